Source: an optimization exercise on an open RTL-to-GDS flow (aim: small area). Production flows keep margins and buffers that such runs may drop. At most, simulation tests tie the RTL to the original design; equivalence was not proved. Runs are listed by start time; runs that overlapped did not see each other's results, and the first one shown may already differ from the original design. The series may have gaps, and a smaller design here may also do less where the tests do not look. The RTL of runs 2 to 5, 14 and 21 was laid out without a check of its function. Power figures rest on the tool's default switching activity, not on a simulated workload.

[config.mk]
export PLATFORM = sky130hd
export DESIGN_NAME = accumulatorCalc
export DESIGN_NICKNAME = accumulatorCalc
export VERILOG_FILES = /design/flow/design.v
export SDC_FILE = /design/flow/constraint.sdc
export NUM_CORES = 4
export LEC_CHECK = 0
export CAP_MARGIN = 20
export CORE_MARGIN = 2
export CORE_UTILIZATION = 40
export SLEW_MARGIN = 20
[constraint.sdc]
create_clock -name core_clock -period 32.0 [get_ports {clk}]
set_input_delay 6.4000 -clock core_clock [delete_from_list [all_inputs] [get_ports {clk}]]
set_output_delay 6.4000 -clock core_clock [all_outputs]
set_load 0.01 [all_outputs]
[design.v]
package calcDataPkg;
	typedef logic [16-1:0] operandT;
	typedef logic [32-1:0] resultT;
endpackage
package calcCtrlPkg;
	typedef logic [4-1:0] opcodeT;
	typedef logic [1:0] errorT;
endpackage
module addSub (
	input  calcDataPkg::operandT a,
	input  calcDataPkg::operandT b,
	input  logic    subtract,
	output calcDataPkg::operandT diff,
	output logic    carryOut
);
	calcDataPkg::operandT                      bInv;   
	logic [16:0] carry;  
	assign bInv     = b ^ {16{subtract}};
	assign carry[0] = subtract;  
	genvar i;
	generate
		for (i = 0; i < 16; i++)
		begin : gFullAdder
			logic p;  
			logic g;  
			assign p            = a[i] ^ bInv[i];
			assign g            = a[i] & bInv[i];
			assign diff[i]      = p ^ carry[i];
			assign carry[i + 1] = g | (p & carry[i]);
		end
	endgenerate
	assign carryOut = carry[16];
endmodule
module arrayMultiplier (
	input  calcDataPkg::operandT a,
	input  calcDataPkg::operandT b,
	output calcDataPkg::resultT  product
);
	localparam int Rows = 16 - 1;  
	calcDataPkg::operandT                      partial [16];  
	calcDataPkg::operandT                      augend  [Rows];                 
	logic [16:0] rowSum  [Rows];                 
	genvar i;
	generate
		for (i = 0; i < 16; i++)
		begin : gPartial
			assign partial[i] = b & {16{a[i]}};
		end
	endgenerate
	generate
		for (i = 0; i < Rows; i++)
		begin : gRow
			if (i == 0)
			begin : gFirst
				assign augend[i] = {1'b0, partial[0][16-1:1]};
			end
			else
			begin : gNext
				assign augend[i] = rowSum[i - 1][16:1];
			end
			assign rowSum[i] = {1'b0, augend[i]} + {1'b0, partial[i + 1]};
		end
	endgenerate
	assign product[0] = partial[0][0];  
	generate
		for (i = 0; i < Rows - 1; i++)
		begin : gLowBits
			assign product[i + 1] = rowSum[i][0];
		end
	endgenerate
	assign product[32-1:Rows] = rowSum[Rows - 1];
endmodule
module divider (
	input  calcDataPkg::operandT dividend,
	input  calcDataPkg::operandT divisor,
	output calcDataPkg::operandT quotient,
	output calcDataPkg::operandT remainder,
	output logic    divByZero
);
	assign divByZero = (divisor == '0);
	always_comb
	begin
		if (divByZero)
		begin
			quotient  = '0;  
			remainder = '0;
		end
		else
		begin
			quotient  = dividend / divisor;
			remainder = dividend % divisor;
		end
	end
endmodule
module accumulatorCalc (
	input  logic    clk,
	input  logic    reset,
	input  calcCtrlPkg::opcodeT  opcode,
	input  calcDataPkg::operandT operand,
	output calcDataPkg::resultT  result,
	output calcCtrlPkg::errorT   error
);
	calcDataPkg::resultT  acc;      
	calcCtrlPkg::errorT   errReg;   
	calcDataPkg::operandT accLow;   
	calcDataPkg::resultT  nextAcc;
	calcCtrlPkg::errorT   nextErr;
	logic    subtract;
	calcDataPkg::operandT diff;
	logic    carryOut;
	calcDataPkg::resultT  product;
	calcDataPkg::operandT quotient;
	calcDataPkg::operandT remainder;
	logic    divByZero;
	assign accLow   = acc[16-1:0];
	assign subtract = (opcode == 4'd3);
	addSub uAddSub (
		.a        (operand),
		.b        (accLow),
		.subtract (subtract),
		.diff     (diff),
		.carryOut (carryOut)
	);
	arrayMultiplier uMultiplier (
		.a       (operand),
		.b       (accLow),
		.product (product)
	);
	divider uDivider (
		.dividend  (operand),
		.divisor   (accLow),
		.quotient  (quotient),
		.remainder (remainder),
		.divByZero (divByZero)
	);
	always_comb
	begin
		nextErr = '0;  
		case (opcode)
			4'd0:   nextAcc = acc;
			4'd1:  nextAcc = '0;
			4'd15: nextAcc = 32'(1);
			4'd2:
			begin
				nextAcc    = 32'(diff);
				nextErr[0] = carryOut;   
			end
			4'd3:
			begin
				nextAcc    = 32'(diff);
				nextErr[0] = ~carryOut;  
			end
			4'd4:    nextAcc = product;
			4'd5:
			begin
				nextAcc    = divByZero ? acc : 32'(quotient);
				nextErr[1] = divByZero;
			end
			4'd6:
			begin
				nextAcc    = divByZero ? acc : 32'(remainder);
				nextErr[1] = divByZero;
			end
			default:         nextAcc = acc;  
		endcase
	end
	always_ff @(posedge clk)
	begin
		if (reset)
		begin
			acc    <= '0;
			errReg <= '0;
		end
		else
		begin
			acc    <= nextAcc;
			errReg <= nextErr;
		end
	end
	assign result = acc;
	assign error  = errReg;
endmodule
[run.sh]
#!/bin/bash
# synth_recipe.tcl (not shown) runs the flow's synth.tcl, then flattens the netlist and writes it again
# the make line also repeats each setting of config.mk as NAME=value (left out here)
make -C /OpenROAD-flow-scripts/flow DESIGN_CONFIG=/design/flow/config.mk WORK_HOME=/design/flow/orfs CLKGATE_MAP_FILE= SYNTH_SCRIPT=/design/flow/synth_recipe.tcl finish
==> parameters.txt, run 1 <==
Parameter                              Value

Global route
  Total gr overflow    0
  Wire length of the first global-routing pass    111000 um
  Initial antenna violation count    1
  Gr usage total    26.5%
  Number of global-route vias before repair    20.6k
  Largest net degree at the start of global routing    26

Route
  Total Routed Length    71600 um
  Remaining number of nets flagged by the antenna check after routing    0
  Number of violations reported at the end of detailed-routing iteration 0    1456
  Average wire length per cell after detail routing    19.8 um
  Via density per instance    5.84
  DRC violation count after routing    0
  Via total after detailed routing    21.2k
  Pre-Repair DR Iteration Count    8

Setup path
  Launching element type of the critical path    input pin
  Startpoint-to-endpoint class of the critical path    in2reg
  Data arrival time at the worst-slack endpoint    31.21 ns
  Standard cell with the maximum stage delay on the critical path    sky130_fd_sc_hd__or4b_1
  Worst path max stage delay    0.50 ns
  Worst endpoint required time    32.18 ns
  Kind of capture point of the worst setup path    flop
  Largest fanout of any net on the critical path    19
  Cell occurring most often along the worst timing path    sky130_fd_sc_hd__ha_1

Clocking
  Worst-skew pair later-pin latency    0.29 ns
  CTS H-Tree Depth    2
  Buffer levels on the longest clock path    2
  Clock tree from TritonCTS    done
  Cts hold-fix bufs    0
  Clock buffers created by TritonCTS    5
  Worst-path clk slew    0.06 ns
  TritonCTS sink count    34
  Clock root buffer master    sky130_fd_sc_hd__clkbuf_16

Finish
  Synth-to-Final Area Change    15.0%
  Filler Cell Count    5075
  Antenna diode count    0
  Most common cell after layout, fill and taps aside    sky130_fd_sc_hd__ha_1
  Fraction of final layout cells sized beyond drive strength 1    13.1%
  Final #Nets    3380
  Utilization after layout    46.7%
  Most frequent cells in the layout    373 x sky130_fd_sc_hd__ha_1, 342 x sky130_fd_sc_hd__nor2_1, 214 x sky130_fd_sc_hd__xnor2_1

Floorplan
  Std-Cell Core Area    0.0502 mm^2
  Site row count    82
  # IOs    56
  Die Area    0.0527 mm^2
  Chip width    230 um
  Starting Density    40.6%
  Die Span Y    230 um

STA
  Final Hold Slack    0.479 ns
  Max-slew violations    0
  Slew HR    31.3%
  Total count of hold-check failures in the final report    0
  Final setup violation count    0
  Maximum achievable frequency    0.0322 GHz
  Worst Skew    0.00578 ns
  Least-Margin Pin Slew    1.03 ns
  Final Critical Period    31.03 ns
  Total negative setup slack    0 ns
  Final critical-path share of the clock period    97.0%

Synth
  Cell area after synthesis    0.0204 mm^2
  Top flip-flop cell by instance count after synthesis    sky130_fd_sc_hd__dfxtp_1
  Number of storage elements in the synthesis netlist    34
  Avg Inst Size Synth    7.25 um^2
  Synthesized netlist cell count    2810
  Part of the Yosys area used for sequential elements    3.34%
  Distinct cells, synth    111
  Count of synthesis-stage warnings from yosys    6
  Share of async-settable or async-resettable flops after synthesis    0%
  EDFF count, synth    0

Worst hold path
  Hold Crit Class    reg2reg

Status
  Result of the run    finished clean

Place
  Post-DP HPWL    54800 um
  Count of port buffers added during placement    55
  Routability cong.    0.976

Flow run
  Number of maximum-capacitance constraint violations    0
==> flip-flops by register name, summed over array words and instances, names as in the netlist <==
register	flops
acc	32
errReg	2
==> final cells by class <==
class	instances	area, um^2	area share, %
flip-flops and latches	34	681	2.91
clock inverters	1	5.00	0.0214
repair buffers	221	1810	7.73
inverters	190	713	3.04
multi-input cells	2495	19200	82.1
well taps	672	841	3.59
clock buffers	7	143	0.609
==> metal layers <==
| metal | share of wire [%] | global-route usage [%] | vias up |
|---|---|---|---|
| li1 | - | - | 10452 |
| met5 | 0.021 | 0 | - |
| met3 | 4.5 | 1.98 | 147 |
| met2 | 46 | 46.0 | 526 |
| met4 | 4.1 | 9.09 | 2 |
| met1 | 45 | 34.3 | 10030 |
==> critical path: cells and delay by family <==
family,cells,cell delay (ns)
AO/OA/AOI/OAI,59,12.31
adder cells (fa/ha/maj),16,4.60
AND/OR/NAND/NOR,21,4.56
buffers and inverters,11,2.01
multiplexers,4,1.25
==> path summary, 6_finish.rpt <==
| check | from | end | slack, ns | depth (start not counted) |
|---|---|---|---|---|
| setup / recovery | operand[15] | acc[13]$_SDFFE_PP0P_ | 0.97 | 111 |
| hold / removal | acc[30]$_SDFFE_PP0P_ | acc[30]$_SDFFE_PP0P_ | 0.48 | 1 |
| setup reg to reg | acc[12]$_SDFFE_PP0P_ | acc[13]$_SDFFE_PP0P_ | 5.92 | 112 |
| hold reg to reg | acc[30]$_SDFFE_PP0P_ | acc[30]$_SDFFE_PP0P_ | 0.48 | 1 |
==> Yosys cell counts, drive strengths merged, types with 56 or more instances <==
cell | count | area (um^2)
o21ai | 136 | 692
inv | 188 | 706
a21o | 80 | 612
xnor2 | 214 | 1870
clkbuf | 76 | 315
nand2 | 164 | 631
ha | 380 | 4750
o21a | 57 | 428
nand3 | 56 | 280
a21oi | 203 | 1030
nor3 | 80 | 415
nor2 | 346 | 1300
and2 | 143 | 905
xor2 | 73 | 639
==> timing repair <==
item | CTS | global route
setup endpoints to repair | 16 | 16
cloned | 0 | 0
setup buffers | 2 | 17
resized for setup | 17 | 120
pin swaps | 4 | 33
==> kinds of logic after synthesis <==
| group | Yosys count | synth area share, % |
|---|---|---|
| buffers and inverters | 281 | 5.51 |
| AND/OR/NAND/NOR | 946 | 22.7 |
| flip-flops | 34 | 3.34 |
| AO/OA/AOI/OAI | 820 | 28.0 |
| XOR/XNOR | 287 | 12.3 |
| multiplexers | 31 | 1.66 |
| adder cells (fa/ha/maj) | 411 | 26.4 |
==> stage by stage <==
stage | instances | setup slack (ns) | instance area [um^2]
2_1_floorplan | 2810 | 0.144 | 20400
3_3_place_gp | 3593 | -0.493 | 22500
3_5_place_dp | 3593 | -0.804 | 22500
4_1_cts | 3603 | 0.0199 | 22700
5_1_grt | 3620 | -0.201 | 23400
6_report | 3620 | 0.975 | 23400
Power of run 1 is left out: the tool's default activity adds up to more than one toggle a clock period on the data nets, which glitch-free logic cannot reach.
==> inputs of run 2 (changes only) <==
--- a/design.v
+++ b/design.v
@@ -14,5 +14,5 @@
 	output logic    carryOut
 );
-	calcDataPkg::operandT                      bInv;   
+	calcDataPkg::operandT         bInv;   
 	logic [16:0] carry;  
 	assign bInv     = b ^ {16{subtract}};
@@ -22,10 +22,6 @@
 		for (i = 0; i < 16; i++)
 		begin : gFullAdder
-			logic p;  
-			logic g;  
-			assign p            = a[i] ^ bInv[i];
-			assign g            = a[i] & bInv[i];
-			assign diff[i]      = p ^ carry[i];
-			assign carry[i + 1] = g | (p & carry[i]);
+			assign diff[i]      = a[i] ^ bInv[i] ^ carry[i];
+			assign carry[i + 1] = (a[i] & bInv[i]) | (a[i] & carry[i]) | (bInv[i] & carry[i]);
 		end
 	endgenerate
@@ -37,31 +33,44 @@
 	output calcDataPkg::resultT  product
 );
-	localparam int Rows = 16 - 1;  
-	calcDataPkg::operandT                      partial [16];  
-	calcDataPkg::operandT                      augend  [Rows];                 
-	logic [16:0] rowSum  [Rows];                 
-	genvar i;
+	localparam int N    = 16;
+	localparam int Rows = N - 1;  
+	logic [N-1:0] partial [N];     
+	logic [N-1:0] augend  [Rows];  
+	logic [N-1:0] rowSum  [Rows];
+	logic [N:0]   carry   [Rows];  
+	genvar i, j;
 	generate
-		for (i = 0; i < 16; i++)
+		for (i = 0; i < N; i++)
 		begin : gPartial
-			assign partial[i] = b & {16{a[i]}};
-		end
-	endgenerate
-	generate
+			assign partial[i] = b & {N{a[i]}};
+		end
 		for (i = 0; i < Rows; i++)
 		begin : gRow
 			if (i == 0)
 			begin : gFirst
-				assign augend[i] = {1'b0, partial[0][16-1:1]};
+				assign augend[i] = {1'b0, partial[0][N-1:1]};
 			end
 			else
 			begin : gNext
-				assign augend[i] = rowSum[i - 1][16:1];
-			end
-			assign rowSum[i] = {1'b0, augend[i]} + {1'b0, partial[i + 1]};
-		end
-	endgenerate
-	assign product[0] = partial[0][0];  
-	generate
+				assign augend[i] = {carry[i - 1][N], rowSum[i - 1][N-1:1]};
+			end
+			assign carry[i][0] = 1'b0;
+			for (j = 0; j < N; j++)
+			begin : gBit
+				if (j == 0)
+				begin : gHalf
+					assign rowSum[i][j]    = augend[i][j] ^ partial[i + 1][j];
+					assign carry[i][j + 1] = augend[i][j] & partial[i + 1][j];
+				end
+				else
+				begin : gFull
+					assign rowSum[i][j]    = augend[i][j] ^ partial[i + 1][j] ^ carry[i][j];
+					assign carry[i][j + 1] = (augend[i][j] & partial[i + 1][j]) |
+					                         (augend[i][j] & carry[i][j]) |
+					                         (partial[i + 1][j] & carry[i][j]);
+				end
+			end
+		end
+		assign product[0] = partial[0][0];
 		for (i = 0; i < Rows - 1; i++)
 		begin : gLowBits
@@ -69,5 +78,5 @@
 		end
 	endgenerate
-	assign product[32-1:Rows] = rowSum[Rows - 1];
+	assign product[2*N-1:Rows] = {carry[Rows - 1][N], rowSum[Rows - 1]};
 endmodule
 module divider (
@@ -78,18 +87,44 @@
 	output logic    divByZero
 );
+	localparam int N = 16;
+	logic [N-1:0] rem [N+1];  
 	assign divByZero = (divisor == '0);
-	always_comb
-	begin
-		if (divByZero)
-		begin
-			quotient  = '0;  
-			remainder = '0;
-		end
-		else
-		begin
-			quotient  = dividend / divisor;
-			remainder = dividend % divisor;
-		end
-	end
+	assign rem[N]    = '0;
+	genvar k;
+	generate
+		for (k = N - 1; k >= 0; k--)
+		begin : gRow
+			localparam int W = N - k;  
+			logic [W-1:0] trial;  
+			logic [W:0]   diff;   
+			logic         fits;   
+			if (W == 1)
+			begin : gTop
+				assign trial = dividend[k];
+				assign fits  = (divisor[N-1:1] == '0);
+			end
+			else if (W == N)
+			begin : gBottom
+				assign trial = {rem[k + 1][W-2:0], dividend[k]};
+				assign fits  = 1'b1;
+			end
+			else
+			begin : gMid
+				assign trial = {rem[k + 1][W-2:0], dividend[k]};
+				assign fits  = (divisor[N-1:W] == '0);
+			end
+			assign diff        = {1'b0, trial} - {1'b0, divisor[W-1:0]};
+			assign quotient[k] = fits & ~diff[W];
+			if (W == N)
+			begin : gFull
+				assign rem[k] = quotient[k] ? diff[W-1:0] : trial;
+			end
+			else
+			begin : gPart
+				assign rem[k] = {{(N-W){1'b0}}, (quotient[k] ? diff[W-1:0] : trial)};
+			end
+		end
+	endgenerate
+	assign remainder = rem[0];
 endmodule
 module accumulatorCalc (
==> run 2 against run 1 <==
Against the previous run:
- still clean
- maximum frequency barely moved
- first-iteration DRC count is 2.0% higher
- sequential cell count did not move
- utilization up 2.3 points
- wire length decreased by 18%
- via count down 23%
- count of clock-buffer cells in the layout is the same
- critical path depth rose by 9
- clock skew is 0.0098 ns higher
- cell count is 24% lower
- global-route usage up 0.69 points
- critical endpoint is now acc[0]$_SDFFE_PP0P_
==> parameters.txt, run 2 <==
Parameter                              Value

STA
  Least-Margin Pin Slew    1.11 ns
  Final Critical Period    31.02 ns
  Worst Skew    0.0156 ns
  Maximum achievable frequency    0.0322 GHz
  Slew HR    25.2%
  Total negative setup slack    0 ns
  Final critical-path share of the clock period    96.9%
  Final setup violation count    0
  Max-slew violations    0
  Total count of hold-check failures in the final report    0
  Worst path setup slack after routing    0.979 ns

Finish
  Antenna diode count    0
  Most frequent cells in the layout    344 x sky130_fd_sc_hd__nor2_1, 250 x sky130_fd_sc_hd__fa_1, 216 x sky130_fd_sc_hd__buf_4
  Total non-filler cell area in the finished layout    0.0199 mm^2
  Utilization after layout    49.0%
  Synth-to-Final Area Change    21.3%
  Filler Cell Count    3985
  Largest Register    acc
  Final #Nets    2669
  Fraction of final layout cells sized beyond drive strength 1    17.8%
  Most common cell after layout, fill and taps aside    sky130_fd_sc_hd__nor2_1
  Largest registers    acc: 32 flops, errReg: 2 flops
  Number of flip-flops in the largest register    32

Synth
  Synthesized netlist cell count    2019
  Part of the Yosys area used for sequential elements    4.14%
  Distinct cells, synth    84
  Share of async-settable or async-resettable flops after synthesis    0%
  EDFF count, synth    0
  Largest cells by area after synthesis    sky130_fd_sc_hd__fa_1 31%, sky130_fd_sc_hd__ha_1 13%, sky130_fd_sc_hd__nor2_1 8.0%
  Top flip-flop cell by instance count after synthesis    sky130_fd_sc_hd__dfxtp_1
  Avg Inst Size Synth    8.14 um^2
  Count of synthesis-stage warnings from yosys    8
  Cell area after synthesis    0.0164 mm^2
  Top cell type's share of synthesized area    30.9%
  Most repeated cell in the gate-level netlist after synthesis    sky130_fd_sc_hd__nor2_1
  Most frequent cells after synthesis    352 x sky130_fd_sc_hd__nor2_1, 254 x sky130_fd_sc_hd__fa_1, 167 x sky130_fd_sc_hd__ha_1
  Library cell occupying the most area in the post-synthesis netlist    sky130_fd_sc_hd__fa_1
  Number of storage elements in the synthesis netlist    34

Clocking
  TritonCTS sink count    34
  Clock root buffer master    sky130_fd_sc_hd__clkbuf_16
  Clock tree from TritonCTS    done
  CTS H-Tree Depth    2
  Buffer levels on the longest clock path    2
  Worst-path clk slew    0.07 ns
  Worst-skew pair later-pin latency    0.30 ns
  Clock buffers created by TritonCTS    5

Worst hold path
  Hold Crit Class    reg2reg

Setup path
  Startpoint-to-endpoint class of the critical path    in2reg
  Worst path max stage delay    0.55 ns
  Worst endpoint required time    32.18 ns
  Largest fanout of any net on the critical path    12
  Data arrival time at the worst-slack endpoint    31.20 ns
  Kind of capture point of the worst setup path    flop
  Cell occurring most often along the worst timing path    sky130_fd_sc_hd__ha_1
  Standard cell with the maximum stage delay on the critical path    sky130_fd_sc_hd__or4_1
  Launching element type of the critical path    input pin

Place
  Routability cong.    1.01
  Pre-CTS worst setup slack    -0.822 ns
  Placed standard-cell area    0.0188 mm^2
  Post-DP HPWL    46100 um
  Count of port buffers added during placement    55

Floorplan
  Std-Cell Core Area    0.0406 mm^2
  Die Area    0.0427 mm^2
  Die Span Y    207 um
  Site row count    74
  Starting Density    40.4%
  Chip width    207 um
  # IOs    56

Global route
  Total gr overflow    0
  Number of global-route vias before repair    15.6k
  Wire length of the first global-routing pass    88600 um
  Largest net degree at the start of global routing    36
  Gr usage total    27.2%
  Initial antenna violation count    0

Route
  Via total after detailed routing    16.2k
  Remaining number of nets flagged by the antenna check after routing    0
  Number of violations reported at the end of detailed-routing iteration 0    1485
  Total Routed Length    58600 um
  Average wire length per cell after detail routing    21.2 um
  Via density per instance    5.87
  Pre-Repair DR Iteration Count    8
  DRC violation count after routing    0

Status
  Result of the run    finished clean

Flow run
  Number of maximum-capacitance constraint violations    0
run 2: changes by cell type after synthesis, sizes merged, moves of 18 or more:
cell    previous run  this run
xnor2            214        63
inv              188       140
o31ai             43        15
ha               380       167
o21ai            136       101
fa                31       254
o21bai            24         6
a21oi            203       102
clkbuf            76        51
a21o              80        21
and2             143        10
xor2              73        22
nor3              80        34
nand3             56        20
run 2: cell type report:
class                      count  area, um^2  share of cell area [%]
multi-input combinational   1751       15600                    78.2
timing repair buffer         280        2270                    11.4
sequential                    34         682                    3.42
tap                          532         666                    3.34
inverter                     154         578                    2.90
clock buffer                   7         143                   0.716
clock inverter                 1        5.00                  0.0251
run 2: path summary, 6_finish.rpt:
| path | slack [ns] | cells after the start | startpoint | end |
|---|---|---|---|---|
| setup / recovery | 0.98 | 120 | operand[15] | acc[0]$_SDFFE_PP0P_ |
| hold / removal | 0.50 | 2 | acc[31]$_SDFFE_PP0P_ | acc[31]$_SDFFE_PP0P_ |
| setup reg to reg | 5.73 | 120 | acc[10]$_SDFFE_PP0P_ | acc[0]$_SDFFE_PP0P_ |
| hold reg to reg | 0.50 | 2 | acc[31]$_SDFFE_PP0P_ | acc[31]$_SDFFE_PP0P_ |
run 2: critical path: cells and delay by family:
family                     cells  cell delay (ns)
AOI/OAI and AO/OA             57            10.71
and+or+nand+nor               28             5.79
adders and majority gates     16             4.60
buffers and inverters         15             2.34
muxes                          4             1.33
run 2: cells by family (layout without fill, tap and decap cells):
group	Yosys count	in the layout	share of synthesized area, %
compound gates	504	505	21.0
xor+xnor	85	85	4.53
fa+ha+maj	421	421	43.7
buf+inv	235	442	5.50
flops	34	34	4.14
mux	28	28	1.81
simple gates	712	712	19.4
run 2: through the flow:
| stage | hold slack, ns | std cells |
|---|---|---|
| after floorplan | 0.524 | 2019 |
| after global placement | 0.472 | 2716 |
| after detailed placement | 0.487 | 2716 |
| after CTS | 0.499 | 2725 |
| after global routing | 0.528 | 2759 |
| final | 0.495 | 2759 |
run 2: timing repair:
| action | CTS | global route |
|---|---|---|
| gates resized for setup | 12 | 153 |
| setup buffers | 1 | 31 |
| pin swaps | 1 | 49 |
| endpoints found under the setup margin | 16 | 16 |
| hold buffers | 0 | 0 |
| gates cloned | 0 | 3 |
run 2: per-layer routing:
metal	GRT usage, %	routed length, um	part of all wire [%]
met5	0	0	0
met4	8.92	2010	3.4
met3	3.64	4600	7.8
met2	43.1	26100	44
met1	38.3	26000	44
Power of run 2 is left out for the same reason.
==> inputs of run 3 (changes only) <==
--- a/design.v
+++ b/design.v
@@ -80,4 +80,47 @@
 	assign product[2*N-1:Rows] = {carry[Rows - 1][N], rowSum[Rows - 1]};
 endmodule
+module divRow #(
+	parameter int W = 16
+) (
+	input  logic [W-1:0] trial,    
+	input  logic [W-1:0] divisor,  
+	input  logic         fits,     
+	output logic         q,        
+	output logic [W-1:0] rem       
+);
+	localparam int L = (W > 1) ? $clog2(W) : 1;
+	logic [W-1:0] b;          
+	logic [W-1:0] gen [L+1];  
+	logic [W-1:0] pro [L+1];  
+	logic [W:0]   c;          
+	logic [W-1:0] diff;
+	assign b = ~divisor;
+	assign gen[0] = {trial[W-1:1] & b[W-1:1], trial[0] | b[0]};
+	assign pro[0] = {trial[W-1:1] | b[W-1:1], 1'b0};
+	genvar l, j;
+	generate
+		for (l = 0; l < L; l++)
+		begin : gLevel
+			for (j = 0; j < W; j++)
+			begin : gBit
+				if ((j >> l) & 1)
+				begin : gMerge
+					localparam int M = ((j >> l) << l) - 1;
+					assign gen[l + 1][j] = gen[l][j] | (pro[l][j] & gen[l][M]);
+					assign pro[l + 1][j] = pro[l][j] & pro[l][M];
+				end
+				else
+				begin : gPass
+					assign gen[l + 1][j] = gen[l][j];
+					assign pro[l + 1][j] = pro[l][j];
+				end
+			end
+		end
+	endgenerate
+	assign c    = {gen[L], 1'b1};
+	assign diff = b ^ c[W-1:0];
+	assign q    = fits & c[W];
+	assign rem  = trial ^ (diff & {W{q}});
+endmodule
 module divider (
 	input  calcDataPkg::operandT dividend,
@@ -96,7 +139,7 @@
 		begin : gRow
 			localparam int W = N - k;  
-			logic [W-1:0] trial;  
-			logic [W:0]   diff;   
-			logic         fits;   
+			logic [W-1:0] trial;
+			logic [W-1:0] rowRem;
+			logic         fits;
 			if (W == 1)
 			begin : gTop
@@ -114,13 +157,18 @@
 				assign fits  = (divisor[N-1:W] == '0);
 			end
-			assign diff        = {1'b0, trial} - {1'b0, divisor[W-1:0]};
-			assign quotient[k] = fits & ~diff[W];
+			divRow #(.W(W)) uRow (
+				.trial   (trial),
+				.divisor (divisor[W-1:0]),
+				.fits    (fits),
+				.q       (quotient[k]),
+				.rem     (rowRem)
+			);
 			if (W == N)
 			begin : gFull
-				assign rem[k] = quotient[k] ? diff[W-1:0] : trial;
+				assign rem[k] = rowRem;
 			end
 			else
 			begin : gPart
-				assign rem[k] = {{(N-W){1'b0}}, (quotient[k] ? diff[W-1:0] : trial)};
+				assign rem[k] = {{(N-W){1'b0}}, rowRem};
 			end
 		end
==> run 3 against run 2 <==
Against the previous run:
- utilization decreased by 6.5 points
- via count increased by 16%
- synthesized area grew 18%
- critical endpoint is now acc[12]$_SDFFE_PP0P_
- clock skew decreased by 0.012 ns
- still clean
- hold slack about the same
- setup slack better by 0.11 ns
- maximum frequency increased by 0.37%
- first-iteration DRC count rose by 30%
- non-clock buffer count down 140
==> parameters.txt, run 3 <==
Parameter                              Value

Status
  Result of the run    finished clean

Synth
  Cell area after synthesis    0.0193 mm^2
  Largest cells by area after synthesis    sky130_fd_sc_hd__fa_1 25%, sky130_fd_sc_hd__xnor2_1 7.2%, sky130_fd_sc_hd__nor2_1 5.8%
  Number of storage elements in the synthesis netlist    34
  Most repeated cell in the gate-level netlist after synthesis    sky130_fd_sc_hd__nor2_1
  Top cell type's share of synthesized area    24.8%
  Synthesized netlist cell count    2356
  Share of async-settable or async-resettable flops after synthesis    0%
  Avg Inst Size Synth    8.20 um^2
  Most frequent cells after synthesis    297 x sky130_fd_sc_hd__nor2_1, 239 x sky130_fd_sc_hd__fa_1, 203 x sky130_fd_sc_hd__nand2_1
  Top flip-flop cell by instance count after synthesis    sky130_fd_sc_hd__dfxtp_1
  Library cell occupying the most area in the post-synthesis netlist    sky130_fd_sc_hd__fa_1
  Count of synthesis-stage warnings from yosys    60
  Distinct cells, synth    141
  EDFF count, synth    0
  Part of the Yosys area used for sequential elements    3.52%

Route
  Number of violations reported at the end of detailed-routing iteration 0    1934
  Via density per instance    6.41
  Total Routed Length    69700 um
  Average wire length per cell after detail routing    23.7 um
  Pre-Repair DR Iteration Count    5
  Via total after detailed routing    18.8k
  Remaining number of nets flagged by the antenna check after routing    0
  DRC violation count after routing    0

Place
  Count of port buffers added during placement    55
  Pre-CTS worst setup slack    -0.212 ns
  Post-DP HPWL    50900 um
  Routability cong.    0.942
  # placed instances    2897

Setup path
  Data arrival time at the worst-slack endpoint    31.05 ns
  Worst path max stage delay    0.71 ns
  Standard cell with the maximum stage delay on the critical path    sky130_fd_sc_hd__clkdlybuf4s50_1
  Top delay family on crit path    compound AO/OA/AOI/OAI gates
  Worst endpoint required time    32.14 ns
  Launching element type of the critical path    input pin
  Startpoint-to-endpoint class of the critical path    in2reg
  Kind of capture point of the worst setup path    flop
  Buffering stage count on the worst path with inverters included    6
  Largest fanout of any net on the critical path    16
  Register-to-register setup slack    6.32 ns

Clocking
  Clock root buffer master    sky130_fd_sc_hd__clkbuf_16
  CTS H-Tree Depth    2
  Clock tree from TritonCTS    done
  TritonCTS sink count    34
  Clock buffers created by TritonCTS    5
  Cts hold-fix bufs    0
  Buffer levels on the longest clock path    2
  Worst-path clk slew    0.05 ns
  Worst-skew pair later-pin latency    0.28 ns

Finish
  Filler Cell Count    4829
  Number of non-filler instances in the completed layout    2940
  Most common cell after layout, fill and taps aside    sky130_fd_sc_hd__nor2_1
  Most frequent cells in the layout    297 x sky130_fd_sc_hd__nor2_1, 239 x sky130_fd_sc_hd__fa_1, 203 x sky130_fd_sc_hd__nand2_1
  Antenna diode count    0
  Fraction of final layout cells sized beyond drive strength 1    11.4%
  Number of flip-flops in the largest register    32
  Largest registers    acc: 32 flops, errReg: 2 flops
  Synth-to-Final Area Change    4.87%
  Largest Register    acc
  Final #Nets    2603

STA
  Maximum achievable frequency    0.0324 GHz
  Total negative setup slack    0 ns
  Final setup violation count    0
  Final critical-path share of the clock period    96.6%
  Least-Margin Pin Slew    1.07 ns
  Max-slew violations    0
  Slew HR    28.8%
  Worst path setup slack after routing    1.09 ns
  Final Critical Period    30.91 ns
  Total count of hold-check failures in the final report    0
  Worst Skew    0.00394 ns

Power and ir drop
  Cell area power density    45.4 mW/mm^2
  Pleak    0.00817 uW
  VDD IR max    0.0206 mV

Global route
  Wire length of the first global-routing pass    106000 um
  Largest net degree at the start of global routing    48
  Gr usage total    27.0%
  Total gr overflow    0
  Initial antenna violation count    2
  Number of global-route vias before repair    18.0k

Floorplan
  Site row count    80
  Die Span Y    224 um
  Std-Cell Core Area    0.0476 mm^2
  Starting Density    40.5%
  # IOs    56
  Die Area    0.0500 mm^2
  Chip width    224 um

Flow run
  Number of maximum-capacitance constraint violations    0

Worst hold path
  Hold Crit Class    reg2reg
==> run 3: cell types whose count changed after synthesis, sizes merged, moves of 27 or more <==
cell | before | now
and2 | 10 | 107
buf | 30 | 126
ha | 167 | 18
inv | 140 | 113
maj3 | 0 | 46
nand2 | 158 | 206
nand3 | 20 | 48
nor2 | 353 | 301
xnor2 | 63 | 163
==> run 3: area by class of cell <==
cell class                      instances  area, um^2  area share (%)
Multi-Input combinational cell       2022       17000            83.8
Timing Repair Buffer                  140        1210            5.96
Tap cell                              615         769            3.80
Sequential cell                        34         692            3.42
Inverter                              119         454            2.24
Clock buffer                            7         143           0.704
Timing Repair inverter                  2        10.0          0.0494
Clock inverter                          1        5.00          0.0247
==> run 3: kinds of logic (layout without fill, tap and decap cells) <==
kind of cell,Yosys count,in the layout,synth area share (%)
mux,26,26,1.41
flops,34,34,3.52
xor+xnor,188,188,8.86
simple gates,892,893,22.9
buf+inv,301,269,9.75
compound gates,612,612,25.2
fa+ha+maj,303,303,28.4
==> run 3: final timing paths <==
path | endpoint | startpoint | cells after the start
worst min-delay path | acc[30]$_SDFFE_PP0P_ | acc[30]$_SDFFE_PP0P_ | 2
worst max register to register | acc[12]$_SDFFE_PP0P_ | acc[12]$_SDFFE_PP0P_ | 81
worst min register to register | acc[30]$_SDFFE_PP0P_ | acc[30]$_SDFFE_PP0P_ | 2
worst max-delay path | acc[12]$_SDFFE_PP0P_ | operand[15] | 81
==> run 3: worst min-delay path, cell delays in order (launching register included) <==
cell and delay [ns]:
sky130_fd_sc_hd__dfxtp_1 0.33, sky130_fd_sc_hd__a21oi_1 0.07, sky130_fd_sc_hd__nor2_1 0.07
==> run 3: per-layer routing <==
layer	vias up	share of wire, %	global-route usage [%]	wire length (um)
li1	8340	-	-	-
met1	9441	42	36.7	29400
met2	916	47	44.9	32600
met3	147	8.1	3.11	5620
met4	2	2.9	8.24	2030
met5	-	0.013	0	9
==> run 3: timing repair <==
item                                    4_1_cts  5_1_grt
setup buffers                                 0       32
endpoints found under the setup margin        0       16
resized for setup                             0       35
==> run 3: through the flow <==
step	cell area [um^2]	util, %	total power, uW	hold slack [ns]
floorplan	19300	-	640	0.524
global placement	19600	41.2	816	0.470
detailed placement	19600	41.2	821	0.488
CTS	19800	41.5	873	0.501
global route	20300	42.5	984	0.557
finish	20300	42.5	919	0.496
==> run 3: where the power goes <==
part / total, uW / leakage [uW] / internal (uW) / switching, uW
Combinational: 822 / 0.00782 / 282 / 541
Sequential: 47.2 / 0.000279 / 44.2 / 3.00
Clock: 49.0 / 0.0000739 / 30.8 / 18.2
==> inputs of run 4 (changes only) <==
--- a/config.mk
+++ b/config.mk
@@ -10,2 +10,3 @@
 export CORE_UTILIZATION = 40
 export SLEW_MARGIN = 20
+export SYNTH_HIERARCHICAL = 1
==> run 4 against run 3 <==
Against the previous run:
- utilization increased by 1.4 points
- via count down 25%
- largest power group unchanged
- synthesized cell count is 16% lower
- first-iteration DRC count fell by 62%
- still clean on timing, DRC and antenna
- power rose by 15%
- clock power is 7.3% higher
- sequential power increased by 8.9%
- cell count decreased by 13%
- critical path type unchanged
- maximum frequency increased by 1.5%
- sequential share of layout area increased by 0.36 points
- non-clock buffer count decreased by 34
==> parameters.txt, run 4 <==
Parameter                              Value

STA
  Final setup violation count    0
  Max-slew violations    0
  Worst Skew    0.00381 ns
  Final critical-path share of the clock period    95.2%
  Maximum achievable frequency    0.0328 GHz
  Total count of hold-check failures in the final report    0
  Final Critical Period    30.45 ns
  Least-Margin Pin Slew    1.10 ns
  Slew HR    26.7%

Finish
  Final #Nets    2290
  Largest registers    acc: 32 flops, errReg: 2 flops
  Fraction of final layout cells sized beyond drive strength 1    13.7%
  Most frequent cells in the layout    239 x sky130_fd_sc_hd__fa_1, 186 x sky130_fd_sc_hd__inv_1, 176 x sky130_fd_sc_hd__and2_1
  Largest Register    acc
  Multi-input logic area    0.0152 mm^2
  Synth-to-Final Area Change    8.60%
  Total non-filler cell area in the finished layout    0.0184 mm^2
  Number of flip-flops in the largest register    32
  Total area of sequential cells    693 um^2
  Most common cell after layout, fill and taps aside    sky130_fd_sc_hd__fa_1
  Filler Cell Count    4145
  Utilization after layout    43.9%

Synth
  Library cell occupying the most area in the post-synthesis netlist    sky130_fd_sc_hd__fa_1
  Top cell type's share of synthesized area    28.3%
  Number of storage elements in the synthesis netlist    34
  Count of synthesis-stage warnings from yosys    66
  Part of the Yosys area used for sequential elements    4.02%
  Most repeated cell in the gate-level netlist after synthesis    sky130_fd_sc_hd__fa_1
  Largest cells by area after synthesis    sky130_fd_sc_hd__fa_1 28%, sky130_fd_sc_hd__xnor2_1 8.5%, sky130_fd_sc_hd__and2_1 6.5%
  EDFF count, synth    0
  Synthesized netlist cell count    1969
  Share of async-settable or async-resettable flops after synthesis    0%
  Distinct cells, synth    133
  Most frequent cells after synthesis    239 x sky130_fd_sc_hd__fa_1, 186 x sky130_fd_sc_hd__inv_1, 176 x sky130_fd_sc_hd__and2_1
  Avg Inst Size Synth    8.59 um^2
  Top flip-flop cell by instance count after synthesis    sky130_fd_sc_hd__dfxtp_1
  Cell area after synthesis    0.0169 mm^2

Place
  Placed standard-cell area    0.0178 mm^2
  Count of port buffers added during placement    55
  Routability cong.    0.873
  Post-DP HPWL    32000 um

Power and ir drop
  VDD IR max    0.0271 mV
  Cell area power density    57.6 mW/mm^2
  Total power consumption of the routed design    1060 uW
  Pleak    0.00798 uW

Route
  Via density per instance    5.53
  Total Routed Length    44000 um
  DRC violation count after routing    0
  Remaining number of nets flagged by the antenna check after routing    0
  Number of violations reported at the end of detailed-routing iteration 0    743
  Pre-Repair DR Iteration Count    5
  Average wire length per cell after detail routing    17.2 um
  Via total after detailed routing    14.1k

Global route
  Wire length of the first global-routing pass    71900 um
  Total gr overflow    0
  Largest net degree at the start of global routing    60
  Number of global-route vias before repair    14.4k
  Initial antenna violation count    0
  Gr usage total    20.1%

Floorplan
  Die Area    0.0439 mm^2
  # IOs    56
  Chip width    210 um
  Starting Density    40.4%
  Site row count    75
  Die Span Y    210 um
  Std-Cell Core Area    0.0419 mm^2

Setup path
  Kind of capture point of the worst setup path    flop
  Start of the worst register-to-register path    acc[15]$_SDFFE_PP0P_
  Cell occurring most often along the worst timing path    sky130_fd_sc_hd__nand2_1
  Top delay family on crit path    compound AO/OA/AOI/OAI gates
  Buffering stage count on the worst path with inverters included    7
  Data arrival time at the worst-slack endpoint    30.67 ns
  Worst R2R Path Depth    108
  Worst path max stage delay    0.56 ns
  Startpoint-to-endpoint class of the critical path    in2reg
  Launching element of the worst setup path    operand[15]
  Critical path depth in cells    107
  Worst endpoint required time    32.22 ns
  Standard cell with the maximum stage delay on the critical path    sky130_fd_sc_hd__or4b_1
  Launching element type of the critical path    input pin
  Largest fanout of any net on the critical path    16

Clocking
  Worst-path clk slew    0.06 ns
  CTS H-Tree Depth    2
  Cts hold-fix bufs    0
  Clock tree from TritonCTS    done
  Worst-skew pair later-pin latency    0.29 ns
  Buffer levels on the longest clock path    2
  TritonCTS sink count    34
  Clock buffers created by TritonCTS    5
  Clock root buffer master    sky130_fd_sc_hd__clkbuf_16

Flow run
  Number of maximum-capacitance constraint violations    0

Worst hold path
  HP Start    acc[31]$_SDFFE_PP0P_
  Cells on Worst Hold Path    2
  Hold Crit Class    reg2reg

Status
  Result of the run    finished clean
==> run 4: changes by cell type after synthesis, sizes merged, moves of 61 or more <==
cell    delta
nand2b    +77
and2     +117
nor2     -186
inv       +76
buf       -62
nand2     -61
==> run 4: worst register-to-register path: cells and delay by family (launching register included) <==
family / cells / cell delay (ns)
and+or+nand+nor: 36 / 7.60
xor gates and xnor gates: 11 / 2.68
buffers and inverters: 6 / 0.92
DFF: 1 / 0.30
AOI/OAI and AO/OA: 47 / 11.09
adders and majority gates: 8 / 2.96
==> run 4: worst paths after layout <==
| check | slack [ns] | end |
|---|---|---|
| worst min register to register | 0.51 | acc[31]$_SDFFE_PP0P_ |
| worst min-delay path | 0.51 | acc[31]$_SDFFE_PP0P_ |
| worst max register to register | 6.36 | acc[14]$_SDFFE_PP0P_ |
| worst max-delay path | 1.55 | acc[14]$_SDFFE_PP0P_ |
==> run 4: area by class of cell <==
type,count,area share [%]
Clock buffer,6,0.756
Antenna cell,1,0.0136
Multi-Input combinational cell,1677,82.8
Inverter,189,3.86
Clock inverter,2,0.0681
Timing Repair Buffer,106,5.07
Sequential cell,34,3.77
Tap cell,539,3.67
==> run 4: power by group <==
group	total, uW	internal [uW]	leakage [uW]	switching, uW
logic	954	373	0.00763	581
registers	51.4	44.6	0.000280	6.82
clock network	52.6	30.9	0.0000729	21.7
total	1060	449	0.00798	609
==> run 4: stage by stage <==
stage                     setup TNS (ns)  std cells  worst slack, ns  hold WS (ns)
after detailed placement               0       2526            0.185         0.507
final                                  0       2554             1.55         0.514
after CTS                              0       2534            0.396         0.522
after global routing              -0.206       2553           -0.139         0.542
after global placement                 0       2526            0.996         0.494
after floorplan                        0       1972             3.86         0.550
==> run 4: logic make-up (layout without fill, tap and decap cells) <==
group                    after synthesis  after routing  synth area share [%]
AND/OR/NAND/NOR                      797            797                  27.3
AO/OA/AOI/OAI                        314            314                  14.8
adder cells (fa/ha/maj)              311            311                  33.0
buffers and inverters                262            303                  7.68
XOR/XNOR                             226            227                  11.7
flip-flops                            34             34                  4.02
multiplexers                          24             24                  1.45
other                                  1              5                0.0222
==> run 4: Yosys stat by module, one instance, submodules excluded, excerpt <==
module           flops+latches  area [um^2]  cells inside  times used
accumulatorCalc             34         2000           244           1
addSub                       0          581            60           1
arrayMultiplier              0         6750           573           1
divider                      0          123            24           1
==> run 4: repair_timing <==
action,CTS,global route
endpoints found under the hold margin,0,0
setup buffers,0,18
gates resized for setup,0,33
setup endpoints to repair,0,16
==> run 4: routing by layer <==
layer  global-route usage, %  vias to the layer above  wire (um)
met5                       0                        -          0
li1                        -                     6617          -
met1                    25.2                     7103      18500
met4                    7.65                        0       1310
met3                    1.39                       84       1780
met2                    36.0                      308      22400
==> inputs of run 5 (changes only) <==
==> flow/run.sh (new file) <==
#!/bin/bash
# The standard layout, with synthesis mapping the logic through an area-oriented ABC script.
set -euo pipefail
here=$(pwd)
export FLOW_ABC_SCRIPT=$here/flow/abc.script
export FLOW_ABC_D=20000
bash standard.sh SYNTH_SCRIPT=$here/flow/synth.tcl finish > $here/make.log 2>&1
==> flow/abc.script (new file) <==
strash
dch
map -a -B 0.9
topo
stime -c
buffer -c
upsize -c
dnsize -c
==> flow/synth.tcl (new file) <==
# Standard synthesis (synth_recipe.tcl), with ABC run on an area-oriented script
proc synth {args} { yosys synth -nofsm -noshare {*}$args }
proc abc {args} {
  set i [lsearch -exact $args -script]
  if {$i >= 0} { set args [lreplace $args $i [expr {$i + 1}] -script $::env(FLOW_ABC_SCRIPT)] }
  set j [lsearch -exact $args -D]
  if {$j >= 0} { set args [lreplace $args $j [expr {$j + 1}] -D $::env(FLOW_ABC_D)] }
  puts "abc with: $args"
  yosys abc {*}$args
}
source $::env(SCRIPTS_DIR)/synth.tcl
# left out here: clear keep_hierarchy, flatten, clean up, hide names made inside functions, write 1_2_yosys.v
==> standard.sh (new file) <==
#!/bin/bash
# synth_recipe.tcl (not shown) runs the flow's synth.tcl, then flattens the netlist and writes it again
# the make line also repeats each setting of config.mk as NAME=value (left out here)
make -C /OpenROAD-flow-scripts/flow DESIGN_CONFIG=/design/flow/config.mk WORK_HOME=/design/flow/orfs CLKGATE_MAP_FILE= SYNTH_SCRIPT=/design/flow/synth_recipe.tcl "${@:-finish}"
--- a/config.mk
+++ b/config.mk
@@ -10,3 +10,2 @@
 export CORE_UTILIZATION = 40
 export SLEW_MARGIN = 20
-export SYNTH_HIERARCHICAL = 1
removed: run.sh
==> run 5 against run 4 <==
Against the previous run:
- non-clock buffer count fell by 18
- die area fell by 15%
- wire length fell by 8.1%
- final area fell by 18%
- still clean
- power fell by 37%
- utilization fell by 1.1 points
==> parameters.txt, run 5 <==
Parameter                              Value

Clocking
  CTS resizes    0
  CTS H-Tree Depth    2
  Worst-skew pair later-pin latency    0.29 ns
  Clock tree from TritonCTS    done
  Cts hold-fix bufs    0
  Clock buffers created by TritonCTS    5
  Worst-path clk slew    0.06 ns
  Clock root buffer master    sky130_fd_sc_hd__clkbuf_16
  TritonCTS sink count    34
  Buffer levels on the longest clock path    2
  Buffers inserted during post-CTS setup optimization    0

Setup path
  Register-to-register setup slack    8.65 ns
  Startpoint-to-endpoint class of the critical path    in2reg
  Largest fanout of any net on the critical path    23
  Start of the worst register-to-register path    acc[12]$_SDFFE_PP0P_
  Launching element type of the critical path    input pin
  Worst endpoint required time    32.16 ns
  Worst path max stage delay    0.71 ns
  Data arrival time at the worst-slack endpoint    28.89 ns
  Standard cell with the maximum stage delay on the critical path    sky130_fd_sc_hd__clkdlybuf4s50_1
  Top delay family on crit path    compound AO/OA/AOI/OAI gates
  Cell occurring most often along the worst timing path    sky130_fd_sc_hd__a21oi_1
  Worst R2R Path Depth    156
  Kind of capture point of the worst setup path    flop
  Buffering stage count on the worst path with inverters included    23
  Worst reg2reg path endpoint    acc[0]$_SDFFE_PP0P_

Synth
  Number of storage elements in the synthesis netlist    34
  Top flip-flop cell by instance count after synthesis    sky130_fd_sc_hd__dfxtp_1
  Distinct cells, synth    68
  Cell area after synthesis    0.0143 mm^2
  Largest cells by area after synthesis    sky130_fd_sc_hd__fa_1 33%, sky130_fd_sc_hd__nor2_1 10%, sky130_fd_sc_hd__xor2_1 9.0%
  Count of synthesis-stage warnings from yosys    60
  Share of async-settable or async-resettable flops after synthesis    0%
  Library cell occupying the most area in the post-synthesis netlist    sky130_fd_sc_hd__fa_1
  EDFF count, synth    0
  Part of the Yosys area used for sequential elements    4.75%
  Synthesized netlist cell count    1969
  Most repeated cell in the gate-level netlist after synthesis    sky130_fd_sc_hd__nor2_1
  Avg Inst Size Synth    7.28 um^2
  Most frequent cells after synthesis    390 x sky130_fd_sc_hd__nor2_1, 334 x sky130_fd_sc_hd__nand2_1, 239 x sky130_fd_sc_hd__fa_1
  Top cell type's share of synthesized area    33.4%

Finish
  Most frequent cells in the layout    387 x sky130_fd_sc_hd__nor2_1, 334 x sky130_fd_sc_hd__nand2_1, 239 x sky130_fd_sc_hd__fa_1
  Most common cell after layout, fill and taps aside    sky130_fd_sc_hd__nor2_1
  Largest registers    acc: 32 flops, errReg: 2 flops
  Fraction of final layout cells sized beyond drive strength 1    8.12%
  Final #Nets    2237
  Number of flip-flops in the largest register    32
  Largest Register    acc
  Synth-to-Final Area Change    5.62%
  Antenna diode count    0
  Total non-filler cell area in the finished layout    0.0151 mm^2
  Utilization after layout    42.8%

Place
  Routability cong.    0.906
  Placed standard-cell area    0.0150 mm^2
  Post-DP HPWL    31800 um
  Count of port buffers added during placement    55

Floorplan
  Die Area    0.0374 mm^2
  # IOs    56
  Starting Density    40.5%
  Std-Cell Core Area    0.0354 mm^2
  Chip width    193 um
  Die Span Y    193 um
  Site row count    69

Route
  Via total after detailed routing    12.9k
  Average wire length per cell after detail routing    16.7 um
  Pre-Repair DR Iteration Count    7
  Total Routed Length    40400 um
  Number of violations reported at the end of detailed-routing iteration 0    843
  DRC violation count after routing    0
  Remaining number of nets flagged by the antenna check after routing    0
  Via density per instance    5.31

Power and ir drop
  Cell area power density    43.9 mW/mm^2
  Pleak    0.00736 uW
  Total power consumption of the routed design    664 uW
  VDD IR max    0.0221 mV

Worst hold path
  Cells on Worst Hold Path    2
  Hold Crit Class    reg2reg
  HP Start    acc[31]$_SDFFE_PP0P_
  Worst-case hold path end point    acc[31]$_SDFFE_PP0P_

Global route
  Wire length of the first global-routing pass    65600 um
  Initial antenna violation count    0
  Largest net degree at the start of global routing    51
  GR Layer Usage met3    3.77%
  Total gr overflow    0
  Most used routing layer in global routing    met2
  Number of global-route vias before repair    12.4k
  GR met2 Demand/Resource    35.3%
  Met1 Track Usage GR    30.2%
  Gr usage total    21.8%

STA
  Total negative setup slack    0 ns
  Total count of hold-check failures in the final report    0
  Slew HR    40.6%
  Least-Margin Pin Slew    0.889 ns
  Maximum achievable frequency    0.0348 GHz
  Worst Skew    0.00650 ns
  Final setup violation count    0
  Final Critical Period    28.73 ns
  Max-slew violations    0
  RSZ-0062 raised after global routing    no
  Final critical-path share of the clock period    89.8%

Flow run
  Number of maximum-capacitance constraint violations    0

Status
  Result of the run    finished clean
==> run 5: worst max-delay path by stage <==
| stage | start | to | slack (ns) | cells after the start |
|---|---|---|---|---|
| floorplan | operand[1] | acc[30]$_SDFFE_PP0P_ | 6.71 | 54 |
| global placement | operand[15] | acc[0]$_SDFFE_PP0P_ | 3.57 | 153 |
| detailed placement | operand[15] | acc[0]$_SDFFE_PP0P_ | 3.23 | 153 |
| CTS | operand[15] | acc[0]$_SDFFE_PP0P_ | 3.43 | 153 |
| global route | operand[15] | acc[0]$_SDFFE_PP0P_ | 0.79 | 149 |
| finish | operand[15] | acc[0]$_SDFFE_PP0P_ | 3.27 | 153 |
==> run 5: area by class of cell <==
type / instances / area (um^2)
clock buffer: 7 / 143
inverter: 244 / 927
clock inverter: 1 / 5.00
timing repair buffer: 88 / 798
fill: 3616 / 20300
multi-input combinational: 1585 / 12000
tap: 461 / 577
sequential: 34 / 681
==> run 5: kinds of logic after synthesis <==
| family | after synthesis | share of synthesized area [%] |
|---|---|---|
| AO/OA/AOI/OAI | 322 | 14.0 |
| flip-flops | 34 | 4.75 |
| adder cells (fa/ha/maj) | 258 | 35.0 |
| AND/OR/NAND/NOR | 830 | 23.8 |
| XOR/XNOR | 175 | 10.8 |
| buffers and inverters | 350 | 11.6 |
==> run 5: through the flow <==
step           cells  hold slack, ns  worst slack, ns
6_report        2420           0.464             3.27
5_1_grt         2420           0.493            0.791
3_3_place_gp    2412           0.449             3.57
4_1_cts         2420           0.469             3.43
3_5_place_dp    2412           0.454             3.23
2_1_floorplan   1969           0.486             6.71
==> run 5: layer usage <==
metal	share of wire, %	vias to the layer above
met5	0	-
met4	2.3	0
met3	7.1	62
met2	45	404
met1	45	6287
li1	-	6099
==> run 5: worst min-delay path, delay by kind of cell (launching register included) <==
family	cells	cell delay (ns)
AO/OA/AOI/OAI	1	0.05
flip-flops	1	0.31
AND/OR/NAND/NOR	1	0.06
==> run 5: power breakdown <==
group / internal, uW / switching [uW] / total, uW
sequential: 44.3 / 1.65 / 45.9
combinational: 185 / 381 / 566
clock: 31.0 / 21.0 / 51.9
==> inputs of run 6 (changes only) <==
--- a/design.v
+++ b/design.v
@@ -89,5 +89,5 @@
 	output logic [W-1:0] rem       
 );
-	localparam int L = (W > 1) ? $clog2(W) : 1;
+	localparam int L = (W > 8) ? 4 : (W > 4) ? 3 : (W > 2) ? 2 : 1;  
 	logic [W-1:0] b;          
 	logic [W-1:0] gen [L+1];  
==> run 6 against run 5 <==
Against the previous run:
- first-iteration DRC count did not move
- critical path type unchanged
- synthesized cell count did not move
- largest cell class unchanged
- hold slack did not move
- clock skew did not move
- sequential share of layout area did not move
- global-route usage did not move
- final area did not move
- critical endpoint unchanged
- sequential cell count did not move
- sequential power barely moved
- combinational power barely moved
- critical path depth did not move
- power did not move
==> parameters.txt, run 6 <==
Parameter                              Value

Status
  Result of the run    finished clean

Finish
  Synth-to-Final Area Change    5.62%
  Most frequent cells in the layout    387 x sky130_fd_sc_hd__nor2_1, 334 x sky130_fd_sc_hd__nand2_1, 239 x sky130_fd_sc_hd__fa_1
  Most common cell after layout, fill and taps aside    sky130_fd_sc_hd__nor2_1
  Antenna diode count    0
  Filler Cell Count    3616
  Final #Nets    2237
  Number of flip-flops in the largest register    32
  Largest registers    acc: 32 flops, errReg: 2 flops
  Total area of sequential cells    681 um^2
  Fraction of final layout cells sized beyond drive strength 1    8.12%
  Largest Register    acc
  Multi-input logic area    0.0120 mm^2
  Total non-filler cell area in the finished layout    0.0151 mm^2

STA
  Worst Skew    0.00650 ns
  Maximum achievable frequency    0.0348 GHz
  Total negative setup slack    0 ns
  Slew HR    40.6%
  Least-Margin Pin Slew    0.889 ns
  Worst path setup slack after routing    3.27 ns
  Final Critical Period    28.73 ns
  Final setup violation count    0
  RSZ-0062 raised after global routing    no
  Total count of hold-check failures in the final report    0
  Final critical-path share of the clock period    89.8%
  Max-slew violations    0

Setup path
  Largest fanout of any net on the critical path    23
  Worst R2R Path Depth    156
  Start of the worst register-to-register path    acc[12]$_SDFFE_PP0P_
  Register-to-register setup slack    8.65 ns
  Data arrival time at the worst-slack endpoint    28.89 ns
  Launching element of the worst setup path    operand[15]
  End of the critical path    acc[0]$_SDFFE_PP0P_
  Launching element type of the critical path    input pin
  Standard cell with the maximum stage delay on the critical path    sky130_fd_sc_hd__clkdlybuf4s50_1
  Kind of capture point of the worst setup path    flop
  Worst reg2reg path endpoint    acc[0]$_SDFFE_PP0P_
  Startpoint-to-endpoint class of the critical path    in2reg
  Worst path max stage delay    0.71 ns
  Cell occurring most often along the worst timing path    sky130_fd_sc_hd__a21oi_1
  Worst endpoint required time    32.16 ns

Synth
  Synthesized netlist cell count    1969
  Most repeated cell in the gate-level netlist after synthesis    sky130_fd_sc_hd__nor2_1
  Cell area after synthesis    0.0143 mm^2
  Top flip-flop cell by instance count after synthesis    sky130_fd_sc_hd__dfxtp_1
  Number of storage elements in the synthesis netlist    34
  EDFF count, synth    0
  Largest cells by area after synthesis    sky130_fd_sc_hd__fa_1 33%, sky130_fd_sc_hd__nor2_1 10%, sky130_fd_sc_hd__xor2_1 9.0%
  Part of the Yosys area used for sequential elements    4.75%
  Avg Inst Size Synth    7.28 um^2
  Library cell occupying the most area in the post-synthesis netlist    sky130_fd_sc_hd__fa_1
  Share of async-settable or async-resettable flops after synthesis    0%
  Most frequent cells after synthesis    390 x sky130_fd_sc_hd__nor2_1, 334 x sky130_fd_sc_hd__nand2_1, 239 x sky130_fd_sc_hd__fa_1
  Distinct cells, synth    68
  Top cell type's share of synthesized area    33.4%
  Count of synthesis-stage warnings from yosys    60

Route
  Via density per instance    5.31
  Pre-Repair DR Iteration Count    7
  Total Routed Length    40400 um
  Number of violations reported at the end of detailed-routing iteration 0    843
  Remaining number of nets flagged by the antenna check after routing    0
  Via total after detailed routing    12.9k
  DRC violation count after routing    0
  Average wire length per cell after detail routing    16.7 um

Power and ir drop
  Pleak    0.00736 uW
  VDD IR max    0.0221 mV
  Cell area power density    43.9 mW/mm^2
  Total power consumption of the routed design    664 uW

Floorplan
  Std-Cell Core Area    0.0354 mm^2
  Chip width    193 um
  Die Span Y    193 um
  # IOs    56
  Site row count    69
  Starting Density    40.5%
  Die Area    0.0374 mm^2

Clocking
  Worst-path clk slew    0.06 ns
  Buffer levels on the longest clock path    2
  CTS H-Tree Depth    2
  Clock tree from TritonCTS    done
  Clock buffers created by TritonCTS    5
  Worst-skew pair later-pin latency    0.29 ns
  CTS resizes    0
  Buffers inserted during post-CTS setup optimization    0
  Cts hold-fix bufs    0
  Clock root buffer master    sky130_fd_sc_hd__clkbuf_16
  TritonCTS sink count    34

Place
  Pre-CTS worst setup slack    3.23 ns
  Placed standard-cell area    0.0150 mm^2
  Routability cong.    0.906
  Post-DP HPWL    31800 um
  Count of port buffers added during placement    55

Worst hold path
  Hold Crit Class    reg2reg

Global route
  Largest net degree at the start of global routing    51
  Gr usage total    21.8%
  Wire length of the first global-routing pass    65600 um
  Number of global-route vias before repair    12.4k
  Total gr overflow    0
  Initial antenna violation count    0

Flow run
  Number of maximum-capacitance constraint violations    0
==> run 6: cell counts after synthesis <==
No cell type changed its count.
==> run 6: worst max-delay path: cells and delay by family <==
family,cells,cell delay (ns)
fa+ha+maj,1,0.33
simple gates,53,6.08
buf+inv,23,3.20
xor+xnor,5,1.55
compound gates,71,11.24
==> run 6: worst min path at each step <==
| stage | slack, ns | cells past startpoint | to | startpoint |
|---|---|---|---|---|
| after floorplan | 0.49 | 2 | acc[16]$_SDFFE_PP0P_ | acc[16]$_SDFFE_PP0P_ |
| after global placement | 0.45 | 2 | acc[22]$_SDFFE_PP0P_ | acc[22]$_SDFFE_PP0P_ |
| after detailed placement | 0.45 | 2 | acc[21]$_SDFFE_PP0P_ | acc[21]$_SDFFE_PP0P_ |
| after CTS | 0.47 | 2 | acc[22]$_SDFFE_PP0P_ | acc[22]$_SDFFE_PP0P_ |
| after global routing | 0.49 | 2 | acc[18]$_SDFFE_PP0P_ | acc[18]$_SDFFE_PP0P_ |
| final | 0.46 | 2 | acc[31]$_SDFFE_PP0P_ | acc[31]$_SDFFE_PP0P_ |
==> run 6: where the power goes <==
part / leakage, uW / switching [uW] / internal, uW
combinational: 0.00701 / 381 / 185
clock: 0.0000739 / 21.0 / 31.0
sequential: 0.000275 / 1.65 / 44.3
==> run 6: layer usage <==
| metal | up-vias | global-route usage (%) | wire length [um] |
|---|---|---|---|
| met4 | 0 | 5.65 | 925 |
| met1 | 6287 | 30.2 | 18300 |
| met2 | 404 | 35.3 | 18300 |
| met3 | 62 | 3.77 | 2880 |
| met5 | - | 0 | 0 |
| li1 | 6099 | - | - |
==> run 6: cell type report <==
class / instances / area share (%)
clock inverter: 1 / 0.0331
inverter: 244 / 6.12
tap: 461 / 3.81
multi-input combinational: 1585 / 79.3
clock buffer: 7 / 0.942
timing repair buffer: 88 / 5.27
sequential: 34 / 4.50
==> run 6: through the flow <==
step,utilization (%),hold WS (ns),instances
floorplan,-,0.486,1969
global placement,42.3,0.449,2412
detailed placement,42.3,0.454,2412
CTS,42.8,0.469,2420
global route,42.8,0.493,2420
finish,42.8,0.464,2420
==> run 6: cells by family after synthesis <==
family	after synthesis	share of synthesized area (%)
flip-flops	34	4.75
adder cells (fa/ha/maj)	258	35.0
buffers and inverters	350	11.6
XOR/XNOR	175	10.8
AND/OR/NAND/NOR	830	23.8
AO/OA/AOI/OAI	322	14.0
==> inputs of run 7 (changes only) <==
--- a/design.v
+++ b/design.v
@@ -11,20 +11,38 @@
 	input  calcDataPkg::operandT b,
 	input  logic    subtract,
+	input  logic    restore,
 	output calcDataPkg::operandT diff,
 	output logic    carryOut
 );
-	calcDataPkg::operandT         bInv;   
-	logic [16:0] carry;  
-	assign bInv     = b ^ {16{subtract}};
-	assign carry[0] = subtract;  
-	genvar i;
-	generate
-		for (i = 0; i < 16; i++)
-		begin : gFullAdder
-			assign diff[i]      = a[i] ^ bInv[i] ^ carry[i];
-			assign carry[i + 1] = (a[i] & bInv[i]) | (a[i] & carry[i]) | (bInv[i] & carry[i]);
-		end
-	endgenerate
-	assign carryOut = carry[16];
+	localparam int N = 16;
+	calcDataPkg::operandT bInv;  
+	calcDataPkg::operandT gen;   
+	calcDataPkg::operandT pro;   
+	logic [N:0]           c;     
+	logic                 take;  
+	assign bInv = b ^ {N{subtract}};
+	always_comb
+	begin
+		gen = a & bInv;
+		pro = a | bInv;
+		gen[0] = (a[0] & bInv[0]) | (pro[0] & subtract);
+		pro[0] = 1'b0;
+		for (int d = 1; d < N; d = d * 2)
+			for (int j = 2 * d - 1; j < N; j = j + 2 * d)
+			begin
+				gen[j] = gen[j] | (pro[j] & gen[j - d]);
+				pro[j] = pro[j] & pro[j - d];
+			end
+		for (int d = N / 4; d >= 1; d = d / 2)
+			for (int j = 3 * d - 1; j < N; j = j + 2 * d)
+			begin
+				gen[j] = gen[j] | (pro[j] & gen[j - d]);
+				pro[j] = pro[j] & pro[j - d];
+			end
+	end
+	assign c        = {gen, subtract};
+	assign carryOut = c[N];
+	assign take     = ~restore | carryOut;
+	assign diff     = a ^ ((bInv ^ c[N-1:0]) & {N{take}});
 endmodule
 module arrayMultiplier (
@@ -126,6 +144,9 @@
 	input  calcDataPkg::operandT dividend,
 	input  calcDataPkg::operandT divisor,
+	input  logic    add,        
+	input  logic    sub,        
 	output calcDataPkg::operandT quotient,
-	output calcDataPkg::operandT remainder,
+	output calcDataPkg::operandT remainder,  
+	output logic    carryOut,   
 	output logic    divByZero
 );
@@ -136,5 +157,5 @@
 	genvar k;
 	generate
-		for (k = N - 1; k >= 0; k--)
+		for (k = N - 1; k >= 1; k--)
 		begin : gRow
 			localparam int W = N - k;  
@@ -145,16 +166,10 @@
 			begin : gTop
 				assign trial = dividend[k];
-				assign fits  = (divisor[N-1:1] == '0);
-			end
-			else if (W == N)
-			begin : gBottom
-				assign trial = {rem[k + 1][W-2:0], dividend[k]};
-				assign fits  = 1'b1;
 			end
 			else
 			begin : gMid
 				assign trial = {rem[k + 1][W-2:0], dividend[k]};
-				assign fits  = (divisor[N-1:W] == '0);
-			end
+			end
+			assign fits = (divisor[N-1:W] == '0);
 			divRow #(.W(W)) uRow (
 				.trial   (trial),
@@ -164,14 +179,16 @@
 				.rem     (rowRem)
 			);
-			if (W == N)
-			begin : gFull
-				assign rem[k] = rowRem;
-			end
-			else
-			begin : gPart
-				assign rem[k] = {{(N-W){1'b0}}, rowRem};
-			end
+			assign rem[k] = {{(N-W){1'b0}}, rowRem};
 		end
 	endgenerate
+	addSub uLastRow (
+		.a        (add | sub ? dividend : {rem[1][N-2:0], dividend[0]}),
+		.b        (divisor),
+		.subtract (~add),
+		.restore  (~(add | sub)),
+		.diff     (rem[0]),
+		.carryOut (carryOut)
+	);
+	assign quotient[0] = carryOut;
 	assign remainder = rem[0];
 endmodule
@@ -189,20 +206,19 @@
 	calcDataPkg::resultT  nextAcc;
 	calcCtrlPkg::errorT   nextErr;
-	logic    subtract;
-	calcDataPkg::operandT diff;
-	logic    carryOut;
+	logic    opAdd, opSub, opMul, opDiv, opMod, opPreset, opReset;
+	logic    sumCarry;   
 	calcDataPkg::resultT  product;
 	calcDataPkg::operandT quotient;
-	calcDataPkg::operandT remainder;
+	calcDataPkg::operandT remainder;  
 	logic    divByZero;
-	assign accLow   = acc[16-1:0];
-	assign subtract = (opcode == 4'd3);
-	addSub uAddSub (
-		.a        (operand),
-		.b        (accLow),
-		.subtract (subtract),
-		.diff     (diff),
-		.carryOut (carryOut)
-	);
+	logic    takeQuot, takeRem, hold;
+	assign accLow = acc[16-1:0];
+	assign opAdd    = (opcode == 4'd2);
+	assign opSub    = (opcode == 4'd3);
+	assign opMul    = (opcode == 4'd4);
+	assign opDiv    = (opcode == 4'd5);
+	assign opMod    = (opcode == 4'd6);
+	assign opPreset = (opcode == 4'd15);
+	assign opReset  = (opcode == 4'd1);
 	arrayMultiplier uMultiplier (
 		.a       (operand),
@@ -213,39 +229,25 @@
 		.dividend  (operand),
 		.divisor   (accLow),
+		.add       (opAdd),
+		.sub       (opSub),
 		.quotient  (quotient),
 		.remainder (remainder),
+		.carryOut  (sumCarry),
 		.divByZero (divByZero)
 	);
-	always_comb
-	begin
-		nextErr = '0;  
-		case (opcode)
-			4'd0:   nextAcc = acc;
-			4'd1:  nextAcc = '0;
-			4'd15: nextAcc = 32'(1);
-			4'd2:
-			begin
-				nextAcc    = 32'(diff);
-				nextErr[0] = carryOut;   
-			end
-			4'd3:
-			begin
-				nextAcc    = 32'(diff);
-				nextErr[0] = ~carryOut;  
-			end
-			4'd4:    nextAcc = product;
-			4'd5:
-			begin
-				nextAcc    = divByZero ? acc : 32'(quotient);
-				nextErr[1] = divByZero;
-			end
-			4'd6:
-			begin
-				nextAcc    = divByZero ? acc : 32'(remainder);
-				nextErr[1] = divByZero;
-			end
-			default:         nextAcc = acc;  
-		endcase
-	end
+	assign takeQuot = opDiv & ~divByZero;
+	assign takeRem  = (opMod & ~divByZero) | opAdd | opSub;
+	assign hold     = ~(opAdd | opSub | opMul | takeQuot | (opMod & ~divByZero) | opPreset | opReset);
+	assign nextAcc[32-1:16] =
+		({16{opMul}} & product[32-1:16]) |
+		({16{hold}}  & acc[32-1:16]);
+	assign nextAcc[16-1:0] =
+		({16{opMul}}    & product[16-1:0]) |
+		({16{takeQuot}} & quotient) |
+		({16{takeRem}}  & remainder) |
+		({16{hold}}     & accLow) |
+		16'(opPreset);
+	assign nextErr[0] = (opAdd & sumCarry) | (opSub & ~sumCarry);  
+	assign nextErr[1] = (opDiv | opMod) & divByZero;
 	always_ff @(posedge clk)
 	begin
==> flow/run.sh (replaced) <==
#!/bin/bash
# The standard layout, with synthesis mapping the logic through an area-oriented ABC script
# and the ports buffered with the smallest buffer.
set -euo pipefail
here=$(pwd)
export FLOW_ABC_SCRIPT=$here/flow/abc.script
export FLOW_ABC_D=20000
export BUFFER_PORTS_ARGS="-buffer_cell sky130_fd_sc_hd__buf_1"
bash standard.sh SYNTH_SCRIPT=$here/flow/synth.tcl "BUFFER_PORTS_ARGS=$BUFFER_PORTS_ARGS" finish > $here/make.log 2>&1
==> flow/abc.script (replaced) <==
strash
ifraig
dch -f
map -a
strash
dch -f
map -a
topo
stime -c
dnsize -c
==> run 7 against run 6 <==
Against the previous run:
- final area decreased by 3.6%
- critical path depth increased by 27
- critical endpoint is now acc[15]$_SDFF_PP0_
- first-iteration DRC count increased by 9.0%
- global-route usage increased by 1.9 points
- synthesized area decreased by 11%
- count of clock-buffer cells in the layout unchanged
- die area decreased by 11%
- critical path type unchanged
- sequential cell count unchanged
- utilization increased by 3.6 points
- clock skew increased by 0.0041 ns
- largest cell class unchanged
- via count decreased by 1.8%
==> parameters.txt, run 7 <==
Parameter                              Value

Status
  Result of the run    finished clean

Global route
  Number of global-route vias before repair    12.2k
  Total gr overflow    0
  Wire length of the first global-routing pass    62400 um
  Initial antenna violation count    0
  Largest net degree at the start of global routing    45
  Gr usage total    23.7%

Synth
  Top cell type's share of synthesized area    35.2%
  Count of synthesis-stage warnings from yosys    59
  Share of async-settable or async-resettable flops after synthesis    0%
  Synthesized netlist cell count    1796
  EDFF count, synth    0
  Number of storage elements in the synthesis netlist    34
  Avg Inst Size Synth    7.09 um^2
  Cell area after synthesis    0.0127 mm^2
  Library cell occupying the most area in the post-synthesis netlist    sky130_fd_sc_hd__fa_1
  Most frequent cells after synthesis    410 x sky130_fd_sc_hd__nor2_1, 293 x sky130_fd_sc_hd__nand2_1, 248 x sky130_fd_sc_hd__clkinv_1
  Distinct cells, synth    39
  Part of the Yosys area used for sequential elements    5.35%
  Largest cells by area after synthesis    sky130_fd_sc_hd__fa_1 35%, sky130_fd_sc_hd__nor2_1 12%, sky130_fd_sc_hd__xor2_1 9.4%
  Most repeated cell in the gate-level netlist after synthesis    sky130_fd_sc_hd__nor2_1
  Top flip-flop cell by instance count after synthesis    sky130_fd_sc_hd__dfxtp_1

Floorplan
  Chip width    182 um
  Die Span Y    182 um
  # IOs    56
  Site row count    65
  Std-Cell Core Area    0.0315 mm^2
  Die Area    0.0333 mm^2
  Starting Density    40.4%

Finish
  Filler Cell Count    3265
  Antenna diode count    0
  Largest registers    acc: 32 flops, errReg: 2 flops
  Total non-filler cell area in the finished layout    0.0146 mm^2
  Most common cell after layout, fill and taps aside    sky130_fd_sc_hd__nor2_1
  Most frequent cells in the layout    405 x sky130_fd_sc_hd__nor2_1, 286 x sky130_fd_sc_hd__nand2_1, 235 x sky130_fd_sc_hd__clkinv_1
  Largest Register    acc
  Final #Nets    2206
  Number of flip-flops in the largest register    32
  Fraction of final layout cells sized beyond drive strength 1    9.56%
  Synth-to-Final Area Change    14.7%

Clocking
  Worst-path clk slew    0.06 ns
  Clock tree from TritonCTS    done
  Worst-skew pair later-pin latency    0.29 ns
  Cts hold-fix bufs    0
  Buffer levels on the longest clock path    2
  CTS H-Tree Depth    2
  Clock buffers created by TritonCTS    5
  Clock root buffer master    sky130_fd_sc_hd__clkbuf_16
  TritonCTS sink count    34

STA
  Worst Skew    0.0106 ns
  Maximum achievable frequency    0.0336 GHz
  Final setup violation count    0
  Final Critical Period    29.75 ns
  Final critical-path share of the clock period    93.0%
  Slew HR    35.0%
  Total count of hold-check failures in the final report    0
  Least-Margin Pin Slew    0.970 ns
  Total negative setup slack    0 ns
  Max-slew violations    0

Worst hold path
  Cells on Worst Hold Path    2
  Worst-case hold path end point    acc[16]$_SDFF_PP0_
  Hold Crit Class    reg2reg
  HP Start    acc[16]$_SDFF_PP0_

Setup path
  Worst R2R Path Depth    189
  Cell occurring most often along the worst timing path    sky130_fd_sc_hd__nand2_1
  Kind of capture point of the worst setup path    flop
  Worst reg2reg path endpoint    acc[15]$_SDFF_PP0_
  Standard cell with the maximum stage delay on the critical path    sky130_fd_sc_hd__a2111oi_2
  Worst path max stage delay    0.39 ns
  Launching element type of the critical path    input pin
  Worst endpoint required time    32.21 ns
  Startpoint-to-endpoint class of the critical path    in2reg
  Start of the worst register-to-register path    acc[15]$_SDFF_PP0_
  Register-to-register setup slack    6.07 ns
  Largest fanout of any net on the critical path    11
  Data arrival time at the worst-slack endpoint    29.96 ns

Route
  Via density per instance    5.38
  DRC violation count after routing    0
  Remaining number of nets flagged by the antenna check after routing    0
  Total Routed Length    39200 um
  Number of violations reported at the end of detailed-routing iteration 0    919
  Via total after detailed routing    12.6k
  Pre-Repair DR Iteration Count    6
  Average wire length per cell after detail routing    16.7 um

Place
  Routability cong.    0.935
  Placed standard-cell area    0.0138 mm^2
  Post-DP HPWL    29700 um
  Count of port buffers added during placement    55

Flow run
  Number of maximum-capacitance constraint violations    0
## run 7: changes by cell type after synthesis, sizes merged, moves of 20 or more
cell | before | now
inv | 234 | 0
clkinv | 10 | 248
o21ai | 102 | 127
buf | 59 | 1
clkbuf | 43 | 0
a22oi | 14 | 34
a21oi | 134 | 100
o211ai | 28 | 7
nand2 | 361 | 293
## run 7: how the worst max path moves through the flow
| stage | start | end | slack [ns] | cells after the start |
|---|---|---|---|---|
| after floorplan | operand[15] | acc[7]$_SDFF_PP0_ | 1.96 | 177 |
| after global placement | operand[15] | acc[3]$_SDFF_PP0_ | -0.23 | 171 |
| after detailed placement | operand[15] | acc[7]$_SDFF_PP0_ | -1.39 | 178 |
| after CTS | operand[15] | acc[3]$_SDFF_PP0_ | 0.09 | 178 |
| after global routing | operand[15] | acc[15]$_SDFF_PP0_ | -0.42 | 181 |
| final | operand[15] | acc[15]$_SDFF_PP0_ | 2.25 | 180 |
## run 7: stage by stage
stage | hold slack [ns] | setup WS (ns) | cells | util (%)
floorplan | 0.480 | 1.96 | 1796 | -
global placement | 0.451 | -0.231 | 2297 | 43.7
detailed placement | 0.457 | -1.39 | 2297 | 43.7
CTS | 0.466 | 0.0875 | 2305 | 44.3
global route | 0.485 | -0.422 | 2347 | 46.4
finish | 0.466 | 2.25 | 2347 | 46.4
## run 7: kinds of logic after synthesis
logic type	after synthesis	synth area share (%)
compound gates	321	14.4
xor+xnor	171	11.8
fa+ha+maj	242	37.0
buf+inv	249	7.37
flops	34	5.35
simple gates	779	24.1
## run 7: critical path: cells and delay by family
family,cells,cell delay (ns)
buffers and inverters,30,3.38
xor gates and xnor gates,9,1.84
AOI/OAI and AO/OA,77,11.26
adders and majority gates,1,0.25
and+or+nand+nor,63,6.78
## run 7: layout make-up
cell class	instances	area (um^2)	area share [%]
multi-input combinational	1513	11500	78.5
inverter	248	951	6.52
timing repair buffer	142	857	5.87
sequential	34	681	4.67
tap	402	503	3.45
clock buffer	7	143	0.978
clock inverter	1	5.00	0.0343
## run 7: routing by layer
| layer | routed length (um) | part of all wire [%] | vias up | track usage [%] |
|---|---|---|---|---|
| met2 | 19900 | 51 | 340 | 43.7 |
| li1 | - | - | 6003 | - |
| met1 | 16400 | 42 | 6195 | 30.2 |
| met5 | 0 | 0 | - | 0 |
| met3 | 1770 | 4.5 | 83 | 1.42 |
| met4 | 1120 | 2.9 | 0 | 6.42 |
## run 7: what timing repair did
action,4_1_cts,5_1_grt
setup buffers,0,42
cloned,0,0
pin swaps,0,29
endpoints found under the setup margin,17,17
resized for setup,10,105
Power of run 7 is left out: the tool's default activity adds up to more than one toggle a clock period on the data nets, which glitch-free logic cannot reach.
==> inputs of run 8 (changes only) <==
==> flow/abc.script (replaced) <==
strash
dch
map -a
topo
stime -c
dnsize -c
==> run 8 against run 7 <==
Against the previous run:
- final area is 1.3% lower
- via count is 3.2% higher
- setup slack better by 0.50 ns
- synthesized cell count is 3.7% higher
- wire length is 3.0% higher
- count of clock-buffer cells in the layout is 1 lower
- still clean
- hold slack worse by 0.00063 ns
- synthesized area is 1.7% higher
==> parameters.txt, run 8 <==
Parameter                              Value

Status
  Result of the run    finished clean

Setup path
  Kind of capture point of the worst setup path    flop
  Startpoint-to-endpoint class of the critical path    in2reg
  Launching element type of the critical path    input pin
  Largest fanout of any net on the critical path    17
  Standard cell with the maximum stage delay on the critical path    sky130_fd_sc_hd__nor3_1
  Worst reg2reg path endpoint    acc[4]$_SDFF_PP0_
  Launching element of the worst setup path    operand[15]
  Data arrival time at the worst-slack endpoint    29.48 ns
  Start of the worst register-to-register path    acc[11]$_SDFF_PP0_
  Register-to-register setup slack    6.75 ns
  Worst path max stage delay    0.37 ns
  Worst endpoint required time    32.22 ns
  Cell occurring most often along the worst timing path    sky130_fd_sc_hd__nand2_1
  Worst R2R Path Depth    164
  End of the critical path    acc[4]$_SDFF_PP0_

STA
  Maximum achievable frequency    0.0342 GHz
  Least-Margin Pin Slew    1.00 ns
  Final setup violation count    0
  Final critical-path share of the clock period    91.4%
  Total count of hold-check failures in the final report    0
  Final Critical Period    29.25 ns
  Slew HR    32.7%
  Max-slew violations    0
  Worst Skew    0.0111 ns

Synth
  Adder and majority cell fraction of the synthesized area    36.4%
  Parity-gate share of the synthesized area counting xor and xnor cells    10.6%
  Synthesized netlist cell count    1863
  Count of synthesis-stage warnings from yosys    59
  Library cell occupying the most area in the post-synthesis netlist    sky130_fd_sc_hd__fa_1
  Distinct cells, synth    36
  Part of the Yosys area used for sequential elements    5.26%
  EDFF count, synth    0
  Top cell type's share of synthesized area    34.7%
  Multiplexer fraction of the synthesized cell area    0%
  Avg Inst Size Synth    6.94 um^2
  Number of storage elements in the synthesis netlist    34
  Main combinational cell family by area after synthesis    adder cells
  Most repeated cell in the gate-level netlist after synthesis    sky130_fd_sc_hd__nor2_1
  Cell area after synthesis    0.0129 mm^2
  Share of async-settable or async-resettable flops after synthesis    0%
  Largest cells by area after synthesis    sky130_fd_sc_hd__fa_1 35%, sky130_fd_sc_hd__nor2_1 14%, sky130_fd_sc_hd__xor2_1 8.5%
  Complex-gate fraction of the synthesized area    14.3%
  Top flip-flop cell by instance count after synthesis    sky130_fd_sc_hd__dfxtp_1
  Simple-Gate Fraction of Synth Area    25.8%
  Most frequent cells after synthesis    473 x sky130_fd_sc_hd__nor2_1, 275 x sky130_fd_sc_hd__nand2_1, 260 x sky130_fd_sc_hd__clkinv_1

Place
  Routability cong.    0.938
  Post-DP HPWL    30900 um
  # placed instances    2351
  Count of port buffers added during placement    55

Route
  Number of violations reported at the end of detailed-routing iteration 0    970
  Pre-Repair DR Iteration Count    5
  Average wire length per cell after detail routing    16.9 um
  DRC violation count after routing    0
  Via density per instance    5.46
  Remaining number of nets flagged by the antenna check after routing    0
  Total Routed Length    40400 um
  Via total after detailed routing    13.0k

Global route
  Total gr overflow    0
  Initial antenna violation count    0
  Number of global-route vias before repair    12.4k
  Wire length of the first global-routing pass    64600 um
  Largest net degree at the start of global routing    41
  Gr usage total    24.2%

Finish
  Number of non-filler instances in the completed layout    2385
  Synth-to-Final Area Change    11.3%
  Largest Register    acc
  Filler Cell Count    3276
  Most common cell after layout, fill and taps aside    sky130_fd_sc_hd__nor2_1
  Most frequent cells in the layout    469 x sky130_fd_sc_hd__nor2_1, 274 x sky130_fd_sc_hd__nand2_1, 251 x sky130_fd_sc_hd__clkinv_1
  Number of flip-flops in the largest register    32
  Largest registers    acc: 32 flops, errReg: 2 flops
  Final #Nets    2244
  Fraction of final layout cells sized beyond drive strength 1    6.05%
  Antenna diode count    0

Worst hold path
  Hold Crit Class    reg2reg

Floorplan
  Site row count    65
  Std-Cell Core Area    0.0317 mm^2
  Die Area    0.0338 mm^2
  # IOs    56
  Starting Density    40.8%
  Die Span Y    184 um
  Chip width    184 um

Clocking
  CTS H-Tree Depth    2
  Clock tree from TritonCTS    done
  Worst-skew pair later-pin latency    0.30 ns
  Worst-path clk slew    0.07 ns
  Clock root buffer master    sky130_fd_sc_hd__clkbuf_16
  Clock buffers created by TritonCTS    5
  Buffer levels on the longest clock path    2
  TritonCTS sink count    34

Flow run
  Number of maximum-capacitance constraint violations    0
## run 8: cell families after synthesis
kind of cell	Yosys count
simple gates	846
compound gates	322
buf+inv	261
fa+ha+maj	243
xor+xnor	157
flops	34
## run 8: metal layers
layer	wire length (um)	track usage (%)	vias to the layer above	part of all wire, %
met5	0	0	-	0
met4	1440	8.48	0	3.6
met3	3010	4.66	92	7.4
met2	17800	38.5	440	44
met1	18200	33.0	6330	45
li1	-	-	6161	-
## run 8: how the worst min path moves through the flow
stage / slack [ns] / from / depth (start not counted) / end
floorplan: 0.48 / acc[16]$_SDFF_PP0_ / 2 / acc[16]$_SDFF_PP0_
global placement: 0.45 / acc[16]$_SDFF_PP0_ / 2 / acc[16]$_SDFF_PP0_
detailed placement: 0.46 / acc[16]$_SDFF_PP0_ / 2 / acc[16]$_SDFF_PP0_
CTS: 0.47 / acc[16]$_SDFF_PP0_ / 2 / acc[16]$_SDFF_PP0_
global route: 0.49 / acc[31]$_SDFF_PP0_ / 2 / acc[31]$_SDFF_PP0_
finish: 0.47 / acc[16]$_SDFF_PP0_ / 2 / acc[16]$_SDFF_PP0_
## run 8: what timing repair did
item / 4_1_cts / 5_1_grt
resized for setup: 0 / 43
hold buffers: 0 / 0
setup buffers: 0 / 25
endpoints found under the setup margin: 0 / 17
## run 8: cell type report
cell class                 count  area, um^2  share of cell area [%]
multi-input combinational   1568       11400                    79.3
inverter                     260        1000                    6.96
sequential                    34         681                    4.73
timing repair buffer         113         649                    4.51
tap                          402         503                    3.49
clock buffer                   6         139                   0.965
clock inverter                 2        12.5                  0.0869
## run 8: worst max-delay path: cells and delay by family
kind	cells	cell delay [ns]
XOR/XNOR	7	1.66
AO/OA/AOI/OAI	59	9.58
buffers and inverters	32	4.33
AND/OR/NAND/NOR	60	7.45
## run 8: metrics by stage
step | setup WS, ns | instance area, um^2 | hold slack [ns] | setup TNS, ns | utilization [%]
after floorplan | 4.62 | 12900 | 0.480 | 0 | -
after global routing | -0.245 | 14400 | 0.489 | -2.01 | 45.4
after CTS | 1.07 | 14000 | 0.469 | 0 | 44.2
final | 2.75 | 14400 | 0.466 | 0 | 45.4
after global placement | 1.83 | 13900 | 0.446 | 0 | 43.8
after detailed placement | 0.901 | 13900 | 0.459 | 0 | 43.8
Power of run 8 is left out for the same reason.
==> inputs of run 9 (changes only) <==
--- a/config.mk
+++ b/config.mk
@@ -6,6 +6,6 @@
 export NUM_CORES = 4
 export LEC_CHECK = 0
-export CAP_MARGIN = 20
+export CAP_MARGIN = 0
 export CORE_MARGIN = 2
 export CORE_UTILIZATION = 40
-export SLEW_MARGIN = 20
+export SLEW_MARGIN = 0
==> run 9 against run 8 <==
Against the previous run:
- register-to-register slack improved by 0.06 ns
- wire length decreased by 0.17%
- still clean
- cell count about the same
- sequential cell count unchanged
- clock skew increased by 0.0021 ns
- critical path depth increased by 4
- synthesized area unchanged
- non-clock buffer count decreased by 1
- first-iteration DRC count decreased by 11%
- utilization about the same
- global-route usage unchanged
- die area unchanged
- highest routed layer unchanged
==> parameters.txt, run 9 <==
Parameter                              Value

Synth
  Number of storage elements in the synthesis netlist    34
  Top flip-flop cell by instance count after synthesis    sky130_fd_sc_hd__dfxtp_1
  Most repeated cell in the gate-level netlist after synthesis    sky130_fd_sc_hd__nor2_1
  Avg Inst Size Synth    6.94 um^2
  Cell area after synthesis    0.0129 mm^2
  Library cell occupying the most area in the post-synthesis netlist    sky130_fd_sc_hd__fa_1
  Distinct cells, synth    36
  Synthesized netlist cell count    1863
  Top cell type's share of synthesized area    34.7%
  Part of the Yosys area used for sequential elements    5.26%
  EDFF count, synth    0
  Most frequent cells after synthesis    473 x sky130_fd_sc_hd__nor2_1, 275 x sky130_fd_sc_hd__nand2_1, 260 x sky130_fd_sc_hd__clkinv_1
  Share of async-settable or async-resettable flops after synthesis    0%
  Largest cells by area after synthesis    sky130_fd_sc_hd__fa_1 35%, sky130_fd_sc_hd__nor2_1 14%, sky130_fd_sc_hd__xor2_1 8.5%
  Count of synthesis-stage warnings from yosys    59

Flow run
  Number of maximum-capacitance constraint violations    0

Setup path
  Critical path depth in cells    162
  Kind of capture point of the worst setup path    flop
  Cell occurring most often along the worst timing path    sky130_fd_sc_hd__nand2_1
  Top delay family on crit path    compound AO/OA/AOI/OAI gates
  Startpoint-to-endpoint class of the critical path    in2reg
  Worst reg2reg path endpoint    acc[1]$_SDFF_PP0_
  Launching element type of the critical path    input pin
  Register-to-register setup slack    6.81 ns
  Launching element of the worst setup path    operand[15]
  Worst endpoint required time    32.22 ns
  Buffering stage count on the worst path with inverters included    31
  Data arrival time at the worst-slack endpoint    29.41 ns
  End of the critical path    acc[1]$_SDFF_PP0_
  Standard cell with the maximum stage delay on the critical path    sky130_fd_sc_hd__nor3_1
  Largest fanout of any net on the critical path    17
  Worst R2R Path Depth    168
  Worst path max stage delay    0.38 ns
  Start of the worst register-to-register path    acc[11]$_SDFF_PP0_

Route
  DRC violation count after routing    0
  Total Routed Length    40300 um
  Average wire length per cell after detail routing    16.9 um
  Remaining number of nets flagged by the antenna check after routing    0
  Number of violations reported at the end of detailed-routing iteration 0    863
  Via density per instance    5.45
  Via total after detailed routing    13.0k
  Pre-Repair DR Iteration Count    5

Clocking
  TritonCTS sink count    34
  Clock tree from TritonCTS    done
  Clock buffers created by TritonCTS    5
  CTS H-Tree Depth    2
  Cts hold-fix bufs    0
  Worst-path clk slew    0.07 ns
  Buffer levels on the longest clock path    2
  Clock root buffer master    sky130_fd_sc_hd__clkbuf_16
  Worst-skew pair later-pin latency    0.30 ns

Place
  Placed standard-cell area    0.0139 mm^2
  Count of port buffers added during placement    55
  Routability cong.    0.938
  Post-DP HPWL    30900 um

Finish
  Most common cell after layout, fill and taps aside    sky130_fd_sc_hd__nor2_1
  Utilization after layout    45.3%
  Largest registers    acc: 32 flops, errReg: 2 flops
  Total non-filler cell area in the finished layout    0.0144 mm^2
  Largest Register    acc
  Antenna diode count    0
  Fraction of final layout cells sized beyond drive strength 1    6.00%
  Filler Cell Count    3277
  Most frequent cells in the layout    469 x sky130_fd_sc_hd__nor2_1, 274 x sky130_fd_sc_hd__nand2_1, 251 x sky130_fd_sc_hd__clkinv_1
  Synth-to-Final Area Change    11.2%
  Final #Nets    2243
  Number of flip-flops in the largest register    32

STA
  Final critical-path share of the clock period    91.2%
  Total negative setup slack    0 ns
  Worst Skew    0.0133 ns
  Final setup violation count    0
  Maximum achievable frequency    0.0343 GHz
  Final Critical Period    29.19 ns
  Total count of hold-check failures in the final report    0
  Max-slew violations    0
  Final Hold Slack    0.466 ns
  Least-Margin Pin Slew    1.11 ns
  Slew HR    25.7%

Global route
  Total gr overflow    0
  Largest net degree at the start of global routing    41
  Initial antenna violation count    0
  Number of global-route vias before repair    12.4k
  Gr usage total    24.2%
  Wire length of the first global-routing pass    64600 um

Floorplan
  Chip width    184 um
  # IOs    56
  Starting Density    40.8%
  Site row count    65
  Die Span Y    184 um
  Die Area    0.0338 mm^2
  Std-Cell Core Area    0.0317 mm^2

Status
  Result of the run    finished clean

Worst hold path
  Hold Crit Class    reg2reg
run 9: cell counts after synthesis:
Identical to the previous run, type by type.
run 9: cell families after synthesis:
kind of cell	share of synthesized area, %
AND/OR/NAND/NOR	25.8
AO/OA/AOI/OAI	14.3
buffers and inverters	7.60
adder cells (fa/ha/maj)	36.4
XOR/XNOR	10.6
flip-flops	5.26
run 9: area by class of cell:
| class | count | area [um^2] | share of cell area [%] |
|---|---|---|---|
| flip-flops and latches | 34 | 681 | 4.73 |
| repair buffers | 112 | 634 | 4.41 |
| multi-input cells | 1568 | 11400 | 79.3 |
| clock buffers | 6 | 139 | 0.966 |
| clock inverters | 2 | 12.5 | 0.0870 |
| well taps | 402 | 503 | 3.50 |
| inverters | 260 | 1000 | 6.97 |
run 9: worst min-delay path, delay by kind of cell, from the launching register on:
family,cells,cell delay (ns)
AND/OR/NAND/NOR,1,0.06
flip-flops,1,0.31
AO/OA/AOI/OAI,1,0.05
run 9: stage by stage:
| step | cells | worst slack (ns) |
|---|---|---|
| 6_report | 2384 | 2.81 |
| 5_1_grt | 2384 | -0.247 |
| 4_1_cts | 2359 | 1.07 |
| 3_5_place_dp | 2351 | 0.901 |
| 3_3_place_gp | 2351 | 1.83 |
| 2_1_floorplan | 1863 | 4.62 |
run 9: per-layer routing:
layer | wire, um | vias up | track usage, %
li1 | - | 6152 | -
met1 | 18100 | 6341 | 33.0
met2 | 17800 | 418 | 38.5
met3 | 3060 | 83 | 4.66
met4 | 1370 | 0 | 8.48
met5 | 0 | - | 0
run 9: repair_timing:
| action | in CTS | in global routing |
|---|---|---|
| setup buffers | 0 | 25 |
| setup endpoints to repair | 0 | 17 |
| gates resized for setup | 0 | 43 |
run 9: worst min path at each step:
stage	cells after the start	start	slack, ns	to
after floorplan	2	acc[16]$_SDFF_PP0_	0.48	acc[16]$_SDFF_PP0_
after global placement	2	acc[16]$_SDFF_PP0_	0.45	acc[16]$_SDFF_PP0_
after detailed placement	2	acc[16]$_SDFF_PP0_	0.46	acc[16]$_SDFF_PP0_
after CTS	2	acc[16]$_SDFF_PP0_	0.47	acc[16]$_SDFF_PP0_
after global routing	2	acc[31]$_SDFF_PP0_	0.49	acc[31]$_SDFF_PP0_
final	2	acc[16]$_SDFF_PP0_	0.47	acc[16]$_SDFF_PP0_
Power of run 9 is left out for the same reason.
==> inputs of run 10 (changes only) <==
--- a/flow/run.sh
+++ b/flow/run.sh
@@ -6,4 +6,4 @@
 export FLOW_ABC_SCRIPT=$here/flow/abc.script
 export FLOW_ABC_D=20000
-export BUFFER_PORTS_ARGS="-buffer_cell sky130_fd_sc_hd__buf_1"
+export BUFFER_PORTS_ARGS="-buffer_cell sky130_fd_sc_hd__buf_2"
 bash standard.sh SYNTH_SCRIPT=$here/flow/synth.tcl "BUFFER_PORTS_ARGS=$BUFFER_PORTS_ARGS" finish > $here/make.log 2>&1
--- a/config.mk
+++ b/config.mk
@@ -8,4 +8,4 @@
 export CAP_MARGIN = 0
 export CORE_MARGIN = 2
-export CORE_UTILIZATION = 40
+export CORE_UTILIZATION = 65
 export SLEW_MARGIN = 0
==> run 10 against run 9 <==
Against the previous run:
- synthesized area unchanged
- wire length down 0.27%
- still clean
- hold slack worse by 0.0056 ns
==> parameters.txt, run 10 <==
Parameter                              Value

Place
  Post-DP HPWL    29400 um
  Count of port buffers added during placement    55
  Placed standard-cell area    0.0138 mm^2
  Routability cong.    0.983
  Pre-CTS worst setup slack    0.632 ns
  # placed instances    2211

Setup path
  Worst path max stage delay    0.32 ns
  Worst R2R Path Depth    163
  Standard cell with the maximum stage delay on the critical path    sky130_fd_sc_hd__o31ai_2
  Launching element type of the critical path    input pin
  Kind of capture point of the worst setup path    flop
  Top delay family on crit path    compound AO/OA/AOI/OAI gates
  Cell occurring most often along the worst timing path    sky130_fd_sc_hd__clkinv_1
  Largest fanout of any net on the critical path    16
  Worst endpoint required time    32.22 ns
  Critical path depth in cells    163
  Startpoint-to-endpoint class of the critical path    in2reg
  Data arrival time at the worst-slack endpoint    29.53 ns
  Buffering stage count on the worst path with inverters included    36

Route
  Via density per instance    5.91
  Pre-Repair DR Iteration Count    6
  Number of violations reported at the end of detailed-routing iteration 0    1234
  Remaining number of nets flagged by the antenna check after routing    0
  DRC violation count after routing    0
  Average wire length per cell after detail routing    17.9 um
  Via total after detailed routing    13.3k
  Total Routed Length    40200 um

STA
  Final Critical Period    29.31 ns
  Final setup violation count    0
  Maximum achievable frequency    0.0341 GHz
  Slew HR    30.8%
  Worst path setup slack after routing    2.69 ns
  Max-slew violations    0
  Total count of hold-check failures in the final report    0
  Least-Margin Pin Slew    1.03 ns
  Final Hold Slack    0.460 ns
  Final critical-path share of the clock period    91.6%
  Worst Skew    0.00935 ns

Synth
  Cell area after synthesis    0.0129 mm^2
  Top cell type's share of synthesized area    34.7%
  Part of the Yosys area used for sequential elements    5.26%
  Distinct cells, synth    36
  Most repeated cell in the gate-level netlist after synthesis    sky130_fd_sc_hd__nor2_1
  Share of async-settable or async-resettable flops after synthesis    0%
  EDFF count, synth    0
  Count of synthesis-stage warnings from yosys    59
  Library cell occupying the most area in the post-synthesis netlist    sky130_fd_sc_hd__fa_1
  Most frequent cells after synthesis    473 x sky130_fd_sc_hd__nor2_1, 275 x sky130_fd_sc_hd__nand2_1, 260 x sky130_fd_sc_hd__clkinv_1
  Top flip-flop cell by instance count after synthesis    sky130_fd_sc_hd__dfxtp_1
  Synthesized netlist cell count    1863
  Largest cells by area after synthesis    sky130_fd_sc_hd__fa_1 35%, sky130_fd_sc_hd__nor2_1 14%, sky130_fd_sc_hd__xor2_1 8.5%
  Number of storage elements in the synthesis netlist    34
  Avg Inst Size Synth    6.94 um^2

Global route
  Largest net degree at the start of global routing    39
  Wire length of the first global-routing pass    64100 um
  Number of global-route vias before repair    12.5k
  Total gr overflow    0
  Gr usage total    37.9%
  Initial antenna violation count    0

Clocking
  Clock tree from TritonCTS    done
  Clock buffers created by TritonCTS    5
  Worst-path clk slew    0.06 ns
  TritonCTS sink count    34
  Worst-skew pair later-pin latency    0.29 ns
  CTS H-Tree Depth    2
  Clock root buffer master    sky130_fd_sc_hd__clkbuf_16
  Buffer levels on the longest clock path    2

Floorplan
  Die Area    0.0210 mm^2
  Std-Cell Core Area    0.0195 mm^2
  Starting Density    66.3%
  Chip width    145 um
  Site row count    51
  # IOs    56
  Die Span Y    145 um

Finish
  Largest Register    acc
  Total area of sequential cells    681 um^2
  Synth-to-Final Area Change    10.9%
  Number of flip-flops in the largest register    32
  Most common cell after layout, fill and taps aside    sky130_fd_sc_hd__nor2_1
  Final #Nets    2241
  Largest registers    acc: 32 flops, errReg: 2 flops
  Total non-filler cell area in the finished layout    0.0143 mm^2
  Number of non-filler instances in the completed layout    2246
  Filler Cell Count    1679
  Fraction of final layout cells sized beyond drive strength 1    8.99%
  Multi-input logic area    0.0115 mm^2
  Most frequent cells in the layout    469 x sky130_fd_sc_hd__nor2_1, 274 x sky130_fd_sc_hd__nand2_1, 251 x sky130_fd_sc_hd__clkinv_1

Flow run
  Number of maximum-capacitance constraint violations    0

Status
  Result of the run    finished clean

Worst hold path
  Cells on Worst Hold Path    2
  Hold Crit Class    reg2reg
[run 10: path summary, 6_finish.rpt]
| kind | slack, ns | endpoint | from |
|---|---|---|---|
| worst max-delay path | 2.69 | acc[4]$_SDFF_PP0_ | operand[15] |
| worst max register to register | 6.56 | acc[4]$_SDFF_PP0_ | acc[0]$_SDFF_PP0_ |
| worst min-delay path | 0.46 | acc[31]$_SDFF_PP0_ | acc[31]$_SDFF_PP0_ |
| worst min register to register | 0.46 | acc[31]$_SDFF_PP0_ | acc[31]$_SDFF_PP0_ |
[run 10: timing repair]
action | in CTS | in global routing
endpoints found under the setup margin | 0 | 17
hold buffers | 0 | 0
setup buffers | 0 | 25
resized for setup | 0 | 54
[run 10: worst register-to-register path: cells and delay by family (launching register included)]
family / cells / cell delay [ns]
flops: 1 / 1.00
xor+xnor: 6 / 1.35
simple gates: 60 / 7.19
buf+inv: 37 / 6.12
compound gates: 60 / 9.71
[run 10: cell families (layout without fill, tap and decap cells)]
| group | count (synthesis) | in the layout | synth area share [%] |
|---|---|---|---|
| simple gates | 846 | 846 | 25.8 |
| compound gates | 322 | 322 | 14.3 |
| buf+inv | 261 | 378 | 7.60 |
| fa+ha+maj | 243 | 243 | 36.4 |
| xor+xnor | 157 | 157 | 10.6 |
| flops | 34 | 34 | 5.26 |
| other cells | 0 | 1 | 0 |
[run 10: final cells by class]
type                       count  area share, %
inverter                     260           7.01
timing repair inverter         1         0.0523
clock buffer                   8           1.16
timing repair buffer         109           4.82
multi-input combinational   1568           79.9
sequential                    34           4.75
tap                          265           2.31
antenna                        1         0.0174
[run 10: metal layers]
layer	vias up	track usage, %	wire length [um]
li1	6154	-	-
met5	-	0	0
met4	0	11.7	1460
met2	769	58.2	17400
met1	6230	55.4	16300
met3	115	6.48	5080
[run 10: stage by stage]
stage	setup TNS [ns]	util (%)
after floorplan	0	-
after global placement	0	70.4
after detailed placement	0	70.4
after CTS	0	71.3
after global routing	-0.643	73.4
final	0	73.5
Power of run 10 is left out for the same reason.
==> inputs of run 11 (changes only) <==
--- a/flow/run.sh
+++ b/flow/run.sh
@@ -6,4 +6,4 @@
 export FLOW_ABC_SCRIPT=$here/flow/abc.script
 export FLOW_ABC_D=20000
-export BUFFER_PORTS_ARGS="-buffer_cell sky130_fd_sc_hd__buf_2"
+export BUFFER_PORTS_ARGS="-buffer_cell sky130_fd_sc_hd__buf_1"
 bash standard.sh SYNTH_SCRIPT=$here/flow/synth.tcl "BUFFER_PORTS_ARGS=$BUFFER_PORTS_ARGS" finish > $here/make.log 2>&1
==> run 11 against run 10 <==
Against the previous run:
- wire length fell by 1.6%
- via count rose by 0.54%
- synthesized area did not move
- highest routed layer unchanged
- clock skew fell by 0.0034 ns
- critical path type unchanged
- final area fell by 1.4%
- largest cell class unchanged
- utilization fell by 1.0 points
- setup slack got worse by 0.46 ns
- first-iteration DRC count fell by 8.3%
==> parameters.txt, run 11 <==
Parameter                              Value

Synth
  EDFF count, synth    0
  Distinct cells, synth    36
  Top cell type's share of synthesized area    34.7%
  Part of the Yosys area used for sequential elements    5.26%
  Avg Inst Size Synth    6.94 um^2
  Count of synthesis-stage warnings from yosys    59
  Most repeated cell in the gate-level netlist after synthesis    sky130_fd_sc_hd__nor2_1
  Number of storage elements in the synthesis netlist    34
  Share of async-settable or async-resettable flops after synthesis    0%
  Synthesized netlist cell count    1863
  Library cell occupying the most area in the post-synthesis netlist    sky130_fd_sc_hd__fa_1
  Cell area after synthesis    0.0129 mm^2
  Largest cells by area after synthesis    sky130_fd_sc_hd__fa_1 35%, sky130_fd_sc_hd__nor2_1 14%, sky130_fd_sc_hd__xor2_1 8.5%
  Most frequent cells after synthesis    473 x sky130_fd_sc_hd__nor2_1, 275 x sky130_fd_sc_hd__nand2_1, 260 x sky130_fd_sc_hd__clkinv_1
  Top flip-flop cell by instance count after synthesis    sky130_fd_sc_hd__dfxtp_1

Finish
  Antenna diode count    0
  Largest registers    acc: 32 flops, errReg: 2 flops
  Most frequent cells in the layout    470 x sky130_fd_sc_hd__nor2_1, 274 x sky130_fd_sc_hd__nand2_1, 251 x sky130_fd_sc_hd__clkinv_1
  Utilization after layout    72.5%
  Largest Register    acc
  Filler Cell Count    1685
  Number of flip-flops in the largest register    32
  Fraction of final layout cells sized beyond drive strength 1    5.45%
  Final #Nets    2244
  Multi-input logic area    0.0113 mm^2
  Synth-to-Final Area Change    9.36%
  Total area of sequential cells    681 um^2
  Most common cell after layout, fill and taps aside    sky130_fd_sc_hd__nor2_1
  Number of non-filler instances in the completed layout    2248

Floorplan
  Chip width    145 um
  Site row count    51
  Die Span Y    145 um
  Starting Density    66.3%
  # IOs    56
  Die Area    0.0210 mm^2
  Std-Cell Core Area    0.0195 mm^2

Setup path
  Launching element type of the critical path    input pin
  Worst R2R Path Depth    167
  Kind of capture point of the worst setup path    flop
  Startpoint-to-endpoint class of the critical path    in2reg
  Cell occurring most often along the worst timing path    sky130_fd_sc_hd__nand2_1
  Worst endpoint required time    32.19 ns
  Data arrival time at the worst-slack endpoint    29.96 ns
  Worst path max stage delay    0.35 ns
  Standard cell with the maximum stage delay on the critical path    sky130_fd_sc_hd__maj3_1
  Largest fanout of any net on the critical path    16

STA
  Slew HR    31.9%
  Worst Skew    0.00597 ns
  Least-Margin Pin Slew    1.01 ns
  Total count of hold-check failures in the final report    0
  Max-slew violations    0
  Final Hold Slack    0.459 ns
  Maximum achievable frequency    0.0336 GHz
  Final Critical Period    29.77 ns
  Final critical-path share of the clock period    93.0%
  Total negative setup slack    0 ns
  Final setup violation count    0

Route
  Total Routed Length    39600 um
  Remaining number of nets flagged by the antenna check after routing    0
  Average wire length per cell after detail routing    17.6 um
  Via total after detailed routing    13.3k
  Pre-Repair DR Iteration Count    5
  DRC violation count after routing    0
  Via density per instance    5.93
  Number of violations reported at the end of detailed-routing iteration 0    1132

Status
  Result of the run    finished clean

Global route
  Wire length of the first global-routing pass    62700 um
  Number of global-route vias before repair    12.2k
  Largest net degree at the start of global routing    42
  Total gr overflow    0
  Initial antenna violation count    1
  Gr usage total    37.3%

Worst hold path
  Cells on Worst Hold Path    2
  Hold Crit Class    reg2reg

Clocking
  Buffer levels on the longest clock path    2
  TritonCTS sink count    34
  Clock buffers created by TritonCTS    5
  CTS H-Tree Depth    2
  Worst-skew pair later-pin latency    0.29 ns
  Clock root buffer master    sky130_fd_sc_hd__clkbuf_16
  Cts hold-fix bufs    0
  Clock tree from TritonCTS    done
  Worst-path clk slew    0.06 ns

Flow run
  Number of maximum-capacitance constraint violations    0

Place
  # placed instances    2215
  Count of port buffers added during placement    55
  Routability cong.    1.00
  Post-DP HPWL    29400 um
## run 11: cell types whose count changed in the layout (fill, tap and decap cells not counted), moves of 3 or more
cell,before,now
sky130_fd_sc_hd__xor2_1,115,123
sky130_fd_sc_hd__a21oi_2,6,3
sky130_fd_sc_hd__a21oi_1,116,120
sky130_fd_sc_hd__o21ai_0,100,104
sky130_fd_sc_hd__xor2_2,10,2
sky130_fd_sc_hd__buf_4,52,57
sky130_fd_sc_hd__buf_2,55,0
sky130_fd_sc_hd__o21ai_1,8,3
sky130_fd_sc_hd__buf_1,0,55
## run 11: logic make-up (layout without fill, tap and decap cells)
group | after synthesis | count (layout) | synth area share [%]
simple gates | 846 | 846 | 25.8
fa+ha+maj | 243 | 243 | 36.4
compound gates | 322 | 322 | 14.3
flops | 34 | 34 | 5.26
buf+inv | 261 | 381 | 7.60
xor+xnor | 157 | 157 | 10.6
## run 11: through the flow
step	setup WS [ns]	instance area, um^2
final	2.23	14100
after global routing	-0.180	14100
after CTS	1.31	13900
after detailed placement	1.11	13700
after global placement	2.10	13700
after floorplan	4.62	12900
## run 11: final cells by class
type,instances,area share (%)
sequential,34,4.81
multi-input combinational,1568,80.2
tap,265,2.34
clock inverter,1,0.0354
timing repair inverter,1,0.0531
timing repair buffer,112,4.48
inverter,260,7.08
clock buffer,7,1.01
## run 11: worst paths after layout
| kind | from | end | slack, ns |
|---|---|---|---|
| min | acc[16]$_SDFF_PP0_ | acc[16]$_SDFF_PP0_ | 0.46 |
| max | operand[15] | acc[6]$_SDFF_PP0_ | 2.23 |
| max reg2reg | acc[12]$_SDFF_PP0_ | acc[6]$_SDFF_PP0_ | 7.07 |
| min reg2reg | acc[16]$_SDFF_PP0_ | acc[16]$_SDFF_PP0_ | 0.46 |
## run 11: layer usage
layer  part of all wire [%]  vias to the layer above  GRT usage, %
li1                       -                     6167             -
met1                     41                     6327          55.1
met2                     43                      736          57.2
met3                     12                      109          5.63
met4                    3.8                        0          11.6
met5                      0                        -             0
## run 11: critical path: cells and delay by family
family	cells	cell delay (ns)
AND/OR/NAND/NOR	62	7.41
AO/OA/AOI/OAI	58	9.46
XOR/XNOR	7	1.38
buffers and inverters	36	4.89
adder cells (fa/ha/maj)	1	0.35
## run 11: repair_timing
item / in CTS / in global routing
setup buffers: 0 / 24
endpoints found under the setup margin: 0 / 17
gates resized for setup: 0 / 31
hold endpoints to repair: 0 / 0
Power of run 11 is left out for the same reason.
==> inputs of run 12 (changes only) <==
--- a/config.mk
+++ b/config.mk
@@ -9,3 +9,4 @@
 export CORE_MARGIN = 2
 export CORE_UTILIZATION = 65
+export GPL_TIMING_DRIVEN = 0
 export SLEW_MARGIN = 0
==> run 12 against run 11 <==
Against the previous run:
- still clean on timing, DRC and antenna
- hold slack improved by 0.0040 ns
- final area rose by 0.18%
- count of clock-buffer cells in the layout did not move
==> parameters.txt, run 12 <==
Parameter                              Value

Worst hold path
  Hold Crit Class    reg2reg

Setup path
  Register-to-register setup slack    5.77 ns
  Launching element of the worst setup path    operand[14]
  Start of the worst register-to-register path    acc[9]$_SDFF_PP0_
  Worst R2R Path Depth    164
  Cell occurring most often along the worst timing path    sky130_fd_sc_hd__nand2_1
  Worst endpoint required time    32.14 ns
  Launching element type of the critical path    input pin
  Data arrival time at the worst-slack endpoint    29.92 ns
  Kind of capture point of the worst setup path    flop
  Standard cell with the maximum stage delay on the critical path    sky130_fd_sc_hd__maj3_1
  Largest fanout of any net on the critical path    17
  Worst reg2reg path endpoint    acc[2]$_SDFF_PP0_
  Worst path max stage delay    0.39 ns
  End of the critical path    acc[2]$_SDFF_PP0_
  Startpoint-to-endpoint class of the critical path    in2reg

Floorplan
  Std-Cell Core Area    0.0195 mm^2
  Chip width    145 um
  Site row count    51
  Die Area    0.0210 mm^2
  Die Span Y    145 um
  Starting Density    66.3%
  # IOs    56

STA
  Total count of hold-check failures in the final report    0
  Total negative setup slack    0 ns
  Maximum achievable frequency    0.0336 GHz
  Final Hold Slack    0.463 ns
  Max-slew violations    0
  Final critical-path share of the clock period    93.1%
  Worst Skew    0.00556 ns
  Final Critical Period    29.78 ns
  Slew HR    7.94%
  Least-Margin Pin Slew    1.37 ns
  Final setup violation count    0

Clocking
  Clock tree from TritonCTS    done
  Clock buffers created by TritonCTS    5
  Buffer levels on the longest clock path    2
  Worst-skew pair later-pin latency    0.28 ns
  TritonCTS sink count    34
  Clock root buffer master    sky130_fd_sc_hd__clkbuf_16
  Cts hold-fix bufs    0
  Worst-path clk slew    0.06 ns
  CTS H-Tree Depth    2

Global route
  Wire length of the first global-routing pass    58600 um
  Gr usage total    34.3%
  Total gr overflow    0
  Largest net degree at the start of global routing    42
  Initial antenna violation count    2
  Number of global-route vias before repair    11.7k

Place
  Routability cong.    0.971
  Post-DP HPWL    27100 um
  Placed standard-cell area    0.0135 mm^2
  Count of port buffers added during placement    55

Finish
  Final #Nets    2219
  Most common cell after layout, fill and taps aside    sky130_fd_sc_hd__nor2_1
  Total non-filler cell area in the finished layout    0.0142 mm^2
  Largest registers    acc: 32 flops, errReg: 2 flops
  Synth-to-Final Area Change    9.56%
  Number of flip-flops in the largest register    32
  Largest Register    acc
  Antenna diode count    0
  Filler Cell Count    1677
  Fraction of final layout cells sized beyond drive strength 1    6.13%
  Most frequent cells in the layout    467 x sky130_fd_sc_hd__nor2_1, 273 x sky130_fd_sc_hd__nand2_1, 246 x sky130_fd_sc_hd__clkinv_1
  Utilization after layout    72.6%

Synth
  Share of async-settable or async-resettable flops after synthesis    0%
  Library cell occupying the most area in the post-synthesis netlist    sky130_fd_sc_hd__fa_1
  Number of storage elements in the synthesis netlist    34
  Distinct cells, synth    36
  Top cell type's share of synthesized area    34.7%
  Avg Inst Size Synth    6.94 um^2
  Part of the Yosys area used for sequential elements    5.26%
  Top flip-flop cell by instance count after synthesis    sky130_fd_sc_hd__dfxtp_1
  EDFF count, synth    0
  Synthesized netlist cell count    1863
  Most frequent cells after synthesis    473 x sky130_fd_sc_hd__nor2_1, 275 x sky130_fd_sc_hd__nand2_1, 260 x sky130_fd_sc_hd__clkinv_1
  Count of synthesis-stage warnings from yosys    59
  Most repeated cell in the gate-level netlist after synthesis    sky130_fd_sc_hd__nor2_1
  Cell area after synthesis    0.0129 mm^2
  Largest cells by area after synthesis    sky130_fd_sc_hd__fa_1 35%, sky130_fd_sc_hd__nor2_1 14%, sky130_fd_sc_hd__xor2_1 8.5%

Route
  DRC violation count after routing    0
  Via total after detailed routing    13.1k
  Average wire length per cell after detail routing    16.6 um
  Total Routed Length    36900 um
  Remaining number of nets flagged by the antenna check after routing    0
  Via density per instance    5.87
  Pre-Repair DR Iteration Count    6
  Number of violations reported at the end of detailed-routing iteration 0    1142

Flow run
  Number of maximum-capacitance constraint violations    0

Status
  Result of the run    finished clean
-- run 12: logic make-up (layout without fill, tap and decap cells) --
group,count (synthesis),count (layout),share of synthesized area (%)
xor gates and xnor gates,157,157,10.6
buffers and inverters,261,355,7.60
adders and majority gates,243,243,36.4
AOI/OAI and AO/OA,322,323,14.3
and+or+nand+nor,846,846,25.8
DFF,34,34,5.26
-- run 12: repair_timing --
action                     CTS  global route
cloned                       0             2
setup endpoints to repair   17            17
setup buffers                5            24
resized for setup            8            75
pin swaps                    1            20
-- run 12: how the worst min path moves through the flow --
stage,startpoint,to,slack [ns],depth (start not counted)
floorplan,acc[16]$_SDFF_PP0_,acc[16]$_SDFF_PP0_,0.48,2
global placement,acc[30]$_SDFF_PP0_,acc[30]$_SDFF_PP0_,0.45,2
detailed placement,acc[16]$_SDFF_PP0_,acc[16]$_SDFF_PP0_,0.45,2
CTS,acc[16]$_SDFF_PP0_,acc[16]$_SDFF_PP0_,0.46,2
global route,acc[30]$_SDFF_PP0_,acc[30]$_SDFF_PP0_,0.48,2
finish,acc[16]$_SDFF_PP0_,acc[16]$_SDFF_PP0_,0.46,2
-- run 12: stage by stage --
stage,instances,setup WS (ns)
after CTS,2196,0.00962
final,2223,2.22
after global routing,2223,-0.167
after floorplan,1863,4.62
after detailed placement,2183,-1.85
after global placement,2183,-1.36
-- run 12: worst max-delay path, delay by kind of cell --
| family | cells | cell delay (ns) |
|---|---|---|
| buf+inv | 41 | 5.87 |
| fa+ha+maj | 1 | 0.39 |
| compound gates | 44 | 7.04 |
| xor+xnor | 10 | 2.06 |
| simple gates | 65 | 8.18 |
-- run 12: cell type report --
type                       count  area (um^2)  area share (%)
buffer                         1         7.51          0.0530
clock buffer                   7          143            1.01
clock inverter                 1         5.00          0.0353
inverter                     260         1000            7.07
multi-input combinational   1569        11500            81.4
sequential                    34          683            4.82
tap                          265          332            2.34
timing repair buffer          85          453            3.20
timing repair inverter         1         7.51          0.0530
-- run 12: routing by layer --
metal	vias up	part of all wire [%]	global-route usage (%)
met2	621	43	52.5
met5	-	0	0
met4	0	2.9	9.75
li1	6116	-	-
met3	76	12	6.45
met1	6244	42	50.4
Power of run 12 is left out for the same reason.
==> inputs of run 13 (changes only) <==
--- a/config.mk
+++ b/config.mk
@@ -9,4 +9,5 @@
 export CORE_MARGIN = 2
 export CORE_UTILIZATION = 65
+export CTS_BUF_LIST = sky130_fd_sc_hd__clkbuf_8
 export GPL_TIMING_DRIVEN = 0
 export SLEW_MARGIN = 0
==> run 13 against run 12 <==
Against the previous run:
- cell count unchanged
- die area unchanged
- critical endpoint unchanged
- synthesized area unchanged
- setup slack got worse by 0.0078 ns
- still clean
- via count about the same
- maximum frequency about the same
- wire length decreased by 0.18%
==> parameters.txt, run 13 <==
Parameter                              Value

STA
  Total negative setup slack    0 ns
  Final setup violation count    0
  Final Critical Period    29.79 ns
  Maximum achievable frequency    0.0336 GHz
  Slew HR    8.24%
  Worst Skew    0.00828 ns
  Max-slew violations    0
  Least-Margin Pin Slew    1.37 ns
  Final critical-path share of the clock period    93.1%
  Total count of hold-check failures in the final report    0

Synth
  Share of async-settable or async-resettable flops after synthesis    0%
  Largest cells by area after synthesis    sky130_fd_sc_hd__fa_1 35%, sky130_fd_sc_hd__nor2_1 14%, sky130_fd_sc_hd__xor2_1 8.5%
  Most frequent cells after synthesis    473 x sky130_fd_sc_hd__nor2_1, 275 x sky130_fd_sc_hd__nand2_1, 260 x sky130_fd_sc_hd__clkinv_1
  Count of synthesis-stage warnings from yosys    59
  Top cell type's share of synthesized area    34.7%
  Distinct cells, synth    36
  EDFF count, synth    0
  Cell area after synthesis    0.0129 mm^2
  Number of storage elements in the synthesis netlist    34
  Part of the Yosys area used for sequential elements    5.26%
  Synthesized netlist cell count    1863
  Top flip-flop cell by instance count after synthesis    sky130_fd_sc_hd__dfxtp_1
  Library cell occupying the most area in the post-synthesis netlist    sky130_fd_sc_hd__fa_1
  Most repeated cell in the gate-level netlist after synthesis    sky130_fd_sc_hd__nor2_1
  Avg Inst Size Synth    6.94 um^2

Setup path
  Startpoint-to-endpoint class of the critical path    in2reg
  Kind of capture point of the worst setup path    flop
  Worst path max stage delay    0.39 ns
  Top delay family on crit path    simple AND/OR/NAND/NOR gates
  Worst endpoint required time    32.15 ns
  Data arrival time at the worst-slack endpoint    29.94 ns
  Largest fanout of any net on the critical path    17
  Buffering stage count on the worst path with inverters included    41
  Standard cell with the maximum stage delay on the critical path    sky130_fd_sc_hd__maj3_1
  Launching element type of the critical path    input pin
  Cell occurring most often along the worst timing path    sky130_fd_sc_hd__clkinv_1

Finish
  Largest registers    acc: 32 flops, errReg: 2 flops
  Antenna diode count    0
  Most common cell after layout, fill and taps aside    sky130_fd_sc_hd__nor2_1
  Most frequent cells in the layout    467 x sky130_fd_sc_hd__nor2_1, 273 x sky130_fd_sc_hd__nand2_1, 246 x sky130_fd_sc_hd__clkinv_1
  Synth-to-Final Area Change    9.06%
  Final #Nets    2219
  Fraction of final layout cells sized beyond drive strength 1    6.08%
  Number of flip-flops in the largest register    32
  Filler Cell Count    1685
  Largest Register    acc

Route
  Total Routed Length    36800 um
  Average wire length per cell after detail routing    16.6 um
  Pre-Repair DR Iteration Count    6
  DRC violation count after routing    0
  Via total after detailed routing    13.1k
  Via density per instance    5.88
  Number of violations reported at the end of detailed-routing iteration 0    1134
  Remaining number of nets flagged by the antenna check after routing    0

Flow run
  Number of maximum-capacitance constraint violations    0

Place
  Post-DP HPWL    27100 um
  Routability cong.    0.971
  Count of port buffers added during placement    55

Floorplan
  Die Area    0.0210 mm^2
  Std-Cell Core Area    0.0195 mm^2
  Site row count    51
  Starting Density    66.3%
  Chip width    145 um
  Die Span Y    145 um
  # IOs    56

Global route
  Largest net degree at the start of global routing    42
  GR met2 Demand/Resource    52.4%
  GR Layer Usage met3    6.38%
  Number of global-route vias before repair    11.6k
  Gr usage total    34.4%
  Most used routing layer in global routing    met2
  Total gr overflow    0
  Initial antenna violation count    2
  Wire length of the first global-routing pass    58600 um
  Met1 Track Usage GR    50.5%

Clocking
  Clock buffers created by TritonCTS    5
  Worst-path clk slew    0.08 ns
  Worst-skew pair later-pin latency    0.30 ns
  Clock tree from TritonCTS    done
  CTS H-Tree Depth    2
  Buffer levels on the longest clock path    2
  Clock root buffer master    sky130_fd_sc_hd__clkbuf_8
  TritonCTS sink count    34

Worst hold path
  Hold Crit Class    reg2reg

Status
  Result of the run    finished clean
[run 13: cell families after synthesis]
kind of cell | share of synthesized area [%]
buffers and inverters | 7.60
DFF | 5.26
xor gates and xnor gates | 10.6
AOI/OAI and AO/OA | 14.3
and+or+nand+nor | 25.8
adders and majority gates | 36.4
[run 13: what timing repair did]
| item | in CTS | in global routing |
|---|---|---|
| gates cloned | 0 | 2 |
| endpoints found under the setup margin | 17 | 17 |
| hold buffers | 0 | 0 |
| setup buffers | 5 | 24 |
| resized for setup | 8 | 74 |
| pin swaps | 1 | 20 |
[run 13: through the flow]
stage | setup WS, ns | std cells | util (%) | hold slack (ns) | cell area [um^2]
detailed placement | -1.85 | 2183 | 69.0 | 0.452 | 13500
global placement | -1.36 | 2183 | 69.0 | 0.448 | 13500
CTS | 0.0191 | 2196 | 69.8 | 0.464 | 13600
floorplan | 4.62 | 1863 | - | 0.480 | 12900
finish | 2.21 | 2223 | 72.3 | 0.465 | 14100
global route | -0.147 | 2223 | 72.3 | 0.488 | 14100
[run 13: final cells by class]
class	instances	area [um^2]	area share [%]
plain buffers	1	7.51	0.0532
clock buffers	6	82.6	0.585
clock inverters	2	8.76	0.0621
inverters	260	1000	7.10
multi-input cells	1569	11500	81.7
flip-flops and latches	34	683	4.84
well taps	265	332	2.35
repair buffers	85	453	3.21
repair inverters	1	7.51	0.0532
[run 13: path summary, 6_finish.rpt]
path         cells past startpoint                 end  slack, ns               start
max                            159   acc[2]$_SDFF_PP0_       2.21         operand[14]
min reg2reg                      2  acc[16]$_SDFF_PP0_       0.47  acc[16]$_SDFF_PP0_
max reg2reg                    162   acc[2]$_SDFF_PP0_       5.72   acc[9]$_SDFF_PP0_
min                              2  acc[16]$_SDFF_PP0_       0.47  acc[16]$_SDFF_PP0_
[run 13: worst reg2reg max path: cells and delay by family (launching register included)]
family / cells / cell delay (ns)
adders and majority gates: 2 / 0.78
and+or+nand+nor: 67 / 8.87
buffers and inverters: 40 / 6.65
DFF: 1 / 0.92
AOI/OAI and AO/OA: 43 / 6.91
xor gates and xnor gates: 10 / 2.02
[run 13: routing by layer]
metal  vias up  wire, um
met5         -         0
met2       599     15900
met1      6258     15500
met3        91      4340
met4         0      1060
li1       6121         -
Power of run 13 is left out for the same reason.
==> inputs of run 14 (changes only) <==
--- a/design.v
+++ b/design.v
@@ -114,6 +114,13 @@
 	logic [W-1:0] diff;
 	assign b = ~divisor;
-	assign gen[0] = {trial[W-1:1] & b[W-1:1], trial[0] | b[0]};
-	assign pro[0] = {trial[W-1:1] | b[W-1:1], 1'b0};
+	always_comb
+	begin
+		gen[0] = trial & b;
+		pro[0] = trial | b;
+		gen[0][0] = trial[0] | b[0];
+		pro[0][0] = 1'b0;
+		gen[0][W-1] = gen[0][W-1] & fits;
+		pro[0][W-1] = pro[0][W-1] & fits;
+	end
 	genvar l, j;
 	generate
@@ -138,5 +145,5 @@
 	assign c    = {gen[L], 1'b1};
 	assign diff = b ^ c[W-1:0];
-	assign q    = fits & c[W];
+	assign q    = c[W];
 	assign rem  = trial ^ (diff & {W{q}});
 endmodule
==> flow/abc.script (replaced) <==
strash
ifraig
dch -f
amap
strash
dch -f
map -a
topo
stime -c
dnsize -c
==> run 14 against run 13 <==
Against the previous run:
- still clean on timing, DRC and antenna
- setup slack worse by 0.38 ns
- die area is 2.0% lower
- via count is 2.2% lower
- maximum frequency is 1.2% lower
- synthesized area is 2.1% lower
- sequential share of layout area hardly changed
==> parameters.txt, run 14 <==
Parameter                              Value

Status
  Result of the run    finished clean

STA
  Max-slew violations    0
  Total negative setup slack    0 ns
  Worst Skew    0.0144 ns
  Final Critical Period    30.17 ns
  Final critical-path share of the clock period    94.3%
  Final setup violation count    0
  Slew HR    8.54%
  Maximum achievable frequency    0.0331 GHz
  Total count of hold-check failures in the final report    0
  Least-Margin Pin Slew    1.37 ns

Synth
  Share of async-settable or async-resettable flops after synthesis    0%
  Distinct cells, synth    34
  Cell area after synthesis    0.0127 mm^2
  Top flip-flop cell by instance count after synthesis    sky130_fd_sc_hd__dfxtp_1
  Top cell type's share of synthesized area    35.4%
  Synthesized netlist cell count    1798
  Most repeated cell in the gate-level netlist after synthesis    sky130_fd_sc_hd__nor2_1
  Library cell occupying the most area in the post-synthesis netlist    sky130_fd_sc_hd__fa_1
  Number of storage elements in the synthesis netlist    34
  Most frequent cells after synthesis    407 x sky130_fd_sc_hd__nor2_1, 259 x sky130_fd_sc_hd__nand2_1, 256 x sky130_fd_sc_hd__clkinv_1
  Part of the Yosys area used for sequential elements    5.37%
  EDFF count, synth    0
  Count of synthesis-stage warnings from yosys    917
  Largest cells by area after synthesis    sky130_fd_sc_hd__fa_1 35%, sky130_fd_sc_hd__nor2_1 12%, sky130_fd_sc_hd__xor2_1 8.4%
  Avg Inst Size Synth    7.05 um^2

Setup path
  Standard cell with the maximum stage delay on the critical path    sky130_fd_sc_hd__maj3_1
  Data arrival time at the worst-slack endpoint    30.33 ns
  Start of the worst register-to-register path    acc[13]$_SDFF_PP0_
  Startpoint-to-endpoint class of the critical path    in2reg
  Worst reg2reg path endpoint    acc[5]$_SDFF_PP0_
  Launching element of the worst setup path    operand[15]
  Cell occurring most often along the worst timing path    sky130_fd_sc_hd__nand2_1
  End of the critical path    acc[5]$_SDFF_PP0_
  Worst path max stage delay    0.39 ns
  Register-to-register setup slack    4.37 ns
  Launching element type of the critical path    input pin
  Worst R2R Path Depth    182
  Kind of capture point of the worst setup path    flop
  Largest fanout of any net on the critical path    8
  Worst endpoint required time    32.17 ns

Global route
  Largest net degree at the start of global routing    43
  Total gr overflow    0
  Gr usage total    35.1%
  Initial antenna violation count    0
  Number of global-route vias before repair    11.6k
  Wire length of the first global-routing pass    57100 um

Clocking
  TritonCTS sink count    34
  Clock tree from TritonCTS    done
  Clock buffers created by TritonCTS    5
  Clock root buffer master    sky130_fd_sc_hd__clkbuf_8
  Buffer levels on the longest clock path    2
  CTS H-Tree Depth    2
  Worst-path clk slew    0.09 ns
  Worst-skew pair later-pin latency    0.31 ns

Route
  Number of violations reported at the end of detailed-routing iteration 0    918
  Pre-Repair DR Iteration Count    5
  Total Routed Length    36300 um
  Average wire length per cell after detail routing    16.6 um
  Via density per instance    5.86
  Remaining number of nets flagged by the antenna check after routing    0
  Via total after detailed routing    12.8k
  DRC violation count after routing    0

Place
  Routability cong.    0.951
  Count of port buffers added during placement    55
  Post-DP HPWL    26500 um

Flow run
  Number of maximum-capacitance constraint violations    0

Finish
  Fraction of final layout cells sized beyond drive strength 1    8.71%
  Most common cell after layout, fill and taps aside    sky130_fd_sc_hd__nor2_1
  Synth-to-Final Area Change    11.7%
  Utilization after layout    73.4%
  Largest registers    acc: 32 flops, errReg: 2 flops
  Largest Register    acc
  Number of flip-flops in the largest register    32
  Most frequent cells in the layout    396 x sky130_fd_sc_hd__nor2_1, 253 x sky130_fd_sc_hd__nand2_1, 235 x sky130_fd_sc_hd__clkinv_1
  Antenna diode count    0
  Final #Nets    2178

Worst hold path
  Hold Crit Class    reg2reg

Floorplan
  Starting Density    65.7%
  Chip width    144 um
  # IOs    56
  Die Span Y    144 um
  Std-Cell Core Area    0.0193 mm^2
  Die Area    0.0206 mm^2
  Site row count    51
## run 14: cell type report
class | count | area, um^2
timing repair buffer | 110 | 654
inverter | 256 | 982
clock buffer | 6 | 82.6
fill | 1681 | 5120
buffer | 1 | 7.51
clock inverter | 2 | 12.5
tap | 265 | 332
sequential | 34 | 682
multi-input combinational | 1508 | 11400
## run 14: worst min-delay path by stage
stage                       start                 end  slack [ns]  cells after the start
2_1_floorplan  acc[16]$_SDFF_PP0_  acc[16]$_SDFF_PP0_        0.48                      2
3_3_place_gp   acc[30]$_SDFF_PP0_  acc[30]$_SDFF_PP0_        0.45                      2
3_5_place_dp   acc[30]$_SDFF_PP0_  acc[30]$_SDFF_PP0_        0.45                      2
4_1_cts        acc[30]$_SDFF_PP0_  acc[30]$_SDFF_PP0_        0.46                      2
5_1_grt        acc[30]$_SDFF_PP0_  acc[30]$_SDFF_PP0_        0.48                      2
6_report       acc[30]$_SDFF_PP0_  acc[30]$_SDFF_PP0_        0.46                      2
## run 14: cell families after synthesis
kind of cell	Yosys count	share of synthesized area, %
simple gates	768	24.1
compound gates	344	15.2
xor+xnor	151	10.4
fa+ha+maj	244	37.3
flops	34	5.37
buf+inv	257	7.65
## run 14: routing by layer
layer | wire length, um | vias to the layer above | part of all wire [%] | track usage, %
met5 | 0 | - | 0 | 0
met4 | 1370 | 0 | 3.8 | 13.5
met3 | 3210 | 93 | 8.8 | 5.13
met2 | 16300 | 536 | 45 | 55.2
met1 | 15400 | 6171 | 43 | 49.2
li1 | - | 5981 | - | -
## run 14: per-stage QoR
| stage | worst slack [ns] | std cells | hold slack (ns) | instance area, um^2 |
|---|---|---|---|---|
| detailed placement | -4.15 | 2119 | 0.454 | 13200 |
| global placement | -3.41 | 2118 | 0.448 | 13200 |
| finish | 1.83 | 2182 | 0.462 | 14200 |
| global route | -0.463 | 2182 | 0.483 | 14200 |
| CTS | 0.00177 | 2133 | 0.464 | 13500 |
| floorplan | 2.83 | 1798 | 0.480 | 12700 |
## run 14: worst max-delay path: cells and delay by family
family | cells | cell delay (ns)
AND/OR/NAND/NOR | 75 | 9.35
AO/OA/AOI/OAI | 57 | 7.85
XOR/XNOR | 13 | 2.96
buffers and inverters | 26 | 2.73
adder cells (fa/ha/maj) | 3 | 1.01
## run 14: timing repair
action / in CTS / in global routing
resized for setup: 24 / 108
setup endpoints to repair: 17 / 17
pin swaps: 4 / 42
setup buffers: 6 / 47
hold buffers: 0 / 0
cloned: 0 / 1
Power of run 14 is left out for the same reason.
==> inputs of run 15 (changes only) <==
--- a/design.v
+++ b/design.v
@@ -114,13 +114,6 @@
 	logic [W-1:0] diff;
 	assign b = ~divisor;
-	always_comb
-	begin
-		gen[0] = trial & b;
-		pro[0] = trial | b;
-		gen[0][0] = trial[0] | b[0];
-		pro[0][0] = 1'b0;
-		gen[0][W-1] = gen[0][W-1] & fits;
-		pro[0][W-1] = pro[0][W-1] & fits;
-	end
+	assign gen[0] = {trial[W-1:1] & b[W-1:1], trial[0] | b[0]};
+	assign pro[0] = {trial[W-1:1] | b[W-1:1], 1'b0};
 	genvar l, j;
 	generate
@@ -145,5 +138,5 @@
 	assign c    = {gen[L], 1'b1};
 	assign diff = b ^ c[W-1:0];
-	assign q    = c[W];
+	assign q    = fits & c[W];
 	assign rem  = trial ^ (diff & {W{q}});
 endmodule
==> flow/abc.script (replaced) <==
strash
dch
map -a
topo
stime -c
dnsize -c
--- a/config.mk
+++ b/config.mk
@@ -11,3 +11,4 @@
 export CTS_BUF_LIST = sky130_fd_sc_hd__clkbuf_8
 export GPL_TIMING_DRIVEN = 0
+export SETUP_SLACK_MARGIN = -1.0
 export SLEW_MARGIN = 0
==> run 15 against run 14 <==
Against the previous run:
- still clean
- sequential share of layout area is 0.053 points higher
- non-clock buffer count is 25 lower
- utilization is 1.6 points lower
- maximum frequency is 1.0% lower
- final area is 0.91% lower
- via count is 1.9% higher
- die area is 2.1% higher
- setup slack worse by 0.31 ns
- critical path depth is 11 lower
- wire length is 1.5% higher
- hold slack better by 0.0033 ns
==> parameters.txt, run 15 <==
Parameter                              Value

Route
  Via total after detailed routing    13.0k
  DRC violation count after routing    0
  Pre-Repair DR Iteration Count    6
  Remaining number of nets flagged by the antenna check after routing    0
  Number of violations reported at the end of detailed-routing iteration 0    1060
  Total Routed Length    36900 um
  Via density per instance    5.86
  Average wire length per cell after detail routing    16.6 um

Finish
  Number of flip-flops in the largest register    32
  Largest registers    acc: 32 flops, errReg: 2 flops
  Utilization after layout    71.8%
  Final #Nets    2220
  Synth-to-Final Area Change    8.40%
  Most common cell after layout, fill and taps aside    sky130_fd_sc_hd__nor2_1
  Antenna diode count    0
  Largest Register    acc
  Fraction of final layout cells sized beyond drive strength 1    5.21%
  Most frequent cells in the layout    469 x sky130_fd_sc_hd__nor2_1, 273 x sky130_fd_sc_hd__nand2_1, 250 x sky130_fd_sc_hd__clkinv_1
  Filler Cell Count    1714

Global route
  Gr usage total    34.3%
  Number of global-route vias before repair    11.6k
  Initial antenna violation count    2
  Largest net degree at the start of global routing    42
  Wire length of the first global-routing pass    58500 um
  Total gr overflow    0

STA
  Total negative setup slack    0 ns
  Slew HR    8.04%
  Max-slew violations    0
  Final setup violation count    0
  Maximum achievable frequency    0.0328 GHz
  Final critical-path share of the clock period    95.2%
  Final Critical Period    30.48 ns
  Least-Margin Pin Slew    1.38 ns
  Final Hold Slack    0.465 ns
  Worst path setup slack after routing    1.52 ns
  Total count of hold-check failures in the final report    0
  Worst Skew    0.00510 ns

Clocking
  Clock buffers created by TritonCTS    5
  Clock tree from TritonCTS    done
  Clock root buffer master    sky130_fd_sc_hd__clkbuf_8
  Buffer levels on the longest clock path    2
  TritonCTS sink count    34
  Worst-skew pair later-pin latency    0.30 ns
  CTS H-Tree Depth    2
  Worst-path clk slew    0.08 ns

Synth
  Library cell occupying the most area in the post-synthesis netlist    sky130_fd_sc_hd__fa_1
  Avg Inst Size Synth    6.94 um^2
  Synthesized netlist cell count    1863
  Adder and majority cell fraction of the synthesized area    36.4%
  Number of storage elements in the synthesis netlist    34
  Complex-gate fraction of the synthesized area    14.3%
  Multiplexer fraction of the synthesized cell area    0%
  Part of the Yosys area used for sequential elements    5.26%
  Largest cells by area after synthesis    sky130_fd_sc_hd__fa_1 35%, sky130_fd_sc_hd__nor2_1 14%, sky130_fd_sc_hd__xor2_1 8.5%
  Top cell type's share of synthesized area    34.7%
  Distinct cells, synth    36
  EDFF count, synth    0
  Most frequent cells after synthesis    473 x sky130_fd_sc_hd__nor2_1, 275 x sky130_fd_sc_hd__nand2_1, 260 x sky130_fd_sc_hd__clkinv_1
  Share of async-settable or async-resettable flops after synthesis    0%
  Main combinational cell family by area after synthesis    adder cells
  Count of synthesis-stage warnings from yosys    59
  Top flip-flop cell by instance count after synthesis    sky130_fd_sc_hd__dfxtp_1
  Most repeated cell in the gate-level netlist after synthesis    sky130_fd_sc_hd__nor2_1
  Simple-Gate Fraction of Synth Area    25.8%
  Cell area after synthesis    0.0129 mm^2
  Parity-gate share of the synthesized area counting xor and xnor cells    10.6%

Setup path
  Cell occurring most often along the worst timing path    sky130_fd_sc_hd__nor2_1
  Standard cell with the maximum stage delay on the critical path    sky130_fd_sc_hd__a21oi_2
  Worst endpoint required time    32.16 ns
  Worst path max stage delay    0.34 ns
  Launching element type of the critical path    input pin
  Largest fanout of any net on the critical path    17
  Top delay family on crit path    compound AO/OA/AOI/OAI gates
  Kind of capture point of the worst setup path    flop
  Data arrival time at the worst-slack endpoint    30.63 ns
  Startpoint-to-endpoint class of the critical path    in2reg
  Buffering stage count on the worst path with inverters included    32

Floorplan
  Chip width    145 um
  Std-Cell Core Area    0.0195 mm^2
  # IOs    56
  Starting Density    66.3%
  Die Area    0.0210 mm^2
  Die Span Y    145 um
  Site row count    51

Worst hold path
  Hold Crit Class    reg2reg

Status
  Result of the run    finished clean

Place
  Routability cong.    0.971
  Pre-CTS worst setup slack    -1.85 ns
  Post-DP HPWL    27100 um
  Count of port buffers added during placement    55

Flow run
  Number of maximum-capacitance constraint violations    0
-- run 15: layout make-up --
| cell class | instances | area (um^2) | share of cell area [%] |
|---|---|---|---|
| well taps | 265 | 332 | 2.36 |
| multi-input cells | 1570 | 11400 | 81.6 |
| plain buffers | 1 | 7.51 | 0.0535 |
| inverters | 260 | 1010 | 7.18 |
| clock inverters | 2 | 8.76 | 0.0625 |
| clock buffers | 6 | 82.6 | 0.589 |
| flip-flops and latches | 34 | 683 | 4.87 |
| repair buffers | 85 | 454 | 3.24 |
| repair inverters | 1 | 5.00 | 0.0357 |
-- run 15: cells by family (layout without fill, tap and decap cells) --
kind of cell,Yosys count,in the layout
AND/OR/NAND/NOR,846,846
AO/OA/AOI/OAI,322,324
buffers and inverters,261,355
adder cells (fa/ha/maj),243,243
XOR/XNOR,157,157
flip-flops,34,34
-- run 15: path summary, 6_finish.rpt --
path	from	to	slack [ns]	depth (start not counted)
max	operand[15]	acc[2]$_SDFF_PP0_	1.52	163
min	acc[16]$_SDFF_PP0_	acc[16]$_SDFF_PP0_	0.47	2
max reg2reg	acc[9]$_SDFF_PP0_	acc[2]$_SDFF_PP0_	4.91	164
min reg2reg	acc[16]$_SDFF_PP0_	acc[16]$_SDFF_PP0_	0.47	2
-- run 15: tightest hold or removal path: cells and delay by family (launching register included) --
family           cells  cell delay, ns
AND/OR/NAND/NOR      1            0.06
flip-flops           1            0.31
AO/OA/AOI/OAI        1            0.05
-- run 15: stage by stage --
step | area [um^2] | std cells
2_1_floorplan | 12900 | 1863
3_3_place_gp | 13500 | 2183
3_5_place_dp | 13500 | 2183
4_1_cts | 13600 | 2191
5_1_grt | 14000 | 2224
6_report | 14000 | 2224
-- run 15: metal layers --
metal,track usage [%],vias up,wire [um]
met3,6.32,84,4370
li1,-,6130,-
met1,50.4,6209,15500
met5,0,-,0
met4,9.90,0,1100
met2,52.5,602,15900
-- run 15: what timing repair did --
item / in CTS / in global routing
setup buffers: 0 / 29
hold endpoints to repair: 0 / 0
endpoints found under the setup margin: 16 / 17
hold buffers: 0 / 0
pin swaps: 0 / 10
gates resized for setup: 3 / 50
cloned: 0 / 3
Power of run 15 is left out for the same reason.
==> inputs of run 16 (changes only) <==
--- a/flow/run.sh
+++ b/flow/run.sh
@@ -7,3 +7,3 @@
 export FLOW_ABC_D=20000
 export BUFFER_PORTS_ARGS="-buffer_cell sky130_fd_sc_hd__buf_1"
-bash standard.sh SYNTH_SCRIPT=$here/flow/synth.tcl "BUFFER_PORTS_ARGS=$BUFFER_PORTS_ARGS" finish > $here/make.log 2>&1
+bash standard.sh SYNTH_SCRIPT=$here/flow/synth.tcl "BUFFER_PORTS_ARGS=$BUFFER_PORTS_ARGS" RECOVER_POWER=100 finish > $here/make.log 2>&1
==> run 16 against run 15 <==
Against the previous run:
- still clean
- critical path depth stayed put
- register-to-register slack hardly changed
- cell count is the same
- hold slack stayed put
- count of clock-buffer cells in the layout unchanged
- maximum frequency did not move
- via count unchanged
- utilization unchanged
- critical path type unchanged
==> parameters.txt, run 16 <==
Parameter                              Value

Synth
  Count of synthesis-stage warnings from yosys    59
  Share of async-settable or async-resettable flops after synthesis    0%
  Cell area after synthesis    0.0129 mm^2
  Number of storage elements in the synthesis netlist    34
  Multiplexer fraction of the synthesized cell area    0%
  Most frequent cells after synthesis    473 x sky130_fd_sc_hd__nor2_1, 275 x sky130_fd_sc_hd__nand2_1, 260 x sky130_fd_sc_hd__clkinv_1
  Synthesized netlist cell count    1863
  Main combinational cell family by area after synthesis    adder cells
  Top flip-flop cell by instance count after synthesis    sky130_fd_sc_hd__dfxtp_1
  Top cell type's share of synthesized area    34.7%
  Distinct cells, synth    36
  Simple-Gate Fraction of Synth Area    25.8%
  Adder and majority cell fraction of the synthesized area    36.4%
  Parity-gate share of the synthesized area counting xor and xnor cells    10.6%
  Part of the Yosys area used for sequential elements    5.26%
  Avg Inst Size Synth    6.94 um^2
  EDFF count, synth    0
  Largest cells by area after synthesis    sky130_fd_sc_hd__fa_1 35%, sky130_fd_sc_hd__nor2_1 14%, sky130_fd_sc_hd__xor2_1 8.5%
  Library cell occupying the most area in the post-synthesis netlist    sky130_fd_sc_hd__fa_1
  Most repeated cell in the gate-level netlist after synthesis    sky130_fd_sc_hd__nor2_1
  Complex-gate fraction of the synthesized area    14.3%

Global route
  GR met2 Demand/Resource    52.5%
  Wire length of the first global-routing pass    58500 um
  Gr usage total    34.3%
  GR Layer Usage met3    6.32%
  Most used routing layer in global routing    met2
  Met1 Track Usage GR    50.4%
  Number of global-route vias before repair    11.6k
  Initial antenna violation count    2
  Total gr overflow    0
  Largest net degree at the start of global routing    42

Flow run
  Number of maximum-capacitance constraint violations    0

Route
  Via density per instance    5.86
  DRC violation count after routing    0
  Via total after detailed routing    13.0k
  Remaining number of nets flagged by the antenna check after routing    0
  Pre-Repair DR Iteration Count    6
  Average wire length per cell after detail routing    16.6 um
  Total Routed Length    36900 um
  Number of violations reported at the end of detailed-routing iteration 0    1060

Finish
  Largest Register    acc
  Number of non-filler instances in the completed layout    2224
  Total non-filler cell area in the finished layout    0.0140 mm^2
  Number of flip-flops in the largest register    32
  Antenna diode count    0
  Utilization after layout    71.8%
  Most common cell after layout, fill and taps aside    sky130_fd_sc_hd__nor2_1
  Most frequent cells in the layout    469 x sky130_fd_sc_hd__nor2_1, 273 x sky130_fd_sc_hd__nand2_1, 250 x sky130_fd_sc_hd__clkinv_1
  Synth-to-Final Area Change    8.40%
  Fraction of final layout cells sized beyond drive strength 1    5.21%
  Largest registers    acc: 32 flops, errReg: 2 flops
  Filler Cell Count    1714
  Final #Nets    2220

Clocking
  Buffer levels on the longest clock path    2
  Clock buffers created by TritonCTS    5
  Cts hold-fix bufs    0
  Clock root buffer master    sky130_fd_sc_hd__clkbuf_8
  CTS H-Tree Depth    2
  Clock tree from TritonCTS    done
  Worst-path clk slew    0.08 ns
  Worst-skew pair later-pin latency    0.30 ns
  TritonCTS sink count    34

Worst hold path
  HP Start    acc[16]$_SDFF_PP0_
  Worst-case hold path end point    acc[16]$_SDFF_PP0_
  Cells on Worst Hold Path    2
  Hold Crit Class    reg2reg

Setup path
  Kind of capture point of the worst setup path    flop
  Standard cell with the maximum stage delay on the critical path    sky130_fd_sc_hd__a21oi_2
  Worst endpoint required time    32.16 ns
  Worst reg2reg path endpoint    acc[2]$_SDFF_PP0_
  Largest fanout of any net on the critical path    17
  Worst path max stage delay    0.34 ns
  Start of the worst register-to-register path    acc[9]$_SDFF_PP0_
  Startpoint-to-endpoint class of the critical path    in2reg
  Launching element type of the critical path    input pin
  Data arrival time at the worst-slack endpoint    30.63 ns
  Cell occurring most often along the worst timing path    sky130_fd_sc_hd__nor2_1
  Worst R2R Path Depth    164
  Register-to-register setup slack    4.91 ns

Floorplan
  Die Area    0.0210 mm^2
  Std-Cell Core Area    0.0195 mm^2
  Chip width    145 um
  Site row count    51
  # IOs    56
  Die Span Y    145 um
  Starting Density    66.3%

STA
  Final setup violation count    0
  Maximum achievable frequency    0.0328 GHz
  Least-Margin Pin Slew    1.38 ns
  Final Critical Period    30.48 ns
  Total negative setup slack    0 ns
  Slew HR    8.04%
  Max-slew violations    0
  Final critical-path share of the clock period    95.2%
  Total count of hold-check failures in the final report    0
  Worst Skew    0.00510 ns

Place
  # placed instances    2183
  Count of port buffers added during placement    55
  Routability cong.    0.971
  Placed standard-cell area    0.0135 mm^2
  Post-DP HPWL    27100 um

Status
  Result of the run    finished clean
run 16: area by class of cell:
class                      count  area, um^2  area share [%]
multi-input combinational   1570       11400            81.6
inverter                     260        1010            7.18
sequential                    34         683            4.87
timing repair buffer          85         454            3.24
tap                          265         332            2.36
clock buffer                   6        82.6           0.589
clock inverter                 2        8.76          0.0625
buffer                         1        7.51          0.0535
timing repair inverter         1        5.00          0.0357
run 16: per-stage QoR:
stage | hold WS [ns] | setup slack, ns
3_5_place_dp | 0.452 | -1.85
2_1_floorplan | 0.480 | 4.62
6_report | 0.465 | 1.52
3_3_place_gp | 0.448 | -1.36
5_1_grt | 0.488 | -1.09
4_1_cts | 0.464 | -0.886
run 16: how the worst max path moves through the flow:
stage / from / endpoint / slack (ns) / cells after the start
finish: operand[15] / acc[2]$_SDFF_PP0_ / 1.52 / 163
global route: operand[14] / acc[1]$_SDFF_PP0_ / -1.09 / 163
CTS: operand[14] / acc[2]$_SDFF_PP0_ / -0.89 / 162
detailed placement: operand[14] / acc[14]$_SDFF_PP0_ / -1.85 / 161
global placement: operand[14] / acc[4]$_SDFF_PP0_ / -1.36 / 161
floorplan: operand[14] / acc[10]$_SDFF_PP0_ / 4.62 / 159
run 16: critical path, delay by kind of cell:
kind / cells / cell delay, ns
AO/OA/AOI/OAI: 61 / 10.05
XOR/XNOR: 8 / 1.78
buffers and inverters: 32 / 4.69
AND/OR/NAND/NOR: 62 / 7.65
run 16: cell families after synthesis:
group | count (synthesis)
buffers and inverters | 261
adders and majority gates | 243
DFF | 34
and+or+nand+nor | 846
AOI/OAI and AO/OA | 322
xor gates and xnor gates | 157
run 16: what timing repair did:
item,4_1_cts,5_1_grt
resized for setup,3,50
setup buffers,0,29
pin swaps,0,10
gates cloned,0,3
endpoints found under the setup margin,16,17
run 16: per-layer routing:
| metal | share of wire, % | wire [um] |
|---|---|---|
| met1 | 42 | 15500 |
| met2 | 43 | 15900 |
| met3 | 12 | 4370 |
| met4 | 3.0 | 1100 |
| met5 | 0 | 0 |
Power of run 16 is left out for the same reason.
==> inputs of run 17 (changes only) <==
--- a/flow/run.sh
+++ b/flow/run.sh
@@ -7,3 +7,3 @@
 export FLOW_ABC_D=20000
 export BUFFER_PORTS_ARGS="-buffer_cell sky130_fd_sc_hd__buf_1"
-bash standard.sh SYNTH_SCRIPT=$here/flow/synth.tcl "BUFFER_PORTS_ARGS=$BUFFER_PORTS_ARGS" RECOVER_POWER=100 finish > $here/make.log 2>&1
+bash standard.sh SYNTH_SCRIPT=$here/flow/synth.tcl "BUFFER_PORTS_ARGS=$BUFFER_PORTS_ARGS" finish > $here/make.log 2>&1
--- a/flow/synth.tcl
+++ b/flow/synth.tcl
@@ -1,4 +1,4 @@
 # Standard synthesis (synth_recipe.tcl), with ABC run on an area-oriented script
-proc synth {args} { yosys synth -nofsm -noshare {*}$args }
+proc synth {args} { yosys synth -nofsm -noshare -noabc {*}$args }
 proc abc {args} {
   set i [lsearch -exact $args -script]
==> run 17 against run 16 <==
Against the previous run:
- cell count down 4.1%
- highest routed layer unchanged
- global-route usage shrank 0.12 points
- still clean
- non-clock buffer count is 1 lower
- count of clock-buffer cells in the layout down 1
- synthesized cell count shrank 4.8%
==> parameters.txt, run 17 <==
Parameter                              Value

STA
  Final Critical Period    30.44 ns
  Least-Margin Pin Slew    1.27 ns
  Final Hold Slack    0.504 ns
  Final setup violation count    0
  Max-slew violations    0
  Maximum achievable frequency    0.0329 GHz
  Final critical-path share of the clock period    95.1%
  Slew HR    14.6%
  Total count of hold-check failures in the final report    0
  Worst Skew    0.0164 ns

Synth
  Library cell occupying the most area in the post-synthesis netlist    sky130_fd_sc_hd__fa_1
  Count of synthesis-stage warnings from yosys    59
  Cell area after synthesis    0.0127 mm^2
  Most repeated cell in the gate-level netlist after synthesis    sky130_fd_sc_hd__nor2_1
  Synthesized netlist cell count    1774
  Most frequent cells after synthesis    513 x sky130_fd_sc_hd__nor2_1, 231 x sky130_fd_sc_hd__nand2_1, 224 x sky130_fd_sc_hd__fa_1
  Avg Inst Size Synth    7.14 um^2
  Top flip-flop cell by instance count after synthesis    sky130_fd_sc_hd__dfxtp_1
  Largest cells by area after synthesis    sky130_fd_sc_hd__fa_1 35%, sky130_fd_sc_hd__nor2_1 15%, sky130_fd_sc_hd__xor2_1 9.6%
  Top cell type's share of synthesized area    35.4%
  Distinct cells, synth    36
  Share of async-settable or async-resettable flops after synthesis    0%
  Number of storage elements in the synthesis netlist    34
  Part of the Yosys area used for sequential elements    5.37%
  EDFF count, synth    0

Place
  Post-DP HPWL    25300 um
  Routability cong.    0.970
  Count of port buffers added during placement    55

Setup path
  Launching element type of the critical path    input pin
  Critical path depth in cells    161
  Worst path max stage delay    0.36 ns
  Worst R2R Path Depth    164
  Buffering stage count on the worst path with inverters included    36
  Startpoint-to-endpoint class of the critical path    in2reg
  Worst endpoint required time    32.22 ns
  Data arrival time at the worst-slack endpoint    30.66 ns
  Largest fanout of any net on the critical path    19
  Top delay family on crit path    compound AO/OA/AOI/OAI gates
  Register-to-register setup slack    5.45 ns
  Kind of capture point of the worst setup path    flop
  Standard cell with the maximum stage delay on the critical path    sky130_fd_sc_hd__nor4_1

Global route
  Number of global-route vias before repair    11.9k
  Gr usage total    34.2%
  Total gr overflow    0
  Largest net degree at the start of global routing    44
  Initial antenna violation count    0
  Wire length of the first global-routing pass    56000 um

Floorplan
  Starting Density    65.7%
  Die Area    0.0206 mm^2
  Std-Cell Core Area    0.0193 mm^2
  Chip width    144 um
  Site row count    51
  Die Span Y    144 um
  # IOs    56

Finish
  Fraction of final layout cells sized beyond drive strength 1    4.66%
  Most common cell after layout, fill and taps aside    sky130_fd_sc_hd__nor2_1
  Antenna diode count    0
  Final #Nets    2128
  Utilization after layout    71.8%
  Largest registers    acc: 32 flops, errReg: 2 flops
  Largest Register    acc
  Synth-to-Final Area Change    9.26%
  Most frequent cells in the layout    506 x sky130_fd_sc_hd__nor2_1, 229 x sky130_fd_sc_hd__nand2_1, 224 x sky130_fd_sc_hd__fa_1
  Number of flip-flops in the largest register    32

Route
  Number of violations reported at the end of detailed-routing iteration 0    761
  Via total after detailed routing    12.4k
  Via density per instance    5.83
  Remaining number of nets flagged by the antenna check after routing    0
  Average wire length per cell after detail routing    15.9 um
  DRC violation count after routing    0
  Pre-Repair DR Iteration Count    6
  Total Routed Length    33900 um

Clocking
  Clock tree from TritonCTS    done
  Worst-skew pair later-pin latency    0.31 ns
  Buffer levels on the longest clock path    2
  Clock buffers created by TritonCTS    5
  Worst-path clk slew    0.09 ns
  CTS H-Tree Depth    2
  Clock root buffer master    sky130_fd_sc_hd__clkbuf_8
  TritonCTS sink count    34

Status
  Result of the run    finished clean

Worst hold path
  Hold Crit Class    reg2reg
  Cells on Worst Hold Path    2

Flow run
  Number of maximum-capacitance constraint violations    0
run 17: path summary, 6_finish.rpt:
path / from / end
setup reg to reg: acc[12]$_SDFF_PP0_ / acc[8]$_SDFF_PP0_
hold / removal: acc[31]$_SDFF_PP0_ / acc[31]$_SDFF_PP0_
setup / recovery: operand[15] / acc[8]$_SDFF_PP0_
hold reg to reg: acc[31]$_SDFF_PP0_ / acc[31]$_SDFF_PP0_
run 17: through the flow:
step	cells	setup TNS, ns	instance area, um^2	worst slack [ns]
after global placement	2094	-28.36	13200	-1.85
after CTS	2105	-12.66	13400	-0.872
after detailed placement	2097	-35.44	13200	-2.27
after global routing	2132	-20.38	13800	-1.31
final	2132	0	13800	1.56
after floorplan	1774	0	12700	4.06
run 17: per-layer routing:
metal  routed length, um  vias up  global-route usage (%)
met2               17100      355                    61.1
met1               13200     6068                    42.6
met4                1740        0                    15.1
met5                   0        -                       0
li1                    -     5898                       -
met3                1820      110                    2.63
run 17: kinds of logic after synthesis:
logic type,Yosys count,synth area share (%)
simple gates,810,25.0
xor+xnor,174,12.0
flops,34,5.37
compound gates,314,14.5
fa+ha+maj,242,37.2
buf+inv,200,5.96
run 17: repair_timing:
item                       CTS  global route
gates resized for setup      6            56
hold buffers                 0             0
setup endpoints to repair   17            17
gates cloned                 0             1
pin swaps                    0            11
setup buffers                0            24
run 17: layout make-up:
class                   instances  area [um^2]
well taps                     265          332
repair buffers                 84          493
clock inverters                 3         68.8
plain buffers                   1         7.51
repair inverters                1         5.00
fillers                      1694         5440
clock buffers                   5         68.8
flip-flops and latches         34          681
multi-input cells            1540        11400
inverters                     199          782
run 17: tightest hold or removal path: stages, from the launching register on:
cell,delay [ns]
sky130_fd_sc_hd__dfxtp_1,0.33
sky130_fd_sc_hd__a22oi_1,0.06
sky130_fd_sc_hd__nor2_1,0.07
Power of run 17 is left out for the same reason.
==> inputs of run 18 (changes only) <==
--- a/config.mk
+++ b/config.mk
@@ -6,9 +6,8 @@
 export NUM_CORES = 4
 export LEC_CHECK = 0
-export CAP_MARGIN = 0
+export CAP_MARGIN = 20
 export CORE_MARGIN = 2
 export CORE_UTILIZATION = 65
 export CTS_BUF_LIST = sky130_fd_sc_hd__clkbuf_8
 export GPL_TIMING_DRIVEN = 0
-export SETUP_SLACK_MARGIN = -1.0
-export SLEW_MARGIN = 0
+export SLEW_MARGIN = 20
==> run 18 against run 17 <==
Against the previous run:
- still clean on timing, DRC and antenna
- non-clock buffer count fell by 8
- synthesized cell count is the same
- maximum frequency increased by 2.7%
- clock skew fell by 0.0075 ns
- synthesized area stayed put
- setup slack better by 0.81 ns
==> parameters.txt, run 18 <==
Parameter                              Value

Synth
  Synthesized netlist cell count    1774
  Library cell occupying the most area in the post-synthesis netlist    sky130_fd_sc_hd__fa_1
  Most frequent cells after synthesis    513 x sky130_fd_sc_hd__nor2_1, 231 x sky130_fd_sc_hd__nand2_1, 224 x sky130_fd_sc_hd__fa_1
  Most repeated cell in the gate-level netlist after synthesis    sky130_fd_sc_hd__nor2_1
  Distinct cells, synth    36
  Avg Inst Size Synth    7.14 um^2
  Share of async-settable or async-resettable flops after synthesis    0%
  Part of the Yosys area used for sequential elements    5.37%
  Largest cells by area after synthesis    sky130_fd_sc_hd__fa_1 35%, sky130_fd_sc_hd__nor2_1 15%, sky130_fd_sc_hd__xor2_1 9.6%
  Number of storage elements in the synthesis netlist    34
  Count of synthesis-stage warnings from yosys    59
  Top flip-flop cell by instance count after synthesis    sky130_fd_sc_hd__dfxtp_1
  Cell area after synthesis    0.0127 mm^2
  Top cell type's share of synthesized area    35.4%
  EDFF count, synth    0

Global route
  Most used routing layer in global routing    met2
  Gr usage total    34.2%
  GR met2 Demand/Resource    61.0%
  Number of global-route vias before repair    12.0k
  Total gr overflow    0
  Wire length of the first global-routing pass    56300 um
  Largest net degree at the start of global routing    44
  Initial antenna violation count    0
  GR Layer Usage met3    3.07%
  Met1 Track Usage GR    42.2%

Place
  Post-DP HPWL    25500 um
  Routability cong.    0.970
  Count of port buffers added during placement    55
  Placed standard-cell area    0.0133 mm^2

Route
  Pre-Repair DR Iteration Count    6
  DRC violation count after routing    0
  Remaining number of nets flagged by the antenna check after routing    0
  Via density per instance    5.83
  Total Routed Length    33700 um
  Average wire length per cell after detail routing    15.9 um
  Number of violations reported at the end of detailed-routing iteration 0    770
  Via total after detailed routing    12.4k

Setup path
  Start of the worst register-to-register path    acc[12]$_SDFF_PP0_
  Standard cell with the maximum stage delay on the critical path    sky130_fd_sc_hd__o31ai_4
  Startpoint-to-endpoint class of the critical path    in2reg
  End of the critical path    acc[8]$_SDFF_PP0_
  Kind of capture point of the worst setup path    flop
  Launching element type of the critical path    input pin
  Cell occurring most often along the worst timing path    sky130_fd_sc_hd__nand2_1
  Launching element of the worst setup path    operand[15]
  Data arrival time at the worst-slack endpoint    29.85 ns
  Worst R2R Path Depth    161
  Worst reg2reg path endpoint    acc[8]$_SDFF_PP0_
  Worst path max stage delay    0.37 ns
  Worst endpoint required time    32.22 ns
  Largest fanout of any net on the critical path    19
  Register-to-register setup slack    6.22 ns

Floorplan
  Starting Density    65.7%
  Die Span Y    144 um
  Chip width    144 um
  Die Area    0.0206 mm^2
  # IOs    56
  Std-Cell Core Area    0.0193 mm^2
  Site row count    51

Clocking
  Clock buffers created by TritonCTS    5
  Buffer levels on the longest clock path    2
  Worst-path clk slew    0.08 ns
  TritonCTS sink count    34
  Worst-skew pair later-pin latency    0.30 ns
  CTS H-Tree Depth    2
  Clock root buffer master    sky130_fd_sc_hd__clkbuf_8
  Clock tree from TritonCTS    done

Worst hold path
  Hold Crit Class    reg2reg

STA
  Total count of hold-check failures in the final report    0
  Final setup violation count    0
  Least-Margin Pin Slew    1.11 ns
  Max-slew violations    0
  Final Hold Slack    0.515 ns
  Maximum achievable frequency    0.0337 GHz
  Final Critical Period    29.63 ns
  Final critical-path share of the clock period    92.6%
  Worst Skew    0.00895 ns
  Slew HR    25.5%

Finish
  Final #Nets    2119
  Antenna diode count    0
  Synth-to-Final Area Change    9.39%
  Number of flip-flops in the largest register    32
  Total non-filler cell area in the finished layout    0.0139 mm^2
  Most common cell after layout, fill and taps aside    sky130_fd_sc_hd__nor2_1
  Largest Register    acc
  Largest registers    acc: 32 flops, errReg: 2 flops
  Multi-input logic area    0.0115 mm^2
  Filler Cell Count    1692
  Most frequent cells in the layout    506 x sky130_fd_sc_hd__nor2_1, 228 x sky130_fd_sc_hd__nand2_1, 224 x sky130_fd_sc_hd__fa_1
  Fraction of final layout cells sized beyond drive strength 1    5.33%
  Total area of sequential cells    682 um^2

Status
  Result of the run    finished clean

Flow run
  Number of maximum-capacitance constraint violations    0
-- run 18: cell counts after synthesis --
Identical to the previous run, type by type.
-- run 18: critical path, delay by kind of cell --
family | cells | cell delay, ns
buffers and inverters | 33 | 4.30
AND/OR/NAND/NOR | 62 | 7.82
AO/OA/AOI/OAI | 49 | 8.28
XOR/XNOR | 12 | 2.76
adder cells (fa/ha/maj) | 1 | 0.23
-- run 18: worst min path at each step --
| stage | to | cells past startpoint | slack [ns] | from |
|---|---|---|---|---|
| after floorplan | acc[16]$_SDFF_PP0_ | 2 | 0.53 | acc[16]$_SDFF_PP0_ |
| after global placement | acc[31]$_SDFF_PP0_ | 2 | 0.48 | acc[31]$_SDFF_PP0_ |
| after detailed placement | acc[31]$_SDFF_PP0_ | 2 | 0.49 | acc[31]$_SDFF_PP0_ |
| after CTS | acc[31]$_SDFF_PP0_ | 2 | 0.51 | acc[31]$_SDFF_PP0_ |
| after global routing | acc[23]$_SDFF_PP0_ | 2 | 0.52 | acc[23]$_SDFF_PP0_ |
| final | acc[30]$_SDFF_PP0_ | 2 | 0.51 | acc[30]$_SDFF_PP0_ |
-- run 18: kinds of logic after synthesis --
logic type / after synthesis / synth area share (%)
XOR/XNOR: 174 / 12.0
adder cells (fa/ha/maj): 242 / 37.2
AO/OA/AOI/OAI: 314 / 14.5
flip-flops: 34 / 5.37
AND/OR/NAND/NOR: 810 / 25.0
buffers and inverters: 200 / 5.96
-- run 18: routing by layer --
layer | vias up | wire length (um) | share of wire (%)
met5 | - | 0 | 0
met4 | 0 | 1670 | 5.0
met3 | 95 | 1870 | 5.6
met2 | 352 | 17100 | 51
met1 | 6051 | 13000 | 39
li1 | 5869 | - | -
-- run 18: repair_timing --
action / 4_1_cts / 5_1_grt
pin swaps: 1 / 11
setup endpoints to repair: 17 / 17
cloned: 0 / 0
gates resized for setup: 11 / 71
setup buffers: 3 / 12
hold endpoints to repair: 0 / 0
hold buffers: 0 / 0
-- run 18: metrics by stage --
| stage | std cells | setup TNS (ns) | setup WS, ns | utilization [%] |
|---|---|---|---|---|
| after floorplan | 1774 | 0 | 4.06 | - |
| after global routing | 2123 | -4.42 | -0.361 | 71.9 |
| after CTS | 2109 | 0 | 0.0309 | 69.9 |
| after detailed placement | 2098 | -34.47 | -2.20 | 68.9 |
| after global placement | 2094 | -28.36 | -1.85 | 68.5 |
| final | 2123 | 0 | 2.37 | 71.9 |
-- run 18: layout make-up --
type / instances / area share [%]
plain buffers: 1 / 0.0542
inverters: 199 / 5.66
clock buffers: 5 / 0.497
repair buffers: 76 / 3.03
flip-flops and latches: 34 / 4.92
well taps: 265 / 2.39
clock inverters: 3 / 0.497
multi-input cells: 1540 / 82.9
Power of run 18 is left out for the same reason.
==> inputs of run 19 (changes only) <==
==> flow/abc.script (replaced) <==
strash
ifraig
dch -f
amap
strash
dch -f
map -a
topo
stime -c
dnsize -c
==> run 19 against run 18 <==
Against the previous run:
- still clean on timing, DRC and antenna
- clock skew decreased by 0.0022 ns
- sequential share of layout area fell by 0.077 points
- final area rose by 1.6%
- die area shrank 1.2%
- synthesized cell count fell by 1.6%
- synthesized area down 1.2%
- setup slack worse by 0.72 ns
- critical endpoint is now acc[11]$_SDFF_PP0_
==> parameters.txt, run 19 <==
Parameter                              Value

Clocking
  Buffer levels on the longest clock path    2
  CTS H-Tree Depth    2
  Clock tree from TritonCTS    done
  Worst-skew pair later-pin latency    0.29 ns
  Clock root buffer master    sky130_fd_sc_hd__clkbuf_8
  Clock buffers created by TritonCTS    5
  Worst-path clk slew    0.07 ns
  TritonCTS sink count    34
  Cts hold-fix bufs    0

Floorplan
  # IOs    56
  Starting Density    66.7%
  Chip width    143 um
  Die Span Y    143 um
  Std-Cell Core Area    0.0188 mm^2
  Die Area    0.0204 mm^2
  Site row count    50

STA
  Final Critical Period    30.35 ns
  Final setup violation count    0
  Worst Skew    0.00672 ns
  Total negative setup slack    0 ns
  Final critical-path share of the clock period    94.8%
  Max-slew violations    0
  Total count of hold-check failures in the final report    0
  Least-Margin Pin Slew    1.21 ns
  Slew HR    19.2%
  Maximum achievable frequency    0.0329 GHz

Global route
  Wire length of the first global-routing pass    53700 um
  Largest net degree at the start of global routing    46
  Gr usage total    32.8%
  Number of global-route vias before repair    11.1k
  Total gr overflow    0
  Initial antenna violation count    1

Finish
  Fraction of final layout cells sized beyond drive strength 1    10.3%
  Number of flip-flops in the largest register    32
  Antenna diode count    0
  Largest Register    acc
  Synth-to-Final Area Change    12.5%
  Most common cell after layout, fill and taps aside    sky130_fd_sc_hd__nor2_1
  Largest registers    acc: 32 flops, errReg: 2 flops
  Most frequent cells in the layout    451 x sky130_fd_sc_hd__nor2_1, 226 x sky130_fd_sc_hd__nand2_1, 224 x sky130_fd_sc_hd__fa_1
  Final #Nets    2123

Synth
  Multiplexer fraction of the synthesized cell area    0%
  Distinct cells, synth    38
  Synthesized netlist cell count    1746
  Complex-gate fraction of the synthesized area    14.9%
  Parity-gate share of the synthesized area counting xor and xnor cells    11.1%
  Most frequent cells after synthesis    463 x sky130_fd_sc_hd__nor2_1, 237 x sky130_fd_sc_hd__nand2_1, 224 x sky130_fd_sc_hd__fa_1
  Cell area after synthesis    0.0125 mm^2
  Avg Inst Size Synth    7.17 um^2
  Most repeated cell in the gate-level netlist after synthesis    sky130_fd_sc_hd__nor2_1
  Part of the Yosys area used for sequential elements    5.44%
  Adder and majority cell fraction of the synthesized area    37.6%
  Number of storage elements in the synthesis netlist    34
  Simple-Gate Fraction of Synth Area    25.3%
  Largest cells by area after synthesis    sky130_fd_sc_hd__fa_1 36%, sky130_fd_sc_hd__nor2_1 14%, sky130_fd_sc_hd__xor2_1 9.2%
  Share of async-settable or async-resettable flops after synthesis    0%
  Main combinational cell family by area after synthesis    adder cells
  EDFF count, synth    0
  Count of synthesis-stage warnings from yosys    59
  Library cell occupying the most area in the post-synthesis netlist    sky130_fd_sc_hd__fa_1
  Top flip-flop cell by instance count after synthesis    sky130_fd_sc_hd__dfxtp_1
  Top cell type's share of synthesized area    35.8%

Route
  DRC violation count after routing    0
  Via total after detailed routing    12.5k
  Pre-Repair DR Iteration Count    5
  Via density per instance    5.94
  Number of violations reported at the end of detailed-routing iteration 0    960
  Total Routed Length    34200 um
  Average wire length per cell after detail routing    16.3 um
  Remaining number of nets flagged by the antenna check after routing    0

Setup path
  Worst R2R Path Depth    176
  Standard cell with the maximum stage delay on the critical path    sky130_fd_sc_hd__or4_2
  Data arrival time at the worst-slack endpoint    30.49 ns
  Largest fanout of any net on the critical path    8
  Cell occurring most often along the worst timing path    sky130_fd_sc_hd__nand2_1
  Startpoint-to-endpoint class of the critical path    in2reg
  Worst endpoint required time    32.14 ns
  Worst path max stage delay    0.69 ns
  Kind of capture point of the worst setup path    flop
  Launching element type of the critical path    input pin

Status
  Result of the run    finished clean

Worst hold path
  Hold Crit Class    reg2reg
  Cells on Worst Hold Path    2

Place
  Count of port buffers added during placement    55
  Post-DP HPWL    25500 um
  Routability cong.    0.919

Flow run
  Number of maximum-capacitance constraint violations    0
run 19: cell types whose count changed after synthesis, moves of 7 or more:
cell,previous run,this run
sky130_fd_sc_hd__nor2_1,513,463
sky130_fd_sc_hd__clkinv_1,199,190
sky130_fd_sc_hd__nand3b_1,9,2
sky130_fd_sc_hd__nand3_1,24,44
sky130_fd_sc_hd__xnor2_1,35,27
sky130_fd_sc_hd__nor3_1,19,34
sky130_fd_sc_hd__o221ai_1,9,1
sky130_fd_sc_hd__a22oi_1,32,39
sky130_fd_sc_hd__a21oi_1,95,114
sky130_fd_sc_hd__or2_2,1,8
sky130_fd_sc_hd__o21ai_0,116,98
sky130_fd_sc_hd__xor2_1,139,131
run 19: through the flow:
step / worst slack, ns / cell area (um^2) / util, % / hold slack [ns] / cells
2_1_floorplan: 2.13 / 12500 / - / 0.534 / 1746
3_3_place_gp: -3.48 / 13000 / 69.3 / 0.475 / 2035
3_5_place_dp: -3.77 / 13100 / 69.7 / 0.483 / 2038
4_1_cts: 0.0181 / 13300 / 70.9 / 0.504 / 2049
5_1_grt: -0.409 / 14100 / 75.0 / 0.527 / 2096
6_report: 1.65 / 14100 / 75.0 / 0.503 / 2096
run 19: what timing repair did:
action,CTS,global route
gates resized for setup,33,109
endpoints found under the setup margin,17,17
setup buffers,3,44
gates cloned,0,1
pin swaps,2,54
run 19: final timing paths:
kind                                         start                 end  slack (ns)
worst min register to register  acc[16]$_SDFF_PP0_  acc[16]$_SDFF_PP0_        0.50
worst max-delay path                   operand[15]  acc[11]$_SDFF_PP0_        1.65
worst min-delay path            acc[16]$_SDFF_PP0_  acc[16]$_SDFF_PP0_        0.50
worst max register to register  acc[12]$_SDFF_PP0_  acc[11]$_SDFF_PP0_        5.03
run 19: cell type report:
cell class                      count  area, um^2
Multi-Input combinational cell   1521       11600
Fill cell                        1574        4700
Inverter                          190         741
Sequential cell                    34         682
Timing Repair Buffer              107         679
Tap cell                          234         293
Clock buffer                        6        82.6
Clock inverter                      2        8.76
Buffer                              1        7.51
Timing Repair inverter              1        6.26
run 19: per-layer routing:
metal,wire length (um),up-vias,track usage (%),share of wire [%]
li1,-,5877,-,-
met3,2890,60,4.46,8.5
met4,648,2,6.51,1.9
met1,15100,6014,48.3,44
met5,13,-,0,0.038
met2,15500,506,52.6,45
run 19: logic make-up after synthesis:
logic type | count (synthesis)
buffers and inverters | 191
adders and majority gates | 242
DFF | 34
and+or+nand+nor | 800
xor gates and xnor gates | 158
AOI/OAI and AO/OA | 321
run 19: worst max-delay path: cells and delay by family:
kind,cells,cell delay (ns)
AND/OR/NAND/NOR,77,10.41
AO/OA/AOI/OAI,58,8.52
buffers and inverters,27,2.70
XOR/XNOR,9,1.74
adder cells (fa/ha/maj),2,0.71
Power of run 19 is left out for the same reason.
==> inputs of run 20 (changes only) <==
==> flow/run.sh (replaced) <==
#!/bin/bash
# The standard layout, with synthesis mapping the logic through an area-oriented ABC script
# (and without Yosys's early generic ABC pass, so full adders are found in their written
# polarity), the ports buffered with the smallest buffer and no dummy clock-tree loads.
set -euo pipefail
here=$(pwd)
export FLOW_ABC_SCRIPT=$here/flow/abc.script
export FLOW_ABC_D=20000
export BUFFER_PORTS_ARGS="-buffer_cell sky130_fd_sc_hd__buf_1"
export CTS_ARGS="-sink_clustering_enable -repair_clock_nets -buf_list sky130_fd_sc_hd__clkbuf_8 -dont_use_dummy_load"
bash standard.sh SYNTH_SCRIPT=$here/flow/synth.tcl "BUFFER_PORTS_ARGS=$BUFFER_PORTS_ARGS" "CTS_ARGS=$CTS_ARGS" finish > $here/make.log 2>&1
==> flow/abc.script (replaced) <==
strash
dch
map -a
topo
stime -c
dnsize -c
==> run 20 against run 19 <==
Against the previous run:
- still clean on timing, DRC and antenna
- setup slack improved by 0.59 ns
- count of clock-buffer cells in the layout fell by 1
- cell count rose by 1.2%
- critical path type unchanged
- largest cell class unchanged
==> parameters.txt, run 20 <==
Parameter                              Value

Status
  Result of the run    finished clean

Synth
  Top cell type's share of synthesized area    35.4%
  Count of synthesis-stage warnings from yosys    59
  EDFF count, synth    0
  Library cell occupying the most area in the post-synthesis netlist    sky130_fd_sc_hd__fa_1
  Cell area after synthesis    0.0127 mm^2
  Share of async-settable or async-resettable flops after synthesis    0%
  Synthesized netlist cell count    1774
  Distinct cells, synth    36
  Most repeated cell in the gate-level netlist after synthesis    sky130_fd_sc_hd__nor2_1
  Top flip-flop cell by instance count after synthesis    sky130_fd_sc_hd__dfxtp_1
  Largest cells by area after synthesis    sky130_fd_sc_hd__fa_1 35%, sky130_fd_sc_hd__nor2_1 15%, sky130_fd_sc_hd__xor2_1 9.6%
  Part of the Yosys area used for sequential elements    5.37%
  Avg Inst Size Synth    7.14 um^2
  Most frequent cells after synthesis    513 x sky130_fd_sc_hd__nor2_1, 231 x sky130_fd_sc_hd__nand2_1, 224 x sky130_fd_sc_hd__fa_1
  Number of storage elements in the synthesis netlist    34

Floorplan
  # IOs    56
  Die Span Y    144 um
  Site row count    51
  Std-Cell Core Area    0.0193 mm^2
  Die Area    0.0206 mm^2
  Chip width    144 um
  Starting Density    65.7%

Finish
  Number of flip-flops in the largest register    32
  Final #Nets    2120
  Most frequent cells in the layout    506 x sky130_fd_sc_hd__nor2_1, 228 x sky130_fd_sc_hd__nand2_1, 224 x sky130_fd_sc_hd__fa_1
  Largest Register    acc
  Number of non-filler instances in the completed layout    2121
  Most common cell after layout, fill and taps aside    sky130_fd_sc_hd__nor2_1
  Utilization after layout    71.6%
  Antenna diode count    0
  Synth-to-Final Area Change    8.99%
  Fraction of final layout cells sized beyond drive strength 1    5.17%
  Largest registers    acc: 32 flops, errReg: 2 flops

Setup path
  Worst reg2reg path endpoint    acc[8]$_SDFF_PP0_
  Largest fanout of any net on the critical path    19
  Data arrival time at the worst-slack endpoint    29.97 ns
  Launching element type of the critical path    input pin
  Start of the worst register-to-register path    acc[12]$_SDFF_PP0_
  End of the critical path    acc[8]$_SDFF_PP0_
  Worst path max stage delay    0.40 ns
  Register-to-register setup slack    5.97 ns
  Cell occurring most often along the worst timing path    sky130_fd_sc_hd__nand2_1
  Worst R2R Path Depth    160
  Launching element of the worst setup path    operand[15]
  Kind of capture point of the worst setup path    flop
  Standard cell with the maximum stage delay on the critical path    sky130_fd_sc_hd__xor2_1
  Worst endpoint required time    32.21 ns
  Startpoint-to-endpoint class of the critical path    in2reg

STA
  Final Hold Slack    0.516 ns
  Maximum achievable frequency    0.0336 GHz
  Slew HR    14.1%
  Total count of hold-check failures in the final report    0
  Final Critical Period    29.76 ns
  Worst Skew    0.0191 ns
  Max-slew violations    0
  Total negative setup slack    0 ns
  Final setup violation count    0
  Final critical-path share of the clock period    93.0%
  Least-Margin Pin Slew    1.28 ns

Route
  DRC violation count after routing    0
  Total Routed Length    33600 um
  Average wire length per cell after detail routing    15.8 um
  Pre-Repair DR Iteration Count    5
  Via total after detailed routing    12.3k
  Via density per instance    5.81
  Remaining number of nets flagged by the antenna check after routing    0
  Number of violations reported at the end of detailed-routing iteration 0    744

Clocking
  Clock buffers created by TritonCTS    5
  Clock tree from TritonCTS    done
  Worst-path clk slew    0.08 ns
  Buffer levels on the longest clock path    2
  Worst-skew pair later-pin latency    0.30 ns
  CTS H-Tree Depth    2
  TritonCTS sink count    34
  Clock root buffer master    sky130_fd_sc_hd__clkbuf_8
  Cts hold-fix bufs    0

Global route
  Gr usage total    34.3%
  Initial antenna violation count    0
  Number of global-route vias before repair    11.9k
  Wire length of the first global-routing pass    56300 um
  Total gr overflow    0
  Largest net degree at the start of global routing    44

Place
  Count of port buffers added during placement    55
  Post-DP HPWL    25500 um
  # placed instances    2098
  Routability cong.    0.970

Flow run
  Number of maximum-capacitance constraint violations    0

Worst hold path
  Hold Crit Class    reg2reg
-- run 20: cell count changes in the layout (fill, tap and decap cells not counted), moves of 10 or more --
cell | before | now
sky130_fd_sc_hd__nor2_1 | 451 | 506
sky130_fd_sc_hd__a21oi_2 | 20 | 10
sky130_fd_sc_hd__o21ai_0 | 87 | 104
sky130_fd_sc_hd__xor2_1 | 123 | 134
sky130_fd_sc_hd__nand3_1 | 40 | 22
sky130_fd_sc_hd__clkinv_1 | 165 | 181
sky130_fd_sc_hd__a21oi_1 | 94 | 83
sky130_fd_sc_hd__buf_4 | 46 | 18
-- run 20: area by class of cell --
cell class / instances / area [um^2]
clock buffers: 5 / 68.8
multi-input cells: 1540 / 11500
fillers: 1699 / 5470
repair buffers: 77 / 448
well taps: 265 / 332
flip-flops and latches: 34 / 682
plain buffers: 1 / 7.51
inverters: 199 / 785
-- run 20: kinds of logic after synthesis --
family,count (synthesis),share of synthesized area (%)
simple gates,810,25.0
compound gates,314,14.5
flops,34,5.37
buf+inv,200,5.96
xor+xnor,174,12.0
fa+ha+maj,242,37.2
-- run 20: repair_timing --
item,in CTS,in global routing
resized for setup,11,70
endpoints found under the setup margin,17,17
hold endpoints to repair,0,0
setup buffers,3,12
pin swaps,1,11
-- run 20: metrics by stage --
stage          cell area [um^2]  worst slack (ns)
2_1_floorplan             12700              4.06
3_3_place_gp              13200             -1.85
3_5_place_dp              13300             -2.20
4_1_cts                   13400            0.0261
5_1_grt                   13800            -0.483
6_report                  13800              2.24
-- run 20: worst min-delay path by stage --
stage,start,to,depth (start not counted)
final,acc[28]$_SDFF_PP0_,acc[28]$_SDFF_PP0_,2
after CTS,acc[31]$_SDFF_PP0_,acc[31]$_SDFF_PP0_,2
after detailed placement,acc[31]$_SDFF_PP0_,acc[31]$_SDFF_PP0_,2
after global placement,acc[31]$_SDFF_PP0_,acc[31]$_SDFF_PP0_,2
after global routing,acc[23]$_SDFF_PP0_,acc[23]$_SDFF_PP0_,2
after floorplan,acc[16]$_SDFF_PP0_,acc[16]$_SDFF_PP0_,2
-- run 20: critical path: cells and delay by family --
| family | cells | cell delay (ns) |
|---|---|---|
| AND/OR/NAND/NOR | 59 | 7.34 |
| adder cells (fa/ha/maj) | 1 | 0.23 |
| AO/OA/AOI/OAI | 51 | 8.69 |
| XOR/XNOR | 12 | 2.64 |
| buffers and inverters | 34 | 4.65 |
-- run 20: layer usage --
metal	share of wire, %	wire [um]	track usage, %	up-vias
li1	-	-	-	5884
met1	40	13300	42.4	6020
met2	51	17100	61.3	332
met3	4.7	1580	3.03	88
met4	4.7	1580	15.3	0
met5	0	0	0	-
Power of run 20 is left out for the same reason.
==> inputs of run 21 (changes only) <==
--- a/design.v
+++ b/design.v
@@ -212,5 +212,5 @@
 	calcDataPkg::operandT remainder;  
 	logic    divByZero;
-	logic    takeQuot, takeRem, hold;
+	logic    selMul, selQuot, selRem, selPreset, hold;
 	assign accLow = acc[16-1:0];
 	assign opAdd    = (opcode == 4'd2);
@@ -236,30 +236,25 @@
 		.divByZero (divByZero)
 	);
-	assign takeQuot = opDiv & ~divByZero;
-	assign takeRem  = (opMod & ~divByZero) | opAdd | opSub;
-	assign hold     = ~(opAdd | opSub | opMul | takeQuot | (opMod & ~divByZero) | opPreset | opReset);
+	assign selMul    = ~reset & opMul;
+	assign selQuot   = ~reset & opDiv & ~divByZero;
+	assign selRem    = ~reset & ((opMod & ~divByZero) | opAdd | opSub);
+	assign selPreset = ~reset & opPreset;
+	assign hold      = ~reset & ~(opAdd | opSub | opMul | opPreset | opReset |
+	                              ((opDiv | opMod) & ~divByZero));
 	assign nextAcc[32-1:16] =
-		({16{opMul}} & product[32-1:16]) |
-		({16{hold}}  & acc[32-1:16]);
+		({16{selMul}} & product[32-1:16]) |
+		({16{hold}}   & acc[32-1:16]);
 	assign nextAcc[16-1:0] =
-		({16{opMul}}    & product[16-1:0]) |
-		({16{takeQuot}} & quotient) |
-		({16{takeRem}}  & remainder) |
-		({16{hold}}     & accLow) |
-		16'(opPreset);
-	assign nextErr[0] = (opAdd & sumCarry) | (opSub & ~sumCarry);  
-	assign nextErr[1] = (opDiv | opMod) & divByZero;
+		({16{selMul}}  & product[16-1:0]) |
+		({16{selQuot}} & quotient) |
+		({16{selRem}}  & remainder) |
+		({16{hold}}    & accLow) |
+		16'(selPreset);
+	assign nextErr[0] = ~reset & ((opAdd & sumCarry) | (opSub & ~sumCarry));  
+	assign nextErr[1] = ~reset & (opDiv | opMod) & divByZero;
 	always_ff @(posedge clk)
 	begin
-		if (reset)
-		begin
-			acc    <= '0;
-			errReg <= '0;
-		end
-		else
-		begin
-			acc    <= nextAcc;
-			errReg <= nextErr;
-		end
+		acc    <= nextAcc;
+		errReg <= nextErr;
 	end
 	assign result = acc;
==> run 21 against run 20 <==
Against the previous run:
- still clean on timing, DRC and antenna
- global-route usage fell by 1.3 points
- sequential share of layout area is 0.12 points higher
- final area shrank 2.1%
- setup slack got worse by 0.39 ns
- highest routed layer unchanged
- cell count is 4.9% lower
- non-clock buffer count fell by 4
- largest cell class unchanged
- count of clock-buffer cells in the layout unchanged
- wire length is 0.40% lower
- maximum frequency decreased by 1.3%
==> parameters.txt, run 21 <==
Parameter                              Value

Finish
  Antenna diode count    0
  Largest registers    acc: 32 flops, errReg: 2 flops
  Multi-input logic area    0.0114 mm^2
  Filler Cell Count    1582
  Most common cell after layout, fill and taps aside    sky130_fd_sc_hd__nor2_1
  Most frequent cells in the layout    509 x sky130_fd_sc_hd__nor2_1, 224 x sky130_fd_sc_hd__fa_1, 206 x sky130_fd_sc_hd__nand2_1
  Total area of sequential cells    683 um^2
  Synth-to-Final Area Change    8.20%
  Fraction of final layout cells sized beyond drive strength 1    4.82%
  Final #Nets    2048
  Largest Register    acc
  Number of flip-flops in the largest register    32

Synth
  Avg Inst Size Synth    7.32 um^2
  Distinct cells, synth    40
  Cell area after synthesis    0.0125 mm^2
  EDFF count, synth    0
  Top cell type's share of synthesized area    35.9%
  Largest cells by area after synthesis    sky130_fd_sc_hd__fa_1 36%, sky130_fd_sc_hd__nor2_1 15%, sky130_fd_sc_hd__xor2_1 9.3%
  Part of the Yosys area used for sequential elements    5.45%
  Synthesized netlist cell count    1706
  Library cell occupying the most area in the post-synthesis netlist    sky130_fd_sc_hd__fa_1
  Top flip-flop cell by instance count after synthesis    sky130_fd_sc_hd__dfxtp_1
  Most frequent cells after synthesis    513 x sky130_fd_sc_hd__nor2_1, 224 x sky130_fd_sc_hd__fa_1, 209 x sky130_fd_sc_hd__nand2_1
  Number of storage elements in the synthesis netlist    34
  Share of async-settable or async-resettable flops after synthesis    0%
  Most repeated cell in the gate-level netlist after synthesis    sky130_fd_sc_hd__nor2_1
  Count of synthesis-stage warnings from yosys    59

Setup path
  Worst R2R Path Depth    157
  Start of the worst register-to-register path    acc[12]$_DFF_P_
  Launching element of the worst setup path    operand[15]
  Standard cell with the maximum stage delay on the critical path    sky130_fd_sc_hd__xor2_1
  Worst path max stage delay    0.43 ns
  Cell occurring most often along the worst timing path    sky130_fd_sc_hd__nand2_1
  Startpoint-to-endpoint class of the critical path    in2reg
  Kind of capture point of the worst setup path    flop
  Register-to-register setup slack    5.58 ns
  Worst reg2reg path endpoint    acc[11]$_DFF_P_
  Worst endpoint required time    32.16 ns
  Launching element type of the critical path    input pin
  Largest fanout of any net on the critical path    23
  Data arrival time at the worst-slack endpoint    30.31 ns
  End of the critical path    acc[11]$_DFF_P_

Clocking
  Cts hold-fix bufs    0
  Worst-path clk slew    0.07 ns
  Buffer levels on the longest clock path    2
  Worst-skew pair later-pin latency    0.30 ns
  Clock root buffer master    sky130_fd_sc_hd__clkbuf_8
  TritonCTS sink count    34
  Clock tree from TritonCTS    done
  CTS H-Tree Depth    2
  Clock buffers created by TritonCTS    5

STA
  Maximum achievable frequency    0.0332 GHz
  Total count of hold-check failures in the final report    0
  Final setup violation count    0
  Slew HR    23.0%
  Least-Margin Pin Slew    1.15 ns
  Final Critical Period    30.15 ns
  Worst Skew    0.00693 ns
  Max-slew violations    0
  Final critical-path share of the clock period    94.2%
  Total negative setup slack    0 ns

Floorplan
  Die Span Y    143 um
  # IOs    56
  Starting Density    66.5%
  Chip width    143 um
  Std-Cell Core Area    0.0188 mm^2
  Site row count    50
  Die Area    0.0203 mm^2

Worst hold path
  Cells on Worst Hold Path    1
  Hold Crit Class    reg2reg

Global route
  Total gr overflow    0
  Number of global-route vias before repair    11.3k
  Largest net degree at the start of global routing    48
  Initial antenna violation count    0
  Wire length of the first global-routing pass    54100 um
  Gr usage total    33.0%

Route
  Total Routed Length    33500 um
  Pre-Repair DR Iteration Count    6
  Average wire length per cell after detail routing    16.6 um
  Via total after detailed routing    12.2k
  Via density per instance    6.06
  Number of violations reported at the end of detailed-routing iteration 0    1027
  DRC violation count after routing    0
  Remaining number of nets flagged by the antenna check after routing    0

Place
  Routability cong.    0.933
  Count of port buffers added during placement    55
  Post-DP HPWL    25900 um

Flow run
  Number of maximum-capacitance constraint violations    0

Status
  Result of the run    finished clean
==> run 21: cell types whose count changed after synthesis, sizes merged, moves of 6 or more <==
cell | before | now
a32o | 0 | 16
nand2 | 231 | 209
nand3b | 9 | 3
clkinv | 199 | 160
xnor2 | 35 | 46
o21ai | 116 | 94
xor2 | 139 | 133
a21oi | 95 | 105
a31oi | 13 | 3
a22oi | 32 | 14
==> run 21: cell families after synthesis <==
group / Yosys count / synth area share (%)
fa+ha+maj: 243 / 37.8
flops: 34 / 5.45
compound gates: 309 / 15.1
simple gates: 780 / 24.3
xor+xnor: 179 / 12.6
buf+inv: 161 / 4.87
==> run 21: critical path: cells and delay by family <==
family          cells  cell delay, ns
compound gates     57            9.87
xor+xnor           14            3.23
fa+ha+maj           1            0.39
buf+inv            30            3.93
simple gates       49            6.40
==> run 21: stage by stage <==
step / hold slack (ns) / std cells / util [%] / instance area, um^2 / worst slack (ns)
6_report: 0.505 / 2018 / 72.0 / 13500 / 1.85
5_1_grt: 0.521 / 2018 / 72.0 / 13500 / -0.193
4_1_cts: 0.508 / 2007 / 70.5 / 13200 / 0.0529
3_5_place_dp: 0.492 / 2000 / 69.8 / 13100 / -2.90
3_3_place_gp: 0.482 / 1995 / 69.2 / 13000 / -3.45
2_1_floorplan: 0.546 / 1706 / - / 12500 / 3.10
==> run 21: final cells by class <==
class	instances	share of cell area, %
Clock buffer	5	0.509
Tap cell	234	2.17
Multi-Input combinational cell	1511	84.5
Sequential cell	34	5.06
Timing Repair Buffer	73	2.88
Inverter	160	4.84
Buffer	1	0.0556
==> run 21: timing repair <==
action | 4_1_cts | 5_1_grt
resized for setup | 22 | 58
setup endpoints to repair | 17 | 17
setup buffers | 2 | 11
pin swaps | 2 | 16
==> run 21: worst min path at each step <==
stage / from / to
2_1_floorplan: acc[31]$_DFF_P_ / acc[31]$_DFF_P_
3_3_place_gp: acc[17]$_DFF_P_ / acc[17]$_DFF_P_
3_5_place_dp: acc[28]$_DFF_P_ / acc[28]$_DFF_P_
4_1_cts: acc[16]$_DFF_P_ / acc[16]$_DFF_P_
5_1_grt: acc[16]$_DFF_P_ / acc[16]$_DFF_P_
6_report: acc[28]$_DFF_P_ / acc[28]$_DFF_P_
==> run 21: metal layers <==
metal	up-vias	track usage (%)	share of wire, %
li1	5720	-	-
met1	5917	47.3	44
met2	501	53.5	45
met3	81	4.44	8.4
met4	0	8.65	2.4
met5	-	0	0
Power of run 21 is left out for the same reason.
==> inputs of run 22 (changes only) <==
--- a/design.v
+++ b/design.v
@@ -114,6 +114,13 @@
 	logic [W-1:0] diff;
 	assign b = ~divisor;
-	assign gen[0] = {trial[W-1:1] & b[W-1:1], trial[0] | b[0]};
-	assign pro[0] = {trial[W-1:1] | b[W-1:1], 1'b0};
+	always_comb
+	begin
+		gen[0] = trial & b;
+		pro[0] = trial | b;
+		gen[0][0] = trial[0] | b[0];
+		pro[0][0] = 1'b0;
+		gen[0][W-1] = gen[0][W-1] & fits;
+		pro[0][W-1] = pro[0][W-1] & fits;
+	end
 	genvar l, j;
 	generate
@@ -138,5 +145,5 @@
 	assign c    = {gen[L], 1'b1};
 	assign diff = b ^ c[W-1:0];
-	assign q    = fits & c[W];
+	assign q    = c[W];
 	assign rem  = trial ^ (diff & {W{q}});
 endmodule
@@ -171,5 +178,5 @@
 				assign trial = {rem[k + 1][W-2:0], dividend[k]};
 			end
-			assign fits = (divisor[N-1:W] == '0);
+			assign fits = (divisor[N-1:W] == '0) & ~(add | sub);
 			divRow #(.W(W)) uRow (
 				.trial   (trial),
@@ -183,5 +190,5 @@
 	endgenerate
 	addSub uLastRow (
-		.a        (add | sub ? dividend : {rem[1][N-2:0], dividend[0]}),
+		.a        ({rem[1][N-2:0], dividend[0]}),
 		.b        (divisor),
 		.subtract (~add),
==> run 22 against run 21 <==
Against the previous run:
- non-clock buffer count down 4
- register-to-register slack improved by 1.5 ns
- first-iteration DRC count fell by 26%
- sequential share of layout area about the same
- synthesized area about the same
- sequential cell count did not move
- hold slack worse by 0.0016 ns
- critical path depth is 4 lower
- wire length is 5.0% lower
- utilization decreased by 0.55 points
- highest routed layer unchanged
==> parameters.txt, run 22 <==
Parameter                              Value

Setup path
  Cell occurring most often along the worst timing path    sky130_fd_sc_hd__nor2_1
  Start of the worst register-to-register path    acc[1]$_DFF_P_
  Buffering stage count on the worst path with inverters included    24
  Top delay family on crit path    compound AO/OA/AOI/OAI gates
  Startpoint-to-endpoint class of the critical path    in2reg
  Worst path max stage delay    0.41 ns
  End of the critical path    acc[13]$_DFF_P_
  Data arrival time at the worst-slack endpoint    29.80 ns
  Critical path depth in cells    147
  Kind of capture point of the worst setup path    flop
  Launching element of the worst setup path    opcode[2]
  Launching element type of the critical path    input pin
  Register-to-register setup slack    7.03 ns
  Standard cell with the maximum stage delay on the critical path    sky130_fd_sc_hd__a2111oi_1
  Worst endpoint required time    32.19 ns
  Worst reg2reg path endpoint    acc[13]$_DFF_P_
  Largest fanout of any net on the critical path    12
  Worst R2R Path Depth    145

Clocking
  Buffer levels on the longest clock path    2
  Clock tree from TritonCTS    done
  TritonCTS sink count    34
  Clock root buffer master    sky130_fd_sc_hd__clkbuf_8
  CTS H-Tree Depth    2
  Clock buffers created by TritonCTS    5
  Worst-skew pair later-pin latency    0.30 ns
  Worst-path clk slew    0.07 ns
  Cts hold-fix bufs    0

Finish
  Most frequent cells in the layout    492 x sky130_fd_sc_hd__nor2_1, 224 x sky130_fd_sc_hd__fa_1, 190 x sky130_fd_sc_hd__nand2_1
  Largest registers    acc: 32 flops, errReg: 2 flops
  Antenna diode count    0
  Synth-to-Final Area Change    7.29%
  Largest Register    acc
  Number of flip-flops in the largest register    32
  Fraction of final layout cells sized beyond drive strength 1    4.20%
  Final #Nets    2048
  Total non-filler cell area in the finished layout    0.0134 mm^2
  Filler Cell Count    1644
  Most common cell after layout, fill and taps aside    sky130_fd_sc_hd__nor2_1

Global route
  Total gr overflow    0
  Largest net degree at the start of global routing    46
  Number of global-route vias before repair    10.7k
  Wire length of the first global-routing pass    52700 um
  Initial antenna violation count    0
  Gr usage total    32.0%

Synth
  Cell area after synthesis    0.0125 mm^2
  Synthesized netlist cell count    1709
  Number of storage elements in the synthesis netlist    34
  Most repeated cell in the gate-level netlist after synthesis    sky130_fd_sc_hd__nor2_1
  Top cell type's share of synthesized area    35.9%
  Avg Inst Size Synth    7.31 um^2
  Share of async-settable or async-resettable flops after synthesis    0%
  Top flip-flop cell by instance count after synthesis    sky130_fd_sc_hd__dfxtp_1
  Distinct cells, synth    38
  Library cell occupying the most area in the post-synthesis netlist    sky130_fd_sc_hd__fa_1
  Part of the Yosys area used for sequential elements    5.45%
  Largest cells by area after synthesis    sky130_fd_sc_hd__fa_1 36%, sky130_fd_sc_hd__nor2_1 15%, sky130_fd_sc_hd__xor2_1 8.7%
  EDFF count, synth    0
  Count of synthesis-stage warnings from yosys    917
  Most frequent cells after synthesis    498 x sky130_fd_sc_hd__nor2_1, 224 x sky130_fd_sc_hd__fa_1, 195 x sky130_fd_sc_hd__nand2_1

Route
  Via total after detailed routing    11.8k
  Pre-Repair DR Iteration Count    5
  Total Routed Length    31800 um
  Average wire length per cell after detail routing    15.8 um
  Via density per instance    5.84
  Remaining number of nets flagged by the antenna check after routing    0
  DRC violation count after routing    0
  Number of violations reported at the end of detailed-routing iteration 0    755

STA
  Final setup violation count    0
  Final Critical Period    29.61 ns
  Least-Margin Pin Slew    1.06 ns
  Maximum achievable frequency    0.0338 GHz
  Max-slew violations    0
  Total count of hold-check failures in the final report    0
  Worst Skew    0.0127 ns
  Final critical-path share of the clock period    92.5%
  Slew HR    29.2%
  Final Hold Slack    0.503 ns

Place
  Count of port buffers added during placement    55
  Post-DP HPWL    24700 um
  Placed standard-cell area    0.0131 mm^2
  Routability cong.    0.911

Floorplan
  # IOs    56
  Die Span Y    143 um
  Die Area    0.0203 mm^2
  Chip width    143 um
  Site row count    50
  Starting Density    66.6%
  Std-Cell Core Area    0.0188 mm^2

Status
  Result of the run    finished clean

Flow run
  Number of maximum-capacitance constraint violations    0

Worst hold path
  Hold Crit Class    reg2reg
## run 22: per-stage QoR
stage / util [%] / std cells / setup TNS (ns) / worst slack (ns)
6_report: 71.4 / 2018 / 0 / 2.39
5_1_grt: 71.4 / 2018 / -0.680 / -0.135
4_1_cts: 70.2 / 2008 / 0 / 0.0536
3_5_place_dp: 69.7 / 2003 / -29.03 / -1.95
3_3_place_gp: 69.2 / 1998 / -28.28 / -1.91
2_1_floorplan: - / 1709 / 0 / 4.45
## run 22: worst register-to-register path, delay by kind of cell (launching register included)
family	cells	cell delay, ns
flops	1	0.98
xor+xnor	13	2.92
fa+ha+maj	1	0.36
buf+inv	26	3.99
simple gates	58	7.82
compound gates	47	8.79
## run 22: how the worst min path moves through the flow
| stage | start | endpoint | slack, ns | cells after the start |
|---|---|---|---|---|
| 6_report | acc[27]$_DFF_P_ | acc[27]$_DFF_P_ | 0.50 | 1 |
| 5_1_grt | acc[27]$_DFF_P_ | acc[27]$_DFF_P_ | 0.52 | 1 |
| 4_1_cts | acc[22]$_DFF_P_ | acc[22]$_DFF_P_ | 0.51 | 1 |
| 3_5_place_dp | acc[22]$_DFF_P_ | acc[22]$_DFF_P_ | 0.49 | 1 |
| 3_3_place_gp | acc[28]$_DFF_P_ | acc[28]$_DFF_P_ | 0.48 | 1 |
| 2_1_floorplan | acc[31]$_DFF_P_ | acc[31]$_DFF_P_ | 0.55 | 1 |
## run 22: routing by layer
layer	up-vias	routed length (um)	share of wire (%)	GRT usage [%]
li1	5691	-	-	-
met4	0	660	2.1	7.97
met5	-	0	0	0
met2	402	14100	44	50.8
met3	40	2140	6.7	2.68
met1	5658	14900	47	47.8
## run 22: cells by family (layout without fill, tap and decap cells)
family / count (synthesis) / count (layout) / share of synthesized area (%)
simple gates: 782 / 782 / 24.9
compound gates: 308 / 308 / 14.9
fa+ha+maj: 241 / 241 / 37.6
buf+inv: 173 / 248 / 5.23
xor+xnor: 171 / 171 / 12.0
flops: 34 / 34 / 5.45
## run 22: cell type report
type | count | area, um^2 | share of cell area (%)
plain buffers | 1 | 7.51 | 0.0560
repair inverters | 1 | 5.00 | 0.0373
well taps | 234 | 293 | 2.18
clock buffers | 5 | 68.8 | 0.513
repair buffers | 69 | 353 | 2.63
multi-input cells | 1502 | 11300 | 84.5
inverters | 172 | 666 | 4.97
flip-flops and latches | 34 | 683 | 5.10
## run 22: what timing repair did
item                       in CTS  in global routing
setup buffers                   0                  8
cloned                          0                  1
resized for setup              11                 35
pin swaps                       0                  4
setup endpoints to repair      17                 17
Power of run 22 is left out for the same reason.
==> inputs of run 23 (changes only) <==
==> flow/abc.script (replaced) <==
strash
ifraig
dch -f
amap
strash
dch -f
map -a
topo
stime -c
dnsize -c
==> run 23 against run 22 <==
Against the previous run:
- setup slack lost 0.38 ns
- wire length grew 3.5%
- first-iteration DRC count grew 9.7%
==> parameters.txt, run 23 <==
Parameter                              Value

Synth
  Share of async-settable or async-resettable flops after synthesis    0%
  EDFF count, synth    0
  Top cell type's share of synthesized area    36.2%
  Most frequent cells after synthesis    477 x sky130_fd_sc_hd__nor2_1, 224 x sky130_fd_sc_hd__fa_1, 221 x sky130_fd_sc_hd__nand2_1
  Largest cells by area after synthesis    sky130_fd_sc_hd__fa_1 36%, sky130_fd_sc_hd__nor2_1 14%, sky130_fd_sc_hd__xor2_1 9.5%
  Count of synthesis-stage warnings from yosys    917
  Most repeated cell in the gate-level netlist after synthesis    sky130_fd_sc_hd__nor2_1
  Library cell occupying the most area in the post-synthesis netlist    sky130_fd_sc_hd__fa_1
  Distinct cells, synth    37
  Cell area after synthesis    0.0124 mm^2
  Number of storage elements in the synthesis netlist    34
  Part of the Yosys area used for sequential elements    5.50%
  Synthesized netlist cell count    1710
  Avg Inst Size Synth    7.24 um^2
  Top flip-flop cell by instance count after synthesis    sky130_fd_sc_hd__dfxtp_1

Global route
  Wire length of the first global-routing pass    53600 um
  Gr usage total    32.9%
  Initial antenna violation count    0
  Number of global-route vias before repair    11.1k
  Largest net degree at the start of global routing    48
  Total gr overflow    0

Setup path
  Data arrival time at the worst-slack endpoint    30.12 ns
  Launching element type of the critical path    input pin
  Register-to-register setup slack    6.80 ns
  Worst path max stage delay    0.42 ns
  Largest fanout of any net on the critical path    11
  Kind of capture point of the worst setup path    flop
  Worst reg2reg path endpoint    acc[9]$_DFF_P_
  Cell occurring most often along the worst timing path    sky130_fd_sc_hd__nand2_1
  Startpoint-to-endpoint class of the critical path    in2reg
  Worst R2R Path Depth    182
  Start of the worst register-to-register path    acc[0]$_DFF_P_
  Standard cell with the maximum stage delay on the critical path    sky130_fd_sc_hd__or3_2
  Worst endpoint required time    32.13 ns

Route
  Remaining number of nets flagged by the antenna check after routing    0
  Pre-Repair DR Iteration Count    5
  Via total after detailed routing    12.1k
  Via density per instance    5.87
  Total Routed Length    32900 um
  DRC violation count after routing    0
  Average wire length per cell after detail routing    16.0 um
  Number of violations reported at the end of detailed-routing iteration 0    828

STA
  Final critical-path share of the clock period    93.7%
  Max-slew violations    0
  Total count of hold-check failures in the final report    0
  Final setup violation count    0
  Worst path setup slack after routing    2.01 ns
  Least-Margin Pin Slew    1.10 ns
  Slew HR    26.5%
  Total negative setup slack    0 ns
  Final Critical Period    29.99 ns
  Maximum achievable frequency    0.0333 GHz
  Worst Skew    0.0194 ns

Clocking
  Clock buffers created by TritonCTS    5
  TritonCTS sink count    34
  Worst-skew pair later-pin latency    0.31 ns
  Worst-path clk slew    0.08 ns
  Clock tree from TritonCTS    done
  Clock root buffer master    sky130_fd_sc_hd__clkbuf_8
  Buffer levels on the longest clock path    2
  CTS H-Tree Depth    2

Floorplan
  Std-Cell Core Area    0.0187 mm^2
  # IOs    56
  Chip width    142 um
  Die Span Y    142 um
  Site row count    50
  Starting Density    66.2%
  Die Area    0.0202 mm^2

Status
  Result of the run    finished clean

Finish
  Synth-to-Final Area Change    11.6%
  Largest Register    acc
  Multi-input logic area    0.0114 mm^2
  Total area of sequential cells    682 um^2
  Antenna diode count    0
  Fraction of final layout cells sized beyond drive strength 1    9.71%
  Largest registers    acc: 32 flops, errReg: 2 flops
  Most frequent cells in the layout    454 x sky130_fd_sc_hd__nor2_1, 224 x sky130_fd_sc_hd__fa_1, 211 x sky130_fd_sc_hd__nand2_1
  Filler Cell Count    1611
  Number of non-filler instances in the completed layout    2056
  Final #Nets    2086
  Number of flip-flops in the largest register    32
  Most common cell after layout, fill and taps aside    sky130_fd_sc_hd__nor2_1

Place
  Routability cong.    0.907
  # placed instances    2002
  Post-DP HPWL    24900 um
  Pre-CTS worst setup slack    -3.31 ns
  Count of port buffers added during placement    55

Worst hold path
  Cells on Worst Hold Path    1
  Hold Crit Class    reg2reg
  Worst-case hold path end point    acc[17]$_DFF_P_
  HP Start    acc[17]$_DFF_P_

Flow run
  Number of maximum-capacitance constraint violations    0
run 23: changes by cell type after synthesis, sizes merged, moves of 9 or more:
cell / change
nor2: -21
a21oi: -33
clkinv: +11
nand3b: -9
xnor2: -23
nand3: +15
xor2: +10
nand2: +26
o21ai: +30
run 23: per-stage QoR:
| stage | utilization, % | hold slack [ns] | instance area [um^2] |
|---|---|---|---|
| after floorplan | - | 0.547 | 12400 |
| after global placement | 68.8 | 0.487 | 12900 |
| after detailed placement | 69.2 | 0.499 | 12900 |
| after CTS | 70.6 | 0.516 | 13200 |
| after global routing | 73.8 | 0.535 | 13800 |
| final | 73.8 | 0.516 | 13800 |
run 23: worst max path at each step:
stage	to	depth (start not counted)	slack, ns	from
after detailed placement	acc[9]$_DFF_P_	186	-3.31	opcode[2]
after CTS	acc[9]$_DFF_P_	187	0.01	opcode[2]
after global placement	acc[9]$_DFF_P_	186	-2.99	opcode[3]
final	acc[9]$_DFF_P_	189	2.01	opcode[3]
after global routing	acc[9]$_DFF_P_	194	-0.39	opcode[3]
after floorplan	acc[2]$_DFF_P_	181	3.52	opcode[3]
run 23: routing by layer:
| layer | track usage [%] | wire length (um) | vias to the layer above |
|---|---|---|---|
| li1 | - | - | 5762 |
| met1 | 47.5 | 14800 | 5869 |
| met2 | 53.5 | 15300 | 380 |
| met3 | 3.97 | 2130 | 55 |
| met4 | 8.32 | 765 | 0 |
| met5 | 0 | 0 | - |
run 23: layout make-up:
| type | count | share of cell area, % |
|---|---|---|
| Timing Repair Buffer | 107 | 4.41 |
| Tap cell | 234 | 2.12 |
| Multi-Input combinational cell | 1492 | 82.8 |
| Clock buffer | 5 | 0.498 |
| Inverter | 183 | 5.21 |
| Buffer | 1 | 0.0544 |
| Sequential cell | 34 | 4.94 |
run 23: worst max-delay path: cells and delay by family:
kind                   cells  cell delay (ns)
AND/OR/NAND/NOR           93            10.35
buffers and inverters     38             4.22
XOR/XNOR                  13             2.72
AO/OA/AOI/OAI             45             6.38
run 23: what timing repair did:
item / 4_1_cts / 5_1_grt
hold buffers: 0 / 0
pin swaps: 5 / 34
setup endpoints to repair: 17 / 17
resized for setup: 34 / 101
hold endpoints to repair: 0 / 0
setup buffers: 13 / 35
run 23: cell families (layout without fill, tap and decap cells):
kind of cell	after synthesis	count (layout)	synth area share, %
DFF	34	34	5.50
xor gates and xnor gates	158	158	11.2
and+or+nand+nor	803	803	25.8
buffers and inverters	184	296	5.61
adders and majority gates	240	240	37.8
AOI/OAI and AO/OA	291	291	14.1
Power of run 23 is left out for the same reason.
==> inputs of run 24 (changes only) <==
==> flow/abc.script (replaced) <==
strash
dch
map -a
topo
stime -c
dnsize -c
--- a/config.mk
+++ b/config.mk
@@ -8,5 +8,5 @@
 export CAP_MARGIN = 20
 export CORE_MARGIN = 2
-export CORE_UTILIZATION = 65
+export CORE_UTILIZATION = 72
 export CTS_BUF_LIST = sky130_fd_sc_hd__clkbuf_8
 export GPL_TIMING_DRIVEN = 0
==> run 24 against run 23 <==
Against the previous run:
- sequential cell count unchanged
- hold slack worse by 0.011 ns
- still clean on timing, DRC and antenna
- utilization up 4.6 points
- sequential share of layout area rose by 0.15 points
- count of clock-buffer cells in the layout unchanged
- critical path depth down 38
- cell count fell by 2.2%
- via count about the same
- non-clock buffer count fell by 36
- synthesized area up 0.95%
- first-iteration DRC count increased by 19%
==> parameters.txt, run 24 <==
Parameter                              Value

Setup path
  Buffering stage count on the worst path with inverters included    27
  Start of the worst register-to-register path    acc[1]$_DFF_P_
  Kind of capture point of the worst setup path    flop
  Data arrival time at the worst-slack endpoint    29.63 ns
  Standard cell with the maximum stage delay on the critical path    sky130_fd_sc_hd__xor2_1
  Startpoint-to-endpoint class of the critical path    in2reg
  Worst endpoint required time    32.20 ns
  Top delay family on crit path    compound AO/OA/AOI/OAI gates
  Largest fanout of any net on the critical path    23
  Launching element of the worst setup path    opcode[3]
  Cell occurring most often along the worst timing path    sky130_fd_sc_hd__clkinv_1
  Worst path max stage delay    0.37 ns
  Launching element type of the critical path    input pin

Route
  Total Routed Length    32800 um
  Via total after detailed routing    12.1k
  Pre-Repair DR Iteration Count    6
  Average wire length per cell after detail routing    16.3 um
  Via density per instance    6.00
  Number of violations reported at the end of detailed-routing iteration 0    988
  DRC violation count after routing    0
  Remaining number of nets flagged by the antenna check after routing    0

Global route
  Initial antenna violation count    0
  Largest net degree at the start of global routing    46
  Total gr overflow    0
  Number of global-route vias before repair    11.3k
  Wire length of the first global-routing pass    53800 um
  Gr usage total    36.4%

Place
  Post-DP HPWL    25500 um
  Routability cong.    0.933
  Count of port buffers added during placement    55

Clocking
  Worst-path clk slew    0.08 ns
  Clock tree from TritonCTS    done
  CTS H-Tree Depth    2
  Worst-skew pair later-pin latency    0.30 ns
  Buffer levels on the longest clock path    2
  Clock root buffer master    sky130_fd_sc_hd__clkbuf_8
  Clock buffers created by TritonCTS    5
  TritonCTS sink count    34

Synth
  Avg Inst Size Synth    7.31 um^2
  Part of the Yosys area used for sequential elements    5.45%
  Most repeated cell in the gate-level netlist after synthesis    sky130_fd_sc_hd__nor2_1
  Synthesized netlist cell count    1709
  Library cell occupying the most area in the post-synthesis netlist    sky130_fd_sc_hd__fa_1
  Share of async-settable or async-resettable flops after synthesis    0%
  Cell area after synthesis    0.0125 mm^2
  Top flip-flop cell by instance count after synthesis    sky130_fd_sc_hd__dfxtp_1
  Number of storage elements in the synthesis netlist    34
  Distinct cells, synth    38
  Count of synthesis-stage warnings from yosys    917
  EDFF count, synth    0
  Top cell type's share of synthesized area    35.9%
  Most frequent cells after synthesis    498 x sky130_fd_sc_hd__nor2_1, 224 x sky130_fd_sc_hd__fa_1, 195 x sky130_fd_sc_hd__nand2_1
  Largest cells by area after synthesis    sky130_fd_sc_hd__fa_1 36%, sky130_fd_sc_hd__nor2_1 15%, sky130_fd_sc_hd__xor2_1 8.7%

Floorplan
  Die Area    0.0184 mm^2
  # IOs    56
  Chip width    136 um
  Starting Density    73.0%
  Std-Cell Core Area    0.0171 mm^2
  Site row count    48
  Die Span Y    136 um

Finish
  Largest registers    acc: 32 flops, errReg: 2 flops
  Antenna diode count    0
  Final #Nets    2049
  Most common cell after layout, fill and taps aside    sky130_fd_sc_hd__nor2_1
  Fraction of final layout cells sized beyond drive strength 1    4.26%
  Most frequent cells in the layout    491 x sky130_fd_sc_hd__nor2_1, 224 x sky130_fd_sc_hd__fa_1, 190 x sky130_fd_sc_hd__nand2_1
  Number of flip-flops in the largest register    32
  Largest Register    acc
  Synth-to-Final Area Change    7.46%

Worst hold path
  HP Start    acc[30]$_DFF_P_
  Hold Crit Class    reg2reg

Flow run
  Number of maximum-capacitance constraint violations    0

STA
  Slew HR    32.3%
  Final Hold Slack    0.505 ns
  Max-slew violations    0
  Total count of hold-check failures in the final report    0
  Maximum achievable frequency    0.0340 GHz
  Worst Skew    0.0167 ns
  Final critical-path share of the clock period    92.0%
  Final Critical Period    29.44 ns
  Least-Margin Pin Slew    1.01 ns
  Final setup violation count    0

Status
  Result of the run    finished clean
run 24: cell count changes in the layout (fill, tap and decap cells not counted), sizes merged, moves of 12 or more:
| cell | delta |
|---|---|
| a21oi | +33 |
| buf | -36 |
| inv | -12 |
| nand2 | -26 |
| nand3 | -15 |
| nor2 | +21 |
| o21ai | -30 |
| xnor2 | +23 |
run 24: per-layer routing:
layer	global-route usage (%)	wire length, um	vias to the layer above
li1	-	-	5711
met2	60.6	15300	467
met3	3.70	2640	66
met1	51.4	13900	5826
met5	0	0	-
met4	10.2	937	0
run 24: final timing paths:
check | to | slack (ns) | depth (start not counted)
max | acc[13]$_DFF_P_ | 2.56 | 151
min | acc[30]$_DFF_P_ | 0.50 | 1
max reg2reg | acc[13]$_DFF_P_ | 7.19 | 147
min reg2reg | acc[30]$_DFF_P_ | 0.50 | 1
run 24: worst register-to-register path: cells and delay by family (launching register included):
kind	cells	cell delay (ns)
adder cells (fa/ha/maj)	1	0.23
buffers and inverters	26	3.97
AND/OR/NAND/NOR	57	7.67
flip-flops	1	0.99
AO/OA/AOI/OAI	49	8.72
XOR/XNOR	14	3.12
run 24: stage by stage:
stage	std cells	instance area (um^2)	setup TNS [ns]	util [%]	setup slack, ns
after floorplan	1709	12500	0	-	4.45
after CTS	2000	13200	0	77.0	0.109
final	2010	13400	0	78.5	2.56
after global placement	1989	13000	-23.97	75.9	-1.65
after detailed placement	1995	13100	-28.76	76.5	-1.94
after global routing	2010	13400	-1.85	78.5	-0.242
run 24: cell type report:
| type | instances | area (um^2) |
|---|---|---|
| fillers | 1352 | 3690 |
| inverters | 172 | 662 |
| plain buffers | 1 | 7.51 |
| repair buffers | 71 | 389 |
| flip-flops and latches | 34 | 683 |
| clock buffers | 5 | 68.8 |
| multi-input cells | 1502 | 11300 |
| well taps | 225 | 282 |
run 24: logic make-up after synthesis:
family / after synthesis / synth area share, %
and+or+nand+nor: 782 / 24.9
AOI/OAI and AO/OA: 308 / 14.9
adders and majority gates: 241 / 37.6
buffers and inverters: 173 / 5.23
xor gates and xnor gates: 171 / 12.0
DFF: 34 / 5.45
run 24: timing repair:
action / in CTS / in global routing
hold buffers: 0 / 0
resized for setup: 11 / 38
pin swaps: 0 / 6
endpoints found under the setup margin: 17 / 17
setup buffers: 0 / 9
Power of run 24 is left out for the same reason.
==> inputs of run 25 (changes only) <==
--- a/flow/run.sh
+++ b/flow/run.sh
@@ -8,4 +8,4 @@
 export FLOW_ABC_D=20000
 export BUFFER_PORTS_ARGS="-buffer_cell sky130_fd_sc_hd__buf_1"
-export CTS_ARGS="-sink_clustering_enable -repair_clock_nets -buf_list sky130_fd_sc_hd__clkbuf_8 -dont_use_dummy_load"
+export CTS_ARGS="-sink_clustering_enable -repair_clock_nets -buf_list sky130_fd_sc_hd__clkbuf_8 -dont_use_dummy_load -sink_clustering_size 40 -sink_clustering_max_diameter 200"
 bash standard.sh SYNTH_SCRIPT=$here/flow/synth.tcl "BUFFER_PORTS_ARGS=$BUFFER_PORTS_ARGS" "CTS_ARGS=$CTS_ARGS" finish > $here/make.log 2>&1
--- a/config.mk
+++ b/config.mk
@@ -8,5 +8,5 @@
 export CAP_MARGIN = 20
 export CORE_MARGIN = 2
-export CORE_UTILIZATION = 72
+export CORE_UTILIZATION = 65
 export CTS_BUF_LIST = sky130_fd_sc_hd__clkbuf_8
 export GPL_TIMING_DRIVEN = 0
==> run 25 against run 24 <==
Against the previous run:
- critical path depth decreased by 4
- first-iteration DRC count down 24%
- hold slack got worse by 0.0019 ns
==> parameters.txt, run 25 <==
Parameter                              Value

Synth
  Most frequent cells after synthesis    498 x sky130_fd_sc_hd__nor2_1, 224 x sky130_fd_sc_hd__fa_1, 195 x sky130_fd_sc_hd__nand2_1
  Avg Inst Size Synth    7.31 um^2
  Top flip-flop cell by instance count after synthesis    sky130_fd_sc_hd__dfxtp_1
  Library cell occupying the most area in the post-synthesis netlist    sky130_fd_sc_hd__fa_1
  Distinct cells, synth    38
  EDFF count, synth    0
  Largest cells by area after synthesis    sky130_fd_sc_hd__fa_1 36%, sky130_fd_sc_hd__nor2_1 15%, sky130_fd_sc_hd__xor2_1 8.7%
  Count of synthesis-stage warnings from yosys    917
  Most repeated cell in the gate-level netlist after synthesis    sky130_fd_sc_hd__nor2_1
  Share of async-settable or async-resettable flops after synthesis    0%
  Number of storage elements in the synthesis netlist    34
  Synthesized netlist cell count    1709
  Part of the Yosys area used for sequential elements    5.45%
  Top cell type's share of synthesized area    35.9%
  Cell area after synthesis    0.0125 mm^2

Route
  Remaining number of nets flagged by the antenna check after routing    0
  Total Routed Length    31800 um
  Average wire length per cell after detail routing    15.8 um
  Number of violations reported at the end of detailed-routing iteration 0    755
  Via total after detailed routing    11.8k
  DRC violation count after routing    0
  Pre-Repair DR Iteration Count    5
  Via density per instance    5.84

Setup path
  Data arrival time at the worst-slack endpoint    29.80 ns
  Worst path max stage delay    0.41 ns
  Launching element type of the critical path    input pin
  Start of the worst register-to-register path    acc[1]$_DFF_P_
  Top delay family on crit path    compound AO/OA/AOI/OAI gates
  Startpoint-to-endpoint class of the critical path    in2reg
  Register-to-register setup slack    7.03 ns
  Worst reg2reg path endpoint    acc[13]$_DFF_P_
  Standard cell with the maximum stage delay on the critical path    sky130_fd_sc_hd__a2111oi_1
  Cell occurring most often along the worst timing path    sky130_fd_sc_hd__nor2_1
  Buffering stage count on the worst path with inverters included    24
  Kind of capture point of the worst setup path    flop
  Largest fanout of any net on the critical path    12
  Worst endpoint required time    32.19 ns
  Worst R2R Path Depth    145

STA
  Maximum achievable frequency    0.0338 GHz
  Final setup violation count    0
  Final Critical Period    29.61 ns
  Final Hold Slack    0.503 ns
  Slew HR    29.2%
  Least-Margin Pin Slew    1.06 ns
  Worst Skew    0.0127 ns
  Total count of hold-check failures in the final report    0
  Final critical-path share of the clock period    92.5%
  Max-slew violations    0

Finish
  Number of flip-flops in the largest register    32
  Largest Register    acc
  Most frequent cells in the layout    492 x sky130_fd_sc_hd__nor2_1, 224 x sky130_fd_sc_hd__fa_1, 190 x sky130_fd_sc_hd__nand2_1
  Synth-to-Final Area Change    7.29%
  Final #Nets    2048
  Filler Cell Count    1644
  Most common cell after layout, fill and taps aside    sky130_fd_sc_hd__nor2_1
  Antenna diode count    0
  Largest registers    acc: 32 flops, errReg: 2 flops
  Fraction of final layout cells sized beyond drive strength 1    4.20%

Floorplan
  Std-Cell Core Area    0.0188 mm^2
  # IOs    56
  Die Span Y    143 um
  Die Area    0.0203 mm^2
  Site row count    50
  Chip width    143 um
  Starting Density    66.6%

Global route
  Total gr overflow    0
  Largest net degree at the start of global routing    46
  Wire length of the first global-routing pass    52700 um
  Number of global-route vias before repair    10.7k
  Initial antenna violation count    0
  Gr usage total    32.0%

Clocking
  Cts hold-fix bufs    0
  Clock buffers created by TritonCTS    5
  TritonCTS sink count    34
  Clock tree from TritonCTS    done
  Buffer levels on the longest clock path    2
  Worst-skew pair later-pin latency    0.30 ns
  Clock root buffer master    sky130_fd_sc_hd__clkbuf_8
  CTS H-Tree Depth    2
  Worst-path clk slew    0.07 ns

Worst hold path
  Worst-case hold path end point    acc[27]$_DFF_P_
  Hold Crit Class    reg2reg
  Cells on Worst Hold Path    1
  HP Start    acc[27]$_DFF_P_

Flow run
  Number of maximum-capacitance constraint violations    0

Place
  Count of port buffers added during placement    55
  Post-DP HPWL    24700 um
  Routability cong.    0.911

Status
  Result of the run    finished clean
run 25: cell counts after synthesis:
Identical to the previous run, type by type.
run 25: how the worst max path moves through the flow:
stage	start	end	slack, ns	cells past startpoint
after floorplan	opcode[3]	acc[11]$_DFF_P_	4.45	148
after global placement	opcode[2]	acc[13]$_DFF_P_	-1.91	150
after detailed placement	opcode[2]	acc[13]$_DFF_P_	-1.95	150
after CTS	opcode[2]	acc[13]$_DFF_P_	0.05	149
after global routing	opcode[3]	acc[13]$_DFF_P_	-0.14	151
final	opcode[2]	acc[13]$_DFF_P_	2.39	147
run 25: cell families (layout without fill, tap and decap cells):
logic type      after synthesis  in the layout  share of synthesized area, %
fa+ha+maj                   241            241                          37.6
xor+xnor                    171            171                          12.0
simple gates                782            782                          24.9
compound gates              308            308                          14.9
flops                        34             34                          5.45
buf+inv                     173            248                          5.23
run 25: per-stage QoR:
stage | instance area (um^2) | std cells | utilization [%] | setup slack (ns) | TNS, ns
3_5_place_dp | 13100 | 2003 | 69.7 | -1.95 | -29.03
4_1_cts | 13200 | 2008 | 70.2 | 0.0536 | 0
2_1_floorplan | 12500 | 1709 | - | 4.45 | 0
3_3_place_gp | 13000 | 1998 | 69.2 | -1.91 | -28.28
6_report | 13400 | 2018 | 71.4 | 2.39 | 0
5_1_grt | 13400 | 2018 | 71.4 | -0.135 | -0.680
run 25: worst register-to-register path: cells and delay by family, from the launching register on:
| family | cells | cell delay [ns] |
|---|---|---|
| and+or+nand+nor | 58 | 7.82 |
| AOI/OAI and AO/OA | 47 | 8.79 |
| buffers and inverters | 26 | 3.99 |
| xor gates and xnor gates | 13 | 2.92 |
| DFF | 1 | 0.98 |
| adders and majority gates | 1 | 0.36 |
run 25: cell type report:
| cell class | count | area, um^2 | share of cell area (%) |
|---|---|---|---|
| Multi-Input combinational cell | 1502 | 11300 | 84.5 |
| Sequential cell | 34 | 683 | 5.10 |
| Inverter | 172 | 666 | 4.97 |
| Timing Repair Buffer | 69 | 353 | 2.63 |
| Tap cell | 234 | 293 | 2.18 |
| Clock buffer | 5 | 68.8 | 0.513 |
| Buffer | 1 | 7.51 | 0.0560 |
| Timing Repair inverter | 1 | 5.00 | 0.0373 |
run 25: repair_timing:
item                                    in CTS  in global routing
resized for setup                           11                 35
gates cloned                                 0                  1
endpoints found under the setup margin      17                 17
hold endpoints to repair                     0                  0
pin swaps                                    0                  4
setup buffers                                0                  8
run 25: per-layer routing:
layer	wire, um	part of all wire, %	global-route usage [%]	up-vias
met2	14100	44	50.8	402
li1	-	-	-	5691
met1	14900	47	47.8	5658
met4	660	2.1	7.97	0
met3	2140	6.7	2.68	40
met5	0	0	0	-
Power of run 25 is left out for the same reason.
==> inputs of run 26 (changes only) <==
--- a/flow/run.sh
+++ b/flow/run.sh
@@ -8,4 +8,4 @@
 export FLOW_ABC_D=20000
 export BUFFER_PORTS_ARGS="-buffer_cell sky130_fd_sc_hd__buf_1"
-export CTS_ARGS="-sink_clustering_enable -repair_clock_nets -buf_list sky130_fd_sc_hd__clkbuf_8 -dont_use_dummy_load -sink_clustering_size 40 -sink_clustering_max_diameter 200"
+export CTS_ARGS="-sink_clustering_enable -repair_clock_nets -buf_list {sky130_fd_sc_hd__clkbuf_4 sky130_fd_sc_hd__clkbuf_8} -dont_use_dummy_load"
 bash standard.sh SYNTH_SCRIPT=$here/flow/synth.tcl "BUFFER_PORTS_ARGS=$BUFFER_PORTS_ARGS" "CTS_ARGS=$CTS_ARGS" finish > $here/make.log 2>&1
==> run 26 against run 25 <==
Against the previous run:
- clock skew did not move
- count of clock-buffer cells in the layout unchanged
- wire length stayed put
- sequential share of layout area stayed put
- final area did not move
- register-to-register slack hardly changed
- non-clock buffer count unchanged
- critical path type unchanged
- critical endpoint unchanged
==> parameters.txt, run 26 <==
Parameter                              Value

Finish
  Filler Cell Count    1644
  Antenna diode count    0
  Synth-to-Final Area Change    7.29%
  Utilization after layout    71.4%
  Most common cell after layout, fill and taps aside    sky130_fd_sc_hd__nor2_1
  Fraction of final layout cells sized beyond drive strength 1    4.20%
  Largest Register    acc
  Final #Nets    2048
  Most frequent cells in the layout    492 x sky130_fd_sc_hd__nor2_1, 224 x sky130_fd_sc_hd__fa_1, 190 x sky130_fd_sc_hd__nand2_1
  Number of flip-flops in the largest register    32
  Largest registers    acc: 32 flops, errReg: 2 flops

Flow run
  Number of maximum-capacitance constraint violations    0

Floorplan
  Die Area    0.0203 mm^2
  Std-Cell Core Area    0.0188 mm^2
  Chip width    143 um
  Site row count    50
  # IOs    56
  Die Span Y    143 um
  Starting Density    66.6%

STA
  Least-Margin Pin Slew    1.06 ns
  Slew HR    29.2%
  Final Critical Period    29.61 ns
  Total count of hold-check failures in the final report    0
  Max-slew violations    0
  Final critical-path share of the clock period    92.5%
  Maximum achievable frequency    0.0338 GHz
  Worst path setup slack after routing    2.39 ns
  Worst Skew    0.0127 ns
  Final setup violation count    0

Clocking
  Buffer levels on the longest clock path    2
  TritonCTS sink count    34
  Clock root buffer master    sky130_fd_sc_hd__clkbuf_8
  Worst-path clk slew    0.07 ns
  CTS H-Tree Depth    2
  Worst-skew pair later-pin latency    0.30 ns
  Clock tree from TritonCTS    done
  Clock buffers created by TritonCTS    5
  Cts hold-fix bufs    0

Place
  Post-DP HPWL    24700 um
  Pre-CTS worst setup slack    -1.95 ns
  Count of port buffers added during placement    55
  Routability cong.    0.911

Synth
  Part of the Yosys area used for sequential elements    5.45%
  Most repeated cell in the gate-level netlist after synthesis    sky130_fd_sc_hd__nor2_1
  Largest cells by area after synthesis    sky130_fd_sc_hd__fa_1 36%, sky130_fd_sc_hd__nor2_1 15%, sky130_fd_sc_hd__xor2_1 8.7%
  EDFF count, synth    0
  Library cell occupying the most area in the post-synthesis netlist    sky130_fd_sc_hd__fa_1
  Most frequent cells after synthesis    498 x sky130_fd_sc_hd__nor2_1, 224 x sky130_fd_sc_hd__fa_1, 195 x sky130_fd_sc_hd__nand2_1
  Top cell type's share of synthesized area    35.9%
  Synthesized netlist cell count    1709
  Distinct cells, synth    38
  Share of async-settable or async-resettable flops after synthesis    0%
  Count of synthesis-stage warnings from yosys    917
  Cell area after synthesis    0.0125 mm^2
  Number of storage elements in the synthesis netlist    34
  Avg Inst Size Synth    7.31 um^2
  Top flip-flop cell by instance count after synthesis    sky130_fd_sc_hd__dfxtp_1

Setup path
  Worst endpoint required time    32.19 ns
  Startpoint-to-endpoint class of the critical path    in2reg
  Buffering stage count on the worst path with inverters included    24
  Data arrival time at the worst-slack endpoint    29.80 ns
  Worst path max stage delay    0.41 ns
  Kind of capture point of the worst setup path    flop
  Launching element type of the critical path    input pin
  Top delay family on crit path    compound AO/OA/AOI/OAI gates
  Largest fanout of any net on the critical path    12
  Standard cell with the maximum stage delay on the critical path    sky130_fd_sc_hd__a2111oi_1
  Cell occurring most often along the worst timing path    sky130_fd_sc_hd__nor2_1

Global route
  Number of global-route vias before repair    10.7k
  Total gr overflow    0
  Initial antenna violation count    0
  Wire length of the first global-routing pass    52700 um
  Largest net degree at the start of global routing    46
  Gr usage total    32.0%

Route
  Total Routed Length    31800 um
  Number of violations reported at the end of detailed-routing iteration 0    755
  Average wire length per cell after detail routing    15.8 um
  Pre-Repair DR Iteration Count    5
  Via density per instance    5.84
  Remaining number of nets flagged by the antenna check after routing    0
  DRC violation count after routing    0
  Via total after detailed routing    11.8k

Status
  Result of the run    finished clean

Worst hold path
  Hold Crit Class    reg2reg
[run 26: final timing paths]
path,startpoint,slack [ns],end,depth (start not counted)
setup reg to reg,acc[1]$_DFF_P_,7.03,acc[13]$_DFF_P_,145
hold / removal,acc[27]$_DFF_P_,0.50,acc[27]$_DFF_P_,1
setup / recovery,opcode[2],2.39,acc[13]$_DFF_P_,147
hold reg to reg,acc[27]$_DFF_P_,0.50,acc[27]$_DFF_P_,1
[run 26: stage by stage]
step | cells | instance area, um^2 | hold WS, ns | TNS [ns]
2_1_floorplan | 1709 | 12500 | 0.546 | 0
3_3_place_gp | 1998 | 13000 | 0.482 | -28.28
3_5_place_dp | 2003 | 13100 | 0.493 | -29.03
4_1_cts | 2008 | 13200 | 0.505 | 0
5_1_grt | 2018 | 13400 | 0.522 | -0.680
6_report | 2018 | 13400 | 0.503 | 0
[run 26: kinds of logic (layout without fill, tap and decap cells)]
logic type,after synthesis,count (layout),share of synthesized area [%]
AO/OA/AOI/OAI,308,308,14.9
XOR/XNOR,171,171,12.0
adder cells (fa/ha/maj),241,241,37.6
buffers and inverters,173,248,5.23
flip-flops,34,34,5.45
AND/OR/NAND/NOR,782,782,24.9
[run 26: cell type report]
type	instances	area [um^2]	share of cell area [%]
repair buffers	69	353	2.63
clock buffers	5	68.8	0.513
well taps	234	293	2.18
plain buffers	1	7.51	0.0560
flip-flops and latches	34	683	5.10
repair inverters	1	5.00	0.0373
inverters	172	666	4.97
multi-input cells	1502	11300	84.5
[run 26: worst reg2reg max path: cells and delay by family (launching register included)]
kind / cells / cell delay, ns
AOI/OAI and AO/OA: 47 / 8.79
DFF: 1 / 0.98
buffers and inverters: 26 / 3.99
xor gates and xnor gates: 13 / 2.92
and+or+nand+nor: 58 / 7.82
adders and majority gates: 1 / 0.36
[run 26: what timing repair did]
| item | CTS | global route |
|---|---|---|
| setup buffers | 0 | 8 |
| gates cloned | 0 | 1 |
| pin swaps | 0 | 4 |
| resized for setup | 11 | 35 |
| setup endpoints to repair | 17 | 17 |
[run 26: metal layers]
layer,GRT usage [%],wire length (um),vias to the layer above
met5,0,0,-
met4,7.97,660,0
met3,2.68,2140,40
met2,50.8,14100,402
met1,47.8,14900,5658
li1,-,-,5691
Power of run 26 is left out for the same reason.
==> inputs of run 27 (changes only) <==
--- a/flow/run.sh
+++ b/flow/run.sh
@@ -8,4 +8,4 @@
 export FLOW_ABC_D=20000
 export BUFFER_PORTS_ARGS="-buffer_cell sky130_fd_sc_hd__buf_1"
-export CTS_ARGS="-sink_clustering_enable -repair_clock_nets -buf_list {sky130_fd_sc_hd__clkbuf_4 sky130_fd_sc_hd__clkbuf_8} -dont_use_dummy_load"
-bash standard.sh SYNTH_SCRIPT=$here/flow/synth.tcl "BUFFER_PORTS_ARGS=$BUFFER_PORTS_ARGS" "CTS_ARGS=$CTS_ARGS" finish > $here/make.log 2>&1
+export CTS_ARGS="-sink_clustering_enable -repair_clock_nets -buf_list sky130_fd_sc_hd__clkbuf_8 -dont_use_dummy_load"
+bash standard.sh SYNTH_SCRIPT=$here/flow/synth.tcl "BUFFER_PORTS_ARGS=$BUFFER_PORTS_ARGS" "CTS_ARGS=$CTS_ARGS" SKIP_INCREMENTAL_REPAIR=1 finish > $here/make.log 2>&1
==> run 27 against run 26 <==
Against the previous run:
- now fails the layout checks on setup timing
- synthesized cell count stayed put
- synthesized area stayed put
- wire length is 1.8% lower
- non-clock buffer count is 9 lower
- global-route usage stayed put
- critical path depth stayed put
- critical endpoint unchanged
- clock skew hardly changed
- die area stayed put
==> parameters.txt, run 27 <==
Parameter                              Value

Route
  Via density per instance    5.82
  Number of violations reported at the end of detailed-routing iteration 0    734
  Total Routed Length    31200 um
  Pre-Repair DR Iteration Count    5
  Average wire length per cell after detail routing    15.5 um
  Via total after detailed routing    11.7k
  Remaining number of nets flagged by the antenna check after routing    0
  DRC violation count after routing    0

STA
  Total count of hold-check failures in the final report    0
  Final Critical Period    32.43 ns
  Maximum achievable frequency    0.0308 GHz
  Total negative setup slack    -4.18 ns
  Worst path setup slack after routing    -0.428 ns
  Slew HR    20.2%
  Max-slew violations    0
  Final setup violation count    16
  Least-Margin Pin Slew    1.19 ns
  Final critical-path share of the clock period    101%
  Worst Skew    0.0131 ns

Synth
  Library cell occupying the most area in the post-synthesis netlist    sky130_fd_sc_hd__fa_1
  Top cell type's share of synthesized area    35.9%
  Part of the Yosys area used for sequential elements    5.45%
  Distinct cells, synth    38
  Share of async-settable or async-resettable flops after synthesis    0%
  Top flip-flop cell by instance count after synthesis    sky130_fd_sc_hd__dfxtp_1
  Count of synthesis-stage warnings from yosys    917
  Largest cells by area after synthesis    sky130_fd_sc_hd__fa_1 36%, sky130_fd_sc_hd__nor2_1 15%, sky130_fd_sc_hd__xor2_1 8.7%
  EDFF count, synth    0
  Number of storage elements in the synthesis netlist    34
  Most repeated cell in the gate-level netlist after synthesis    sky130_fd_sc_hd__nor2_1
  Cell area after synthesis    0.0125 mm^2
  Synthesized netlist cell count    1709
  Most frequent cells after synthesis    498 x sky130_fd_sc_hd__nor2_1, 224 x sky130_fd_sc_hd__fa_1, 195 x sky130_fd_sc_hd__nand2_1
  Avg Inst Size Synth    7.31 um^2

Clocking
  Clock root buffer master    sky130_fd_sc_hd__clkbuf_8
  TritonCTS sink count    34
  Cts hold-fix bufs    0
  CTS resizes    11
  Clock tree from TritonCTS    done
  Buffers inserted during post-CTS setup optimization    0
  Worst-path clk slew    0.07 ns
  Buffer levels on the longest clock path    2
  Clock buffers created by TritonCTS    5
  Worst-skew pair later-pin latency    0.30 ns
  CTS H-Tree Depth    2

Floorplan
  Chip width    143 um
  Std-Cell Core Area    0.0188 mm^2
  Die Span Y    143 um
  Site row count    50
  Starting Density    66.6%
  # IOs    56
  Die Area    0.0203 mm^2

Place
  Routability cong.    0.911
  Post-DP HPWL    24700 um
  Count of port buffers added during placement    55
  Pre-CTS worst setup slack    -1.95 ns
  Placed standard-cell area    0.0131 mm^2

Global route
  Gr usage total    32.0%
  Wire length of the first global-routing pass    52700 um
  Total gr overflow    0
  Initial antenna violation count    0
  Largest net degree at the start of global routing    46
  Number of global-route vias before repair    10.7k

Finish
  Filler Cell Count    1676
  Final #Nets    2038
  Antenna diode count    0
  Total non-filler cell area in the finished layout    0.0132 mm^2
  Most frequent cells in the layout    493 x sky130_fd_sc_hd__nor2_1, 224 x sky130_fd_sc_hd__fa_1, 195 x sky130_fd_sc_hd__nand2_1
  Number of flip-flops in the largest register    32
  Fraction of final layout cells sized beyond drive strength 1    1.92%
  Synth-to-Final Area Change    5.39%
  Total area of sequential cells    682 um^2
  Multi-input logic area    0.0112 mm^2
  Largest registers    acc: 32 flops, errReg: 2 flops
  Most common cell after layout, fill and taps aside    sky130_fd_sc_hd__nor2_1
  Largest Register    acc

Setup path
  Data arrival time at the worst-slack endpoint    32.62 ns
  Worst path max stage delay    0.64 ns
  Largest fanout of any net on the critical path    23
  Worst endpoint required time    32.19 ns
  Cell occurring most often along the worst timing path    sky130_fd_sc_hd__clkinv_1
  Standard cell with the maximum stage delay on the critical path    sky130_fd_sc_hd__o2111ai_1
  Launching element type of the critical path    input pin
  Kind of capture point of the worst setup path    flop
  Startpoint-to-endpoint class of the critical path    in2reg

Flow run
  Number of maximum-capacitance constraint violations    0

Status
  Layout Check Fail Reasons    setup timing
  Result of the run    complete, but fails checks

Worst hold path
  Hold Crit Class    reg2reg
-- run 27: cell families after synthesis --
logic type	synth area share, %
AND/OR/NAND/NOR	24.9
AO/OA/AOI/OAI	14.9
adder cells (fa/ha/maj)	37.6
buffers and inverters	5.23
XOR/XNOR	12.0
flip-flops	5.45
-- run 27: routing by layer --
metal	GRT usage [%]	vias to the layer above	wire, um
met5	0	-	0
met4	7.97	0	677
met3	2.68	41	2010
met2	50.8	337	13900
met1	47.8	5632	14700
li1	-	5684	-
-- run 27: cell type report --
| cell class | count | area share, % |
|---|---|---|
| timing repair buffer | 60 | 2.01 |
| inverter | 172 | 5.00 |
| buffer | 1 | 0.0570 |
| sequential | 34 | 5.18 |
| clock buffer | 5 | 0.523 |
| multi-input combinational | 1502 | 85.0 |
| tap | 234 | 2.22 |
-- run 27: critical path: cells and delay by family --
family	cells	cell delay, ns
compound gates	49	10.45
xor+xnor	13	2.86
fa+ha+maj	1	0.22
buf+inv	26	3.95
simple gates	58	8.68
-- run 27: worst paths after layout --
| kind | startpoint | end | slack, ns | cells after the start |
|---|---|---|---|---|
| worst max-delay path | opcode[2] | acc[13]$_DFF_P_ | -0.43 | 147 |
| worst min-delay path | acc[22]$_DFF_P_ | acc[22]$_DFF_P_ | 0.50 | 1 |
| worst max register to register | acc[1]$_DFF_P_ | acc[13]$_DFF_P_ | 4.88 | 146 |
| worst min register to register | acc[22]$_DFF_P_ | acc[22]$_DFF_P_ | 0.50 | 1 |
-- run 27: metrics by stage --
stage	hold slack, ns	utilization (%)	instances
final	0.504	70.2	2008
after global routing	0.522	70.2	2008
after CTS	0.505	70.2	2008
after detailed placement	0.493	69.7	2003
after global placement	0.482	69.2	1998
after floorplan	0.546	-	1709
Power of run 27 is left out for the same reason.
==> inputs of run 28 (changes only) <==
--- a/flow/run.sh
+++ b/flow/run.sh
@@ -9,3 +9,3 @@
 export BUFFER_PORTS_ARGS="-buffer_cell sky130_fd_sc_hd__buf_1"
 export CTS_ARGS="-sink_clustering_enable -repair_clock_nets -buf_list sky130_fd_sc_hd__clkbuf_8 -dont_use_dummy_load"
-bash standard.sh SYNTH_SCRIPT=$here/flow/synth.tcl "BUFFER_PORTS_ARGS=$BUFFER_PORTS_ARGS" "CTS_ARGS=$CTS_ARGS" SKIP_INCREMENTAL_REPAIR=1 finish > $here/make.log 2>&1
+bash standard.sh SYNTH_SCRIPT=$here/flow/synth.tcl "BUFFER_PORTS_ARGS=$BUFFER_PORTS_ARGS" "CTS_ARGS=$CTS_ARGS" finish > $here/make.log 2>&1
--- a/config.mk
+++ b/config.mk
@@ -11,3 +11,4 @@
 export CTS_BUF_LIST = sky130_fd_sc_hd__clkbuf_8
 export GPL_TIMING_DRIVEN = 0
+export SETUP_SLACK_MARGIN = -0.5
 export SLEW_MARGIN = 20
==> run 28 against run 27 <==
Against the previous run:
- the run now finishes clean
- register-to-register slack gained 1.9 ns
- global-route usage barely moved
- synthesized cell count stayed put
- count of clock-buffer cells in the layout stayed put
- critical path depth stayed put
- sequential cell count stayed put
- non-clock buffer count rose by 10
- setup slack improved by 2.4 ns
- hold slack hardly changed
- via count rose by 0.58%
==> parameters.txt, run 28 <==
Parameter                              Value

Clocking
  Worst-path clk slew    0.07 ns
  Clock tree from TritonCTS    done
  CTS H-Tree Depth    2
  Cts hold-fix bufs    0
  Buffer levels on the longest clock path    2
  Clock buffers created by TritonCTS    5
  Worst-skew pair later-pin latency    0.30 ns
  Clock root buffer master    sky130_fd_sc_hd__clkbuf_8
  TritonCTS sink count    34

Global route
  Initial antenna violation count    0
  Number of global-route vias before repair    10.7k
  Wire length of the first global-routing pass    52500 um
  Total gr overflow    0
  Largest net degree at the start of global routing    46
  Gr usage total    31.9%

Route
  Remaining number of nets flagged by the antenna check after routing    0
  Via density per instance    5.83
  Number of violations reported at the end of detailed-routing iteration 0    709
  Pre-Repair DR Iteration Count    7
  Average wire length per cell after detail routing    15.7 um
  DRC violation count after routing    0
  Total Routed Length    31600 um
  Via total after detailed routing    11.8k

Finish
  Most frequent cells in the layout    492 x sky130_fd_sc_hd__nor2_1, 224 x sky130_fd_sc_hd__fa_1, 191 x sky130_fd_sc_hd__nand2_1
  Number of flip-flops in the largest register    32
  Antenna diode count    0
  Final #Nets    2048
  Largest registers    acc: 32 flops, errReg: 2 flops
  Largest Register    acc
  Most common cell after layout, fill and taps aside    sky130_fd_sc_hd__nor2_1
  Fraction of final layout cells sized beyond drive strength 1    4.04%
  Number of non-filler instances in the completed layout    2018
  Synth-to-Final Area Change    7.18%

Floorplan
  Die Span Y    143 um
  Starting Density    66.6%
  Die Area    0.0203 mm^2
  Chip width    143 um
  Std-Cell Core Area    0.0188 mm^2
  # IOs    56
  Site row count    50

Place
  Count of port buffers added during placement    55
  Pre-CTS worst setup slack    -1.95 ns
  # placed instances    2003
  Post-DP HPWL    24700 um
  Routability cong.    0.911

Synth
  Distinct cells, synth    38
  Share of async-settable or async-resettable flops after synthesis    0%
  EDFF count, synth    0
  Count of synthesis-stage warnings from yosys    917
  Top cell type's share of synthesized area    35.9%
  Parity-gate share of the synthesized area counting xor and xnor cells    12.0%
  Adder and majority cell fraction of the synthesized area    37.6%
  Main combinational cell family by area after synthesis    adder cells
  Avg Inst Size Synth    7.31 um^2
  Synthesized netlist cell count    1709
  Number of storage elements in the synthesis netlist    34
  Top flip-flop cell by instance count after synthesis    sky130_fd_sc_hd__dfxtp_1
  Multiplexer fraction of the synthesized cell area    0%
  Library cell occupying the most area in the post-synthesis netlist    sky130_fd_sc_hd__fa_1
  Most repeated cell in the gate-level netlist after synthesis    sky130_fd_sc_hd__nor2_1
  Most frequent cells after synthesis    498 x sky130_fd_sc_hd__nor2_1, 224 x sky130_fd_sc_hd__fa_1, 195 x sky130_fd_sc_hd__nand2_1
  Simple-Gate Fraction of Synth Area    24.9%
  Complex-gate fraction of the synthesized area    14.9%
  Cell area after synthesis    0.0125 mm^2
  Part of the Yosys area used for sequential elements    5.45%
  Largest cells by area after synthesis    sky130_fd_sc_hd__fa_1 36%, sky130_fd_sc_hd__nor2_1 15%, sky130_fd_sc_hd__xor2_1 8.7%

STA
  Max-slew violations    0
  Worst Skew    0.0115 ns
  Total count of hold-check failures in the final report    0
  Least-Margin Pin Slew    1.05 ns
  Worst path setup slack after routing    1.95 ns
  Total negative setup slack    0 ns
  Final Critical Period    30.05 ns
  Final critical-path share of the clock period    93.9%
  Final Hold Slack    0.504 ns
  Maximum achievable frequency    0.0333 GHz
  Slew HR    29.7%
  Final setup violation count    0

Setup path
  Kind of capture point of the worst setup path    flop
  Top delay family on crit path    compound AO/OA/AOI/OAI gates
  Data arrival time at the worst-slack endpoint    30.24 ns
  Worst path max stage delay    0.44 ns
  Startpoint-to-endpoint class of the critical path    in2reg
  Buffering stage count on the worst path with inverters included    22
  Worst endpoint required time    32.19 ns
  Cell occurring most often along the worst timing path    sky130_fd_sc_hd__nor2_1
  Standard cell with the maximum stage delay on the critical path    sky130_fd_sc_hd__a2111oi_0
  Launching element type of the critical path    input pin
  Largest fanout of any net on the critical path    23

Flow run
  Number of maximum-capacitance constraint violations    0

Status
  Result of the run    finished clean

Worst hold path
  Hold Crit Class    reg2reg
==> run 28: what timing repair did <==
item                                    4_1_cts  5_1_grt
endpoints found under the setup margin       17       17
gates resized for setup                       6       32
setup buffers                                 0        9
pin swaps                                     0        2
==> run 28: logic make-up after synthesis <==
| family | Yosys count |
|---|---|
| and+or+nand+nor | 782 |
| AOI/OAI and AO/OA | 308 |
| adders and majority gates | 241 |
| buffers and inverters | 173 |
| xor gates and xnor gates | 171 |
| DFF | 34 |
==> run 28: worst register-to-register path: cells and delay by family, from the launching register on <==
| kind | cells | cell delay [ns] |
|---|---|---|
| simple gates | 58 | 7.86 |
| buf+inv | 24 | 3.72 |
| compound gates | 48 | 8.90 |
| fa+ha+maj | 1 | 0.21 |
| xor+xnor | 14 | 3.44 |
| flops | 1 | 0.97 |
==> run 28: stage by stage <==
step / util, % / instance area [um^2]
CTS: 70.1 / 13200
global route: 71.4 / 13400
floorplan: - / 12500
global placement: 69.2 / 13000
finish: 71.4 / 13400
detailed placement: 69.7 / 13100
==> run 28: path summary, 6_finish.rpt <==
kind                                       from         endpoint  slack [ns]  depth (start not counted)
worst min-delay path            acc[28]$_DFF_P_  acc[28]$_DFF_P_        0.50                          1
worst max-delay path                  opcode[2]  acc[13]$_DFF_P_        1.95                        147
worst max register to register   acc[1]$_DFF_P_  acc[13]$_DFF_P_        6.81                        145
worst min register to register  acc[28]$_DFF_P_  acc[28]$_DFF_P_        0.50                          1
==> run 28: cell type report <==
class	count	area, um^2
fill	1645	5380
clock buffer	5	68.8
buffer	1	7.51
sequential	34	683
inverter	172	659
timing repair buffer	70	373
multi-input combinational	1502	11300
tap	234	293
==> run 28: metal layers <==
layer  wire length [um]  global-route usage [%]  vias to the layer above  part of all wire, %
met5                  0                       0                        -                    0
met4                857                    8.23                        0                  2.7
met3               2110                    3.05                       44                  6.7
met2              13800                    50.7                      357                   44
met1              14800                    47.5                     5662                   47
li1                   -                       -                     5699                    -
Power of run 28 is left out for the same reason.
==> inputs of run 29 (changes only) <==
==> flow/run.sh (replaced) <==
#!/bin/bash
# The standard layout, with synthesis mapping the logic through an area-oriented ABC script
# (and without Yosys's early generic ABC pass, so full adders are found in their written
# polarity), small port buffers and no dummy clock-tree loads.
set -euo pipefail
here=$(pwd)
export FLOW_ABC_SCRIPT=$here/flow/abc.script
export FLOW_ABC_D=20000
export PRE_GLOBAL_PLACE_TCL=$here/flow/ports.tcl
export CTS_ARGS="-sink_clustering_enable -repair_clock_nets -buf_list sky130_fd_sc_hd__clkbuf_8 -dont_use_dummy_load"
bash standard.sh SYNTH_SCRIPT=$here/flow/synth.tcl "PRE_GLOBAL_PLACE_TCL=$PRE_GLOBAL_PLACE_TCL" "CTS_ARGS=$CTS_ARGS" finish > $here/make.log 2>&1
==> flow/ports.tcl (new file) <==
# Buffer the inputs with buf_2, which drive the wide operand fan-outs, and the
# outputs with buf_1; every port still gets its own buffer.
rename buffer_ports flow_buffer_ports
proc buffer_ports {args} {
  flow_buffer_ports -inputs -buffer_cell sky130_fd_sc_hd__buf_2
  flow_buffer_ports -outputs -buffer_cell sky130_fd_sc_hd__buf_1
}
--- a/config.mk
+++ b/config.mk
@@ -11,4 +11,3 @@
 export CTS_BUF_LIST = sky130_fd_sc_hd__clkbuf_8
 export GPL_TIMING_DRIVEN = 0
-export SETUP_SLACK_MARGIN = -0.5
 export SLEW_MARGIN = 20
==> run 29 against run 28 <==
Against the previous run:
- clock skew rose by 0.0096 ns
- synthesized cell count unchanged
- register-to-register slack better by 0.30 ns
- sequential cell count unchanged
==> parameters.txt, run 29 <==
Parameter                              Value

Status
  Result of the run    finished clean

Finish
  Total non-filler cell area in the finished layout    0.0135 mm^2
  Fraction of final layout cells sized beyond drive strength 1    5.49%
  Synth-to-Final Area Change    7.79%
  Number of non-filler instances in the completed layout    2018
  Final #Nets    2048
  Utilization after layout    71.8%
  Largest Register    acc
  Most common cell after layout, fill and taps aside    sky130_fd_sc_hd__nor2_1
  Number of flip-flops in the largest register    32
  Most frequent cells in the layout    491 x sky130_fd_sc_hd__nor2_1, 224 x sky130_fd_sc_hd__fa_1, 191 x sky130_fd_sc_hd__nand2_1
  Largest registers    acc: 32 flops, errReg: 2 flops
  Antenna diode count    0

Global route
  Total gr overflow    0
  Wire length of the first global-routing pass    53400 um
  Largest net degree at the start of global routing    46
  Initial antenna violation count    0
  Number of global-route vias before repair    10.8k
  Gr usage total    32.5%

Setup path
  Standard cell with the maximum stage delay on the critical path    sky130_fd_sc_hd__a2111oi_1
  Register-to-register setup slack    7.11 ns
  Startpoint-to-endpoint class of the critical path    in2reg
  Worst path max stage delay    0.41 ns
  Worst endpoint required time    32.19 ns
  Data arrival time at the worst-slack endpoint    29.80 ns
  Start of the worst register-to-register path    acc[1]$_DFF_P_
  Kind of capture point of the worst setup path    flop
  Launching element type of the critical path    input pin
  Largest fanout of any net on the critical path    23
  Launching element of the worst setup path    opcode[2]
  Cell occurring most often along the worst timing path    sky130_fd_sc_hd__clkinv_1

Synth
  Most repeated cell in the gate-level netlist after synthesis    sky130_fd_sc_hd__nor2_1
  Largest cells by area after synthesis    sky130_fd_sc_hd__fa_1 36%, sky130_fd_sc_hd__nor2_1 15%, sky130_fd_sc_hd__xor2_1 8.7%
  Library cell occupying the most area in the post-synthesis netlist    sky130_fd_sc_hd__fa_1
  Part of the Yosys area used for sequential elements    5.45%
  Share of async-settable or async-resettable flops after synthesis    0%
  Avg Inst Size Synth    7.31 um^2
  Top flip-flop cell by instance count after synthesis    sky130_fd_sc_hd__dfxtp_1
  Synthesized netlist cell count    1709
  Most frequent cells after synthesis    498 x sky130_fd_sc_hd__nor2_1, 224 x sky130_fd_sc_hd__fa_1, 195 x sky130_fd_sc_hd__nand2_1
  Distinct cells, synth    38
  Cell area after synthesis    0.0125 mm^2
  Top cell type's share of synthesized area    35.9%
  EDFF count, synth    0
  Number of storage elements in the synthesis netlist    34
  Count of synthesis-stage warnings from yosys    917

Floorplan
  Std-Cell Core Area    0.0188 mm^2
  Chip width    143 um
  Die Span Y    143 um
  Starting Density    66.6%
  # IOs    56
  Die Area    0.0203 mm^2
  Site row count    50

Clocking
  Worst-path clk slew    0.07 ns
  Buffer levels on the longest clock path    2
  Cts hold-fix bufs    0
  TritonCTS sink count    34
  Clock root buffer master    sky130_fd_sc_hd__clkbuf_8
  Clock buffers created by TritonCTS    5
  Clock tree from TritonCTS    done
  CTS H-Tree Depth    2
  Worst-skew pair later-pin latency    0.30 ns

Worst hold path
  Hold Crit Class    reg2reg
  HP Start    acc[16]$_DFF_P_

Route
  Remaining number of nets flagged by the antenna check after routing    0
  Average wire length per cell after detail routing    16.1 um
  DRC violation count after routing    0
  Via density per instance    5.91
  Total Routed Length    32600 um
  Via total after detailed routing    11.9k
  Pre-Repair DR Iteration Count    5
  Number of violations reported at the end of detailed-routing iteration 0    676

STA
  Final critical-path share of the clock period    92.5%
  Slew HR    27.0%
  Max-slew violations    0
  Final setup violation count    0
  Worst Skew    0.0211 ns
  Total count of hold-check failures in the final report    0
  Least-Margin Pin Slew    1.09 ns
  Final Critical Period    29.61 ns
  Maximum achievable frequency    0.0338 GHz

Place
  Routability cong.    0.911
  # placed instances    2003
  Post-DP HPWL    25100 um
  Placed standard-cell area    0.0131 mm^2
  Count of port buffers added during placement    55

Flow run
  Number of maximum-capacitance constraint violations    0
[run 29: cell counts after synthesis]
No cell type changed its count.
[run 29: worst max-delay path: cells and delay by family]
kind,cells,cell delay (ns)
and+or+nand+nor,58,7.81
AOI/OAI and AO/OA,48,8.99
adders and majority gates,1,0.35
xor gates and xnor gates,14,2.86
buffers and inverters,27,3.33
[run 29: final timing paths]
path                          end  cells past startpoint
setup reg to reg  acc[13]$_DFF_P_                    146
hold reg to reg   acc[16]$_DFF_P_                      1
hold / removal    acc[16]$_DFF_P_                      1
setup / recovery  acc[13]$_DFF_P_                    148
[run 29: what timing repair did]
action / in CTS / in global routing
setup buffers: 0 / 8
pin swaps: 0 / 6
gates resized for setup: 11 / 38
setup endpoints to repair: 17 / 17
[run 29: cell families after synthesis]
logic type                 Yosys count  synth area share [%]
and+or+nand+nor                    782                  24.9
AOI/OAI and AO/OA                  308                  14.9
adders and majority gates          241                  37.6
buffers and inverters              173                  5.23
xor gates and xnor gates           171                  12.0
DFF                                 34                  5.45
[run 29: through the flow]
step	hold WS, ns	TNS [ns]	worst slack [ns]
after floorplan	0.546	0	4.45
after CTS	0.506	0	0.0561
after global placement	0.483	-27.33	-1.85
final	0.501	0	2.39
after detailed placement	0.491	-30.16	-2.02
after global routing	0.520	-0.464	-0.119
[run 29: layout make-up]
cell class,instances,area (um^2)
multi-input combinational,1502,11400
fill,1648,5300
sequential,34,683
inverter,172,666
timing repair buffer,70,392
tap,234,293
clock buffer,5,68.8
buffer,1,7.51
[run 29: routing by layer]
metal | global-route usage, % | up-vias | wire (um)
met3 | 2.95 | 49 | 2180
met5 | 0 | - | 0
met1 | 48.2 | 5789 | 14800
li1 | - | 5706 | -
met4 | 8.65 | 0 | 768
met2 | 51.8 | 391 | 14800
Power of run 29 is left out for the same reason.
==> inputs of run 30 (changes only) <==
==> flow/run.sh (replaced) <==
#!/bin/bash
# The standard layout, with synthesis mapping the logic through an area-oriented ABC script
# (and without Yosys's early generic ABC pass, so full adders are found in their written
# polarity), the ports buffered with the smallest buffer and no dummy clock-tree loads.
set -euo pipefail
here=$(pwd)
export FLOW_ABC_SCRIPT=$here/flow/abc.script
export FLOW_ABC_D=20000
export BUFFER_PORTS_ARGS="-buffer_cell sky130_fd_sc_hd__buf_1"
export CTS_ARGS="-sink_clustering_enable -repair_clock_nets -buf_list sky130_fd_sc_hd__clkbuf_8 -dont_use_dummy_load"
bash standard.sh SYNTH_SCRIPT=$here/flow/synth.tcl "BUFFER_PORTS_ARGS=$BUFFER_PORTS_ARGS" "CTS_ARGS=$CTS_ARGS" finish > $here/make.log 2>&1
--- a/config.mk
+++ b/config.mk
@@ -11,3 +11,4 @@
 export CTS_BUF_LIST = sky130_fd_sc_hd__clkbuf_8
 export GPL_TIMING_DRIVEN = 0
+export PLACE_DENSITY = 0.8
 export SLEW_MARGIN = 20
removed: flow/ports.tcl
==> run 30 against run 29 <==
Against the previous run:
- maximum frequency grew 0.16%
- first-iteration DRC count grew 53%
- hold slack gained 0.00057 ns
- die area is the same
- sequential cell count is the same
- count of clock-buffer cells in the layout is the same
- clock skew shrank 0.011 ns
- sequential share of layout area is essentially flat
- setup slack gained 0.046 ns
- final area grew 0.26%
==> parameters.txt, run 30 <==
Parameter                              Value

Status
  Result of the run    finished clean

Route
  Via total after detailed routing    12.1k
  Average wire length per cell after detail routing    16.2 um
  Pre-Repair DR Iteration Count    5
  Number of violations reported at the end of detailed-routing iteration 0    1037
  Total Routed Length    32800 um
  DRC violation count after routing    0
  Via density per instance    5.98
  Remaining number of nets flagged by the antenna check after routing    0

STA
  Final Critical Period    29.56 ns
  Final setup violation count    0
  Total count of hold-check failures in the final report    0
  Maximum achievable frequency    0.0338 GHz
  Worst path setup slack after routing    2.44 ns
  Final critical-path share of the clock period    92.4%
  Worst Skew    0.0104 ns
  Max-slew violations    0
  Slew HR    25.3%
  Least-Margin Pin Slew    1.12 ns
  Final Hold Slack    0.501 ns

Finish
  Largest Register    acc
  Final #Nets    2051
  Most common cell after layout, fill and taps aside    sky130_fd_sc_hd__nor2_1
  Fraction of final layout cells sized beyond drive strength 1    4.70%
  Synth-to-Final Area Change    8.07%
  Filler Cell Count    1583
  Largest registers    acc: 32 flops, errReg: 2 flops
  Most frequent cells in the layout    491 x sky130_fd_sc_hd__nor2_1, 224 x sky130_fd_sc_hd__fa_1, 191 x sky130_fd_sc_hd__nand2_1
  Antenna diode count    0
  Number of flip-flops in the largest register    32

Floorplan
  Die Area    0.0203 mm^2
  Chip width    143 um
  Std-Cell Core Area    0.0188 mm^2
  Site row count    50
  # IOs    56
  Starting Density    66.6%
  Die Span Y    143 um

Synth
  Cell area after synthesis    0.0125 mm^2
  Top flip-flop cell by instance count after synthesis    sky130_fd_sc_hd__dfxtp_1
  Avg Inst Size Synth    7.31 um^2
  Share of async-settable or async-resettable flops after synthesis    0%
  Distinct cells, synth    38
  Library cell occupying the most area in the post-synthesis netlist    sky130_fd_sc_hd__fa_1
  Most repeated cell in the gate-level netlist after synthesis    sky130_fd_sc_hd__nor2_1
  EDFF count, synth    0
  Most frequent cells after synthesis    498 x sky130_fd_sc_hd__nor2_1, 224 x sky130_fd_sc_hd__fa_1, 195 x sky130_fd_sc_hd__nand2_1
  Top cell type's share of synthesized area    35.9%
  Number of storage elements in the synthesis netlist    34
  Synthesized netlist cell count    1709
  Count of synthesis-stage warnings from yosys    917
  Largest cells by area after synthesis    sky130_fd_sc_hd__fa_1 36%, sky130_fd_sc_hd__nor2_1 15%, sky130_fd_sc_hd__xor2_1 8.7%
  Part of the Yosys area used for sequential elements    5.45%

Setup path
  Launching element type of the critical path    input pin
  Buffering stage count on the worst path with inverters included    28
  Critical path depth in cells    151
  Launching element of the worst setup path    opcode[2]
  Worst R2R Path Depth    147
  Startpoint-to-endpoint class of the critical path    in2reg
  Worst endpoint required time    32.20 ns
  Standard cell with the maximum stage delay on the critical path    sky130_fd_sc_hd__a2111oi_1
  Cell occurring most often along the worst timing path    sky130_fd_sc_hd__clkinv_1
  Top delay family on crit path    simple AND/OR/NAND/NOR gates
  Data arrival time at the worst-slack endpoint    29.76 ns
  Largest fanout of any net on the critical path    12
  Worst path max stage delay    0.35 ns
  Kind of capture point of the worst setup path    flop
  Start of the worst register-to-register path    acc[1]$_DFF_P_
  Register-to-register setup slack    7.15 ns

Clocking
  TritonCTS sink count    34
  CTS H-Tree Depth    2
  Worst-skew pair later-pin latency    0.31 ns
  Clock root buffer master    sky130_fd_sc_hd__clkbuf_8
  Worst-path clk slew    0.08 ns
  Clock tree from TritonCTS    done
  Buffer levels on the longest clock path    2
  Clock buffers created by TritonCTS    5
  Cts hold-fix bufs    0

Global route
  Largest net degree at the start of global routing    46
  Number of global-route vias before repair    11.0k
  Total gr overflow    0
  Gr usage total    32.6%
  Wire length of the first global-routing pass    53500 um
  Initial antenna violation count    0

Worst hold path
  Hold Crit Class    reg2reg
  HP Start    acc[27]$_DFF_P_
  Cells on Worst Hold Path    1

Flow run
  Number of maximum-capacitance constraint violations    0

Place
  Post-DP HPWL    25100 um
  Routability cong.    0.929
  Pre-CTS worst setup slack    -1.91 ns
  Count of port buffers added during placement    55
run 30: repair_timing:
action	CTS	global route
setup buffers	0	10
setup endpoints to repair	17	17
pin swaps	0	4
cloned	0	1
resized for setup	10	47
run 30: through the flow:
| step | TNS, ns | instance area [um^2] | util (%) | cells |
|---|---|---|---|---|
| 6_report | 0 | 13500 | 72.0 | 2021 |
| 5_1_grt | -2.27 | 13500 | 72.0 | 2021 |
| 4_1_cts | 0 | 13100 | 70.0 | 2007 |
| 3_5_place_dp | -28.15 | 13000 | 69.5 | 2002 |
| 3_3_place_gp | -25.92 | 13000 | 69.2 | 1998 |
| 2_1_floorplan | 0 | 12500 | - | 1709 |
run 30: kinds of logic after synthesis:
kind of cell             count (synthesis)  share of synthesized area, %
AND/OR/NAND/NOR                        782                          24.9
XOR/XNOR                               171                          12.0
AO/OA/AOI/OAI                          308                          14.9
adder cells (fa/ha/maj)                241                          37.6
buffers and inverters                  173                          5.23
flip-flops                              34                          5.45
run 30: layout make-up:
| cell class | count | area [um^2] | share of cell area, % |
|---|---|---|---|
| clock buffers | 5 | 68.8 | 0.510 |
| inverters | 172 | 666 | 4.93 |
| repair buffers | 72 | 397 | 2.94 |
| flip-flops and latches | 34 | 682 | 5.05 |
| multi-input cells | 1502 | 11400 | 84.3 |
| plain buffers | 1 | 7.51 | 0.0556 |
| well taps | 234 | 293 | 2.17 |
| repair inverters | 1 | 5.00 | 0.0371 |
run 30: final timing paths:
path,to
setup / recovery,acc[13]$_DFF_P_
hold / removal,acc[27]$_DFF_P_
setup reg to reg,acc[13]$_DFF_P_
hold reg to reg,acc[27]$_DFF_P_
run 30: layer usage:
layer  vias up  track usage (%)  share of wire, %
li1       5716                -                 -
met1      5808             47.1                44
met5         -                0                 0
met3        63             2.08               7.4
met2       504             52.7                46
met4         0             11.3               3.0
run 30: worst register-to-register path, delay by kind of cell, from the launching register on:
family          cells  cell delay, ns
buf+inv            25            3.79
simple gates       58            8.19
fa+ha+maj           1            0.21
flops               1            0.98
xor+xnor           14            3.25
compound gates     49            8.33
Power of run 30 is left out for the same reason.
==> inputs of run 31 (changes only) <==
==> flow/abc.script (replaced) <==
strash
ifraig
dch
map -a
strash
dch
map -a
topo
stime -c
dnsize -c
--- a/config.mk
+++ b/config.mk
@@ -11,4 +11,3 @@
 export CTS_BUF_LIST = sky130_fd_sc_hd__clkbuf_8
 export GPL_TIMING_DRIVEN = 0
-export PLACE_DENSITY = 0.8
 export SLEW_MARGIN = 20
==> run 31 against run 30 <==
Against the previous run:
- maximum frequency decreased by 2.5%
- wire length rose by 1.5%
- via count barely moved
- clock skew up 0.0059 ns
- synthesized cell count is 0.88% lower
- hold slack lost 0.032 ns
- register-to-register slack got worse by 0.75 ns
- count of clock-buffer cells in the layout unchanged
- sequential share of layout area down 0.20 points
- sequential cell count unchanged
- critical endpoint is now acc[11]$_DFF_P_
==> parameters.txt, run 31 <==
Parameter                              Value

Status
  Result of the run    finished clean

Finish
  Most common cell after layout, fill and taps aside    sky130_fd_sc_hd__nor2_1
  Antenna diode count    0
  Fraction of final layout cells sized beyond drive strength 1    11.2%
  Filler Cell Count    1517
  Final #Nets    2088
  Largest Register    acc
  Most frequent cells in the layout    477 x sky130_fd_sc_hd__nor2_1, 224 x sky130_fd_sc_hd__fa_1, 201 x sky130_fd_sc_hd__nand2_1
  Synth-to-Final Area Change    14.2%
  Largest registers    acc: 32 flops, errReg: 2 flops
  Total non-filler cell area in the finished layout    0.0140 mm^2
  Number of non-filler instances in the completed layout    2058
  Number of flip-flops in the largest register    32

STA
  Max-slew violations    0
  Final Hold Slack    0.470 ns
  Least-Margin Pin Slew    1.24 ns
  Maximum achievable frequency    0.0330 GHz
  Final Critical Period    30.33 ns
  Slew HR    17.3%
  Total count of hold-check failures in the final report    0
  Worst Skew    0.0162 ns
  Final critical-path share of the clock period    94.8%
  Final setup violation count    0

Route
  Average wire length per cell after detail routing    16.2 um
  Total Routed Length    33300 um
  Via total after detailed routing    12.1k
  Number of violations reported at the end of detailed-routing iteration 0    838
  DRC violation count after routing    0
  Pre-Repair DR Iteration Count    5
  Via density per instance    5.88
  Remaining number of nets flagged by the antenna check after routing    0

Global route
  Largest net degree at the start of global routing    46
  Wire length of the first global-routing pass    53200 um
  Initial antenna violation count    0
  Number of global-route vias before repair    11.1k
  Total gr overflow    0
  Gr usage total    32.7%

Setup path
  Worst endpoint required time    32.15 ns
  Largest fanout of any net on the critical path    13
  Worst path max stage delay    0.50 ns
  Startpoint-to-endpoint class of the critical path    in2reg
  Cell occurring most often along the worst timing path    sky130_fd_sc_hd__nand2_1
  Launching element of the worst setup path    opcode[1]
  Data arrival time at the worst-slack endpoint    30.48 ns
  Start of the worst register-to-register path    acc[8]$_DFF_P_
  Launching element type of the critical path    input pin
  Standard cell with the maximum stage delay on the critical path    sky130_fd_sc_hd__o31ai_1
  Kind of capture point of the worst setup path    flop

Clocking
  Clock buffers created by TritonCTS    5
  Clock root buffer master    sky130_fd_sc_hd__clkbuf_8
  CTS H-Tree Depth    2
  Worst-skew pair later-pin latency    0.30 ns
  Clock tree from TritonCTS    done
  Worst-path clk slew    0.07 ns
  TritonCTS sink count    34
  Buffer levels on the longest clock path    2

Floorplan
  Chip width    142 um
  # IOs    56
  Site row count    50
  Die Area    0.0200 mm^2
  Die Span Y    142 um
  Std-Cell Core Area    0.0186 mm^2
  Starting Density    66.0%

Synth
  Top flip-flop cell by instance count after synthesis    sky130_fd_sc_hd__dfxtp_1
  Cell area after synthesis    0.0123 mm^2
  EDFF count, synth    0
  Part of the Yosys area used for sequential elements    5.54%
  Most frequent cells after synthesis    499 x sky130_fd_sc_hd__nor2_1, 224 x sky130_fd_sc_hd__fa_1, 211 x sky130_fd_sc_hd__nand2_1
  Avg Inst Size Synth    7.26 um^2
  Library cell occupying the most area in the post-synthesis netlist    sky130_fd_sc_hd__fa_1
  Number of storage elements in the synthesis netlist    34
  Count of synthesis-stage warnings from yosys    917
  Share of async-settable or async-resettable flops after synthesis    0%
  Most repeated cell in the gate-level netlist after synthesis    sky130_fd_sc_hd__nor2_1
  Largest cells by area after synthesis    sky130_fd_sc_hd__fa_1 36%, sky130_fd_sc_hd__nor2_1 15%, sky130_fd_sc_hd__xor2_1 8.0%
  Distinct cells, synth    37
  Top cell type's share of synthesized area    36.5%
  Synthesized netlist cell count    1694

Place
  Routability cong.    0.912
  Placed standard-cell area    0.0129 mm^2
  # placed instances    1986
  Count of port buffers added during placement    55
  Post-DP HPWL    24800 um

Worst hold path
  Hold Crit Class    reg2reg
  HP Start    acc[21]$_DFF_P_

Flow run
  Number of maximum-capacitance constraint violations    0
[run 31: changes by cell type after synthesis, sizes merged, moves of 5 or more]
cell,previous run,this run
nand2,195,211
xor2,124,112
a21oi,121,85
o21ai,88,120
nor4,1,6
a22o,0,16
or2,7,2
a32o,17,0
nand3b,14,2
[run 31: timing repair]
item | 4_1_cts | 5_1_grt
setup buffers | 16 | 47
gates cloned | 0 | 1
endpoints found under the hold margin | 0 | 0
hold buffers | 0 | 0
setup endpoints to repair | 17 | 17
pin swaps | 11 | 56
resized for setup | 51 | 118
[run 31: cell families (layout without fill, tap and decap cells)]
group | Yosys count | count (layout) | share of synthesized area, %
AO/OA/AOI/OAI | 298 | 298 | 14.3
XOR/XNOR | 161 | 161 | 11.5
adder cells (fa/ha/maj) | 243 | 243 | 38.3
buffers and inverters | 172 | 301 | 5.28
flip-flops | 34 | 34 | 5.54
AND/OR/NAND/NOR | 786 | 787 | 25.0
[run 31: layer usage]
metal / vias up / wire length (um) / track usage [%]
li1: 5740 / - / -
met1: 5821 / 14700 / 47.9
met2: 479 / 15100 / 51.3
met3: 53 / 2680 / 3.88
met4: 0 / 824 / 10.2
met5: - / 0 / 0
[run 31: layout make-up]
class,count,area (um^2),area share (%)
Multi-Input combinational cell,1489,11500,81.9
Timing Repair Buffer,124,818,5.83
Sequential cell,34,681,4.85
Inverter,171,676,4.81
Tap cell,234,293,2.09
Clock buffer,5,68.8,0.490
Buffer,1,7.51,0.0535
[run 31: path summary, 6_finish.rpt]
kind	slack, ns	depth (start not counted)	endpoint
hold reg to reg	0.47	1	acc[21]$_DFF_P_
setup reg to reg	6.40	170	acc[11]$_DFF_P_
hold / removal	0.47	1	acc[21]$_DFF_P_
setup / recovery	1.67	171	acc[11]$_DFF_P_
[run 31: metrics by stage]
stage          utilization (%)  TNS [ns]  setup WS, ns
4_1_cts                   70.9         0        0.0158
6_report                  75.3         0          1.67
5_1_grt                   75.3     -3.35        -0.403
3_5_place_dp              69.0    -75.36         -4.77
3_3_place_gp              68.6    -78.03         -4.96
2_1_floorplan                -         0          1.78
[run 31: critical path: cells and delay by family]
family          cells  cell delay [ns]
compound gates     56             8.66
simple gates       70             8.86
xor+xnor           10             2.34
fa+ha+maj           3             0.99
buf+inv            32             3.20
Power of run 31 is left out for the same reason.

==> what the ideal ports hide <==
No port has a modelled driver above. Below, the same layouts with a new extraction and two added sets of constraints. Step 1, drivers: a clkbuf_16 drives clk and a buf_2 each remaining input, both assumed. Step 2 also shifts input and output timing later by t, the mid clock arrival at the registers, as if the neighbouring blocks saw the same clock. Slacks: ideal / step 1 / step 2; pairs: ideal / step 1.
run | t (ns) | slack for setup (ns) | latest minus earliest clock arrival (ns) | worst data-port slew with drivers (ns)
run 1 | 0.338 | 0.975 / 0.998 / 0.660 | 0.005 / 0.006 | 0.07
run 2 | 0.329 | 0.979 / 0.986 / 0.657 | 0.015 / 0.016 | 0.04
run 3 | 0.315 | 1.093 / 1.090 / 0.775 | 0.004 / 0.004 | 0.08
run 4 | 0.335 | 1.551 / 1.571 / 1.236 | 0.003 / 0.004 | 0.09
run 5 | 0.337 | 3.267 / 3.287 / 2.951 | 0.007 / 0.007 | 0.04
run 6 | 0.337 | 3.267 / 3.287 / 2.951 | 0.007 / 0.007 | 0.04
run 7 | 0.324 | 2.247 / 2.258 / 1.935 | 0.011 / 0.011 | 0.04
run 8 | 0.332 | 2.748 / 2.764 / 2.432 | 0.011 / 0.011 | 0.04
run 9 | 0.331 | 2.808 / 2.824 / 2.493 | 0.013 / 0.014 | 0.04
run 10 | 0.320 | 2.690 / 2.701 / 2.381 | 0.010 / 0.009 | 0.04
run 11 | 0.321 | 2.234 / 2.246 / 1.925 | 0.005 / 0.006 | 0.05
run 12 | 0.315 | 2.218 / 2.217 / 1.902 | 0.006 / 0.006 | 0.05
run 13 | 0.324 | 2.210 / 2.206 / 1.882 | 0.008 / 0.008 | 0.06
run 14 | 0.333 | 1.834 / 1.842 / 1.509 | 0.015 / 0.015 | 0.03
run 15 | 0.326 | 1.524 / 1.522 / 1.197 | 0.005 / 0.005 | 0.05
run 16 | 0.326 | 1.524 / 1.522 / 1.197 | 0.005 / 0.005 | 0.05
run 17 | 0.332 | 1.559 / 1.573 / 1.242 | 0.017 / 0.017 | 0.04
run 18 | 0.326 | 2.369 / 2.383 / 2.057 | 0.009 / 0.010 | 0.05
run 19 | 0.324 | 1.650 / 1.649 / 1.325 | 0.007 / 0.007 | 0.04
run 20 | 0.323 | 2.235 / 2.251 / 1.928 | 0.019 / 0.020 | 0.04
run 21 | 0.326 | 1.849 / 1.859 / 1.534 | 0.007 / 0.007 | 0.03
run 22 | 0.324 | 2.390 / 2.399 / 2.075 | 0.012 / 0.012 | 0.03
run 23 | 0.331 | 2.009 / 2.017 / 1.686 | 0.019 / 0.020 | 0.03
run 24 | 0.325 | 2.564 / 2.575 / 2.250 | 0.017 / 0.016 | 0.04
run 25 | 0.324 | 2.390 / 2.399 / 2.075 | 0.012 / 0.012 | 0.03
run 26 | 0.324 | 2.390 / 2.399 / 2.075 | 0.012 / 0.012 | 0.03
run 27 | 0.324 | -0.428 / -0.419 / -0.742 | 0.013 / 0.013 | 0.04
run 28 | 0.325 | 1.950 / 1.959 / 1.634 | 0.011 / 0.011 | 0.03
run 29 | 0.317 | 2.389 / 2.395 / 2.078 | 0.021 / 0.021 | 0.03
run 30 | 0.337 | 2.436 / 2.445 / 2.108 | 0.010 / 0.011 | 0.03
run 31 | 0.319 | 1.668 / 1.676 / 1.357 | 0.016 / 0.016 | 0.05
